Context: an optimization exercise on an open-source flow, tuned for a short achievable clock period and few clock cycles. The choices shown serve that exercise and are no tape-out recipe. Where RTL was checked, it was by simulation tests only, not by an equivalence proof against the original. Order is by start time. A run may have started before the one above it ended, and the first run may already hold edits. Not every run is shown, and edits may drop behaviour that the tests do not exercise. For runs 2 to 4, 6 to 8, 13 and 14, only the layout was checked, not whether the RTL still works. Power figures rest on the tool's default switching activity, not on a simulated workload.

[flow/config.mk]
export PLATFORM = sky130hd
export DESIGN_NAME = pcpu_top
export DESIGN_NICKNAME = pcpu_top
export VERILOG_FILES = /design/flow/design.v
export SDC_FILE = /design/flow/constraint.sdc
export NUM_CORES = 4
export LEC_CHECK = 0
export ABC_CLOCK_PERIOD_IN_PS = 1500
export CAP_MARGIN = 20
export CORE_MARGIN = 2
export CORE_UTILIZATION = 40
export SETUP_SLACK_MARGIN = 2.7
export SLEW_MARGIN = 20
[flow/constraint.sdc]
create_clock -name core_clock -period 4.5 [get_ports {clock}]
set_input_delay 0.9000 -clock core_clock [delete_from_list [all_inputs] [get_ports {clock}]]
set_output_delay 0.9000 -clock core_clock [all_outputs]
set_load 0.01 [all_outputs]
[flow/design.v]
package isa_pkg;
    localparam logic [4:0] OPC_NOP   = 5'b00000;
    localparam logic [4:0] OPC_HALT  = 5'b00001;
    localparam logic [4:0] OPC_LOAD  = 5'b00010;
    localparam logic [4:0] OPC_STORE = 5'b00011;
    localparam logic [4:0] OPC_SLL   = 5'b00100;
    localparam logic [4:0] OPC_SRL   = 5'b00101;
    localparam logic [4:0] OPC_ADD   = 5'b01000;
    localparam logic [4:0] OPC_ADDI  = 5'b01001;
    localparam logic [4:0] OPC_SUB   = 5'b01010;
    localparam logic [4:0] OPC_SUBI  = 5'b01011;
    localparam logic [4:0] OPC_CMP   = 5'b01100;
    localparam logic [4:0] OPC_AND   = 5'b01101;
    localparam logic [4:0] OPC_OR    = 5'b01110;
    localparam logic [4:0] OPC_XOR   = 5'b01111;
    localparam logic [4:0] OPC_LDIH  = 5'b10000;
    localparam logic [4:0] OPC_JUMP  = 5'b11000;
    localparam logic [4:0] OPC_BZ    = 5'b11010;
    localparam logic [4:0] OPC_BNZ   = 5'b11011;
    localparam logic [4:0] OPC_BN    = 5'b11100;
    localparam logic [4:0] OPC_BNN   = 5'b11101;
    localparam logic [15:0] NOP_WORD = 16'h0000;
endpackage
package pipe_pkg;
    localparam int DATA_W    = 16;
    localparam int REG_COUNT = 8;
    localparam int REG_IDX_W = 3;
    localparam logic [REG_IDX_W-1:0] ZERO_REG = '0;
endpackage
import isa_pkg::*;
import pipe_pkg::*;
module pcpu_top (
    input  logic              clock,
    input  logic              reset,
    input  logic              i_enable,
    input  logic              i_start,
    input  logic [pipe_pkg::DATA_W-1:0] i_i_data,
    input  logic [pipe_pkg::DATA_W-1:0] i_d_rdata,
    output logic [7:0]        o_i_addr,
    output logic [7:0]        o_d_addr,
    output logic [pipe_pkg::DATA_W-1:0] o_d_wdata,
    output logic              o_d_we,
    output logic              o_running
);
    logic       running;     
    logic       started;     
    logic       halt_seen;   
    logic       fetch;       
    logic [7:0] pc;          
    logic [7:1]  e_we;       
    logic        e_wr;       
    logic [2:0]  e_dest;
    logic        e_ld;
    logic        e_st;
    logic        e_setf;
    logic        e_add, e_sub, e_and, e_or, e_xor, e_sll, e_srl;
    logic        e_jmp, e_bz, e_bnz, e_bn, e_bnn;
    logic [15:0] e_a;
    logic [15:0] e_b;
    logic [15:0] e_s;        
    logic        zf;
    logic        nf;
    logic [15:0] regs [1:7];
    logic [15:0] alu;
    logic [15:0] e_result;
    logic        taken;
    logic [7:0]  target;
    always_comb begin
        alu = ({16{e_add}} & (e_a + e_b))
            | ({16{e_sub}} & (e_a - e_b))
            | ({16{e_and}} & (e_a & e_b))
            | ({16{e_or}}  & (e_a | e_b))
            | ({16{e_xor}} & (e_a ^ e_b))
            | ({16{e_sll}} & (e_a << e_b[3:0]))
            | ({16{e_srl}} & (e_a >> e_b[3:0]));
    end
    assign e_result = e_ld ? i_d_rdata : alu;
    assign taken  = e_jmp | (e_bz & zf) | (e_bnz & ~zf) | (e_bn & nf) | (e_bnn & ~nf);
    assign target = e_a[7:0] + e_b[7:0];   
    assign o_i_addr  = taken ? target : pc;
    assign o_d_addr  = e_a[7:0] + e_b[7:0];
    assign o_d_wdata = e_s;
    assign o_d_we    = e_st;
    assign o_running = running;
    logic [15:0] w;
    logic [4:0]  op;
    logic [2:0]  f1, f2, f3;
    logic        d_ld, d_st, d_sll, d_srl, d_add, d_addi, d_sub, d_subi, d_cmp;
    logic        d_and, d_or, d_xor, d_ldih, d_jmp, d_bz, d_bnz, d_bn, d_bnn, d_halt;
    logic        d_wr, d_setf, sel_a1, sel_a2, sel_b3;
    logic [15:0] imm_b;
    logic [15:0] ra1, ra2, ra3;
    logic        fw1, fw2, fw3;
    logic        fwd_a, fwd_b, fwd_s;
    logic [15:0] a_next, b_next, s_next;
    assign w  = i_i_data;
    assign op = w[15:11];
    assign f1 = w[10:8];
    assign f2 = w[6:4];
    assign f3 = w[2:0];
    assign d_ld   = (op == OPC_LOAD);
    assign d_st   = (op == OPC_STORE);
    assign d_sll  = (op == OPC_SLL);
    assign d_srl  = (op == OPC_SRL);
    assign d_add  = (op == OPC_ADD);
    assign d_addi = (op == OPC_ADDI);
    assign d_sub  = (op == OPC_SUB);
    assign d_subi = (op == OPC_SUBI);
    assign d_cmp  = (op == OPC_CMP);
    assign d_and  = (op == OPC_AND);
    assign d_or   = (op == OPC_OR);
    assign d_xor  = (op == OPC_XOR);
    assign d_ldih = (op == OPC_LDIH);
    assign d_jmp  = (op == OPC_JUMP);
    assign d_bz   = (op == OPC_BZ);
    assign d_bnz  = (op == OPC_BNZ);
    assign d_bn   = (op == OPC_BN);
    assign d_bnn  = (op == OPC_BNN);
    assign d_halt = (op == OPC_HALT);
    assign d_setf = d_sll | d_srl | d_add | d_addi | d_sub | d_subi | d_cmp | d_and | d_or | d_xor;
    assign d_wr   = (d_ld | d_sll | d_srl | d_add | d_addi | d_sub | d_subi | d_and | d_or |
                     d_xor | d_ldih) && (f1 != 3'd0);
    assign sel_a1 = d_addi | d_subi | d_bz | d_bnz | d_bn | d_bnn;
    assign sel_a2 = d_ld | d_st | d_sll | d_srl | d_add | d_sub | d_cmp | d_and | d_or | d_xor;
    assign sel_b3 = d_add | d_sub | d_cmp | d_and | d_or | d_xor;
    always_comb begin
        if (d_ldih)
            imm_b = {w[7:0], 8'h00};
        else if (d_ld | d_st | d_sll | d_srl)
            imm_b = {12'h000, w[3:0]};
        else
            imm_b = {8'h00, w[7:0]};
    end
    assign ra1 = (f1 == 3'd0) ? 16'h0000 : regs[f1];
    assign ra2 = (f2 == 3'd0) ? 16'h0000 : regs[f2];
    assign ra3 = (f3 == 3'd0) ? 16'h0000 : regs[f3];
    assign fw1 = e_wr && (e_dest == f1);
    assign fw2 = e_wr && (e_dest == f2);
    assign fw3 = e_wr && (e_dest == f3);
    assign fwd_a = (sel_a1 & fw1) | (sel_a2 & fw2);
    assign fwd_b = sel_b3 & fw3;
    assign fwd_s = fw1;
    always_comb begin
        if (fwd_a)
            a_next = e_result;
        else
            a_next = ({16{sel_a1}} & ra1) | ({16{sel_a2}} & ra2);
        if (fwd_b)
            b_next = e_result;
        else
            b_next = sel_b3 ? ra3 : imm_b;
        s_next = fwd_s ? e_result : ra1;
    end
    logic take_start;
    logic issue;   
    assign take_start = i_start && !started;
    assign fetch      = (running && !halt_seen) || take_start;
    assign issue      = fetch && !d_halt;
    always_ff @(posedge clock or negedge reset) begin
        if (!reset) begin
            running   <= 1'b0;
            started   <= 1'b0;
            halt_seen <= 1'b0;
            pc        <= '0;
            e_we      <= '0;
            e_wr      <= 1'b0;
            e_ld      <= 1'b0;
            e_st      <= 1'b0;
            e_setf    <= 1'b0;
            e_jmp     <= 1'b0;
            e_bz      <= 1'b0;
            e_bnz     <= 1'b0;
            e_bn      <= 1'b0;
            e_bnn     <= 1'b0;
        end else if (i_enable) begin
            if (take_start) begin
                started   <= 1'b1;
                running   <= 1'b1;
                halt_seen <= d_halt;
            end else if (running && (halt_seen || d_halt)) begin
                running <= 1'b0;
            end
            if (fetch)
                pc <= o_i_addr + 8'd1;
            for (int k = 1; k < 8; k++)
                e_we[k] <= issue && d_wr && (f1 == 3'(k));
            e_wr   <= issue && d_wr;
            e_ld   <= issue && d_ld;
            e_st   <= issue && d_st;
            e_setf <= issue && d_setf;
            e_jmp  <= issue && d_jmp;
            e_bz   <= issue && d_bz;
            e_bnz  <= issue && d_bnz;
            e_bn   <= issue && d_bn;
            e_bnn  <= issue && d_bnn;
        end
    end
    always_ff @(posedge clock) begin
        if (i_enable) begin
            e_dest <= f1;
            e_add  <= d_ld | d_st | d_add | d_addi | d_ldih | d_jmp | d_bz | d_bnz | d_bn | d_bnn;
            e_sub  <= d_sub | d_subi | d_cmp;
            e_and  <= d_and;
            e_or   <= d_or;
            e_xor  <= d_xor;
            e_sll  <= d_sll;
            e_srl  <= d_srl;
            e_a    <= a_next;
            e_b    <= b_next;
            e_s    <= s_next;
            if (e_setf) begin
                zf <= (alu == 16'h0000);
                nf <= alu[15];
            end
            for (int k = 1; k < 8; k++)
                if (e_we[k])
                    regs[k] <= e_result;
        end
    end
endmodule
[flow/run.sh]
#!/bin/bash
# synth_recipe.tcl (not shown) runs the flow's synth.tcl, then flattens the netlist and writes it again
# the make line also repeats each setting of config.mk as NAME=value (left out here)
make -C /OpenROAD-flow-scripts/flow DESIGN_CONFIG=/design/flow/config.mk WORK_HOME=/design/flow/orfs CLKGATE_MAP_FILE= SYNTH_SCRIPT=/design/flow/synth_recipe.tcl finish
==> impl_metrics.csv, run 1 <==
group,metric,value,unit
status,outcome,"timing/DRC/antenna clean",
timing,clock_skew,0.0176,ns
synthesis,synth-seq-area-share,0.403,
worst_setup_path,cp.arrival,2.72,ns
timing,setup_violations,0,
synthesis,synth_edf_count,172,
grt,met1_usage,0.361,
timing,slew_headroom,0.473,
synthesis,synth_top_cell_by_area,"edfxtp_1",
synthesis,synth_warnings,18,
synthesis,yosysTopAreaCellShare,0.356,
clock_network,h-tree-depth,4,
synthesis,synth.area.top_cells,"edfxtp_1 36%, mux4_2 6.1%, mux2i_1 5.8%",
worst_setup_path,crit_path_end_kind,"output pin",
grt,grt_use_total,0.278,
timing,finalCritPeriodShare,0.804,
floorplan,die_area,0.0378,mm²
grt,grt_max_degree,50,
drt,wl_per_cell,25.0,µm
drt,routed_via_density,6.28,
timing,fin_setup_tns,0,ns
final_layout,diodes,0,
timing,hold_viol_final,0,
floorplan,io-pin-count,70,
timing,finalCriticalPeriod,3.62,ns
synthesis,synth_most_common_cell,"edfxtp_1",
pwr,p_leak,7.28,nW
timing,rsz0062_at_grt,"true",
clock_network,cts_root_buf,"clkbuf_16",
drt,vias,13500,
grt,use_met2,0.470,
grt,met3_usage,0.0305,
pwr,peakVddDrop,248,µV
timing,drv_slew,0,
clock_network,numCtsBuffers,17,
clock_network,cts_buffer_depth,2,
timing,hold-worst-slack,0.489,ns
grt,antenna_found_initial,0,
floorplan,die_w,194,µm
placed_design,place_ws,0.541,ns
clock_network,clk_latency,0.45,ns
clock_network,numClockSinks,199,
floorplan,die_h,194,µm
flow_run,cap_violations,0,
min_path,hold_path_class,"reg -> reg",
timing,setup_slack,0.880,ns
drt,drc,0,
worst_setup_path,setup.worst_path.start_class,"register",
synthesis,synthesis.area,0.0145,mm²
timing,worst_pin_slew,0.789,ns
floorplan,start_util,0.407,
placed_design,gp_congestion,0.995,
final_layout,drive_above_1_share,0.324,
grt,grt_busiest_layer,"met2",
synthesis,yosys-top-cells-count,"172 x edfxtp_1, 131 x a21oi_1, 126 x nand2_1, 101 x o21ai_0, 89 x inv_1",
clock_network,cts_tree,"built",
synthesis,synthFlopType,"edfxtp_1",
placed_design,placedInstanceArea,0.0159,mm²
drt,ant_nets,0,
grt,grt_remaining_overflow,0,
synthesis,ys_types,75,
synthesis,syn_inst,1490,
synthesis,syn_nets,1577,
worst_setup_path,worstPathMaxFanout,4,
drt,drt-total-wl,53600,µm
worst_setup_path,critPathKind,"reg -> out",
synthesis,async_reset_ff_frac,0.136,
floorplan,core_area,0.0357,mm²
placed_design,portBuffers,69,
clock_network,path_clk_slew,0.08,ns
drt,dr.pass1.iters,21,
worst_setup_path,required,3.60,ns
grt,grt_pass1_wl,79800,µm
drt,drt_iter0_drc,1489,
clock_network,postCtsHoldBufs,0,
pwr,power.total,6.22,mW
synthesis,syn_area_per_cell,9.73,µm²
grt,grt_pass1_vias,12700,
final_layout,final_area,0.0190,mm²
synthesis,ys_ff_latch,199,
floorplan,rows,69,
final_layout,syn2layout_area_growth,31.1,%
final_layout,fill_cells,3028,
final_layout,nNetsFinal,1754,
placed_design,dp_hpwl,36200,µm
pwr,power_density,327,mW/mm²
timing,timing.fmax,276,MHz
[path summary, 6_finish.rpt]
kind                        start          end  slack (ns)  cells after the start
max in group asynchronous   reset         e_ld        3.31                      2
hold / removal              pc[0]        pc[0]        0.49                      2
setup reg to reg           e_a[0]           zf        0.92                     14
min in group asynchronous   reset      e_we[2]        0.89                      2
setup / recovery           e_a[1]  o_i_addr[7]        0.88                     10
hold reg to reg             pc[0]        pc[0]        0.49                      2
[critical path, stage by stage, from the launching register on]
cell      delay (ns)
edfxtp_1        0.50
buf_4           0.17
inv_2           0.04
ha_4            0.28
a211oi_4        0.06
buf_4           0.15
o211ai_1        0.29
nand2_2         0.16
xnor2_4         0.20
mux2_4          0.31
buf_6           0.12
[cell families (layout without fill, tap and decap cells)]
logic type / count (synthesis) / after routing / synth area share
DFF: 199 / 199 / 0.403
and+or+nand+nor: 371 / 371 / 0.122
adders and majority gates: 51 / 51 / 0.0451
xor gates and xnor gates: 30 / 30 / 0.0181
muxes: 157 / 157 / 0.145
buffers and inverters: 208 / 398 / 0.0558
AOI/OAI and AO/OA: 474 / 474 / 0.211
[power by group]
part / leakage [nW] / switching, mW / total (mW) / internal (mW)
combinational: 5.05 / 1.31 / 2.42 / 1.11
sequential: 1.95 / 0.0895 / 2.26 / 2.17
clock: 0.284 / 0.751 / 1.54 / 0.792
[repair_timing]
item / 4_1_cts / 5_1_grt
gates resized for setup: 340 / 75
hold endpoints to repair: 0 / 0
setup buffers: 136 / 22
cloned: 3 / 0
endpoints found under the setup margin: 339 / 221
pin swaps: 64 / 39
[state kept, by name, summed over array words and instances, names as in the netlist, 3 cells and up]
register  count
regs        112
e_a          16
e_b          16
e_s          16
pc            8
e_we          7
e_dest        3
[per-layer routing]
metal / part of all wire / wire length, µm
met2: 0.48 / 25900
met3: 0.071 / 3810
met5: 0 / 0
met1: 0.40 / 21400
met4: 0.046 / 2460
[cell type report]
cell class	instances	area, µm²	share of cell area
Multi-Input combinational cell	1083	9040	0.476
Sequential cell	199	5840	0.307
Timing Repair Buffer	271	2570	0.135
Tap cell	461	577	0.0304
Clock buffer	18	429	0.0226
Inverter	95	392	0.0206
Clock inverter	14	160	0.00843
[per-stage QoR]
| stage | cells | util |
|---|---|---|
| after floorplan | 1490 | - |
| after global placement | 1948 | 0.447 |
| after detailed placement | 1948 | 0.447 |
| after CTS | 2119 | 0.520 |
| after global routing | 2141 | 0.533 |
| final | 2141 | 0.533 |
[placed cells by master (no fill, tap or decap), types with 17 or more instances in the layout]
master | Yosys | routed
clkdlybuf4s50_1 | 0 | 20
a21oi_1 | 131 | 118
buf_4 | 0 | 137
nand2_1 | 126 | 120
a22oi_1 | 27 | 25
o22ai_1 | 38 | 33
clkbuf_16 | 0 | 17
buf_12 | 0 | 17
dfrtp_1 | 27 | 27
nor2b_1 | 21 | 18
mux4_2 | 39 | 39
o21ai_1 | 2 | 24
inv_2 | 2 | 25
nand3_1 | 21 | 17
buf_6 | 2 | 55
buf_2 | 11 | 27
nor3_1 | 24 | 21
nand2b_1 | 24 | 21
mux2i_1 | 84 | 69
inv_1 | 89 | 60
o21ai_0 | 101 | 67
nor2_1 | 86 | 79
a211oi_1 | 29 | 27
edfxtp_1 | 172 | 172
mux2_2 | 34 | 23
ha_1 | 49 | 31
Testbench counts, summed over its fixed seeds: cycles 13,799.
==> inputs of run 2 (changes only) <==
--- a/flow/design.v
+++ b/flow/design.v
@@ -47,4 +47,3 @@
     logic       halt_seen;   
-    logic       fetch;       
-    logic [7:0] pc;          
+    logic [7:0] fa;          
     logic [7:1]  e_we;       
@@ -52,9 +51,11 @@
     logic [2:0]  e_dest;
-    logic        e_ld;
     logic        e_st;
     logic        e_setf;
-    logic        e_add, e_sub, e_and, e_or, e_xor, e_sll, e_srl;
-    logic        e_jmp, e_bz, e_bnz, e_bn, e_bnn;
+    logic        e_bz, e_bnz, e_bn, e_bnn;   
+    logic        e_take;
+    logic [7:0]  e_target;
+    logic        e_ld, e_add, e_sub, e_and, e_or, e_xor, e_sll, e_srl;   
     logic [15:0] e_a;
     logic [15:0] e_b;
+    logic [3:0]  e_off;      
     logic [15:0] e_s;        
@@ -63,20 +64,34 @@
     logic [15:0] regs [1:7];
-    logic [15:0] alu;
+    logic [15:0] sum, dif, r_and, r_or, r_xor, r_sll, r_srl;
     logic [15:0] e_result;
-    logic        taken;
-    logic [7:0]  target;
-    always_comb begin
-        alu = ({16{e_add}} & (e_a + e_b))
-            | ({16{e_sub}} & (e_a - e_b))
-            | ({16{e_and}} & (e_a & e_b))
-            | ({16{e_or}}  & (e_a | e_b))
-            | ({16{e_xor}} & (e_a ^ e_b))
-            | ({16{e_sll}} & (e_a << e_b[3:0]))
-            | ({16{e_srl}} & (e_a >> e_b[3:0]));
-    end
-    assign e_result = e_ld ? i_d_rdata : alu;
-    assign taken  = e_jmp | (e_bz & zf) | (e_bnz & ~zf) | (e_bn & nf) | (e_bnn & ~nf);
-    assign target = e_a[7:0] + e_b[7:0];   
-    assign o_i_addr  = taken ? target : pc;
-    assign o_d_addr  = e_a[7:0] + e_b[7:0];
+    logic        z_add, z_sub, z_and, z_or, z_xor, z_sll, z_srl;
+    logic        zc, nc, zn, nn;
+    assign sum   = e_a + e_b;
+    assign dif   = e_a - e_b;
+    assign r_and = e_a & e_b;
+    assign r_or  = e_a | e_b;
+    assign r_xor = e_a ^ e_b;
+    assign r_sll = e_a << e_off;
+    assign r_srl = e_a >> e_off;
+    assign e_result = ({16{e_add}} & sum) | ({16{e_sub}} & dif) | ({16{e_and}} & r_and)
+                    | ({16{e_or}} & r_or) | ({16{e_xor}} & r_xor) | ({16{e_sll}} & r_sll)
+                    | ({16{e_srl}} & r_srl) | ({16{e_ld}} & i_d_rdata);
+    assign z_add = ((e_a[0] ^ e_b[0]) == 1'b0) &&
+                   ((e_a[15:1] ^ e_b[15:1]) == (e_a[14:0] | e_b[14:0]));
+    assign z_sub = (e_a == e_b);
+    assign z_and = (r_and == 16'h0000);
+    assign z_or  = (r_or == 16'h0000);
+    assign z_xor = z_sub;
+    assign z_sll = (r_sll == 16'h0000);
+    assign z_srl = (r_srl == 16'h0000);
+    assign zc = (e_add & z_add) | (e_sub & z_sub) | (e_and & z_and) | (e_or & z_or)
+              | (e_xor & z_xor) | (e_sll & z_sll) | (e_srl & z_srl);
+    assign nc = (e_add & sum[15]) | (e_sub & dif[15]) | (e_and & r_and[15]) | (e_or & r_or[15])
+              | (e_xor & r_xor[15]) | (e_sll & r_sll[15]) | (e_srl & r_srl[15]);
+    assign e_take   = (e_bz & zf) | (e_bnz & ~zf) | (e_bn & nf) | (e_bnn & ~nf);
+    assign e_target = e_a[7:0] + e_b[7:0];
+    assign zn = e_setf ? zc : zf;
+    assign nn = e_setf ? nc : nf;
+    assign o_i_addr  = fa;
+    assign o_d_addr  = e_a[7:0] + {4'h0, e_off};
     assign o_d_wdata = e_s;
@@ -89,3 +104,3 @@
     logic        d_and, d_or, d_xor, d_ldih, d_jmp, d_bz, d_bnz, d_bn, d_bnn, d_halt;
-    logic        d_wr, d_setf, sel_a1, sel_a2, sel_b3;
+    logic        d_wr, d_setf, d_cond, sel_a1, sel_a2, sel_b3;
     logic [15:0] imm_b;
@@ -95,2 +110,3 @@
     logic [15:0] a_next, b_next, s_next;
+    logic        d_bb, take;
     assign w  = i_i_data;
@@ -122,3 +138,3 @@
                      d_xor | d_ldih) && (f1 != 3'd0);
-    assign sel_a1 = d_addi | d_subi | d_bz | d_bnz | d_bn | d_bnn;
+    assign sel_a1 = d_addi | d_subi | d_bb;
     assign sel_a2 = d_ld | d_st | d_sll | d_srl | d_add | d_sub | d_cmp | d_and | d_or | d_xor;
@@ -153,3 +169,8 @@
     end
+    assign d_cond = d_bz | d_bnz | d_bn | d_bnn;
+    assign d_bb   = d_cond && (f1 != 3'd0);
+    assign take   = d_jmp | ((f1 == 3'd0) & ((d_bz & zn) | (d_bnz & ~zn) | (d_bn & nn) | (d_bnn & ~nn)));
     logic take_start;
+    logic fetch;   
+    logic issue_ok;
     logic issue;   
@@ -157,3 +178,4 @@
     assign fetch      = (running && !halt_seen) || take_start;
-    assign issue      = fetch && !d_halt;
+    assign issue_ok   = fetch && !e_take;   
+    assign issue      = issue_ok && !d_halt;
     always_ff @(posedge clock or negedge reset) begin
@@ -163,9 +185,7 @@
             halt_seen <= 1'b0;
-            pc        <= '0;
+            fa        <= '0;
             e_we      <= '0;
             e_wr      <= 1'b0;
-            e_ld      <= 1'b0;
             e_st      <= 1'b0;
             e_setf    <= 1'b0;
-            e_jmp     <= 1'b0;
             e_bz      <= 1'b0;
@@ -179,7 +199,9 @@
                 halt_seen <= d_halt;
-            end else if (running && (halt_seen || d_halt)) begin
+            end else if (running && (halt_seen || (d_halt && issue_ok))) begin
                 running <= 1'b0;
             end
-            if (fetch)
-                pc <= o_i_addr + 8'd1;
+            if (e_take)
+                fa <= e_target;
+            else if (fetch)
+                fa <= take ? w[7:0] : fa + 8'd1;
             for (int k = 1; k < 8; k++)
@@ -187,10 +209,8 @@
             e_wr   <= issue && d_wr;
-            e_ld   <= issue && d_ld;
             e_st   <= issue && d_st;
             e_setf <= issue && d_setf;
-            e_jmp  <= issue && d_jmp;
-            e_bz   <= issue && d_bz;
-            e_bnz  <= issue && d_bnz;
-            e_bn   <= issue && d_bn;
-            e_bnn  <= issue && d_bnn;
+            e_bz   <= issue && d_bb && d_bz;
+            e_bnz  <= issue && d_bb && d_bnz;
+            e_bn   <= issue && d_bb && d_bn;
+            e_bnn  <= issue && d_bb && d_bnn;
         end
@@ -200,3 +220,4 @@
             e_dest <= f1;
-            e_add  <= d_ld | d_st | d_add | d_addi | d_ldih | d_jmp | d_bz | d_bnz | d_bn | d_bnn;
+            e_ld   <= d_ld;
+            e_add  <= d_st | d_add | d_addi | d_ldih;
             e_sub  <= d_sub | d_subi | d_cmp;
@@ -209,6 +230,7 @@
             e_b    <= b_next;
+            e_off  <= w[3:0];
             e_s    <= s_next;
             if (e_setf) begin
-                zf <= (alu == 16'h0000);
-                nf <= alu[15];
+                zf <= zc;
+                nf <= nc;
             end
==> run 2 against run 1 <==
Hold slack got worse by 0.13 ns. Sequential share of layout area decreased by 2.6 points. Die area is 8.5% higher. Maximum frequency grew 3.7%. Sequential cell count is 3 higher. Final area increased by 11%. Critical path depth increased by 3. Critical path type is now reg -> reg. Critical endpoint is now e_s[14]. Largest cell class unchanged. Highest routed layer unchanged.
==> impl_metrics.csv, run 2 <==
group,metric,value,unit
placed_design,portBuffers,69,
synthesis,ys_ff_latch,202,
worst_setup_path,ff2ff_path_depth,13,
grt,met1_usage,0.390,
drt,routed_via_density,6.28,
grt,grt_use_total,0.286,
clock_network,clk_latency,0.54,ns
synthesis,syn_nets,1746,
timing,hold-worst-slack,0.363,ns
grt,grt_busiest_layer,"met2",
synthesis,async_reset_ff_frac,0.124,
clock_network,numClockSinks,202,
flow_run,cap_violations,0,
final_layout,regMostFlops,"regs",
worst_setup_path,path_common_cell,"a21o_1",
worst_setup_path,crit_path_end_kind,"register",
synthesis,synth_top_cell_by_area,"edfxtp_1",
placed_design,gp_congestion,1.00,
drt,wl_per_cell,25.5,µm
timing,finalCritPeriodShare,0.776,
pwr,p_leak,7.97,nW
timing,worst_pin_slew,0.790,ns
synthesis,synth_edf_count,177,
drt,vias,15000,
floorplan,die_w,202,µm
timing,timing.fmax,286,MHz
min_path,hold_path_class,"in -> async",
drt,drt_iter0_drc,1529,
synthesis,yosysTopAreaCellShare,0.337,
worst_setup_path,required,4.76,ns
grt,grt_pass1_vias,14300,
worst_setup_path,slowest_delay,0.46,ns
floorplan,start_util,0.407,
floorplan,core_area,0.0387,mm²
final_layout,final_cell_mix,"177 x edfxtp_1, 156 x buf_4, 126 x a21oi_1, 102 x nor2_1, 91 x nand2_1",
floorplan,die_area,0.0410,mm²
final_layout,nNetsFinal,1949,
grt,met3_usage,0.0424,
pwr,power_density,323,mW/mm²
drt,ant_nets,0,
grt,grt_pass1_wl,90400,µm
worst_setup_path,cp_slowest_cell,"a2111o_1",
drt,drc,0,
clock_network,cts_buffer_depth,3,
final_layout,final_core_util,0.546,
final_layout,final_common_cell,"edfxtp_1",
clock_network,path_clk_slew,0.06,ns
timing,slew_headroom,0.473,
pwr,peakVddDrop,231,µV
placed_design,dp_hpwl,39800,µm
synthesis,synthFlopType,"edfxtp_1",
clock_network,cts_root_buf,"clkbuf_16",
timing,rsz0062_at_grt,"true",
final_layout,syn2layout_area_growth,34.4,%
synthesis,yosys-top-cells-count,"177 x edfxtp_1, 151 x a21oi_1, 119 x nor2_1, 105 x clkbuf_1, 100 x nand2_1",
floorplan,die_h,202,µm
grt,antenna_found_initial,0,
timing,setup_violations,0,
worst_setup_path,cp_num_buf_inv,2,
worst_setup_path,worstPathMaxFanout,4,
timing,hold_viol_final,0,
timing,finalCriticalPeriod,3.49,ns
floorplan,io-pin-count,70,
grt,use_met2,0.456,
synthesis,syn_inst,1654,
synthesis,synth.area.top_cells,"edfxtp_1 34%, mux4_2 6.1%, mux2i_1 4.9%",
synthesis,synth_most_common_cell,"edfxtp_1",
pwr,power.total,6.84,mW
status,outcome,"timing/DRC/antenna clean",
worst_setup_path,path_delay_family,"compound AO/OA/AOI/OAI gates",
timing,fin_setup_tns,0,ns
grt,grt_max_degree,62,
timing,clock_skew,0.0251,ns
drt,drt-total-wl,61100,µm
grt,grt_remaining_overflow,0,
final_layout,largest_reg_flops,112,
synthesis,syn_area_per_cell,9.53,µm²
synthesis,synthesis.area,0.0158,mm²
worst_setup_path,critPathKind,"reg -> reg",
timing,drv_slew,0,
clock_network,cts_tree,"built",
clock_network,h-tree-depth,1,
worst_setup_path,path_cells,"buf_6 -> ha_4 -> fa_2 -> a21o_1 -> a21o_1 -> a21o_1 -> a2111o_1 -> a31o_2 -> a21o_1 -> buf_6 -> nand3_4 -> a31oi_4 -> mux2_4",
worst_setup_path,setup.worst_path.start_class,"register",
worst_setup_path,cp.arrival,3.75,ns
worst_setup_path,path_depth,13,
drt,dr.pass1.iters,9,
clock_network,numCtsBuffers,24,
synthesis,synth-seq-area-share,0.377,
synthesis,ys_types,80,
final_layout,drive_above_1_share,0.358,
synthesis,synth_warnings,18,
floorplan,rows,72,
run 2: cell count changes after synthesis, moves of 11 or more:
cell      previous run  this run
clkbuf_1            84       105
nor2b_1             21        32
nand2_1            126       100
nor2_1              86       119
a21oi_1            131       151
xnor2_1             21        39
o22ai_1             38        26
nand2b_1            24        43
run 2: worst register-to-register path, cell delays in order, from the launching register on:
cell and delay (ns):
edfxtp_1 0.40, buf_6 0.15, ha_4 0.17, fa_2 0.33, a21o_1 0.20, a21o_1 0.18
a21o_1 0.19, a2111o_1 0.46, a31o_2 0.28, a21o_1 0.20, buf_6 0.13, nand3_4 0.07
a31oi_4 0.15, mux2_4 0.32
run 2: final timing paths:
kind / slack, ns / startpoint / endpoint
max in group asynchronous: 3.61 / reset / fa[2]
hold / removal: 0.36 / reset / e_we[5]
setup reg to reg: 1.01 / e_a[0] / e_s[14]
hold reg to reg: 0.51 / e_bnn / e_bnn
min in group core_clock: 0.51 / e_bnn / e_bnn
setup / recovery: 1.01 / e_a[0] / e_s[14]
run 2: routing by layer:
metal | wire, µm | part of all wire
met1 | 24900 | 0.41
met3 | 5390 | 0.088
met2 | 27900 | 0.46
met5 | 0 | 0
met4 | 2910 | 0.048
run 2: repair_timing:
item | CTS | global route
cloned | 8 | 1
hold buffers | 0 | 0
pin swaps | 68 | 61
setup endpoints to repair | 274 | 219
resized for setup | 348 | 131
setup buffers | 134 | 56
run 2: metrics by stage:
| stage | instance area (µm²) | setup slack, ns | instances |
|---|---|---|---|
| detailed placement | 17400 | 0.513 | 2150 |
| global route | 21200 | 0.925 | 2393 |
| global placement | 17400 | 0.552 | 2150 |
| finish | 21200 | 1.01 | 2394 |
| floorplan | 16800 | 1.16 | 1654 |
| CTS | 20100 | 1.05 | 2336 |
run 2: power by group:
part,total (mW),leakage (nW),internal [mW],switching (mW)
clock,1.82,0.351,1.02,0.794
sequential,2.31,1.94,2.20,0.110
combinational,2.71,5.68,1.25,1.46
total,6.84,7.97,4.47,2.37
run 2: cell type report:
| type | count | area, µm² |
|---|---|---|
| Fill cell | 3328 | 17600 |
| Multi-Input combinational cell | 1226 | 10500 |
| Sequential cell | 202 | 5950 |
| Timing Repair Buffer | 310 | 2950 |
| Clock buffer | 35 | 662 |
| Tap cell | 518 | 648 |
| Inverter | 93 | 419 |
| Clock inverter | 9 | 60.1 |
| Antenna cell | 1 | 2.50 |
run 2: cells by family after synthesis:
logic type | Yosys count | synth area share
AOI/OAI and AO/OA | 520 | 0.218
and+or+nand+nor | 448 | 0.142
buffers and inverters | 229 | 0.0581
DFF | 202 | 0.377
muxes | 151 | 0.133
adders and majority gates | 56 | 0.0459
xor gates and xnor gates | 48 | 0.0267
==> inputs of run 3 (changes only) <==
--- a/flow/design.v
+++ b/flow/design.v
@@ -52,10 +52,13 @@
     logic        e_st;
+    logic        e_ld;
     logic        e_setf;
     logic        e_bz, e_bnz, e_bn, e_bnn;   
-    logic        e_take;
-    logic [7:0]  e_target;
-    logic        e_ld, e_add, e_sub, e_and, e_or, e_xor, e_sll, e_srl;   
-    logic [15:0] e_a;
-    logic [15:0] e_b;
-    logic [3:0]  e_off;      
+    logic [15:0] x_a, x_b;
+    logic        x_c;
+    logic [15:0] l_a, l_b;
+    logic        l_x, l_n;
+    logic [15:0] sl_a, sr_a;
+    logic [3:0]  sl_n, sr_n;
+    logic [15:0] sl_m, sr_m;
+    logic [7:0]  m_a, m_b;
     logic [15:0] e_s;        
@@ -64,34 +67,46 @@
     logic [15:0] regs [1:7];
-    logic [15:0] sum, dif, r_and, r_or, r_xor, r_sll, r_srl;
+    logic [15:0] sum, r_log, r_sll, r_srl;
     logic [15:0] e_result;
-    logic        z_add, z_sub, z_and, z_or, z_xor, z_sll, z_srl;
+    logic        z_add, z_log, z_sll, z_srl;
     logic        zc, nc, zn, nn;
-    assign sum   = e_a + e_b;
-    assign dif   = e_a - e_b;
-    assign r_and = e_a & e_b;
-    assign r_or  = e_a | e_b;
-    assign r_xor = e_a ^ e_b;
-    assign r_sll = e_a << e_off;
-    assign r_srl = e_a >> e_off;
-    assign e_result = ({16{e_add}} & sum) | ({16{e_sub}} & dif) | ({16{e_and}} & r_and)
-                    | ({16{e_or}} & r_or) | ({16{e_xor}} & r_xor) | ({16{e_sll}} & r_sll)
-                    | ({16{e_srl}} & r_srl) | ({16{e_ld}} & i_d_rdata);
-    assign z_add = ((e_a[0] ^ e_b[0]) == 1'b0) &&
-                   ((e_a[15:1] ^ e_b[15:1]) == (e_a[14:0] | e_b[14:0]));
-    assign z_sub = (e_a == e_b);
-    assign z_and = (r_and == 16'h0000);
-    assign z_or  = (r_or == 16'h0000);
-    assign z_xor = z_sub;
-    assign z_sll = (r_sll == 16'h0000);
-    assign z_srl = (r_srl == 16'h0000);
-    assign zc = (e_add & z_add) | (e_sub & z_sub) | (e_and & z_and) | (e_or & z_or)
-              | (e_xor & z_xor) | (e_sll & z_sll) | (e_srl & z_srl);
-    assign nc = (e_add & sum[15]) | (e_sub & dif[15]) | (e_and & r_and[15]) | (e_or & r_or[15])
-              | (e_xor & r_xor[15]) | (e_sll & r_sll[15]) | (e_srl & r_srl[15]);
-    assign e_take   = (e_bz & zf) | (e_bnz & ~zf) | (e_bn & nf) | (e_bnn & ~nf);
-    assign e_target = e_a[7:0] + e_b[7:0];
+    logic        e_take;
+    logic [7:0]  m_sum;
+    logic [15:0] ks_g [0:4];
+    logic [15:0] ks_p [0:4];
+    logic [16:0] carry;
+    always_comb begin
+        ks_g[0] = x_a & x_b;
+        ks_p[0] = x_a ^ x_b;
+        for (int l = 0; l < 4; l++) begin
+            for (int i = 0; i < 16; i++) begin
+                if (i >= (1 << l)) begin
+                    ks_g[l+1][i] = ks_g[l][i] | (ks_p[l][i] & ks_g[l][i-(1<<l)]);
+                    ks_p[l+1][i] = ks_p[l][i] & ks_p[l][i-(1<<l)];
+                end else begin
+                    ks_g[l+1][i] = ks_g[l][i];
+                    ks_p[l+1][i] = ks_p[l][i];
+                end
+            end
+        end
+        carry = {ks_g[4], 1'b0};
+    end
+    assign sum   = (ks_p[0] ^ {16{x_c}}) ^ carry[15:0];
+    assign r_log = ({16{l_x}} & (l_a ^ l_b)) | ({16{l_n}} & (l_a & l_b));
+    assign r_sll = sl_a << sl_n;
+    assign r_srl = sr_a >> sr_n;
+    assign e_result = sum | r_log | r_sll | r_srl | ({16{e_ld}} & i_d_rdata);
+    assign z_add = x_c ? (ks_p[0] == 16'hffff)
+                       : (((x_a[0] ^ x_b[0]) == 1'b0) &&
+                          ((x_a[15:1] ^ x_b[15:1]) == (x_a[14:0] | x_b[14:0])));
+    assign z_log = (r_log == 16'h0000);
+    assign z_sll = ((sl_a & sl_m) == 16'h0000);
+    assign z_srl = ((sr_a & sr_m) == 16'h0000);
+    assign zc = z_add & z_log & z_sll & z_srl;
+    assign nc = sum[15] | r_log[15] | r_sll[15] | r_srl[15];
     assign zn = e_setf ? zc : zf;
     assign nn = e_setf ? nc : nf;
+    assign m_sum  = m_a + m_b;
+    assign e_take = (e_bz & zf) | (e_bnz & ~zf) | (e_bn & nf) | (e_bnn & ~nf);
     assign o_i_addr  = fa;
-    assign o_d_addr  = e_a[7:0] + {4'h0, e_off};
+    assign o_d_addr  = m_sum;
     assign o_d_wdata = e_s;
@@ -104,3 +119,4 @@
     logic        d_and, d_or, d_xor, d_ldih, d_jmp, d_bz, d_bnz, d_bn, d_bnn, d_halt;
-    logic        d_wr, d_setf, d_cond, sel_a1, sel_a2, sel_b3;
+    logic        d_wr, d_setf, d_cond, d_bb, d_sub_any, d_adder, d_logic;
+    logic        sel_a1, sel_a2, sel_b3;
     logic [15:0] imm_b;
@@ -109,4 +125,5 @@
     logic        fwd_a, fwd_b, fwd_s;
-    logic [15:0] a_next, b_next, s_next;
-    logic        d_bb, take;
+    logic [15:0] a_val, b_val, s_next;
+    logic        take;
+    logic [15:0] mask_l, mask_r;
     assign w  = i_i_data;
@@ -135,8 +152,13 @@
     assign d_halt = (op == OPC_HALT);
-    assign d_setf = d_sll | d_srl | d_add | d_addi | d_sub | d_subi | d_cmp | d_and | d_or | d_xor;
-    assign d_wr   = (d_ld | d_sll | d_srl | d_add | d_addi | d_sub | d_subi | d_and | d_or |
-                     d_xor | d_ldih) && (f1 != 3'd0);
+    assign d_cond    = d_bz | d_bnz | d_bn | d_bnn;
+    assign d_bb      = d_cond && (f1 != 3'd0);
+    assign d_sub_any = d_sub | d_subi | d_cmp;
+    assign d_adder   = d_add | d_addi | d_sub | d_subi | d_cmp | d_ldih;
+    assign d_logic   = d_and | d_or | d_xor;
+    assign d_setf    = d_sll | d_srl | d_adder & ~d_ldih | d_logic;
+    assign d_wr      = (d_ld | d_sll | d_srl | d_add | d_addi | d_sub | d_subi | d_logic |
+                        d_ldih) && (f1 != 3'd0);
     assign sel_a1 = d_addi | d_subi | d_bb;
-    assign sel_a2 = d_ld | d_st | d_sll | d_srl | d_add | d_sub | d_cmp | d_and | d_or | d_xor;
-    assign sel_b3 = d_add | d_sub | d_cmp | d_and | d_or | d_xor;
+    assign sel_a2 = d_ld | d_st | d_sll | d_srl | d_add | d_sub | d_cmp | d_logic;
+    assign sel_b3 = d_add | d_sub | d_cmp | d_logic;
     always_comb begin
@@ -160,21 +182,21 @@
         if (fwd_a)
-            a_next = e_result;
+            a_val = e_result;
         else
-            a_next = ({16{sel_a1}} & ra1) | ({16{sel_a2}} & ra2);
+            a_val = ({16{sel_a1}} & ra1) | ({16{sel_a2}} & ra2);
         if (fwd_b)
-            b_next = e_result;
+            b_val = e_result;
         else
-            b_next = sel_b3 ? ra3 : imm_b;
+            b_val = sel_b3 ? ra3 : imm_b;
         s_next = fwd_s ? e_result : ra1;
     end
-    assign d_cond = d_bz | d_bnz | d_bn | d_bnn;
-    assign d_bb   = d_cond && (f1 != 3'd0);
-    assign take   = d_jmp | ((f1 == 3'd0) & ((d_bz & zn) | (d_bnz & ~zn) | (d_bn & nn) | (d_bnn & ~nn)));
+    assign mask_l = 16'hffff >> w[3:0];
+    assign mask_r = 16'hffff << w[3:0];
+    assign take = d_jmp | ((f1 == 3'd0) & ((d_bz & zn) | (d_bnz & ~zn) | (d_bn & nn) | (d_bnn & ~nn)));
     logic take_start;
-    logic fetch;   
-    logic issue_ok;
-    logic issue;   
+    logic fetch;      
+    logic issue_ok;   
+    logic issue;      
     assign take_start = i_start && !started;
     assign fetch      = (running && !halt_seen) || take_start;
-    assign issue_ok   = fetch && !e_take;   
+    assign issue_ok   = fetch && !e_take;
     assign issue      = issue_ok && !d_halt;
@@ -203,3 +225,3 @@
             if (e_take)
-                fa <= e_target;
+                fa <= m_sum;
             else if (fetch)
@@ -221,12 +243,17 @@
             e_ld   <= d_ld;
-            e_add  <= d_st | d_add | d_addi | d_ldih;
-            e_sub  <= d_sub | d_subi | d_cmp;
-            e_and  <= d_and;
-            e_or   <= d_or;
-            e_xor  <= d_xor;
-            e_sll  <= d_sll;
-            e_srl  <= d_srl;
-            e_a    <= a_next;
-            e_b    <= b_next;
-            e_off  <= w[3:0];
+            x_a    <= d_adder ? (d_sub_any ? ~a_val : a_val) : 16'h0000;
+            x_b    <= d_adder ? b_val : 16'h0000;
+            x_c    <= d_adder & d_sub_any;
+            l_a    <= d_logic ? a_val : 16'h0000;
+            l_b    <= d_logic ? b_val : 16'h0000;
+            l_x    <= d_xor | d_or;
+            l_n    <= d_and | d_or;
+            sl_a   <= d_sll ? a_val : 16'h0000;
+            sr_a   <= d_srl ? a_val : 16'h0000;
+            sl_n   <= w[3:0];
+            sr_n   <= w[3:0];
+            sl_m   <= mask_l;
+            sr_m   <= mask_r;
+            m_a    <= a_val[7:0];
+            m_b    <= d_cond ? w[7:0] : {4'h0, w[3:0]};
             e_s    <= s_next;
==> run 3 against run 2 <==
Sequential share of layout area is 7.5 points higher. Critical path depth is 4 lower. Hold slack better by 0.17 ns. Sequential cell count is 87 higher. Final cell count rose by 5.3%. Routed wire length grew 3.1%. Maximum frequency is 3.1% higher. Largest cell class unchanged. Via count fell by 0.11%. Critical path type is now reg -> out. Register-to-register slack gained 0.12 ns. Synthesized cell count is 1.0% higher.
==> impl_metrics.csv, run 3 <==
group,metric,value,unit
status,outcome,"timing/DRC/antenna clean",
worst_setup_path,crit_path_end_kind,"output pin",
clock_network,cts_root_buf,"clkbuf_16",
floorplan,die_w,212,µm
synthesis,ys_types,74,
timing,rsz0062_at_grt,"true",
synthesis,ys_ff_latch,289,
synthesis,syn_area_per_cell,10.4,µm²
min_path,hold_path_class,"reg -> reg",
grt,grt_busiest_layer,"met2",
clock_network,h-tree-depth,1,
worst_setup_path,path_common_cell,"a21oi_2",
timing,setup_violations,0,
worst_setup_path,rr_endpoint,"fa[3]",
synthesis,yosysTopAreaCellShare,0.456,
flow_run,cap_violations,0,
synthesis,syn_nets,1762,
synthesis,synthFlopType,"edfxtp_1",
clock_network,numClockSinks,289,
timing,hold_viol_final,0,
synthesis,yosys-top-cells-count,"264 x edfxtp_1, 164 x nor2_1, 159 x a21oi_1, 118 x nand2_1, 103 x o21ai_0",
timing,worst_pin_slew,0.933,ns
timing,clock_skew,0.0153,ns
worst_setup_path,path_cells,"ha_1 -> a21o_1 -> a21oi_2 -> o21bai_1 -> a21oi_2 -> o21bai_1 -> a21oi_2 -> xnor2_2 -> buf_2",
drt,wl_per_cell,25.0,µm
grt,grt_max_degree,147,
synthesis,syn_inst,1671,
synthesis,synth_edf_count,264,
grt,grt_remaining_overflow,0,
final_layout,nNetsFinal,2005,
placed_design,gp_congestion,0.934,
final_layout,final_area,0.0240,mm²
worst_setup_path,required,3.60,ns
final_layout,largest_reg_flops,112,
floorplan,start_util,0.404,
synthesis,synth_warnings,20,
worst_setup_path,worstPathMaxFanout,2,
grt,met3_usage,0.0400,
pwr,p_leak,8.86,nW
grt,grt_use_total,0.275,
final_layout,regMostFlops,"regs",
min_path,hold_end,"e_we[3]",
final_layout,final_core_util,0.559,
worst_setup_path,cp.arrival,2.49,ns
placed_design,place_ws,0.703,ns
floorplan,die_h,212,µm
worst_setup_path,cp_slowest_cell,"edfxtp_1",
worst_setup_path,ff2ff_path_depth,14,
final_layout,diodes,0,
final_layout,fill_cells,3568,
clock_network,cts_tree,"built",
worst_setup_path,r2r_slack,1.13,ns
synthesis,synthesis.area,0.0174,mm²
floorplan,core_area,0.0430,mm²
timing,finalCriticalPeriod,3.39,ns
min_path,min_from,"e_we[3]",
final_layout,final_cell_mix,"264 x edfxtp_1, 142 x buf_4, 135 x nor2_1, 105 x a21oi_1, 95 x buf_6",
drt,vias,15000,
floorplan,die_area,0.0451,mm²
floorplan,rows,76,
clock_network,clk_latency,0.58,ns
final_layout,drive_above_1_share,0.380,
timing,finalCritPeriodShare,0.752,
synthesis,synth_top_cell_by_area,"edfxtp_1",
synthesis,async_reset_ff_frac,0.0865,
timing,setup_slack,1.11,ns
synthesis,synth-seq-area-share,0.492,
grt,met1_usage,0.371,
drt,ant_nets,0,
grt,use_met2,0.449,
drt,drt_iter0_drc,1567,
worst_setup_path,slowest_delay,0.40,ns
placed_design,placedInstanceArea,0.0194,mm²
placed_design,dp_hpwl,42100,µm
synthesis,synth_most_common_cell,"edfxtp_1",
placed_design,portBuffers,69,
worst_setup_path,setup.worst_path.start_class,"register",
worst_setup_path,r2r_start,"m_b[0]",
timing,fin_setup_tns,0,ns
clock_network,path_clk_slew,0.06,ns
pwr,power.total,8.31,mW
drt,routed_via_density,5.95,
timing,timing.fmax,295,MHz
final_layout,syn2layout_area_growth,38.2,%
drt,drt-total-wl,62900,µm
final_layout,final_common_cell,"edfxtp_1",
timing,drv_slew,0,
drt,drc,0,
timing,slew_headroom,0.378,
clock_network,cts_buffer_depth,3,
grt,grt_pass1_wl,92600,µm
drt,dr.pass1.iters,8,
worst_setup_path,critPathKind,"reg -> out",
synthesis,synth.area.top_cells,"edfxtp_1 46%, mux2i_1 5.1%, a21oi_1 4.6%",
grt,grt_pass1_vias,14600,
grt,antenna_found_initial,0,
min_path,holdPathStages,2,
clock_network,numCtsBuffers,31,
pwr,power_density,346,mW/mm²
pwr,peakVddDrop,298,µV
floorplan,io-pin-count,70,
[run 3: cell types whose count changed in the layout (fill, tap and decap cells not counted), moves of 19 or more]
cell      before  now
nand2b_1      40   20
mux4_2        43   24
nor2_1       102  135
edfxtp_1     177  264
buf_6         67   95
xor2_1         8   27
a21oi_1      126  105
[run 3: worst max-delay path, delay by kind of cell, from the launching register on]
family | cells | cell delay [ns]
buffers and inverters | 1 | 0.16
AO/OA/AOI/OAI | 6 | 0.89
XOR/XNOR | 1 | 0.16
adder cells (fa/ha/maj) | 1 | 0.30
flip-flops | 1 | 0.40
[run 3: layout make-up]
class / count / area [µm²] / share of cell area
flip-flops and latches: 289 / 8550 / 0.356
well taps: 585 / 732 / 0.0305
inverters: 85 / 377 / 0.0157
repair buffers: 317 / 2960 / 0.123
clock inverters: 22 / 279 / 0.0116
multi-input cells: 1189 / 10300 / 0.430
repair inverters: 1 / 8.76 / 0.000365
clock buffers: 33 / 783 / 0.0326
[run 3: routing by layer]
layer / part of all wire / vias to the layer above / routed length [µm]
li1: - / 6671 / -
met1: 0.41 / 7447 / 25500
met2: 0.47 / 748 / 29900
met3: 0.081 / 144 / 5080
met4: 0.039 / 0 / 2490
met5: 0 / - / 0
[run 3: cells by family (layout without fill, tap and decap cells)]
kind of cell,after synthesis,count (layout),share of synthesized area
AOI/OAI and AO/OA,455,456,0.162
xor gates and xnor gates,81,81,0.0408
adders and majority gates,55,55,0.0400
buffers and inverters,194,458,0.0427
DFF,289,289,0.492
muxes,133,133,0.0956
and+or+nand+nor,464,464,0.126
[run 3: report_power, final]
group | switching [mW] | internal (mW)
combinational | 1.28 | 1.09
sequential | 0.110 | 3.12
clock | 1.11 | 1.60
[run 3: how the worst max path moves through the flow]
stage,start,slack [ns],to
finish,m_a[1],1.11,o_d_addr[7]
detailed placement,i_i_data[15],0.70,x_a[2]
global placement,i_i_data[11],0.73,fa[3]
global route,m_b[0],1.02,o_d_addr[6]
floorplan,i_i_data[10],1.67,x_a[11]
CTS,m_a[1],1.08,o_d_addr[7]
[run 3: what timing repair did]
action,CTS,global route
resized for setup,473,143
hold buffers,0,0
gates cloned,4,0
pin swaps,109,70
setup endpoints to repair,306,293
setup buffers,146,49
[run 3: through the flow]
| stage | std cells | hold slack, ns |
|---|---|---|
| after floorplan | 1671 | 0.459 |
| after global placement | 2267 | 0.483 |
| after detailed placement | 2267 | 0.485 |
| after CTS | 2472 | 0.504 |
| after global routing | 2521 | 0.567 |
| final | 2521 | 0.537 |
==> inputs of run 4 (changes only) <==
--- a/flow/design.v
+++ b/flow/design.v
@@ -60,5 +60,7 @@
     logic [15:0] sl_a, sr_a;
-    logic [3:0]  sl_n, sr_n;
+    logic [3:0]  sl_lo, sl_hi, sr_lo, sr_hi;   
     logic [15:0] sl_m, sr_m;
-    logic [7:0]  m_a, m_b;
+    logic [7:0]  m_a;
+    logic [3:0]  m_off;
+    logic [7:0]  t_a, t_b;
     logic [15:0] e_s;        
@@ -67,8 +69,11 @@
     logic [15:0] regs [1:7];
-    logic [15:0] sum, r_log, r_sll, r_srl;
+    logic [15:0] sum, r_log;
+    logic [15:0] r_sll, r_srl;
     logic [15:0] e_result;
     logic        z_add, z_log, z_sll, z_srl;
-    logic        zc, nc, zn, nn;
+    logic        zc, nc;
     logic        e_take;
     logic [7:0]  m_sum;
+    logic [7:0]  t_sum;
+    logic [15:0] sl_t, sr_t;
     logic [15:0] ks_g [0:4];
@@ -94,4 +99,20 @@
     assign r_log = ({16{l_x}} & (l_a ^ l_b)) | ({16{l_n}} & (l_a & l_b));
-    assign r_sll = sl_a << sl_n;
-    assign r_srl = sr_a >> sr_n;
+    always_comb begin
+        for (int i = 0; i < 16; i++) begin
+            sl_t[i] = 1'b0;
+            sr_t[i] = 1'b0;
+            for (int k = 0; k < 4; k++) begin
+                if (i >= k)     sl_t[i] = sl_t[i] | (sl_lo[k] & sl_a[i-k]);
+                if (i + k < 16) sr_t[i] = sr_t[i] | (sr_lo[k] & sr_a[i+k]);
+            end
+        end
+        for (int i = 0; i < 16; i++) begin
+            r_sll[i] = 1'b0;
+            r_srl[i] = 1'b0;
+            for (int k = 0; k < 4; k++) begin
+                if (i >= 4*k)     r_sll[i] = r_sll[i] | (sl_hi[k] & sl_t[i-4*k]);
+                if (i + 4*k < 16) r_srl[i] = r_srl[i] | (sr_hi[k] & sr_t[i+4*k]);
+            end
+        end
+    end
     assign e_result = sum | r_log | r_sll | r_srl | ({16{e_ld}} & i_d_rdata);
@@ -105,5 +126,20 @@
     assign nc = sum[15] | r_log[15] | r_sll[15] | r_srl[15];
-    assign zn = e_setf ? zc : zf;
-    assign nn = e_setf ? nc : nf;
-    assign m_sum  = m_a + m_b;
+    logic [3:0] ma_g, ma_p;
+    logic [4:0] ma_c;
+    always_comb begin
+        ma_g = m_a[3:0] & m_off;
+        ma_p = m_a[3:0] ^ m_off;
+        ma_c[0] = 1'b0;
+        ma_c[1] = ma_g[0];
+        ma_c[2] = ma_g[1] | (ma_p[1] & ma_g[0]);
+        ma_c[3] = ma_g[2] | (ma_p[2] & ma_g[1]) | (ma_p[2] & ma_p[1] & ma_g[0]);
+        ma_c[4] = ma_g[3] | (ma_p[3] & ma_g[2]) | (ma_p[3] & ma_p[2] & ma_g[1]) |
+                  (ma_p[3] & ma_p[2] & ma_p[1] & ma_g[0]);
+        m_sum[3:0] = ma_p ^ ma_c[3:0];
+        m_sum[4]   = m_a[4] ^ ma_c[4];
+        m_sum[5]   = m_a[5] ^ (ma_c[4] & m_a[4]);
+        m_sum[6]   = m_a[6] ^ (ma_c[4] & m_a[4] & m_a[5]);
+        m_sum[7]   = m_a[7] ^ (ma_c[4] & m_a[4] & m_a[5] & m_a[6]);
+    end
+    assign t_sum  = t_a + t_b;
     assign e_take = (e_bz & zf) | (e_bnz & ~zf) | (e_bn & nf) | (e_bnn & ~nf);
@@ -126,3 +162,2 @@
     logic [15:0] a_val, b_val, s_next;
-    logic        take;
     logic [15:0] mask_l, mask_r;
@@ -193,3 +228,22 @@
     assign mask_r = 16'hffff << w[3:0];
-    assign take = d_jmp | ((f1 == 3'd0) & ((d_bz & zn) | (d_bnz & ~zn) | (d_bn & nn) | (d_bnn & ~nn)));
+    logic       r0_cond, tests_z, on_one, late_z, late_n, take_early;
+    logic [7:0] fa_seq, fa_one, fa_zero, fa_early, fa_next;
+    assign r0_cond    = d_cond && (f1 == 3'd0);
+    assign tests_z    = d_bz | d_bnz;
+    assign on_one     = d_bz | d_bn;
+    assign take_early = d_jmp | (r0_cond & ((d_bz & zf) | (d_bnz & ~zf) | (d_bn & nf) | (d_bnn & ~nf)));
+    assign fa_seq     = fa + 8'd1;
+    assign fa_one     = on_one ? w[7:0] : fa_seq;    
+    assign fa_zero    = on_one ? fa_seq : w[7:0];
+    assign fa_early   = e_take ? t_sum : (take_early ? w[7:0] : fa_seq);
+    assign late_z     = !e_take && r0_cond && e_setf && tests_z;
+    assign late_n     = !e_take && r0_cond && e_setf && !tests_z;
+    always_comb begin
+        if (late_z)
+            fa_next = zc ? fa_one : fa_zero;
+        else if (late_n)
+            fa_next = nc ? fa_one : fa_zero;
+        else
+            fa_next = fa_early;
+    end
     logic take_start;
@@ -224,6 +278,4 @@
             end
-            if (e_take)
-                fa <= m_sum;
-            else if (fetch)
-                fa <= take ? w[7:0] : fa + 8'd1;
+            if (fetch)
+                fa <= fa_next;
             for (int k = 1; k < 8; k++)
@@ -252,4 +304,8 @@
             sr_a   <= d_srl ? a_val : 16'h0000;
-            sl_n   <= w[3:0];
-            sr_n   <= w[3:0];
+            for (int k = 0; k < 4; k++) begin
+                sl_lo[k] <= d_sll && (w[1:0] == 2'(k));
+                sl_hi[k] <= d_sll && (w[3:2] == 2'(k));
+                sr_lo[k] <= d_srl && (w[1:0] == 2'(k));
+                sr_hi[k] <= d_srl && (w[3:2] == 2'(k));
+            end
             sl_m   <= mask_l;
@@ -257,3 +313,5 @@
             m_a    <= a_val[7:0];
-            m_b    <= d_cond ? w[7:0] : {4'h0, w[3:0]};
+            m_off  <= w[3:0];
+            t_a    <= d_bb ? a_val[7:0] : 8'h00;
+            t_b    <= d_bb ? w[7:0] : 8'h00;
             e_s    <= s_next;
==> run 4 against run 3 <==
Still clean. First-iteration DRC count grew 34%. Sequential share of layout area shrank 0.20 points. Worst setup slack lost 0.039 ns. Clock skew grew 0.0045 ns. Critical endpoint unchanged. Largest cell class unchanged. Highest routed layer unchanged.
==> impl_metrics.csv, run 4 <==
group,metric,value,unit
grt,antenna_found_initial,0,
final_layout,final_core_util,0.558,
synthesis,yosys-top-cells-count,"292 x edfxtp_1, 171 x nor2_1, 144 x a21oi_1, 134 x nand2_1, 99 x inv_1",
worst_setup_path,worstPathMaxFanout,2,
timing,setup_violations,0,
timing,timing.fmax,292,MHz
worst_setup_path,required,3.60,ns
worst_setup_path,setup.worst_path.start_class,"register",
pwr,swShare,0.289,
final_layout,syn2layout_area_growth,38.1,%
floorplan,rows,80,
timing,finalCriticalPeriod,3.43,ns
final_layout,largest_reg_flops,112,
clock_network,numCtsBuffers,38,
pwr,seqPwrFrac,0.414,
min_path,holdPathStages,2,
pwr,power_density,314,mW/mm²
clock_network,cts_root_buf,"clkbuf_16",
timing,drv_slew,0,
synthesis,ys_ff_latch,317,
final_layout,diodes,0,
clock_network,cts_buffer_depth,3,
clock_network,clk_latency,0.57,ns
synthesis,synth_edf_count,292,
drt,wl_per_cell,26.9,µm
synthesis,synth.area.top_cells,"edfxtp_1 46%, ha_1 4.0%, a21oi_1 3.8%",
placed_design,portBuffers,69,
min_path,hold_path_class,"reg -> reg",
synthesis,syn_inst,1842,
clock_network,h-tree-depth,2,
synthesis,syn_area_per_cell,10.4,µm²
timing,rsz0062_at_grt,"true",
timing,fin_setup_tns,0,ns
final_layout,final_common_cell,"edfxtp_1",
grt,grt_pass1_vias,16700,
grt,grt_use_total,0.290,
clock_network,postCtsHoldBufs,0,
worst_setup_path,crit_path_end_kind,"output pin",
final_layout,seqCellArea,0.00940,mm²
grt,grt_pass1_wl,108000,µm
final_layout,final_cell_mix,"292 x edfxtp_1, 157 x buf_4, 143 x nor2_1, 107 x nand2_1, 95 x buf_6",
clock_network,numClockSinks,317,
pwr,comb_power_share,0.218,
drt,ant_nets,0,
drt,vias,17200,
drt,dr.pass1.iters,10,
floorplan,start_util,0.404,
synthesis,synthesis.area,0.0192,mm²
timing,finalCritPeriodShare,0.761,
worst_setup_path,ff2ff_path_depth,12,
pwr,pwr-share-clk,0.368,
drt,drt-total-wl,74000,µm
final_layout,fill_cells,3901,
synthesis,async_reset_ff_frac,0.0789,
synthesis,ys_types,89,
floorplan,die_w,223,µm
pwr,p_int,5.92,mW
drt,routed_via_density,6.27,
timing,clock_skew,0.0198,ns
synthesis,synthFlopType,"edfxtp_1",
final_layout,drive_above_1_share,0.371,
flow_run,cap_violations,0,
final_layout,nNetsFinal,2205,
floorplan,io-pin-count,70,
final_layout,multi_input_area,0.0112,mm²
placed_design,gp_congestion,1.00,
synthesis,synth_warnings,20,
worst_setup_path,critPathKind,"reg -> out",
pwr,p_sw,2.40,mW
pwr,peakVddDrop,297,µV
worst_setup_path,cp.arrival,2.53,ns
placed_design,dp_hpwl,47800,µm
synthesis,synth_most_common_cell,"edfxtp_1",
floorplan,die_area,0.0498,mm²
pwr,p_leak,10.1,nW
clock_network,path_clk_slew,0.06,ns
timing,worst_pin_slew,0.806,ns
synthesis,synth-seq-area-share,0.489,
drt,drc,0,
status,outcome,"timing/DRC/antenna clean",
final_layout,regMostFlops,"regs",
drt,drt_iter0_drc,2106,
floorplan,die_h,223,µm
grt,grt_max_degree,70,
clock_network,cts_tree,"built",
timing,hold_viol_final,0,
timing,slew_headroom,0.462,
synthesis,syn_nets,1941,
synthesis,synth_top_cell_by_area,"edfxtp_1",
grt,grt_remaining_overflow,0,
floorplan,core_area,0.0475,mm²
synthesis,yosysTopAreaCellShare,0.456,
run 4: cell types whose count changed after synthesis, sizes merged, moves of 12 or more:
cell and delta:
edfxtp +28, a21oi -14, clkbuf -13, nand3 +36, a222oi +15, nand2 +16, a22oi +44, inv +15
and2 +12, buf +26, mux2i -24, o21ai -15, nor2b -14
run 4: final timing paths:
kind                               from           to  slack (ns)
worst min-delay path            started      started        0.47
max in group asynchronous         reset        fa[3]        3.47
worst max-delay path             m_a[1]  o_d_addr[7]        1.07
min in group asynchronous         reset      started        0.72
worst min register to register  started      started        0.47
worst max register to register   x_a[6]      e_s[15]        1.47
run 4: final cells by class:
| cell class | instances | area share |
|---|---|---|
| inverter | 101 | 0.0168 |
| multi-input combinational | 1303 | 0.421 |
| timing repair buffer | 345 | 0.134 |
| clock buffer | 43 | 0.0365 |
| sequential | 317 | 0.354 |
| tap | 615 | 0.0290 |
| clock inverter | 24 | 0.00915 |
run 4: critical path: stages, from the launching register on:
cell	delay, ns
edfxtp_1	0.46
ha_1	0.32
a21o_1	0.17
a21oi_2	0.15
o21bai_1	0.10
ha_2	0.19
ha_4	0.16
ha_4	0.15
xor2_2	0.13
buf_2	0.14
run 4: metrics by stage:
step	worst slack [ns]	hold slack [ns]	instance area, µm²	cells	power [mW]
floorplan	1.89	0.440	20600	1842	4.32
global placement	0.705	0.457	21200	2444	4.74
detailed placement	0.623	0.463	21200	2444	4.75
CTS	1.00	0.476	25400	2691	8.16
global route	0.978	0.537	26500	2748	8.56
finish	1.07	0.473	26500	2748	8.32
run 4: layer usage:
layer | wire length [µm] | part of all wire | track usage | vias up
li1 | - | - | - | 7450
met1 | 28800 | 0.39 | 0.381 | 8530
met2 | 34500 | 0.47 | 0.472 | 1008
met3 | 6760 | 0.091 | 0.0473 | 238
met4 | 3910 | 0.053 | 0.135 | 0
met5 | 0 | 0 | 0 | -
run 4: logic make-up after synthesis:
logic type / share of synthesized area
compound gates: 0.180
fa+ha+maj: 0.0418
mux: 0.0726
flops: 0.489
buf+inv: 0.0481
simple gates: 0.136
xor+xnor: 0.0328
run 4: power groups by stage:
stage | Clock (mW) | Combinational (mW) | Sequential [mW]
global route | 3.20 | 1.90 | 3.45
detailed placement | 0 | 1.23 | 3.53
CTS | 3.10 | 1.62 | 3.44
global placement | 0 | 1.22 | 3.53
floorplan | 0 | 0.869 | 3.45
finish | 3.06 | 1.82 | 3.44
run 4: timing repair:
| item | 4_1_cts | 5_1_grt |
|---|---|---|
| gates cloned | 9 | 0 |
| endpoints found under the setup margin | 468 | 304 |
| pin swaps | 117 | 96 |
| resized for setup | 524 | 151 |
| setup buffers | 171 | 57 |
==> inputs of run 5 (changes only) <==
--- a/flow/design.v
+++ b/flow/design.v
@@ -128,2 +128,3 @@
     logic [4:0] ma_c;
+    logic [3:0] ma_hi1;
     always_comb begin
@@ -137,7 +138,5 @@
                   (ma_p[3] & ma_p[2] & ma_p[1] & ma_g[0]);
+        ma_hi1 = m_a[7:4] + 4'd1;
         m_sum[3:0] = ma_p ^ ma_c[3:0];
-        m_sum[4]   = m_a[4] ^ ma_c[4];
-        m_sum[5]   = m_a[5] ^ (ma_c[4] & m_a[4]);
-        m_sum[6]   = m_a[6] ^ (ma_c[4] & m_a[4] & m_a[5]);
-        m_sum[7]   = m_a[7] ^ (ma_c[4] & m_a[4] & m_a[5] & m_a[6]);
+        m_sum[7:4] = ma_c[4] ? ma_hi1 : m_a[7:4];
     end
==> run 5 against run 4 <==
Still clean. Global-route usage down 0.36 points. Via count down 0.66%. Power up 6.7%. Final area up 0.68%. Final cell count down 0.47%. Die area about the same. Critical path type unchanged. Critical endpoint unchanged. Largest cell class unchanged.
==> impl_metrics.csv, run 5 <==
group,metric,value,unit
timing,slew_headroom,0.403,
min_path,min_from,"e_we[3]",
status,outcome,"timing/DRC/antenna clean",
clock_network,clk_latency,0.56,ns
floorplan,io-pin-count,70,
final_layout,diodes,0,
worst_setup_path,required,3.60,ns
drt,vias,17100,
timing,setup_violations,0,
placed_design,dp_hpwl,50300,µm
synthesis,syn_nets,1946,
grt,grt_pass1_vias,16200,
min_path,hold_path_class,"reg -> reg",
synthesis,async_reset_ff_frac,0.0789,
clock_network,cts_tree,"built",
synthesis,synthFlopType,"edfxtp_1",
drt,wl_per_cell,27.0,µm
worst_setup_path,r2r_start,"x_a[8]",
timing,timing.fmax,313,MHz
clock_network,path_clk_slew,0.06,ns
clock_network,numClockSinks,317,
drt,dr.pass1.iters,11,
final_layout,regMostFlops,"regs",
grt,grt_pass1_wl,106000,µm
synthesis,synthesis.area,0.0192,mm²
final_layout,largest_reg_flops,112,
floorplan,die_h,223,µm
floorplan,start_util,0.404,
final_layout,final_area,0.0267,mm²
floorplan,rows,80,
synthesis,ys_types,79,
placed_design,portBuffers,69,
clock_network,numCtsBuffers,35,
final_layout,nNetsFinal,2192,
clock_network,postCtsHoldBufs,0,
worst_setup_path,slowest_delay,0.42,ns
worst_setup_path,critPathKind,"reg -> out",
timing,fin_setup_tns,0,ns
grt,grt_remaining_overflow,0,
pwr,power_density,333,mW/mm²
min_path,holdPathStages,1,
final_layout,final_core_util,0.562,
drt,drt_iter0_drc,2445,
pwr,p_leak,9.83,nW
synthesis,syn_area_per_cell,10.4,µm²
clock_network,cts_root_buf,"clkbuf_16",
final_layout,final_cell_mix,"292 x edfxtp_1, 135 x buf_4, 127 x nor2_1, 117 x buf_6, 101 x nand2_1",
grt,grt_use_total,0.287,
worst_setup_path,cp.arrival,2.29,ns
placed_design,gp_congestion,0.964,
floorplan,die_area,0.0498,mm²
drt,routed_via_density,6.26,
synthesis,synth.area.top_cells,"edfxtp_1 46%, ha_1 3.8%, mux2i_1 3.6%",
grt,grt_max_degree,90,
grt,antenna_found_initial,0,
synthesis,synth_edf_count,292,
final_layout,multi_input_area,0.0115,mm²
drt,drc,0,
worst_setup_path,crit_path_end_kind,"output pin",
min_path,hold_end,"e_we[3]",
final_layout,fill_cells,3838,
flow_run,cap_violations,0,
timing,hold_viol_final,0,
worst_setup_path,setup.worst_path.start_class,"register",
timing,worst_pin_slew,0.887,ns
placed_design,placedInstanceArea,0.0212,mm²
worst_setup_path,r2r_slack,1.35,ns
synthesis,synth_most_common_cell,"edfxtp_1",
timing,clock_skew,0.0248,ns
synthesis,yosys-top-cells-count,"292 x edfxtp_1, 177 x nor2_1, 128 x nand2_1, 127 x a21oi_1, 97 x clkbuf_1",
timing,hold-worst-slack,0.489,ns
synthesis,ys_ff_latch,317,
worst_setup_path,worstPathMaxFanout,3,
worst_setup_path,cp_slowest_cell,"edfxtp_1",
timing,rsz0062_at_grt,"true",
floorplan,die_w,223,µm
worst_setup_path,ff2ff_path_depth,13,
placed_design,dp_cells,2451,
final_layout,final_cells,2735,
worst_setup_path,path_cells,"ha_1 -> a21o_1 -> a21oi_4 -> nor2b_2 -> or2_4 -> nand4_1 -> xnor2_2 -> buf_2",
synthesis,syn_inst,1849,
final_layout,seqCellArea,0.00940,mm²
pwr,peakVddDrop,265,µV
drt,ant_nets,0,
synthesis,synth_top_cell_by_area,"edfxtp_1",
timing,drv_slew,0,
final_layout,drive_above_1_share,0.389,
timing,finalCritPeriodShare,0.709,
floorplan,core_area,0.0475,mm²
worst_setup_path,rr_endpoint,"fa[1]",
synthesis,synth_warnings,20,
synthesis,yosysTopAreaCellShare,0.457,
synthesis,synth-seq-area-share,0.489,
drt,drt-total-wl,73900,µm
final_layout,syn2layout_area_growth,39.1,%
clock_network,h-tree-depth,2,
final_layout,final_common_cell,"edfxtp_1",
clock_network,cts_buffer_depth,3,
timing,finalCriticalPeriod,3.19,ns
## run 5: cell count changes after synthesis, sizes merged, moves of 7 or more
cell and change:
a21oi -17, a221o +9, and2 -12, and3 +7, buf -18, clkbuf +25, inv -10, nand2b -7
nand3 +8, nor3 +8, o21ai -10
## run 5: worst max-delay path by stage
stage	to	slack, ns	from	cells past startpoint
after floorplan	fa[2]	1.63	x_b[10]	11
after global placement	x_a[8]	0.63	i_i_data[14]	9
after detailed placement	x_a[8]	0.55	i_i_data[14]	9
after CTS	o_d_addr[7]	1.21	m_a[1]	8
after global routing	o_d_addr[7]	1.21	m_a[1]	8
final	o_d_addr[7]	1.31	m_a[1]	8
## run 5: cell families after synthesis
kind of cell,share of synthesized area
multiplexers,0.0752
buffers and inverters,0.0448
AO/OA/AOI/OAI,0.176
AND/OR/NAND/NOR,0.139
XOR/XNOR,0.0358
adder cells (fa/ha/maj),0.0405
flip-flops,0.489
## run 5: area by class of cell
class / count / share of cell area
clock buffers: 40 / 0.0335
clock inverters: 22 / 0.0109
inverters: 91 / 0.0159
multi-input cells: 1313 / 0.430
flip-flops and latches: 317 / 0.352
well taps: 615 / 0.0288
repair buffers: 337 / 0.129
## run 5: critical path, delay by kind of cell (launching register included)
kind / cells / cell delay, ns
xor+xnor: 1 / 0.12
compound gates: 2 / 0.34
fa+ha+maj: 1 / 0.30
buf+inv: 1 / 0.14
simple gates: 3 / 0.42
flops: 1 / 0.42
## run 5: what timing repair did
action | in CTS | in global routing
gates cloned | 5 | 1
setup buffers | 159 | 57
endpoints found under the setup margin | 406 | 360
gates resized for setup | 566 | 194
hold endpoints to repair | 0 | 0
pin swaps | 122 | 109
## run 5: layer usage
metal	part of all wire	track usage
met1	0.40	0.392
met2	0.46	0.455
met3	0.090	0.0491
met4	0.048	0.114
met5	0	0
## run 5: stage by stage
| step | total power [mW] | setup WS [ns] |
|---|---|---|
| global route | 9.16 | 1.21 |
| global placement | 5.25 | 0.628 |
| finish | 8.89 | 1.31 |
| detailed placement | 5.26 | 0.549 |
| CTS | 8.67 | 1.21 |
| floorplan | 4.65 | 1.63 |
## run 5: where the power goes
part           switching (mW)  total, mW  internal (mW)
logic                    1.28       2.34           1.06
registers               0.160       3.55           3.40
clock network            1.24       2.99           1.74
total                    2.68       8.89           6.20
Testbench counts for the RTL of run 5, summed over its fixed seeds: cycles 13,930.
==> inputs of run 6 (changes only) <==
--- a/flow/design.v
+++ b/flow/design.v
@@ -62,4 +62,6 @@
     logic [15:0] sl_m, sr_m;
-    logic [7:0]  m_a;
-    logic [3:0]  m_off;
+    logic [7:0]  d_addr;
+    logic [7:0]  c_p, c_q;
+    logic        c_cin;
+    logic        e_sh;       
     logic [7:0]  t_a, t_b;
@@ -75,3 +77,2 @@
     logic        e_take;
-    logic [7:0]  m_sum;
     logic [7:0]  t_sum;
@@ -126,18 +127,2 @@
     assign nc = sum[15] | r_log[15] | r_sll[15] | r_srl[15];
-    logic [3:0] ma_g, ma_p;
-    logic [4:0] ma_c;
-    logic [3:0] ma_hi1;
-    always_comb begin
-        ma_g = m_a[3:0] & m_off;
-        ma_p = m_a[3:0] ^ m_off;
-        ma_c[0] = 1'b0;
-        ma_c[1] = ma_g[0];
-        ma_c[2] = ma_g[1] | (ma_p[1] & ma_g[0]);
-        ma_c[3] = ma_g[2] | (ma_p[2] & ma_g[1]) | (ma_p[2] & ma_p[1] & ma_g[0]);
-        ma_c[4] = ma_g[3] | (ma_p[3] & ma_g[2]) | (ma_p[3] & ma_p[2] & ma_g[1]) |
-                  (ma_p[3] & ma_p[2] & ma_p[1] & ma_g[0]);
-        ma_hi1 = m_a[7:4] + 4'd1;
-        m_sum[3:0] = ma_p ^ ma_c[3:0];
-        m_sum[7:4] = ma_c[4] ? ma_hi1 : m_a[7:4];
-    end
     assign t_sum  = t_a + t_b;
@@ -145,3 +130,3 @@
     assign o_i_addr  = fa;
-    assign o_d_addr  = m_sum;
+    assign o_d_addr  = d_addr;
     assign o_d_wdata = e_s;
@@ -227,2 +212,13 @@
     assign mask_r = 16'hffff << w[3:0];
+    logic [7:0] addr_rf, addr_fw, addr_next, cs_p, cs_q, cs_s, cs_c;
+    logic       hazard;
+    assign cs_p    = c_p;
+    assign cs_q    = c_q | r_log[7:0] | ({8{e_ld}} & i_d_rdata[7:0]);
+    assign cs_s    = cs_p ^ cs_q ^ {4'h0, w[3:0]};
+    assign cs_c    = {(cs_p[6:0] & cs_q[6:0]) | (cs_p[6:0] & {3'h0, w[3:0]}) |
+                      (cs_q[6:0] & {3'h0, w[3:0]}), c_cin};
+    ks_add8 u_addr_rf (.i_a(ra2[7:0]), .i_b({4'h0, w[3:0]}), .o_sum(addr_rf));
+    ks_add8 u_addr_fw (.i_a(cs_s), .i_b(cs_c), .o_sum(addr_fw));
+    assign addr_next = fw2 ? addr_fw : addr_rf;
+    assign hazard    = (d_ld | d_st) && fw2 && e_sh;
     logic       r0_cond, tests_z, on_one, late_z, late_n, take_early;
@@ -236,3 +232,3 @@
     assign fa_zero    = on_one ? fa_seq : w[7:0];
-    assign fa_early   = e_take ? t_sum : (take_early ? w[7:0] : fa_seq);
+    assign fa_early   = e_take ? t_sum : (hazard ? fa : (take_early ? w[7:0] : fa_seq));
     assign late_z     = !e_take && r0_cond && e_setf && tests_z;
@@ -254,3 +250,3 @@
     assign issue_ok   = fetch && !e_take;
-    assign issue      = issue_ok && !d_halt;
+    assign issue      = issue_ok && !d_halt && !hazard;
     always_ff @(posedge clock or negedge reset) begin
@@ -311,4 +307,7 @@
             sr_m   <= mask_r;
-            m_a    <= a_val[7:0];
-            m_off  <= w[3:0];
+            d_addr <= addr_next;
+            c_p    <= d_adder ? a_val[7:0] : 8'h00;
+            c_q    <= d_adder ? (d_sub_any ? ~b_val[7:0] : b_val[7:0]) : 8'h00;
+            c_cin  <= d_sub_any;
+            e_sh   <= d_sll | d_srl;
             t_a    <= d_bb ? a_val[7:0] : 8'h00;
@@ -325,2 +324,26 @@
     end
+endmodule
+module ks_add8 (
+    input  logic [7:0] i_a,
+    input  logic [7:0] i_b,
+    output logic [7:0] o_sum
+);
+    logic [7:0] g [0:3];
+    logic [7:0] p [0:3];
+    always_comb begin
+        g[0] = i_a & i_b;
+        p[0] = i_a ^ i_b;
+        for (int l = 0; l < 3; l++) begin
+            for (int i = 0; i < 8; i++) begin
+                if (i >= (1 << l)) begin
+                    g[l+1][i] = g[l][i] | (p[l][i] & g[l][i-(1<<l)]);
+                    p[l+1][i] = p[l][i] & p[l][i-(1<<l)];
+                end else begin
+                    g[l+1][i] = g[l][i];
+                    p[l+1][i] = p[l][i];
+                end
+            end
+        end
+        o_sum = p[0] ^ {g[3][6:0], 1'b0};
+    end
 endmodule
==> run 6 against run 5 <==
Synthesized area up 2.5%. Synthesized cell count up 0.11%. Hold slack better by 0.013 ns. Via count up 0.99%. Critical path type is now in -> reg. Core utilization down 0.12 points. Die area up 2.4%. First-iteration DRC count down 15%. Global-route usage down 0.66 points. Highest routed layer is now met5. Count of clock-buffer cells in the layout up 3. Sequential power up 4%.
==> impl_metrics.csv, run 6 <==
group,metric,value,unit
status,outcome,"timing/DRC/antenna clean",
floorplan,die_area,0.0510,mm²
timing,slew_headroom,0.0999,
timing,finalCriticalPeriod,3.09,ns
pwr,seqPwrFrac,0.397,
pwr,pwr-share-clk,0.343,
final_layout,final_cells,2812,
final_layout,drive_above_1_share,0.371,
placed_design,portBuffers,69,
synthesis,async_reset_ff_frac,0.0755,
pwr,p_int,6.50,mW
clock_network,numClockSinks,331,
grt,antenna_found_initial,1,
placed_design,dp_hpwl,47300,µm
final_layout,syn2layout_area_growth,38.9,%
clock_network,clk_latency,0.57,ns
pwr,comb_power_share,0.260,
final_layout,largest_reg_flops,112,
grt,grt_max_degree,179,
timing,hold_viol_final,0,
drt,dr.pass1.iters,6,
worst_setup_path,worstPathMaxFanout,11,
clock_network,cts_buffer_depth,3,
grt,grt_remaining_overflow,0,
drt,drc,0,
synthesis,synth_warnings,23,
timing,drv_slew,0,
floorplan,core_area,0.0487,mm²
synthesis,synthesis.area,0.0197,mm²
final_layout,final_common_cell,"edfxtp_1",
synthesis,synth_most_common_cell,"edfxtp_1",
synthesis,ys_types,80,
floorplan,start_util,0.404,
flow_run,cap_violations,0,
final_layout,diodes,0,
min_path,hold_path_class,"reg -> reg",
pwr,p_leak,10.2,nW
placed_design,gp_congestion,0.912,
timing,clock_skew,0.0261,ns
timing,setup_violations,0,
worst_setup_path,cp.arrival,3.54,ns
synthesis,syn_area_per_cell,10.6,µm²
synthesis,ys_ff_latch,331,
final_layout,nNetsFinal,2232,
timing,finalCritPeriodShare,0.688,
worst_setup_path,crit_path_end_kind,"register",
timing,fin_setup_tns,0,ns
clock_network,numCtsBuffers,38,
synthesis,synth_top_cell_by_area,"edfxtp_1",
floorplan,io-pin-count,70,
worst_setup_path,setup.worst_path.start_class,"input pin",
synthesis,synth-seq-area-share,0.499,
grt,grt_pass1_vias,16900,
synthesis,syn_inst,1851,
timing,timing.fmax,323,MHz
placed_design,dp_cells,2519,
drt,drt-total-wl,73700,µm
clock_network,h-tree-depth,2,
pwr,swShare,0.298,
final_layout,regMostFlops,"regs",
synthesis,synth_edf_count,306,
worst_setup_path,critPathKind,"in -> reg",
drt,routed_via_density,6.15,
floorplan,die_h,226,µm
pwr,p_sw,2.76,mW
grt,grt_use_total,0.280,
pwr,power_density,339,mW/mm²
final_layout,final_cell_mix,"306 x edfxtp_1, 147 x nor2_1, 139 x buf_4, 138 x nand2_1, 100 x buf_6",
floorplan,die_w,226,µm
grt,grt_pass1_wl,106000,µm
synthesis,synthFlopType,"edfxtp_1",
drt,vias,17300,
timing,worst_pin_slew,1.34,ns
synthesis,synth.area.top_cells,"edfxtp_1 47%, ha_1 4.3%, nor2_1 3.8%",
clock_network,cts_root_buf,"clkbuf_16",
synthesis,yosys-top-cells-count,"306 x edfxtp_1, 197 x nor2_1, 164 x nand2_1, 131 x a21oi_1, 96 x inv_1",
clock_network,cts_tree,"built",
pwr,peakVddDrop,244,µV
synthesis,yosysTopAreaCellShare,0.467,
drt,ant_nets,0,
synthesis,syn_nets,1962,
worst_setup_path,required,4.95,ns
clock_network,path_clk_slew,0.06,ns
drt,drt_iter0_drc,2082,
timing,rsz0062_at_grt,"true",
floorplan,rows,81,
drt,wl_per_cell,26.2,µm
==> run 6: changes by cell type after synthesis, sizes merged, moves of 9 or more <==
cell	previous run	this run
a221oi	8	27
nand2	128	165
ha	59	68
and2	23	9
nor3	34	20
edfxtp	292	306
clkbuf	98	83
a22oi	63	89
nor2	177	197
a211oi	26	14
nand3	62	29
==> run 6: path summary, 6_finish.rpt <==
| path | depth (start not counted) | slack [ns] | end | startpoint |
|---|---|---|---|---|
| setup / recovery | 9 | 1.41 | fa[7] | i_i_data[15] |
| min in group asynchronous | 2 | 0.74 | e_bn | reset |
| hold / removal | 1 | 0.50 | e_bz | e_bz |
| hold reg to reg | 1 | 0.50 | e_bz | e_bz |
| max in group asynchronous | 2 | 3.47 | fa[3] | reset |
| setup reg to reg | 12 | 1.42 | fa[0] | x_b[6] |
==> run 6: metal layers <==
layer	track usage	vias up	wire (µm)
li1	-	7505	-
met1	0.362	8654	28900
met2	0.459	897	35200
met3	0.0429	225	5620
met4	0.137	2	4010
met5	0	-	9
==> run 6: critical path, stage by stage <==
cell and delay (ns):
clkbuf_4 0.24, buf_4 0.21, nand2_1 0.19, nor3_1 1.06
xnor2_4 0.26, buf_4 0.22, mux2_4 0.29, o22ai_2 0.09
a21oi_1 0.06
==> run 6: layout make-up <==
class	count	area, µm²
clock buffer	43	991
clock inverter	24	254
sequential	331	9820
fill	3991	21400
tap	664	831
multi-input combinational	1304	11300
timing repair buffer	348	3650
inverter	98	463
==> run 6: logic make-up after synthesis <==
family | count (synthesis) | share of synthesized area
buf+inv | 220 | 0.0435
mux | 118 | 0.0776
fa+ha+maj | 75 | 0.0504
compound gates | 505 | 0.175
simple gates | 520 | 0.118
xor+xnor | 82 | 0.0369
flops | 331 | 0.499
==> run 6: repair_timing <==
item                       in CTS  in global routing
gates cloned                    6                  5
setup endpoints to repair     460                496
pin swaps                     125                 86
setup buffers                 156                 59
hold buffers                    0                  0
gates resized for setup       507                182
==> run 6: stage by stage <==
stage	utilization	setup slack, ns	hold WS (ns)	total power [mW]	instance area, µm²
6_report	0.561	1.41	0.502	9.26	27300
5_1_grt	0.561	1.31	0.515	9.56	27300
4_1_cts	0.533	1.39	0.496	9.04	26000
3_5_place_dp	0.448	0.628	0.482	5.46	21800
3_3_place_gp	0.448	0.594	0.461	5.44	21800
2_1_floorplan	-	1.19	0.450	4.84	20800
==> run 6: power by group through the flow <==
stage	Combinational, mW	Sequential [mW]	Clock (mW)
CTS	2.16	3.67	3.21
finish	2.41	3.68	3.18
floorplan	1.12	3.72	0
global placement	1.68	3.76	0
global route	2.54	3.69	3.33
detailed placement	1.69	3.76	0
==> inputs of run 7 (changes only) <==
--- a/flow/config.mk
+++ b/flow/config.mk
@@ -7,6 +7,6 @@
 export LEC_CHECK = 0
-export ABC_CLOCK_PERIOD_IN_PS = 1500
 export CAP_MARGIN = 20
 export CORE_MARGIN = 2
-export CORE_UTILIZATION = 40
+export CORE_UTILIZATION = 60
+export PLACE_DENSITY = 0.75
 export SETUP_SLACK_MARGIN = 2.7
==> run 7 against run 6 <==
Still clean on timing, DRC and antenna. Sequential power is essentially flat. Power grew 1.0%. Core utilization grew 28 points. Critical endpoint is now x_a[13]. Highest routed layer unchanged.
==> impl_metrics.csv, run 7 <==
group,metric,value,unit
synthesis,syn_inst,1851,
grt,grt_remaining_overflow,0,
drt,drt_iter0_drc,2928,
timing,fin_setup_tns,0,ns
worst_setup_path,required,4.87,ns
drt,dr.pass1.iters,9,
synthesis,async_reset_ff_frac,0.0755,
clock_network,postCtsHoldBufs,0,
timing,timing.fmax,281,MHz
grt,grt_pass1_wl,108000,µm
worst_setup_path,crit_path_end_kind,"register",
synthesis,synth-seq-area-share,0.499,
status,outcome,"timing/DRC/antenna clean",
floorplan,io-pin-count,70,
synthesis,synthesis.area,0.0197,mm²
floorplan,core_area,0.0325,mm²
pwr,peakVddDrop,358,µV
synthesis,synth.area.top_cells,"edfxtp_1 47%, ha_1 4.3%, nor2_1 3.8%",
floorplan,die_w,185,µm
drt,drc,0,
synthesis,ys_ff_latch,331,
floorplan,start_util,0.606,
synthesis,synth_edf_count,306,
worst_setup_path,worstPathMaxFanout,5,
drt,wl_per_cell,30.2,µm
worst_setup_path,cp.arrival,3.94,ns
final_layout,syn2layout_area_growth,38.0,%
flow_run,cap_violations,0,
clock_network,clk_latency,0.56,ns
placed_design,dp_hpwl,44400,µm
worst_setup_path,critPathKind,"reg -> reg",
clock_network,path_clk_slew,0.06,ns
timing,rsz0062_at_grt,"true",
worst_setup_path,slowest_delay,0.47,ns
synthesis,yosys-top-cells-count,"306 x edfxtp_1, 197 x nor2_1, 164 x nand2_1, 131 x a21oi_1, 96 x inv_1",
synthesis,syn_nets,1962,
timing,hold_viol_final,0,
final_layout,nNetsFinal,2245,
floorplan,die_h,185,µm
clock_network,h-tree-depth,2,
clock_network,numCtsBuffers,38,
drt,ant_nets,0,
min_path,hold_path_class,"reg -> reg",
drt,drt-total-wl,78800,µm
drt,vias,18600,
timing,clock_skew,0.0278,ns
pwr,power_density,344,mW/mm²
floorplan,rows,66,
placed_design,dp_cells,2289,
worst_setup_path,path_cells,"inv_1 -> ha_4 -> and3_4 -> a221oi_4 -> o221a_4 -> buf_12 -> o21ai_4 -> a21o_1 -> xnor2_1 -> nand3b_1 -> o21ai_2 -> mux2i_1",
synthesis,yosysTopAreaCellShare,0.467,
worst_setup_path,cp_slowest_cell,"a221oi_4",
clock_network,cts_tree,"built",
grt,antenna_found_initial,1,
synthesis,synth_warnings,23,
floorplan,die_area,0.0343,mm²
timing,finalCritPeriodShare,0.792,
synthesis,synth_top_cell_by_area,"edfxtp_1",
clock_network,cts_root_buf,"clkbuf_16",
final_layout,largest_reg_flops,112,
clock_network,cts_buffer_depth,3,
final_layout,final_common_cell,"edfxtp_1",
final_layout,final_cell_mix,"306 x edfxtp_1, 153 x buf_4, 138 x nand2_1, 134 x nor2_1, 103 x buf_6",
grt,grt_max_degree,93,
clock_network,numClockSinks,331,
drt,routed_via_density,7.12,
synthesis,ys_types,80,
timing,drv_slew,0,
final_layout,regMostFlops,"regs",
pwr,p_leak,10.3,nW
timing,worst_pin_slew,0.881,ns
placed_design,gp_congestion,0.957,
placed_design,portBuffers,69,
worst_setup_path,setup.worst_path.start_class,"register",
grt,grt_use_total,0.431,
synthesis,syn_area_per_cell,10.6,µm²
synthesis,synthFlopType,"edfxtp_1",
grt,grt_pass1_vias,17600,
final_layout,final_cells,2606,
timing,finalCriticalPeriod,3.56,ns
final_layout,drive_above_1_share,0.381,
final_layout,final_core_util,0.837,
timing,setup_violations,0,
synthesis,synth_most_common_cell,"edfxtp_1",
timing,slew_headroom,0.412,
==> run 7: kinds of logic after synthesis <==
group	after synthesis	synth area share
buffers and inverters	220	0.0435
AND/OR/NAND/NOR	520	0.118
multiplexers	118	0.0776
AO/OA/AOI/OAI	505	0.175
adder cells (fa/ha/maj)	75	0.0504
XOR/XNOR	82	0.0369
flip-flops	331	0.499
==> run 7: critical path: cells and delay by family (launching register included) <==
kind	cells	cell delay [ns]
xor gates and xnor gates	1	0.17
and+or+nand+nor	2	0.50
buffers and inverters	2	0.27
muxes	1	0.31
DFF	1	0.46
adders and majority gates	1	0.26
AOI/OAI and AO/OA	5	1.41
==> run 7: area by class of cell <==
| type | instances | area (µm²) |
|---|---|---|
| Antenna cell | 1 | 2.50 |
| Clock buffer | 48 | 1020 |
| Clock inverter | 21 | 218 |
| Fill cell | 1621 | 5300 |
| Inverter | 98 | 455 |
| Multi-Input combinational cell | 1303 | 11300 |
| Sequential cell | 331 | 9820 |
| Tap cell | 442 | 553 |
| Timing Repair Buffer | 362 | 3780 |
==> run 7: where the power goes <==
group	leakage, nW	switching [mW]	total [mW]	internal (mW)
Combinational	6.51	1.41	2.52	1.12
Sequential	3.20	0.131	3.68	3.55
Clock	0.609	1.31	3.15	1.84
==> run 7: final timing paths <==
path	startpoint	to	slack, ns	cells after the start
hold reg to reg	e_bz	e_bz	0.48	1
setup reg to reg	x_b[4]	x_a[13]	0.94	12
setup / recovery	x_b[4]	x_a[13]	0.94	12
max in group asynchronous	reset	fa[3]	3.46	2
min in group asynchronous	reset	e_bn	0.75	2
hold / removal	e_bz	e_bz	0.48	1
==> run 7: repair_timing <==
action                     CTS  global route
setup endpoints to repair  467           438
pin swaps                   96            86
setup buffers              182            52
cloned                      11             2
gates resized for setup    513           189
==> run 7: layer usage <==
layer  routed length (µm)  share of wire  GRT usage
met5                   12        0.00015          0
met4                 6990          0.089      0.275
met3                 9960           0.13     0.0910
met2                35400           0.45      0.681
met1                26400           0.33      0.540
==> run 7: stage by stage <==
step / worst slack, ns / cell area, µm² / hold slack (ns) / total power [mW]
global route: 0.949 / 27200 / 0.497 / 9.57
detailed placement: 0.594 / 21500 / 0.467 / 5.42
finish: 0.937 / 27200 / 0.478 / 9.35
floorplan: 1.19 / 20800 / 0.450 / 4.84
global placement: 0.632 / 21500 / 0.463 / 5.40
CTS: 1.36 / 25900 / 0.480 / 8.97
==> inputs of run 8 (changes only) <==
--- a/flow/config.mk
+++ b/flow/config.mk
@@ -9,5 +9,4 @@
 export CORE_MARGIN = 2
-export CORE_UTILIZATION = 60
-export PLACE_DENSITY = 0.75
-export SETUP_SLACK_MARGIN = 2.7
+export CORE_UTILIZATION = 40
+export SETUP_SLACK_MARGIN = 1.5
 export SLEW_MARGIN = 20
==> run 8 against run 7 <==
Hold slack gained 0.011 ns. Combinational power decreased by 25%. Non-clock buffer count is 152 lower. Via count shrank 13%. Largest cell class unchanged.
==> impl_metrics.csv, run 8 <==
group,metric,value,unit
status,outcome,"timing/DRC/antenna clean",
drt,routed_via_density,6.06,
placed_design,dp_hpwl,46800,µm
timing,setup_violations,0,
min_path,hold_end,"e_bn",
synthesis,yosysTopAreaCellShare,0.467,
clock_network,h-tree-depth,2,
timing,hold_viol_final,0,
placed_design,placedInstanceArea,0.0212,mm²
pwr,comb_power_share,0.212,
clock_network,cts_buffer_depth,3,
final_layout,syn2layout_area_growth,22.2,%
worst_setup_path,worstPathMaxFanout,5,
worst_setup_path,cp_slowest_cell,"a221oi_4",
grt,grt_pass1_vias,15900,
pwr,p_leak,8.96,nW
timing,drv_slew,0,
synthesis,synthFlopType,"edfxtp_1",
placed_design,gp_congestion,0.955,
final_layout,diodes,0,
pwr,swShare,0.287,
timing,fin_setup_tns,0,ns
floorplan,io-pin-count,70,
timing,setup_slack,1.30,ns
floorplan,die_h,226,µm
floorplan,start_util,0.404,
worst_setup_path,setup.worst_path.start_class,"register",
final_layout,largest_reg_flops,112,
synthesis,synth-seq-area-share,0.499,
synthesis,synth.area.top_cells,"edfxtp_1 47%, ha_1 4.3%, nor2_1 3.8%",
drt,drt-total-wl,66800,µm
synthesis,synth_xor_area_frac,0.0369,
floorplan,die_area,0.0510,mm²
timing,finalCritPeriodShare,0.711,
pwr,pwr-share-clk,0.375,
clock_network,path_clk_slew,0.06,ns
timing,finalCriticalPeriod,3.20,ns
synthesis,synth-simple-area-share,0.118,
synthesis,synthesis.area,0.0197,mm²
worst_setup_path,crit_path_end_kind,"register",
worst_setup_path,path_common_cell,"a221oi_4",
worst_setup_path,critPathKind,"reg -> reg",
synthesis,ys_types,80,
timing,slew_headroom,0.458,
worst_setup_path,path_cells,"buf_4 -> ha_4 -> a21o_1 -> a221oi_4 -> o221a_4 -> o211ai_4 -> mux2i_4 -> buf_12 -> mux2_4 -> or2_4 -> a221oi_4 -> a211oi_2",
drt,drc,0,
placed_design,place_ws,0.525,ns
worst_setup_path,rr_endpoint,"fa[0]",
grt,grt_use_total,0.260,
synthesis,synth_edf_count,306,
pwr,power_density,373,mW/mm²
synthesis,synth_most_common_cell,"edfxtp_1",
drt,ant_nets,0,
synthesis,ys_ff_latch,331,
timing,rsz0062_at_grt,"true",
final_layout,drive_above_1_share,0.203,
synthesis,synthAdderAreaFrac,0.0504,
synthesis,yosys-top-cells-count,"306 x edfxtp_1, 197 x nor2_1, 164 x nand2_1, 131 x a21oi_1, 96 x inv_1",
clock_network,numClockSinks,331,
synthesis,syn_inst,1851,
floorplan,die_w,226,µm
grt,grt_pass1_wl,98800,µm
synthesis,async_reset_ff_frac,0.0755,
worst_setup_path,ff2ff_path_depth,12,
synthesis,syn_area_per_cell,10.6,µm²
floorplan,rows,81,
timing,clock_skew,0.0246,ns
synthesis,synth-compound-area-share,0.175,
clock_network,cts_root_buf,"clkbuf_16",
drt,vias,16200,
drt,wl_per_cell,25.0,µm
drt,dr.pass1.iters,8,
flow_run,cap_violations,0,
grt,grt_remaining_overflow,0,
final_layout,nNetsFinal,2091,
floorplan,core_area,0.0487,mm²
pwr,p_int,6.39,mW
pwr,peakVddDrop,236,µV
pwr,seqPwrFrac,0.412,
placed_design,portBuffers,69,
worst_setup_path,r2r_slack,1.30,ns
timing,timing.fmax,313,MHz
synthesis,synth_top_cell_by_area,"edfxtp_1",
pwr,p_sw,2.57,mW
timing,worst_pin_slew,0.813,ns
clock_network,numCtsBuffers,39,
final_layout,final_area,0.0240,mm²
min_path,holdPathStages,1,
final_layout,regMostFlops,"regs",
clock_network,clk_latency,0.58,ns
worst_setup_path,required,4.94,ns
worst_setup_path,r2r_start,"x_b[3]",
synthesis,synth_warnings,23,
final_layout,final_common_cell,"edfxtp_1",
clock_network,cts_tree,"built",
final_layout,final_cell_mix,"306 x edfxtp_1, 186 x nor2_1, 156 x nand2_1, 120 x buf_4, 111 x a21oi_1",
worst_setup_path,slowest_delay,0.43,ns
synthesis,syn_nets,1962,
worst_setup_path,cp.arrival,3.64,ns
drt,drt_iter0_drc,2045,
grt,antenna_found_initial,0,
grt,grt_max_degree,125,
min_path,hold_path_class,"reg -> reg",
synthesis,synthMuxAreaShare,0.0776,
min_path,min_from,"e_bn",
synthesis,synth_comb_area_leader,"compound AO/OA/AOI/OAI gates",
run 8: final cells by class:
type,instances,area (µm²)
Timing Repair Buffer,210,1840
Fill cell,4357,24700
Sequential cell,331,9810
Inverter,98,387
Clock buffer,46,1020
Tap cell,664,831
Multi-Input combinational cell,1300,9840
Clock inverter,24,310
run 8: critical path, delay by kind of cell, from the launching register on:
| family | cells | cell delay [ns] |
|---|---|---|
| adders and majority gates | 1 | 0.15 |
| AOI/OAI and AO/OA | 6 | 1.35 |
| muxes | 2 | 0.55 |
| buffers and inverters | 2 | 0.32 |
| DFF | 1 | 0.40 |
| and+or+nand+nor | 1 | 0.26 |
run 8: cells by family (layout without fill, tap and decap cells):
| kind of cell | Yosys count | in the layout |
|---|---|---|
| flip-flops | 331 | 331 |
| XOR/XNOR | 82 | 82 |
| adder cells (fa/ha/maj) | 75 | 75 |
| AO/OA/AOI/OAI | 505 | 505 |
| multiplexers | 118 | 118 |
| AND/OR/NAND/NOR | 520 | 520 |
| buffers and inverters | 220 | 378 |
run 8: power by group through the flow:
stage | Clock, mW | Combinational (mW) | Sequential, mW
after global placement | 0 | 1.58 | 3.77
after global routing | 3.52 | 2.03 | 3.71
final | 3.36 | 1.90 | 3.69
after CTS | 3.42 | 1.74 | 3.70
after detailed placement | 0 | 1.59 | 3.77
after floorplan | 0 | 0.999 | 3.72
run 8: layer usage:
layer	part of all wire	GRT usage	wire [µm]
met5	0	0	0
met3	0.073	0.0324	4870
met4	0.046	0.120	3080
met1	0.41	0.343	27200
met2	0.47	0.427	31600
run 8: worst max-delay path by stage:
stage | slack (ns) | endpoint | start | cells past startpoint
final | 1.30 | fa[0] | x_b[3] | 12
after global routing | 1.22 | d_addr[7] | e_ld | 15
after CTS | 1.34 | fa[0] | x_b[3] | 11
after detailed placement | 0.53 | d_addr[7] | i_d_rdata[1] | 16
after global placement | 0.54 | d_addr[7] | i_d_rdata[1] | 16
after floorplan | 1.17 | d_addr[6] | i_i_data[0] | 16
run 8: repair_timing:
| action | CTS | global route |
|---|---|---|
| pin swaps | 42 | 43 |
| endpoints found under the setup margin | 162 | 153 |
| gates resized for setup | 97 | 94 |
| setup buffers | 46 | 29 |
| hold buffers | 0 | 0 |
run 8: through the flow:
stage	hold WS (ns)	instances	total power, mW	util
after global routing	0.524	2673	9.26	0.493
after detailed placement	0.477	2528	5.36	0.436
after floorplan	0.450	1851	4.72	-
after CTS	0.494	2644	8.85	0.480
after global placement	0.472	2528	5.35	0.436
final	0.490	2673	8.96	0.493
==> inputs of run 9 (changes only) <==
--- a/flow/design.v
+++ b/flow/design.v
@@ -63,2 +63,3 @@
     logic [7:0]  d_addr;
+    logic        e_au;       
     logic [7:0]  c_p, c_q;
@@ -145,3 +146,3 @@
     logic        fwd_a, fwd_b, fwd_s;
-    logic [15:0] a_val, b_val, s_next;
+    logic [15:0] a_val, b_val, a_rf, b_rf, s_next;
     logic [15:0] mask_l, mask_r;
@@ -200,10 +201,6 @@
     always_comb begin
-        if (fwd_a)
-            a_val = e_result;
-        else
-            a_val = ({16{sel_a1}} & ra1) | ({16{sel_a2}} & ra2);
-        if (fwd_b)
-            b_val = e_result;
-        else
-            b_val = sel_b3 ? ra3 : imm_b;
+        a_rf  = ({16{sel_a1}} & ra1) | ({16{sel_a2}} & ra2);
+        b_rf  = sel_b3 ? ra3 : imm_b;
+        a_val = fwd_a ? e_result : a_rf;
+        b_val = fwd_b ? e_result : b_rf;
         s_next = fwd_s ? e_result : ra1;
@@ -212,6 +209,6 @@
     assign mask_r = 16'hffff << w[3:0];
-    logic [7:0] addr_rf, addr_fw, addr_next, cs_p, cs_q, cs_s, cs_c;
+    logic [7:0] addr_rf, addr_add, addr_oth, addr_next, cs_p, cs_q, cs_s, cs_c;
     logic       hazard;
     assign cs_p    = c_p;
-    assign cs_q    = c_q | r_log[7:0] | ({8{e_ld}} & i_d_rdata[7:0]);
+    assign cs_q    = c_q;
     assign cs_s    = cs_p ^ cs_q ^ {4'h0, w[3:0]};
@@ -220,4 +217,6 @@
     ks_add8 u_addr_rf (.i_a(ra2[7:0]), .i_b({4'h0, w[3:0]}), .o_sum(addr_rf));
-    ks_add8 u_addr_fw (.i_a(cs_s), .i_b(cs_c), .o_sum(addr_fw));
-    assign addr_next = fw2 ? addr_fw : addr_rf;
+    ks_add8 u_addr_add (.i_a(cs_s), .i_b(cs_c), .o_sum(addr_add));
+    ks_add8 u_addr_oth (.i_a(r_log[7:0] | ({8{e_ld}} & i_d_rdata[7:0])), .i_b({4'h0, w[3:0]}),
+                        .o_sum(addr_oth));
+    assign addr_next = fw2 ? (e_au ? addr_add : addr_oth) : addr_rf;
     assign hazard    = (d_ld | d_st) && fw2 && e_sh;
@@ -286,31 +285,121 @@
     end
+    logic [2:0]  n_e_dest;
+    logic        n_e_ld, n_x_c, n_l_x, n_l_n, n_c_cin, n_e_sh, n_e_au;
+    logic [15:0] n_x_a, n_x_b, n_l_a, n_l_b, n_sl_a, n_sr_a, n_sl_m, n_sr_m, n_e_s;
+    logic [3:0]  n_sl_lo, n_sl_hi, n_sr_lo, n_sr_hi;
+    logic [7:0]  n_d_addr, n_c_p, n_c_q, n_t_a, n_t_b;
+    always_comb begin
+        n_e_dest = f1;
+        n_e_ld   = d_ld;
+        n_x_a    = ({16{d_adder & fwd_a & ~d_sub_any}} & e_result)
+                 | ({16{d_adder & fwd_a & d_sub_any}} & ~e_result)
+                 | ({16{d_adder & ~fwd_a}} & (a_rf ^ {16{d_sub_any}}));
+        n_x_b    = ({16{d_adder & fwd_b}} & e_result) | ({16{d_adder & ~fwd_b}} & b_rf);
+        n_x_c    = d_adder & d_sub_any;
+        n_l_a    = ({16{d_logic & fwd_a}} & e_result) | ({16{d_logic & ~fwd_a}} & a_rf);
+        n_l_b    = ({16{d_logic & fwd_b}} & e_result) | ({16{d_logic & ~fwd_b}} & b_rf);
+        n_l_x    = d_xor | d_or;
+        n_l_n    = d_and | d_or;
+        n_sl_a   = ({16{d_sll & fwd_a}} & e_result) | ({16{d_sll & ~fwd_a}} & a_rf);
+        n_sr_a   = ({16{d_srl & fwd_a}} & e_result) | ({16{d_srl & ~fwd_a}} & a_rf);
+        for (int k = 0; k < 4; k++) begin
+            n_sl_lo[k] = d_sll && (w[1:0] == 2'(k));
+            n_sl_hi[k] = d_sll && (w[3:2] == 2'(k));
+            n_sr_lo[k] = d_srl && (w[1:0] == 2'(k));
+            n_sr_hi[k] = d_srl && (w[3:2] == 2'(k));
+        end
+        n_sl_m   = mask_l;
+        n_sr_m   = mask_r;
+        n_d_addr = addr_next;
+        n_c_p    = d_adder ? a_val[7:0] : 8'h00;
+        n_c_q    = d_adder ? (d_sub_any ? ~b_val[7:0] : b_val[7:0]) : 8'h00;
+        n_c_cin  = d_sub_any;
+        n_e_sh   = d_sll | d_srl;
+        n_e_au   = d_adder;
+        n_t_a    = d_bb ? a_val[7:0] : 8'h00;
+        n_t_b    = d_bb ? w[7:0] : 8'h00;
+        n_e_s    = s_next;
+    end
+    logic [2:0] e_dest_k;
+    logic e_ld_k;
+    logic [15:0] x_a_k;
+    logic [15:0] x_b_k;
+    logic x_c_k;
+    logic [15:0] l_a_k;
+    logic [15:0] l_b_k;
+    logic l_x_k;
+    logic l_n_k;
+    logic [15:0] sl_a_k;
+    logic [15:0] sr_a_k;
+    logic [3:0] sl_lo_k;
+    logic [3:0] sl_hi_k;
+    logic [3:0] sr_lo_k;
+    logic [3:0] sr_hi_k;
+    logic [15:0] sl_m_k;
+    logic [15:0] sr_m_k;
+    logic [7:0] d_addr_k;
+    logic [7:0] c_p_k;
+    logic [7:0] c_q_k;
+    logic c_cin_k;
+    logic e_sh_k;
+    logic e_au_k;
+    logic [7:0] t_a_k;
+    logic [7:0] t_b_k;
+    logic [15:0] e_s_k;
+    always_ff @(posedge clock) begin
+        e_dest <= i_enable ? n_e_dest : e_dest_k;
+        e_dest_k <= i_enable ? n_e_dest : e_dest;
+        e_ld <= i_enable ? n_e_ld : e_ld_k;
+        e_ld_k <= i_enable ? n_e_ld : e_ld;
+        x_a <= i_enable ? n_x_a : x_a_k;
+        x_a_k <= i_enable ? n_x_a : x_a;
+        x_b <= i_enable ? n_x_b : x_b_k;
+        x_b_k <= i_enable ? n_x_b : x_b;
+        x_c <= i_enable ? n_x_c : x_c_k;
+        x_c_k <= i_enable ? n_x_c : x_c;
+        l_a <= i_enable ? n_l_a : l_a_k;
+        l_a_k <= i_enable ? n_l_a : l_a;
+        l_b <= i_enable ? n_l_b : l_b_k;
+        l_b_k <= i_enable ? n_l_b : l_b;
+        l_x <= i_enable ? n_l_x : l_x_k;
+        l_x_k <= i_enable ? n_l_x : l_x;
+        l_n <= i_enable ? n_l_n : l_n_k;
+        l_n_k <= i_enable ? n_l_n : l_n;
+        sl_a <= i_enable ? n_sl_a : sl_a_k;
+        sl_a_k <= i_enable ? n_sl_a : sl_a;
+        sr_a <= i_enable ? n_sr_a : sr_a_k;
+        sr_a_k <= i_enable ? n_sr_a : sr_a;
+        sl_lo <= i_enable ? n_sl_lo : sl_lo_k;
+        sl_lo_k <= i_enable ? n_sl_lo : sl_lo;
+        sl_hi <= i_enable ? n_sl_hi : sl_hi_k;
+        sl_hi_k <= i_enable ? n_sl_hi : sl_hi;
+        sr_lo <= i_enable ? n_sr_lo : sr_lo_k;
+        sr_lo_k <= i_enable ? n_sr_lo : sr_lo;
+        sr_hi <= i_enable ? n_sr_hi : sr_hi_k;
+        sr_hi_k <= i_enable ? n_sr_hi : sr_hi;
+        sl_m <= i_enable ? n_sl_m : sl_m_k;
+        sl_m_k <= i_enable ? n_sl_m : sl_m;
+        sr_m <= i_enable ? n_sr_m : sr_m_k;
+        sr_m_k <= i_enable ? n_sr_m : sr_m;
+        d_addr <= i_enable ? n_d_addr : d_addr_k;
+        d_addr_k <= i_enable ? n_d_addr : d_addr;
+        c_p <= i_enable ? n_c_p : c_p_k;
+        c_p_k <= i_enable ? n_c_p : c_p;
+        c_q <= i_enable ? n_c_q : c_q_k;
+        c_q_k <= i_enable ? n_c_q : c_q;
+        c_cin <= i_enable ? n_c_cin : c_cin_k;
+        c_cin_k <= i_enable ? n_c_cin : c_cin;
+        e_sh <= i_enable ? n_e_sh : e_sh_k;
+        e_sh_k <= i_enable ? n_e_sh : e_sh;
+        e_au <= i_enable ? n_e_au : e_au_k;
+        e_au_k <= i_enable ? n_e_au : e_au;
+        t_a <= i_enable ? n_t_a : t_a_k;
+        t_a_k <= i_enable ? n_t_a : t_a;
+        t_b <= i_enable ? n_t_b : t_b_k;
+        t_b_k <= i_enable ? n_t_b : t_b;
+        e_s <= i_enable ? n_e_s : e_s_k;
+        e_s_k <= i_enable ? n_e_s : e_s;
+    end
     always_ff @(posedge clock) begin
         if (i_enable) begin
-            e_dest <= f1;
-            e_ld   <= d_ld;
-            x_a    <= d_adder ? (d_sub_any ? ~a_val : a_val) : 16'h0000;
-            x_b    <= d_adder ? b_val : 16'h0000;
-            x_c    <= d_adder & d_sub_any;
-            l_a    <= d_logic ? a_val : 16'h0000;
-            l_b    <= d_logic ? b_val : 16'h0000;
-            l_x    <= d_xor | d_or;
-            l_n    <= d_and | d_or;
-            sl_a   <= d_sll ? a_val : 16'h0000;
-            sr_a   <= d_srl ? a_val : 16'h0000;
-            for (int k = 0; k < 4; k++) begin
-                sl_lo[k] <= d_sll && (w[1:0] == 2'(k));
-                sl_hi[k] <= d_sll && (w[3:2] == 2'(k));
-                sr_lo[k] <= d_srl && (w[1:0] == 2'(k));
-                sr_hi[k] <= d_srl && (w[3:2] == 2'(k));
-            end
-            sl_m   <= mask_l;
-            sr_m   <= mask_r;
-            d_addr <= addr_next;
-            c_p    <= d_adder ? a_val[7:0] : 8'h00;
-            c_q    <= d_adder ? (d_sub_any ? ~b_val[7:0] : b_val[7:0]) : 8'h00;
-            c_cin  <= d_sub_any;
-            e_sh   <= d_sll | d_srl;
-            t_a    <= d_bb ? a_val[7:0] : 8'h00;
-            t_b    <= d_bb ? w[7:0] : 8'h00;
-            e_s    <= s_next;
             if (e_setf) begin
@@ -335,3 +424,12 @@
         p[0] = i_a ^ i_b;
-        for (int l = 0; l < 3; l++) begin
+        for (int i = 0; i < 8; i++) begin
+            if (i >= 1) begin
+                g[1][i] = g[0][i] | ((p[0][i] & i_a[i-1]) & i_b[i-1]);
+                p[1][i] = p[0][i] & p[0][i-1];
+            end else begin
+                g[1][i] = g[0][i];
+                p[1][i] = p[0][i];
+            end
+        end
+        for (int l = 1; l < 3; l++) begin
             for (int i = 0; i < 8; i++) begin
--- a/flow/config.mk
+++ b/flow/config.mk
@@ -9,4 +9,4 @@
 export CORE_MARGIN = 2
-export CORE_UTILIZATION = 40
-export SETUP_SLACK_MARGIN = 1.5
+export CORE_UTILIZATION = 30
+export SETUP_SLACK_MARGIN = 2.7
 export SLEW_MARGIN = 20
==> run 9 against run 8 <==
Sequential share of layout area down 9.1 points. Largest power group unchanged. Register-to-register slack better by 0.33 ns. Sequential power is 53% higher. Still clean. Global-route usage is 3.8 points lower.
==> impl_metrics.csv, run 9 <==
group,metric,value,unit
placed_design,portBuffers,69,
floorplan,die_w,307,µm
worst_setup_path,path_delay_family,"compound AO/OA/AOI/OAI gates",
clock_network,cts_buffer_depth,3,
grt,met1_usage,0.295,
clock_network,cts_root_buf,"clkbuf_16",
drt,dr.pass1.iters,9,
synthesis,syn_inst,2889,
drt,drc,0,
min_path,hold_path_class,"reg -> reg",
placed_design,gp_congestion,0.969,
floorplan,io-pin-count,70,
final_layout,final_area,0.0397,mm²
worst_setup_path,critPathKind,"reg -> reg",
worst_setup_path,cp.arrival,3.42,ns
pwr,power_density,361,mW/mm²
placed_design,dp_hpwl,68800,µm
grt,antenna_found_initial,2,
clock_network,numCtsBuffers,61,
grt,grt_pass1_vias,23800,
clock_network,cts_tree,"built",
synthesis,synthesis.area,0.0275,mm²
placed_design,dp_cells,4015,
drt,wl_per_cell,25.0,µm
timing,setup_violations,0,
synthesis,synth_most_common_cell,"dfxtp_1",
timing,finalCriticalPeriod,2.87,ns
grt,grt_remaining_overflow,0,
timing,rsz0062_at_grt,"true",
timing,worst_pin_slew,0.868,ns
worst_setup_path,cp_slowest_cell,"mux2_1",
floorplan,die_area,0.0942,mm²
drt,vias,25200,
worst_setup_path,path_cells,"inv_2 -> ha_4 -> a211oi_4 -> buf_4 -> o211ai_1 -> nand3_2 -> a21oi_4 -> mux2i_4 -> buf_12 -> buf_12 -> xnor2_4 -> mux2_1 -> a31oi_1",
floorplan,start_util,0.302,
floorplan,die_h,307,µm
grt,use_met2,0.342,
clock_network,postCtsHoldBufs,0,
final_layout,final_cells,4411,
synthesis,ys_types,96,
final_layout,final_common_cell,"dfxtp_1",
synthesis,synth_edf_count,114,
timing,timing.fmax,349,MHz
drt,drt_iter0_drc,2726,
grt,grt_pass1_wl,158000,µm
pwr,peakVddDrop,320,µV
pwr,p_leak,14.7,nW
final_layout,syn2layout_area_growth,44.2,%
timing,slew_headroom,0.421,
drt,drt-total-wl,110000,µm
synthesis,synth-seq-area-share,0.453,
synthesis,ys_ff_latch,559,
final_layout,nNetsFinal,3286,
grt,grt_use_total,0.222,
synthesis,yosysTopAreaCellShare,0.305,
worst_setup_path,crit_path_end_kind,"register",
floorplan,rows,111,
synthesis,yosys-top-cells-count,"420 x dfxtp_1, 215 x o21ai_0, 200 x nand2_1, 195 x inv_1, 167 x a21oi_1",
timing,clock_skew,0.0468,ns
clock_network,path_clk_slew,0.06,ns
final_layout,drive_above_1_share,0.391,
final_layout,final_core_util,0.435,
final_layout,largest_reg_flops,112,
final_layout,final_cell_mix,"339 x dfxtp_1, 195 x buf_4, 164 x inv_1, 141 x nand2_1, 121 x nor2_1",
flow_run,cap_violations,0,
clock_network,h-tree-depth,2,
synthesis,synthFlopType,"dfxtp_1",
drt,ant_nets,0,
status,outcome,"timing/DRC/antenna clean",
worst_setup_path,required,5.05,ns
timing,fin_setup_tns,0,ns
final_layout,regMostFlops,"regs",
worst_setup_path,path_common_cell,"buf_12",
drt,routed_via_density,5.72,
timing,finalCritPeriodShare,0.637,
synthesis,syn_area_per_cell,9.53,µm²
final_layout,diodes,0,
floorplan,core_area,0.0912,mm²
timing,hold_viol_final,0,
timing,drv_slew,0,
synthesis,syn_nets,3002,
worst_setup_path,r2r_slack,1.63,ns
worst_setup_path,worstPathMaxFanout,5,
worst_setup_path,setup.worst_path.start_class,"register",
worst_setup_path,slowest_delay,0.35,ns
grt,met3_usage,0.0405,
synthesis,async_reset_ff_frac,0.0447,
clock_network,numClockSinks,559,
clock_network,clk_latency,0.68,ns
worst_setup_path,cp_num_buf_inv,4,
synthesis,synth_warnings,23,
grt,grt_max_degree,93,
grt,grt_busiest_layer,"met2",
synthesis,synth.area.top_cells,"dfxtp_1 31%, edfxtp_1 12%, o2bb2ai_1 5.0%",
synthesis,synth_top_cell_by_area,"dfxtp_1",
placed_design,placedInstanceArea,0.0310,mm²
[run 9: changes by cell type after synthesis, moves of 50 or more]
cell / previous run / this run
clkbuf_1: 82 / 132
o21ai_0: 79 / 215
inv_1: 96 / 195
o2bb2ai_1: 6 / 158
dfxtp_1: 0 / 420
edfxtp_1: 306 / 114
[run 9: path summary, 6_finish.rpt]
kind,start,to,cells after the start
max in group asynchronous,reset,fa[4],2
min in group asynchronous,reset,e_we[2],2
worst min-delay path,x_b_k[3],x_b[3],1
worst max register to register,x_b[1],fa[4],13
worst min register to register,x_b_k[3],x_b[3],1
worst max-delay path,x_b[1],fa[4],13
[run 9: where the power goes]
group | switching, mW | internal [mW]
sequential | 0.187 | 5.44
clock | 2.22 | 3.04
combinational | 1.87 | 1.57
total | 4.28 | 10.1
[run 9: cell families after synthesis]
logic type               count (synthesis)  synth area share
AND/OR/NAND/NOR                        614             0.107
flip-flops                             559             0.453
AO/OA/AOI/OAI                          997             0.252
XOR/XNOR                                96            0.0314
buffers and inverters                  413            0.0603
multiplexers                           133            0.0608
adder cells (fa/ha/maj)                 77            0.0364
[run 9: what timing repair did]
item                                    in CTS  in global routing
endpoints found under the hold margin        0                  0
endpoints found under the setup margin     584                509
cloned                                      14                  6
setup buffers                              209                 52
gates resized for setup                    754                231
pin swaps                                  148                 97
[run 9: through the flow]
| stage | setup slack, ns | hold slack, ns | total power [mW] |
|---|---|---|---|
| 3_5_place_dp | 0.538 | 0.394 | 8.00 |
| 4_1_cts | 1.70 | 0.380 | 14.0 |
| 3_3_place_gp | 0.627 | 0.394 | 7.98 |
| 2_1_floorplan | 1.52 | 0.389 | 7.23 |
| 6_report | 1.63 | 0.397 | 14.3 |
| 5_1_grt | 1.50 | 0.410 | 14.8 |
[run 9: per-layer routing]
metal | part of all wire | routed length (µm)
met3 | 0.085 | 9380
met4 | 0.060 | 6610
met1 | 0.41 | 45300
met5 | 0.00010 | 11
met2 | 0.44 | 48800
[run 9: cell type report]
class	instances	area (µm²)
fill	8218	51600
multi-input combinational	1923	17800
sequential	559	12600
timing repair buffer	428	4870
clock buffer	88	1810
tap	1186	1480
inverter	199	816
clock inverter	27	337
timing repair inverter	1	11.3
Testbench counts for the RTL of run 9, summed over its fixed seeds: cycles 13,981.
==> inputs of run 10 (changes only) <==
--- a/flow/config.mk
+++ b/flow/config.mk
@@ -7,5 +7,6 @@
 export LEC_CHECK = 0
+export ABC_CLOCK_PERIOD_IN_PS = 1500
 export CAP_MARGIN = 20
 export CORE_MARGIN = 2
-export CORE_UTILIZATION = 30
+export CORE_UTILIZATION = 40
 export SETUP_SLACK_MARGIN = 2.7
==> run 10 against run 9 <==
Still clean. Worst setup slack got worse by 0.23 ns. Core utilization grew 13 points. Global-route usage is 8.0 points higher. Synthesized cell count did not move. Clock skew fell by 0.017 ns. Die area fell by 25%. Routed wire length increased by 0.78%. Clock power about the same. Critical path depth grew 1. Via count hardly changed. Synthesized area did not move. Sequential share of layout area grew 0.82 points. Largest power group unchanged.
==> impl_metrics.csv, run 10 <==
group,metric,value,unit
grt,grt_remaining_overflow,0,
synthesis,yosysTopAreaCellShare,0.305,
timing,setup_violations,0,
floorplan,io-pin-count,70,
timing,worst_pin_slew,0.842,ns
drt,drt_iter0_drc,3399,
timing,drv_slew,0,
worst_setup_path,r2r_start,"l_b[1]",
drt,dr.pass1.iters,9,
drt,routed_via_density,6.20,
final_layout,final_cells,4065,
worst_setup_path,rr_endpoint,"d_addr_k[6]",
synthesis,synth_top_cell_by_area,"dfxtp_1",
synthesis,syn_inst,2889,
worst_setup_path,cp.arrival,3.60,ns
synthesis,synth.area.top_cells,"dfxtp_1 31%, edfxtp_1 12%, o2bb2ai_1 5.0%",
timing,finalCriticalPeriod,3.09,ns
synthesis,synthFlopType,"dfxtp_1",
timing,fin_setup_tns,0,ns
worst_setup_path,setup.worst_path.start_class,"register",
final_layout,final_area,0.0387,mm²
drt,vias,25200,
placed_design,dp_hpwl,71900,µm
synthesis,synthMuxAreaShare,0.0608,
worst_setup_path,required,5.01,ns
synthesis,ys_ff_latch,559,
pwr,pwr-share-clk,0.368,
placed_design,placedInstanceArea,0.0307,mm²
worst_setup_path,critPathKind,"reg -> reg",
pwr,comb_power_share,0.236,
synthesis,synth_most_common_cell,"dfxtp_1",
pwr,peakVddDrop,294,µV
placed_design,dp_cells,3728,
synthesis,async_reset_ff_frac,0.0447,
status,outcome,"timing/DRC/antenna clean",
min_path,hold_path_class,"in -> async",
pwr,seqPwrFrac,0.396,
clock_network,numCtsBuffers,61,
timing,finalCritPeriodShare,0.687,
final_layout,final_common_cell,"dfxtp_1",
final_layout,largest_reg_flops,112,
pwr,power_density,368,mW/mm²
placed_design,portBuffers,69,
synthesis,synth-compound-area-share,0.252,
synthesis,syn_area_per_cell,9.53,µm²
pwr,p_int,9.95,mW
floorplan,die_area,0.0709,mm²
drt,ant_nets,0,
synthesis,synth_comb_area_leader,"compound AO/OA/AOI/OAI gates",
synthesis,synth_xor_area_frac,0.0314,
final_layout,final_cell_mix,"343 x dfxtp_1, 172 x inv_1, 166 x buf_4, 148 x nand2_1, 122 x buf_6",
timing,hold_viol_final,0,
pwr,p_sw,4.30,mW
grt,antenna_found_initial,3,
timing,clock_skew,0.0297,ns
synthesis,synthesis.area,0.0275,mm²
floorplan,core_area,0.0683,mm²
final_layout,syn2layout_area_growth,40.6,%
floorplan,start_util,0.403,
clock_network,h-tree-depth,2,
clock_network,path_clk_slew,0.06,ns
floorplan,die_w,266,µm
clock_network,numClockSinks,559,
drt,wl_per_cell,27.3,µm
timing,timing.fmax,324,MHz
grt,grt_pass1_vias,24400,
synthesis,syn_nets,3002,
grt,grt_use_total,0.302,
drt,drt-total-wl,111000,µm
timing,rsz0062_at_grt,"true",
clock_network,clk_latency,0.66,ns
synthesis,yosys-top-cells-count,"420 x dfxtp_1, 215 x o21ai_0, 200 x nand2_1, 195 x inv_1, 167 x a21oi_1",
worst_setup_path,crit_path_end_kind,"register",
synthesis,ys_types,96,
drt,drc,0,
synthesis,synth-seq-area-share,0.453,
final_layout,nNetsFinal,3243,
worst_setup_path,r2r_slack,1.41,ns
final_layout,regMostFlops,"regs",
worst_setup_path,worstPathMaxFanout,3,
synthesis,synth_edf_count,114,
floorplan,rows,96,
worst_setup_path,ff2ff_path_depth,14,
pwr,p_leak,14.4,nW
clock_network,cts_tree,"built",
placed_design,gp_congestion,0.945,
floorplan,die_h,266,µm
synthesis,synthAdderAreaFrac,0.0364,
clock_network,cts_root_buf,"clkbuf_16",
grt,grt_max_degree,103,
final_layout,drive_above_1_share,0.383,
clock_network,cts_buffer_depth,3,
synthesis,synth_warnings,23,
pwr,swShare,0.302,
synthesis,synth-simple-area-share,0.107,
grt,grt_pass1_wl,161000,µm
flow_run,cap_violations,0,
timing,slew_headroom,0.439,
## run 10: cell counts after synthesis
Identical to the previous run, type by type.
## run 10: cell families after synthesis
| family | after synthesis |
|---|---|
| XOR/XNOR | 96 |
| flip-flops | 559 |
| AND/OR/NAND/NOR | 614 |
| multiplexers | 133 |
| buffers and inverters | 413 |
| adder cells (fa/ha/maj) | 77 |
| AO/OA/AOI/OAI | 997 |
## run 10: how the worst max path moves through the flow
stage | depth (start not counted) | to | start | slack, ns
2_1_floorplan | 12 | d_addr[4] | i_i_data[5] | 1.52
3_3_place_gp | 9 | sl_a_k[8] | i_i_data[15] | 0.24
3_5_place_dp | 9 | x_a[10] | i_i_data[8] | 0.59
4_1_cts | 13 | d_addr_k[6] | l_b[1] | 1.57
5_1_grt | 14 | d_addr_k[6] | l_b[1] | 1.31
6_report | 14 | d_addr_k[6] | l_b[1] | 1.41
## run 10: what timing repair did
item / CTS / global route
pin swaps: 136 / 118
gates cloned: 12 / 1
setup buffers: 152 / 56
endpoints found under the hold margin: 0 / 0
setup endpoints to repair: 574 / 538
hold buffers: 0 / 0
resized for setup: 670 / 292
## run 10: final cells by class
cell class | count | area, µm²
Antenna cell | 1 | 2.50
Sequential cell | 559 | 12600
Clock inverter | 44 | 430
Timing Repair Buffer | 390 | 4290
Tap cell | 882 | 1100
Multi-Input combinational cell | 1918 | 17800
Inverter | 199 | 803
Fill cell | 5629 | 29700
Clock buffer | 71 | 1670
Timing Repair inverter | 1 | 11.3
## run 10: worst max-delay path, cell delays in order (launching register included)
cell and delay, ns:
dfxtp_4 0.36, ha_4 0.24, a222oi_1 0.39, buf_4 0.24, inv_4 0.06, ha_4 0.27
buf_4 0.12, nand2_4 0.06, o21bai_4 0.18, a311oi_4 0.13, nor3_2 0.18, xnor2_1 0.11
or3_1 0.32, o211ai_1 0.18, o32ai_1 0.12
## run 10: power by group through the flow
stage               sequential, mW  combinational (mW)  clock, mW
global placement              5.74                2.25          0
global route                  5.66                3.53       5.49
detailed placement            5.75                2.28          0
CTS                           5.63                2.98       5.30
finish                        5.64                3.36       5.25
floorplan                     5.69                1.54          0
## run 10: through the flow
| step | setup slack (ns) | hold WS, ns | util | total power [mW] |
|---|---|---|---|---|
| finish | 1.41 | 0.238 | 0.566 | 14.3 |
| global route | 1.31 | 0.263 | 0.566 | 14.7 |
| CTS | 1.57 | 0.413 | 0.536 | 13.9 |
| detailed placement | 0.590 | 0.396 | 0.450 | 8.03 |
| global placement | 0.235 | 0.394 | 0.450 | 7.99 |
| floorplan | 1.52 | 0.389 | - | 7.23 |
## run 10: per-layer routing
| layer | routed length, µm | GRT usage |
|---|---|---|
| met1 | 45800 | 0.408 |
| met2 | 49400 | 0.469 |
| met3 | 10600 | 0.0618 |
| met4 | 5170 | 0.130 |
| met5 | 13 | 0 |
==> inputs of run 11 (changes only) <==
--- a/flow/config.mk
+++ b/flow/config.mk
@@ -7,6 +7,5 @@
 export LEC_CHECK = 0
-export ABC_CLOCK_PERIOD_IN_PS = 1500
 export CAP_MARGIN = 20
 export CORE_MARGIN = 2
-export CORE_UTILIZATION = 40
+export CORE_UTILIZATION = 20
 export SETUP_SLACK_MARGIN = 2.7
==> run 11 against run 10 <==
Still clean. Sequential cell count is the same. Sequential share of layout area shrank 1.1 points. Synthesized area is the same. Non-clock buffer count grew 37. Critical path type unchanged. Critical endpoint is now l_b_k[14]. Largest cell class unchanged. Largest power group unchanged.
==> impl_metrics.csv, run 11 <==
group,metric,value,unit
synthesis,synthesis.area,0.0275,mm²
worst_setup_path,ff2ff_path_depth,8,
floorplan,die_h,375,µm
synthesis,syn_nets,3002,
synthesis,synth-seq-area-share,0.453,
final_layout,final_cells,5014,
worst_setup_path,path_depth,8,
final_layout,drive_above_1_share,0.381,
clock_network,numCtsBuffers,59,
timing,setup_violations,0,
grt,grt_max_degree,189,
synthesis,synth-simple-area-share,0.107,
worst_setup_path,slowest_delay,0.59,ns
worst_setup_path,path_common_cell,"mux2i_4",
drt,vias,25300,
worst_setup_path,worstPathMaxFanout,7,
synthesis,syn_area_per_cell,9.53,µm²
pwr,p_leak,14.6,nW
timing,slew_headroom,0.300,
worst_setup_path,crit_path_end_kind,"register",
grt,grt_use_total,0.146,
timing,clock_skew,0.0214,ns
timing,finalCriticalPeriod,3.00,ns
worst_setup_path,critPathKind,"reg -> reg",
placed_design,portBuffers,69,
drt,ant_nets,0,
synthesis,synth_warnings,23,
synthesis,synth_comb_area_leader,"compound AO/OA/AOI/OAI gates",
floorplan,start_util,0.201,
placed_design,dp_cells,4619,
timing,drv_slew,0,
worst_setup_path,required,5.00,ns
synthesis,synthMuxAreaShare,0.0608,
drt,drt_iter0_drc,2782,
clock_network,cts_root_buf,"clkbuf_16",
final_layout,largest_reg_flops,112,
synthesis,synth.area.top_cells,"dfxtp_1 31%, edfxtp_1 12%, o2bb2ai_1 5.0%",
floorplan,io-pin-count,70,
clock_network,postCtsHoldBufs,0,
grt,grt_pass1_vias,23700,
worst_setup_path,cp_slowest_cell,"a222oi_1",
clock_network,cts_buffer_depth,3,
pwr,peakVddDrop,244,µV
grt,grt_remaining_overflow,0,
synthesis,synthFlopType,"dfxtp_1",
floorplan,core_area,0.137,mm²
synthesis,synth_edf_count,114,
worst_setup_path,path_cells,"ha_4 -> a222oi_1 -> o221ai_1 -> or4_4 -> nor2_4 -> mux2i_4 -> mux2i_4 -> o2bb2ai_1",
drt,routed_via_density,5.04,
final_layout,syn2layout_area_growth,45.6,%
synthesis,async_reset_ff_frac,0.0447,
status,outcome,"timing/DRC/antenna clean",
floorplan,die_area,0.141,mm²
synthesis,synth_most_common_cell,"dfxtp_1",
final_layout,seqCellArea,0.0126,mm²
min_path,holdPathStages,1,
synthesis,synth_top_cell_by_area,"dfxtp_1",
clock_network,numClockSinks,559,
timing,hold_viol_final,0,
final_layout,multi_input_area,0.0176,mm²
clock_network,cts_tree,"built",
pwr,power_density,361,mW/mm²
synthesis,synth-compound-area-share,0.252,
final_layout,nNetsFinal,3281,
timing,rsz0062_at_grt,"true",
clock_network,h-tree-depth,2,
worst_setup_path,setup.worst_path.start_class,"register",
clock_network,clk_latency,0.65,ns
final_layout,final_cell_mix,"337 x dfxtp_1, 197 x buf_4, 165 x inv_1, 146 x nand2_1, 136 x buf_6",
grt,antenna_found_initial,11,
floorplan,die_w,375,µm
floorplan,rows,136,
grt,grt_pass1_wl,157000,µm
min_path,hold_path_class,"reg -> reg",
drt,drc,0,
clock_network,path_clk_slew,0.06,ns
timing,finalCritPeriodShare,0.666,
drt,drt-total-wl,111000,µm
worst_setup_path,cp.arrival,3.50,ns
final_layout,final_common_cell,"dfxtp_1",
synthesis,yosys-top-cells-count,"420 x dfxtp_1, 215 x o21ai_0, 200 x nand2_1, 195 x inv_1, 167 x a21oi_1",
drt,wl_per_cell,22.1,µm
synthesis,synth_xor_area_frac,0.0314,
drt,dr.pass1.iters,8,
placed_design,gp_congestion,0.897,
final_layout,fill_cells,13700,
synthesis,ys_types,96,
timing,worst_pin_slew,1.05,ns
timing,timing.fmax,333,MHz
final_layout,regMostFlops,"regs",
synthesis,syn_inst,2889,
synthesis,yosysTopAreaCellShare,0.305,
timing,fin_setup_tns,0,ns
synthesis,synthAdderAreaFrac,0.0364,
synthesis,ys_ff_latch,559,
worst_setup_path,path_delay_family,"compound AO/OA/AOI/OAI gates",
placed_design,dp_hpwl,71500,µm
flow_run,cap_violations,0,
worst_setup_path,cp_num_buf_inv,0,
==> run 11: power by group <==
part | switching, mW | internal (mW) | leakage [nW]
clock network | 2.16 | 3.21 | 1.04
registers | 0.189 | 5.44 | 4.82
logic | 1.90 | 1.57 | 8.78
total | 4.25 | 10.2 | 14.6
==> run 11: logic make-up (layout without fill, tap and decap cells) <==
logic type | after synthesis | in the layout
buffers and inverters | 413 | 738
and+or+nand+nor | 614 | 617
other | 0 | 2
adders and majority gates | 77 | 77
muxes | 133 | 134
DFF | 559 | 559
AOI/OAI and AO/OA | 997 | 997
xor gates and xnor gates | 96 | 96
==> run 11: final timing paths <==
path	endpoint	slack (ns)	from
max in group asynchronous	fa[5]	3.58	reset
min in group asynchronous	e_bn	0.65	reset
hold reg to reg	sr_m[15]	0.41	sr_m_k[15]
hold / removal	sr_m[15]	0.41	sr_m_k[15]
setup reg to reg	l_b_k[14]	1.50	l_a[14]
setup / recovery	l_b_k[14]	1.50	l_a[14]
==> run 11: routing by layer <==
layer | global-route usage | vias to the layer above | wire (µm) | part of all wire
met3 | 0.0337 | 343 | 11000 | 0.099
met5 | 0 | - | 73 | 0.00066
met2 | 0.226 | 1279 | 48300 | 0.44
met4 | 0.0681 | 12 | 5960 | 0.054
li1 | - | 11200 | - | -
met1 | 0.193 | 12400 | 45500 | 0.41
==> run 11: per-stage QoR <==
step                 util  instance area [µm²]  hold WS (ns)  setup WS [ns]  power [mW]
floorplan               -                30000         0.389           1.52        7.23
global placement    0.232                31700         0.397          0.536        8.03
detailed placement  0.232                31700         0.394          0.522        8.05
CTS                 0.277                37900         0.408           1.57        14.1
global route        0.293                40100         0.425           1.45        14.9
finish              0.293                40100         0.405           1.50        14.5
==> run 11: timing repair <==
action	CTS	global route
cloned	10	4
setup buffers	195	73
gates resized for setup	724	293
endpoints found under the hold margin	0	0
pin swaps	141	128
setup endpoints to repair	665	560
==> run 11: final cells by class <==
type | instances | share of cell area
multi-input cells | 1921 | 0.439
flip-flops and latches | 559 | 0.314
repair buffers | 427 | 0.117
well taps | 1794 | 0.0560
clock buffers | 81 | 0.0422
inverters | 199 | 0.0205
clock inverters | 30 | 0.0111
repair inverters | 1 | 0.000281
diodes | 2 | 0.000125
==> inputs of run 12 (changes only) <==
--- a/flow/config.mk
+++ b/flow/config.mk
@@ -9,3 +9,4 @@
 export CORE_MARGIN = 2
-export CORE_UTILIZATION = 20
+export CORE_UTILIZATION = 30
+export PLACE_DENSITY = 0.45
 export SETUP_SLACK_MARGIN = 2.7
==> run 12 against run 11 <==
Final area about the same. Clock skew increased by 0.0055 ns. Critical path depth increased by 3. Via count decreased by 0.55%. Sequential power about the same. Combinational power increased by 1%. Critical endpoint is now fa[2]. Highest routed layer is now met4.
==> impl_metrics.csv, run 12 <==
group,metric,value,unit
synthesis,synth_edf_count,114,
floorplan,die_area,0.0942,mm²
synthesis,synth_comb_area_leader,"compound AO/OA/AOI/OAI gates",
clock_network,cts_tree,"built",
drt,vias,25100,
synthesis,synth_top_cell_by_area,"dfxtp_1",
synthesis,syn_inst,2889,
synthesis,synth.area.top_cells,"dfxtp_1 31%, edfxtp_1 12%, o2bb2ai_1 5.0%",
grt,grt_use_total,0.246,
synthesis,synth_xor_area_frac,0.0314,
drt,wl_per_cell,27.1,µm
placed_design,place_ws,0.492,ns
drt,wl_met1,54000,µm
drt,top_layer_used,"met4",
final_layout,final_cell_mix,"327 x dfxtp_1, 184 x buf_4, 162 x inv_1, 144 x nand2_1, 126 x buf_6",
synthesis,ys_types,96,
worst_setup_path,worstPathMaxFanout,5,
synthesis,synth-seq-area-share,0.453,
min_path,holdPathStages,1,
placed_design,gp_congestion,0.912,
clock_network,path_clk_slew,0.06,ns
synthesis,yosysTopAreaCellShare,0.305,
min_path,hold_end,"sl_m[0]",
floorplan,core_area,0.0912,mm²
worst_setup_path,path_common_cell,"buf_6",
clock_network,clk_latency,0.64,ns
synthesis,synth-compound-area-share,0.252,
worst_setup_path,crit_path_end_kind,"register",
pwr,p_leak,14.9,nW
timing,setup_slack,1.67,ns
timing,drv_slew,0,
timing,worst_pin_slew,1.05,ns
synthesis,synth_warnings,23,
synthesis,synthAdderAreaFrac,0.0364,
worst_setup_path,path_delay_family,"simple AND/OR/NAND/NOR gates",
timing,setup_violations,0,
synthesis,syn_nets,3002,
timing,finalCritPeriodShare,0.628,
timing,finalCriticalPeriod,2.83,ns
clock_network,numClockSinks,559,
final_layout,largest_reg_flops,112,
drt,met3_length,8290,µm
drt,dr.pass1.iters,9,
clock_network,cts_root_buf,"clkbuf_16",
worst_setup_path,path_cells,"ha_4 -> buf_6 -> nor4_4 -> a41oi_2 -> a21oi_4 -> nand4_1 -> buf_6 -> o21a_1 -> or2_4 -> or3_4 -> a31oi_4",
worst_setup_path,r2r_start,"l_a[0]",
drt,routed_via_density,5.68,
final_layout,regMostFlops,"regs",
synthesis,async_reset_ff_frac,0.0447,
grt,grt_pass1_vias,24100,
flow_run,cap_violations,0,
worst_setup_path,cp_slowest_cell,"or3_4",
clock_network,numCtsBuffers,70,
min_path,hold_path_class,"reg -> reg",
grt,grt_pass1_wl,170000,µm
floorplan,start_util,0.302,
timing,fin_setup_tns,0,ns
synthesis,synthMuxAreaShare,0.0608,
worst_setup_path,ff2ff_path_depth,11,
drt,drc,0,
pwr,power.total,15.0,mW
timing,hold_viol_final,0,
placed_design,portBuffers,69,
clock_network,postCtsHoldBufs,0,
status,outcome,"timing/DRC/antenna clean",
min_path,min_from,"sl_m_k[0]",
floorplan,io-pin-count,70,
final_layout,syn2layout_area_growth,45.6,%
synthesis,synthFlopType,"dfxtp_1",
worst_setup_path,critPathKind,"reg -> reg",
synthesis,yosys-top-cells-count,"420 x dfxtp_1, 215 x o21ai_0, 200 x nand2_1, 195 x inv_1, 167 x a21oi_1",
floorplan,die_h,307,µm
worst_setup_path,r2r_slack,1.67,ns
worst_setup_path,rr_endpoint,"fa[2]",
worst_setup_path,slowest_delay,0.42,ns
worst_setup_path,required,5.06,ns
synthesis,synthesis.area,0.0275,mm²
pwr,power_density,375,mW/mm²
drt,ant_nets,0,
synthesis,synth-simple-area-share,0.107,
grt,grt_remaining_overflow,0,
synthesis,syn_area_per_cell,9.53,µm²
timing,slew_headroom,0.295,
drt,drt-total-wl,120000,µm
final_layout,nNetsFinal,3292,
floorplan,die_w,307,µm
drt,wl_met2,53600,µm
timing,timing.fmax,354,MHz
worst_setup_path,cp.arrival,3.38,ns
clock_network,cts_buffer_depth,3,
drt,drt_iter0_drc,2362,
placed_design,dp_hpwl,77900,µm
synthesis,ys_ff_latch,559,
timing,clock_skew,0.0269,ns
floorplan,rows,111,
grt,grt_max_degree,127,
worst_setup_path,setup.worst_path.start_class,"register",
pwr,peakVddDrop,259,µV
worst_setup_path,cp_num_buf_inv,2,
final_layout,drive_above_1_share,0.400,
grt,antenna_found_initial,3,
final_layout,final_common_cell,"dfxtp_1",
timing,rsz0062_at_grt,"true",
synthesis,synth_most_common_cell,"dfxtp_1",
clock_network,h-tree-depth,3,
[run 12: layout make-up]
cell class | count | area [µm²]
clock buffers | 106 | 2080
repair buffers | 426 | 4820
repair inverters | 2 | 27.5
clock inverters | 22 | 327
diodes | 1 | 2.50
fillers | 8537 | 51200
multi-input cells | 1921 | 17900
well taps | 1186 | 1480
flip-flops and latches | 559 | 12600
inverters | 199 | 821
[run 12: worst max path at each step]
stage | from | endpoint | depth (start not counted)
finish | l_a[0] | fa[2] | 11
global route | l_b[1] | d_addr[7] | 14
CTS | l_b[1] | d_addr_k[5] | 13
detailed placement | i_i_data[5] | d_addr[7] | 12
global placement | i_i_data[5] | d_addr[4] | 12
floorplan | i_i_data[5] | d_addr[4] | 12
[run 12: kinds of logic (layout without fill, tap and decap cells)]
logic type / count (synthesis) / in the layout
AOI/OAI and AO/OA: 997 / 997
xor gates and xnor gates: 96 / 96
adders and majority gates: 77 / 77
buffers and inverters: 413 / 755
DFF: 559 / 559
muxes: 133 / 133
other: 0 / 1
and+or+nand+nor: 614 / 618
[run 12: layer usage]
| metal | vias to the layer above | track usage |
|---|---|---|
| met2 | 1056 | 0.380 |
| met4 | 0 | 0.0834 |
| met3 | 197 | 0.0414 |
| met1 | 12600 | 0.346 |
| li1 | 11200 | - |
| met5 | - | 0 |
[run 12: power breakdown]
| part | leakage (nW) | switching (mW) | internal [mW] |
|---|---|---|---|
| combinational | 8.90 | 1.92 | 1.59 |
| sequential | 4.83 | 0.191 | 5.44 |
| clock | 1.17 | 2.33 | 3.56 |
| total | 14.9 | 4.45 | 10.6 |
[run 12: timing repair]
| item | 4_1_cts | 5_1_grt |
|---|---|---|
| pin swaps | 166 | 123 |
| resized for setup | 800 | 227 |
| hold endpoints to repair | 0 | 0 |
| setup buffers | 181 | 63 |
| cloned | 15 | 3 |
| endpoints found under the setup margin | 567 | 499 |
[run 12: worst register-to-register path, stage by stage, from the launching register on]
cell     delay [ns]
dfxtp_4        0.36
ha_4           0.24
buf_6          0.12
nor4_4         0.27
a41oi_2        0.18
a21oi_4        0.23
nand4_1        0.14
buf_6          0.18
o21a_1         0.23
or2_4          0.27
or3_4          0.42
a31oi_4        0.14
[run 12: stage by stage]
stage          instance area, µm²  cells  hold WS, ns  utilization
6_report                    40100   4422        0.404        0.439
5_1_grt                     40100   4421        0.420        0.439
4_1_cts                     38400   4355        0.409        0.420
3_5_place_dp                31200   4031        0.398        0.342
3_3_place_gp                31200   4031        0.399        0.342
2_1_floorplan               30000   2889        0.389            -
==> inputs of run 13 (changes only) <==
--- a/flow/design.v
+++ b/flow/design.v
@@ -128,2 +128,5 @@
     assign nc = sum[15] | r_log[15] | r_sll[15] | r_srl[15];
+    logic n_hi1, n_hi0;
+    assign n_hi0 = (ks_p[0][15] ^ x_c) | r_log[15] | r_sll[15] | r_srl[15];
+    assign n_hi1 = ~(ks_p[0][15] ^ x_c) | r_log[15] | r_sll[15] | r_srl[15];
     assign t_sum  = t_a + t_b;
@@ -238,3 +241,3 @@
         else if (late_n)
-            fa_next = nc ? fa_one : fa_zero;
+            fa_next = carry[15] ? (n_hi1 ? fa_one : fa_zero) : (n_hi0 ? fa_one : fa_zero);
         else
==> run 13 against run 12 <==
Worst setup slack worse by 0.27 ns. Non-clock buffer count rose by 50. Die area down 1.9%. Hold slack better by 0.0098 ns. Clock power decreased by 3.9%. Count of clock-buffer cells in the layout shrank 3. Clock skew barely moved. Via count fell by 2.4%. Highest routed layer is now met5. Sequential cell count unchanged. Global-route usage shrank 0.25 points. Synthesized cell count shrank 2.3%.
==> impl_metrics.csv, run 13 <==
group,metric,value,unit
status,outcome,"timing/DRC/antenna clean",
placed_design,gp_congestion,0.913,
final_layout,regMostFlops,"regs",
worst_setup_path,worstPathMaxFanout,7,
final_layout,final_area,0.0395,mm²
clock_network,cts_root_buf,"clkbuf_16",
pwr,seqPwrFrac,0.382,
drt,drt_iter0_drc,2178,
drt,drc,0,
synthesis,synthFlopType,"dfxtp_1",
floorplan,start_util,0.301,
clock_network,path_clk_slew,0.06,ns
timing,clock_skew,0.0265,ns
floorplan,die_h,304,µm
grt,antenna_found_initial,3,
final_layout,final_cell_mix,"348 x dfxtp_1, 201 x buf_4, 169 x inv_1, 162 x nand2_1, 149 x buf_6",
placed_design,placedInstanceArea,0.0304,mm²
synthesis,synth.area.top_cells,"dfxtp_1 31%, edfxtp_1 13%, o2bb2ai_1 5.2%",
drt,vias,24500,
synthesis,yosys-top-cells-count,"420 x dfxtp_1, 219 x o21ai_0, 215 x nand2_1, 196 x inv_1, 181 x a21oi_1",
clock_network,clk_latency,0.63,ns
grt,grt_pass1_vias,23900,
synthesis,synth_top_cell_by_area,"dfxtp_1",
floorplan,die_area,0.0924,mm²
worst_setup_path,cp.arrival,3.47,ns
timing,worst_pin_slew,0.985,ns
clock_network,cts_buffer_depth,3,
drt,wl_per_cell,26.5,µm
floorplan,core_area,0.0896,mm²
flow_run,cap_violations,0,
timing,rsz0062_at_grt,"true",
timing,setup_slack,1.40,ns
timing,hold_viol_final,0,
synthesis,synth-seq-area-share,0.461,
clock_network,numClockSinks,559,
final_layout,largest_reg_flops,112,
drt,drt-total-wl,117000,µm
final_layout,final_common_cell,"dfxtp_1",
synthesis,synthesis.area,0.0270,mm²
synthesis,async_reset_ff_frac,0.0447,
final_layout,fill_cells,8283,
floorplan,rows,110,
pwr,pwr-share-clk,0.383,
synthesis,yosysTopAreaCellShare,0.311,
pwr,comb_power_share,0.236,
synthesis,syn_area_per_cell,9.56,µm²
synthesis,ys_types,92,
worst_setup_path,required,4.87,ns
synthesis,syn_inst,2823,
pwr,p_leak,15.2,nW
timing,slew_headroom,0.343,
placed_design,place_ws,0.395,ns
floorplan,io-pin-count,70,
pwr,p_int,10.4,mW
pwr,swShare,0.295,
clock_network,postCtsHoldBufs,0,
final_layout,syn2layout_area_growth,46.2,%
drt,routed_via_density,5.57,
timing,finalCritPeriodShare,0.688,
pwr,p_sw,4.37,mW
synthesis,syn_nets,2936,
timing,fin_setup_tns,0,ns
placed_design,portBuffers,69,
synthesis,synth_warnings,23,
worst_setup_path,crit_path_end_kind,"register",
synthesis,ys_ff_latch,559,
timing,timing.fmax,323,MHz
grt,grt_pass1_wl,167000,µm
clock_network,h-tree-depth,3,
grt,grt_use_total,0.243,
timing,drv_slew,0,
floorplan,die_w,304,µm
final_layout,diodes,0,
final_layout,drive_above_1_share,0.390,
grt,grt_max_degree,160,
synthesis,synth_edf_count,114,
pwr,peakVddDrop,230,µV
timing,setup_violations,0,
worst_setup_path,critPathKind,"reg -> reg",
drt,dr.pass1.iters,8,
final_layout,nNetsFinal,3286,
min_path,hold_path_class,"reg -> reg",
worst_setup_path,setup.worst_path.start_class,"register",
timing,finalCriticalPeriod,3.10,ns
synthesis,synth_most_common_cell,"dfxtp_1",
placed_design,dp_hpwl,74800,µm
pwr,power_density,375,mW/mm²
clock_network,numCtsBuffers,69,
drt,ant_nets,0,
grt,grt_remaining_overflow,0,
clock_network,cts_tree,"built",
==> run 13: power by group through the flow <==
stage	combinational [mW]	clock (mW)	sequential, mW
global route	3.66	5.98	5.67
detailed placement	2.26	0	5.75
CTS	3.13	5.78	5.64
global placement	2.23	0	5.74
finish	3.49	5.66	5.65
floorplan	1.49	0	5.70
==> run 13: cells by family after synthesis <==
logic type,count (synthesis),share of synthesized area
mux,131,0.0587
simple gates,568,0.0968
flops,559,0.461
fa+ha+maj,77,0.0371
buf+inv,402,0.0601
xor+xnor,100,0.0331
compound gates,986,0.253
==> run 13: per-layer routing <==
metal	part of all wire	vias up	GRT usage
met4	0.048	2	0.112
li1	-	11100	-
met5	0.000094	-	0
met2	0.46	966	0.393
met3	0.060	264	0.0415
met1	0.43	12200	0.318
==> run 13: area by class of cell <==
cell class              instances  area, µm²  area share
multi-input cells            1867      16900       0.428
flip-flops and latches        559      12600       0.319
repair buffers                476       5400       0.137
clock buffers                 103       2060      0.0522
well taps                    1176       1470      0.0373
inverters                     199        797      0.0202
clock inverters                25        244     0.00618
repair inverters                1       16.3    0.000412
==> run 13: worst max-delay path, stage by stage (launching register included) <==
cell and delay, ns:
dfxtp_2 0.34, inv_2 0.05, ha_4 0.29, buf_4 0.12, buf_6 0.09, buf_6 0.09, nand3_4 0.08, a21o_4 0.20
buf_4 0.14, buf_6 0.12, a21bo_4 0.23, o21a_4 0.23, xnor2_4 0.19, nand3_4 0.18, buf_12 0.22, buf_4 0.13
buf_6 0.13
==> run 13: timing repair <==
item | in CTS | in global routing
resized for setup | 758 | 252
setup endpoints to repair | 628 | 514
endpoints found under the hold margin | 0 | 0
pin swaps | 178 | 115
setup buffers | 226 | 73
gates cloned | 19 | 4
==> run 13: stage by stage <==
step | total power, mW | hold WS (ns) | std cells | util
after detailed placement | 8.00 | 0.411 | 3956 | 0.339
after global routing | 15.3 | 0.433 | 4406 | 0.440
after floorplan | 7.19 | 0.400 | 2823 | -
after global placement | 7.97 | 0.408 | 3956 | 0.339
final | 14.8 | 0.414 | 4406 | 0.440
after CTS | 14.5 | 0.415 | 4329 | 0.420
==> run 13: worst paths after layout <==
path                          start  depth (start not counted)    endpoint  slack, ns
hold reg to reg            l_b_k[4]                          2      l_b[4]       0.41
min in group asynchronous     reset                          1     e_we[7]       0.60
setup reg to reg             x_a[3]                         16  regs[4][8]       1.40
max in group asynchronous     reset                          2       fa[0]       3.25
setup / recovery             x_a[3]                         16  regs[4][8]       1.40
hold / removal             l_b_k[4]                          2      l_b[4]       0.41
==> inputs of run 14 (changes only) <==
--- a/flow/design.v
+++ b/flow/design.v
@@ -72,2 +72,4 @@
     logic [15:0] regs [1:7];
+    logic [7:1]  wb_we;
+    logic [15:0] wb_d, wb_d_k;
     logic [15:0] sum, r_log;
@@ -128,5 +130,2 @@
     assign nc = sum[15] | r_log[15] | r_sll[15] | r_srl[15];
-    logic n_hi1, n_hi0;
-    assign n_hi0 = (ks_p[0][15] ^ x_c) | r_log[15] | r_sll[15] | r_srl[15];
-    assign n_hi1 = ~(ks_p[0][15] ^ x_c) | r_log[15] | r_sll[15] | r_srl[15];
     assign t_sum  = t_a + t_b;
@@ -194,5 +193,5 @@
     end
-    assign ra1 = (f1 == 3'd0) ? 16'h0000 : regs[f1];
-    assign ra2 = (f2 == 3'd0) ? 16'h0000 : regs[f2];
-    assign ra3 = (f3 == 3'd0) ? 16'h0000 : regs[f3];
+    assign ra1 = (f1 == 3'd0) ? 16'h0000 : (wb_we[f1] ? wb_d : regs[f1]);
+    assign ra2 = (f2 == 3'd0) ? 16'h0000 : (wb_we[f2] ? wb_d : regs[f2]);
+    assign ra3 = (f3 == 3'd0) ? 16'h0000 : (wb_we[f3] ? wb_d : regs[f3]);
     assign fw1 = e_wr && (e_dest == f1);
@@ -241,3 +240,3 @@
         else if (late_n)
-            fa_next = carry[15] ? (n_hi1 ? fa_one : fa_zero) : (n_hi0 ? fa_one : fa_zero);
+            fa_next = nc ? fa_one : fa_zero;
         else
@@ -260,2 +259,3 @@
             e_we      <= '0;
+            wb_we     <= '0;
             e_wr      <= 1'b0;
@@ -279,2 +279,3 @@
                 e_we[k] <= issue && d_wr && (f1 == 3'(k));
+            wb_we  <= e_we;
             e_wr   <= issue && d_wr;
@@ -406,2 +407,6 @@
     always_ff @(posedge clock) begin
+        wb_d   <= i_enable ? e_result : wb_d_k;
+        wb_d_k <= i_enable ? e_result : wb_d;
+    end
+    always_ff @(posedge clock) begin
         if (i_enable) begin
@@ -412,4 +417,4 @@
             for (int k = 1; k < 8; k++)
-                if (e_we[k])
-                    regs[k] <= e_result;
+                if (wb_we[k])
+                    regs[k] <= wb_d;
         end
==> run 14 against run 13 <==
Power rose by 5.8%. Sequential share of layout area rose by 0.46 points. Final area rose by 5.4%. Via count rose by 9.9%. Final cell count rose by 6.1%. Hold slack improved by 0.0037 ns. Core utilization fell by 0.26 points. Count of clock-buffer cells in the layout fell by 8. Maximum frequency fell by 4.0%. Synthesized cell count rose by 6.6%. Critical path type is now in -> reg. Critical endpoint is now d_addr[7]. Highest routed layer is now met4.
==> impl_metrics.csv, run 14 <==
group,metric,value,unit
status,outcome,"timing/DRC/antenna clean",
final_layout,drive_above_1_share,0.392,
floorplan,io-pin-count,70,
grt,grt_pass1_wl,185000,µm
pwr,p_sw,4.80,mW
placed_design,portBuffers,69,
timing,setup_slack,1.28,ns
worst_setup_path,ff2ff_path_depth,11,
drt,dr.pass1.iters,10,
synthesis,synth-seq-area-share,0.462,
timing,finalCriticalPeriod,3.22,ns
pwr,power_density,376,mW/mm²
floorplan,die_h,314,µm
drt,drc,0,
grt,grt_remaining_overflow,0,
synthesis,synth_warnings,23,
worst_setup_path,r2r_start,"wb_we[2]",
final_layout,nNetsFinal,3485,
synthesis,syn_nets,3139,
synthesis,ys_types,87,
final_layout,regMostFlops,"regs",
final_layout,final_common_cell,"dfxtp_1",
final_layout,largest_reg_flops,112,
floorplan,rows,113,
clock_network,cts_root_buf,"clkbuf_16",
pwr,power.total,15.7,mW
pwr,p_int,10.8,mW
drt,drt_iter0_drc,2766,
timing,setup_violations,0,
final_layout,syn2layout_area_growth,44.8,%
floorplan,die_area,0.0983,mm²
pwr,peakVddDrop,243,µV
placed_design,dp_cells,4297,
drt,vias,26900,
clock_network,h-tree-depth,3,
min_path,holdPathStages,2,
final_layout,final_cells,4675,
timing,fin_setup_tns,0,ns
synthesis,synthesis.area,0.0287,mm²
synthesis,syn_inst,3010,
worst_setup_path,setup.worst_path.start_class,"input pin",
timing,slew_headroom,0.339,
clock_network,postCtsHoldBufs,0,
timing,timing.fmax,310,MHz
drt,drt-total-wl,129000,µm
synthesis,ys_ff_latch,598,
synthesis,synthAdderAreaFrac,0.0418,
grt,grt_pass1_vias,26300,
synthesis,synth_most_common_cell,"dfxtp_1",
pwr,pwr-share-clk,0.377,
clock_network,numCtsBuffers,72,
synthesis,async_reset_ff_frac,0.0535,
worst_setup_path,critPathKind,"in -> reg",
flow_run,cap_violations,0,
floorplan,core_area,0.0950,mm²
synthesis,yosys-top-cells-count,"452 x dfxtp_1, 208 x nor2_1, 189 x clkbuf_1, 183 x inv_1, 169 x a22oi_1",
synthesis,yosysTopAreaCellShare,0.315,
floorplan,die_w,314,µm
pwr,p_leak,15.2,nW
timing,clock_skew,0.0243,ns
final_layout,fill_cells,9007,
final_layout,final_core_util,0.438,
final_layout,final_area,0.0416,mm²
grt,grt_max_degree,141,
floorplan,start_util,0.303,
synthesis,synthFlopType,"dfxtp_1",
timing,hold-worst-slack,0.418,ns
synthesis,synth_edf_count,114,
clock_network,path_clk_slew,0.06,ns
worst_setup_path,cp.arrival,3.76,ns
drt,wl_per_cell,27.6,µm
placed_design,gp_congestion,0.968,
worst_setup_path,rr_endpoint,"d_addr[7]",
min_path,hold_path_class,"reg -> reg",
timing,finalCritPeriodShare,0.716,
synthesis,synth_top_cell_by_area,"dfxtp_1",
pwr,seqPwrFrac,0.396,
timing,hold_viol_final,0,
synthesis,synth-compound-area-share,0.281,
clock_network,numClockSinks,598,
worst_setup_path,crit_path_end_kind,"register",
drt,routed_via_density,5.76,
synthesis,synth_comb_area_leader,"compound AO/OA/AOI/OAI gates",
timing,drv_slew,0,
synthesis,syn_area_per_cell,9.55,µm²
pwr,swShare,0.307,
worst_setup_path,required,5.03,ns
placed_design,place_ws,-0.103,ns
final_layout,final_cell_mix,"362 x dfxtp_1, 243 x buf_4, 167 x nor2_1, 157 x inv_1, 157 x a22oi_1",
synthesis,synth-simple-area-share,0.103,
synthesis,synth.area.top_cells,"dfxtp_1 31%, edfxtp_1 12%, o2bb2ai_1 5.1%",
pwr,comb_power_share,0.227,
synthesis,synthMuxAreaShare,0.0307,
timing,worst_pin_slew,0.989,ns
worst_setup_path,r2r_slack,1.31,ns
placed_design,dp_hpwl,86800,µm
grt,grt_use_total,0.254,
timing,rsz0062_at_grt,"true",
clock_network,cts_buffer_depth,3,
synthesis,synth_xor_area_frac,0.0268,
clock_network,clk_latency,0.67,ns
clock_network,cts_tree,"built",
grt,antenna_found_initial,0,
min_path,hold_end,"d_addr[0]",
min_path,min_from,"d_addr_k[0]",
placed_design,placedInstanceArea,0.0323,mm²
final_layout,diodes,0,
drt,ant_nets,0,
worst_setup_path,worstPathMaxFanout,8,
==> run 14: routing by layer <==
layer  track usage  vias up  part of all wire
li1              -    12000                 -
met1         0.340    13500              0.44
met2         0.414     1126              0.46
met3        0.0377      290             0.057
met4        0.0994        0             0.046
met5             0        -                 0
==> run 14: worst max path at each step <==
stage                 from         to  depth (start not counted)
2_1_floorplan  i_i_data[5]  d_addr[7]                         15
3_3_place_gp   i_i_data[0]  x_b_k[12]                         11
3_5_place_dp   i_i_data[0]  x_b_k[12]                         11
4_1_cts           wb_we[2]  d_addr[7]                         12
5_1_grt           wb_we[2]  d_addr[7]                         12
6_report       i_i_data[6]  d_addr[7]                         12
==> run 14: kinds of logic after synthesis <==
family,Yosys count
AO/OA/AOI/OAI,1113
AND/OR/NAND/NOR,627
flip-flops,598
buffers and inverters,412
adder cells (fa/ha/maj),93
XOR/XNOR,88
multiplexers,79
==> run 14: final cells by class <==
| type | instances | area (µm²) | share of cell area |
|---|---|---|---|
| Inverter | 186 | 779 | 0.0187 |
| Clock buffer | 95 | 2040 | 0.0490 |
| Sequential cell | 598 | 13500 | 0.323 |
| Tap cell | 1265 | 1580 | 0.0380 |
| Timing Repair inverter | 1 | 16.3 | 0.000391 |
| Timing Repair Buffer | 489 | 5050 | 0.121 |
| Multi-Input combinational cell | 2008 | 18300 | 0.440 |
| Clock inverter | 33 | 370 | 0.00890 |
==> run 14: power by group through the flow <==
| stage | logic, mW | clock network, mW | registers [mW] |
|---|---|---|---|
| 2_1_floorplan | 1.43 | 0 | 6.15 |
| 3_3_place_gp | 2.44 | 0 | 6.28 |
| 3_5_place_dp | 2.46 | 0 | 6.28 |
| 4_1_cts | 3.25 | 6.04 | 6.18 |
| 5_1_grt | 3.73 | 6.24 | 6.22 |
| 6_report | 3.55 | 5.91 | 6.19 |
==> run 14: repair_timing <==
item / in CTS / in global routing
cloned: 14 / 3
resized for setup: 983 / 251
setup buffers: 171 / 62
pin swaps: 228 / 141
setup endpoints to repair: 534 / 435
==> run 14: critical path, stage by stage <==
cell	delay (ns)
buf_8	0.12
o21a_1	0.19
mux4_2	0.55
buf_6	0.16
a2111oi_4	0.34
a2111oi_4	0.07
ha_1	0.40
buf_4	0.13
a41oi_2	0.16
a2111oi_4	0.34
xor2_1	0.29
a211oi_2	0.11
==> inputs of run 15 (changes only) <==
--- a/flow/design.v
+++ b/flow/design.v
@@ -72,4 +72,2 @@
     logic [15:0] regs [1:7];
-    logic [7:1]  wb_we;
-    logic [15:0] wb_d, wb_d_k;
     logic [15:0] sum, r_log;
@@ -193,5 +191,5 @@
     end
-    assign ra1 = (f1 == 3'd0) ? 16'h0000 : (wb_we[f1] ? wb_d : regs[f1]);
-    assign ra2 = (f2 == 3'd0) ? 16'h0000 : (wb_we[f2] ? wb_d : regs[f2]);
-    assign ra3 = (f3 == 3'd0) ? 16'h0000 : (wb_we[f3] ? wb_d : regs[f3]);
+    assign ra1 = (f1 == 3'd0) ? 16'h0000 : regs[f1];
+    assign ra2 = (f2 == 3'd0) ? 16'h0000 : regs[f2];
+    assign ra3 = (f3 == 3'd0) ? 16'h0000 : regs[f3];
     assign fw1 = e_wr && (e_dest == f1);
@@ -259,3 +257,2 @@
             e_we      <= '0;
-            wb_we     <= '0;
             e_wr      <= 1'b0;
@@ -279,3 +276,2 @@
                 e_we[k] <= issue && d_wr && (f1 == 3'(k));
-            wb_we  <= e_we;
             e_wr   <= issue && d_wr;
@@ -407,6 +403,2 @@
     always_ff @(posedge clock) begin
-        wb_d   <= i_enable ? e_result : wb_d_k;
-        wb_d_k <= i_enable ? e_result : wb_d;
-    end
-    always_ff @(posedge clock) begin
         if (i_enable) begin
@@ -417,4 +409,4 @@
             for (int k = 1; k < 8; k++)
-                if (wb_we[k])
-                    regs[k] <= wb_d;
+                if (e_we[k])
+                    regs[k] <= e_result;
         end
--- a/flow/config.mk
+++ b/flow/config.mk
@@ -10,3 +10,3 @@
 export CORE_UTILIZATION = 30
-export PLACE_DENSITY = 0.45
+export PLACE_DENSITY = 0.35
 export SETUP_SLACK_MARGIN = 2.7
==> run 15 against run 14 <==
Still clean on timing, DRC and antenna. Synthesized area decreased by 4.2%. Count of clock-buffer cells in the layout decreased by 1. Maximum frequency increased by 4.3%. Synthesized cell count decreased by 4.0%. Via count decreased by 7.9%. Sequential power decreased by 9.0%. Sequential share of layout area decreased by 0.88 points. Routed wire length decreased by 0.50%. Global-route usage increased by 1.3 points. Die area decreased by 4.2%. Register-to-register slack improved by 0.10 ns. Largest cell class unchanged. Largest power group is now the clock network. Highest routed layer is now met5.
==> impl_metrics.csv, run 15 <==
group,metric,value,unit
status,outcome,"timing/DRC/antenna clean",
drt,wl_per_cell,28.7,µm
synthesis,async_reset_ff_frac,0.0447,
drt,vias,24800,
clock_network,h-tree-depth,3,
timing,fin_setup_tns,0,ns
clock_network,numClockSinks,559,
pwr,power_density,377,mW/mm²
worst_setup_path,slowest_delay,0.41,ns
placed_design,gp_congestion,0.874,
drt,routed_via_density,5.55,
timing,clock_skew,0.0232,ns
floorplan,core_area,0.0912,mm²
worst_setup_path,path_delay_family,"compound AO/OA/AOI/OAI gates",
flow_run,cap_violations,0,
placed_design,portBuffers,69,
grt,grt_remaining_overflow,0,
floorplan,io-pin-count,70,
floorplan,die_area,0.0942,mm²
timing,hold_viol_final,0,
synthesis,synth_warnings,23,
synthesis,synth.area.top_cells,"dfxtp_1 31%, edfxtp_1 12%, o2bb2ai_1 5.0%",
worst_setup_path,setup.worst_path.start_class,"register",
floorplan,start_util,0.302,
synthesis,ys_types,96,
final_layout,final_cells,4470,
worst_setup_path,crit_path_end_kind,"register",
synthesis,synth-seq-area-share,0.453,
floorplan,die_h,307,µm
synthesis,yosysTopAreaCellShare,0.305,
worst_setup_path,r2r_start,"l_a[1]",
drt,drt-total-wl,128000,µm
worst_setup_path,crit_start,"l_a[1]",
worst_setup_path,cp_num_buf_inv,4,
drt,dr.pass1.iters,7,
placed_design,dp_hpwl,86600,µm
worst_setup_path,r2r_slack,1.41,ns
grt,grt_pass1_vias,24600,
clock_network,postCtsHoldBufs,0,
grt,grt_max_degree,117,
drt,ant_nets,0,
final_layout,final_common_cell,"dfxtp_1",
drt,drc,0,
synthesis,synthesis.area,0.0275,mm²
grt,grt_use_total,0.267,
final_layout,drive_above_1_share,0.397,
final_layout,seqCellArea,0.0126,mm²
final_layout,fill_cells,8752,
final_layout,largest_reg_flops,112,
clock_network,path_clk_slew,0.06,ns
min_path,hold_path_class,"reg -> reg",
drt,drt_iter0_drc,1957,
worst_setup_path,critPathKind,"reg -> reg",
final_layout,syn2layout_area_growth,45.7,%
pwr,p_leak,15.0,nW
worst_setup_path,path_common_cell,"buf_4",
worst_setup_path,cp.arrival,3.64,ns
timing,finalCriticalPeriod,3.09,ns
timing,rsz0062_at_grt,"true",
synthesis,synth_most_common_cell,"dfxtp_1",
synthesis,syn_nets,3002,
final_layout,multi_input_area,0.0175,mm²
min_path,min_from,"sr_m_k[15]",
timing,timing.fmax,324,MHz
synthesis,synth_edf_count,114,
synthesis,ys_ff_latch,559,
synthesis,synth_top_cell_by_area,"dfxtp_1",
pwr,power.total,15.1,mW
timing,slew_headroom,0.308,
clock_network,cts_buffer_depth,3,
worst_setup_path,required,5.05,ns
clock_network,numCtsBuffers,71,
worst_setup_path,path_cells,"ha_4 -> a222oi_1 -> buf_4 -> clkinvlp_4 -> ha_4 -> nand2_4 -> o21bai_4 -> a311oi_2 -> buf_4 -> xnor2_2 -> o211ai_1 -> o311ai_2 -> buf_4 -> o21ai_2",
grt,antenna_found_initial,2,
floorplan,die_w,307,µm
floorplan,rows,111,
timing,drv_slew,0,
worst_setup_path,worstPathMaxFanout,3,
final_layout,regMostFlops,"regs",
clock_network,clk_latency,0.64,ns
clock_network,cts_root_buf,"clkbuf_16",
placed_design,dp_cells,4051,
timing,worst_pin_slew,1.03,ns
final_layout,final_cell_mix,"337 x dfxtp_1, 203 x buf_4, 162 x inv_1, 153 x buf_6, 146 x nand2_1",
synthesis,syn_area_per_cell,9.53,µm²
pwr,peakVddDrop,245,µV
synthesis,syn_inst,2889,
clock_network,cts_tree,"built",
synthesis,synthFlopType,"dfxtp_1",
timing,finalCritPeriodShare,0.687,
timing,setup_violations,0,
synthesis,yosys-top-cells-count,"420 x dfxtp_1, 215 x o21ai_0, 200 x nand2_1, 195 x inv_1, 167 x a21oi_1",
grt,grt_pass1_wl,182000,µm
final_layout,nNetsFinal,3340,
worst_setup_path,cp_slowest_cell,"a222oi_1",
==> run 15: changes by cell type after synthesis, sizes merged, moves of 25 or more <==
cell,previous run,this run
mux2i,54,87
nor2,208,153
dfxtp,452,420
nand2b,16,42
clkbuf,189,132
a22oi,169,84
o21a,74,49
buf,37,82
nand2,162,200
a221oi,47,16
o21ai,177,234
==> run 15: kinds of logic after synthesis <==
logic type,Yosys count,synth area share
and+or+nand+nor,614,0.107
AOI/OAI and AO/OA,997,0.252
DFF,559,0.453
xor gates and xnor gates,96,0.0314
adders and majority gates,77,0.0364
muxes,133,0.0608
buffers and inverters,413,0.0603
==> run 15: worst register-to-register path: stages (launching register included) <==
cell,delay [ns]
dfxtp_4,0.36
ha_4,0.21
a222oi_1,0.41
buf_4,0.26
clkinvlp_4,0.14
ha_4,0.24
nand2_4,0.06
o21bai_4,0.06
a311oi_2,0.36
buf_4,0.18
xnor2_2,0.05
o211ai_1,0.23
o311ai_2,0.18
buf_4,0.20
o21ai_2,0.05
==> run 15: path summary, 6_finish.rpt <==
check                      depth (start not counted)        end
setup / recovery                                  14  d_addr[4]
hold / removal                                     1   sr_m[15]
setup reg to reg                                  14  d_addr[4]
hold reg to reg                                    1   sr_m[15]
max in group asynchronous                          2      fa[2]
min in group asynchronous                          2    started
==> run 15: layer usage <==
| layer | part of all wire | vias to the layer above | GRT usage |
|---|---|---|---|
| met4 | 0.021 | 4 | 0.0557 |
| met5 | 0.00017 | - | 0 |
| met1 | 0.46 | 12700 | 0.366 |
| met2 | 0.48 | 661 | 0.449 |
| met3 | 0.043 | 159 | 0.0343 |
| li1 | - | 11300 | - |
==> run 15: per-stage QoR <==
step	setup slack (ns)	util	area, µm²	hold slack (ns)
after floorplan	1.52	-	30000	0.389
after global placement	0.253	0.343	31300	0.395
after detailed placement	0.263	0.343	31300	0.402
after CTS	1.39	0.424	38700	0.418
after global routing	1.28	0.439	40100	0.430
final	1.41	0.439	40100	0.416
==> run 15: final cells by class <==
class	instances	area share
timing repair buffer	473	0.130
sequential	559	0.315
clock buffer	94	0.0503
tap	1186	0.0370
antenna	2	0.000125
timing repair inverter	2	0.000811
clock inverter	34	0.00996
inverter	199	0.0202
multi-input combinational	1921	0.437
==> run 15: repair_timing <==
action,CTS,global route
setup buffers,229,44
resized for setup,812,190
pin swaps,170,78
setup endpoints to repair,640,586
cloned,14,2
==> run 15: power by group <==
part | switching (mW) | total (mW) | internal [mW]
registers | 0.190 | 5.63 | 5.44
clock network | 2.36 | 5.98 | 3.62
logic | 1.92 | 3.50 | 1.58
Testbench counts for the RTL of run 15, summed over its fixed seeds: cycles 13,981.
==> inputs of run 16 (changes only) <==
--- a/flow/config.mk
+++ b/flow/config.mk
@@ -10,3 +10,4 @@
 export CORE_UTILIZATION = 30
-export PLACE_DENSITY = 0.35
+export GPL_ROUTABILITY_DRIVEN = 0
+export PLACE_DENSITY = 0.45
 export SETUP_SLACK_MARGIN = 2.7
==> run 16 against run 15 <==
Synthesized area unchanged. Hold slack got worse by 0.15 ns. Final area shrank 1.8%. Critical path depth decreased by 1. Synthesized cell count unchanged. Register-to-register slack better by 0.12 ns. Combinational power is 2% lower. Clock skew is 0.017 ns higher. Critical endpoint is now d_addr[5]. Largest cell class unchanged. Highest routed layer is now met4.
==> impl_metrics.csv, run 16 <==
group,metric,value,unit
status,outcome,"timing/DRC/antenna clean",
pwr,comb_power_share,0.233,
timing,slew_headroom,0.382,
final_layout,syn2layout_area_growth,43.0,%
pwr,power_density,375,mW/mm²
pwr,p_int,10.3,mW
pwr,peakVddDrop,251,µV
clock_network,numClockSinks,559,
timing,setup_violations,0,
final_layout,final_common_cell,"dfxtp_1",
final_layout,regMostFlops,"regs",
flow_run,cap_violations,0,
synthesis,synth-seq-area-share,0.453,
synthesis,synth_top_cell_by_area,"dfxtp_1",
synthesis,synth_xor_area_frac,0.0314,
final_layout,drive_above_1_share,0.383,
drt,ant_nets,0,
clock_network,h-tree-depth,3,
pwr,seqPwrFrac,0.381,
synthesis,ys_types,96,
final_layout,final_cell_mix,"348 x dfxtp_1, 187 x buf_4, 169 x inv_1, 147 x nand2_1, 130 x buf_6",
final_layout,final_cells,4414,
pwr,p_leak,14.6,nW
drt,dr.pass1.iters,7,
synthesis,synth_comb_area_leader,"compound AO/OA/AOI/OAI gates",
drt,drt_iter0_drc,2611,
worst_setup_path,cp.arrival,3.53,ns
clock_network,cts_root_buf,"clkbuf_16",
grt,grt_max_degree,101,
synthesis,ys_ff_latch,559,
grt,antenna_found_initial,0,
worst_setup_path,required,5.06,ns
drt,vias,25100,
timing,fin_setup_tns,0,ns
synthesis,yosysTopAreaCellShare,0.305,
synthesis,syn_area_per_cell,9.53,µm²
timing,hold_viol_final,0,
clock_network,path_clk_slew,0.06,ns
grt,grt_pass1_vias,24300,
drt,drt-total-wl,119000,µm
drt,wl_met1,53100,µm
synthesis,synthFlopType,"dfxtp_1",
synthesis,synthesis.area,0.0275,mm²
worst_setup_path,setup.worst_path.start_class,"register",
pwr,swShare,0.301,
synthesis,yosys-top-cells-count,"420 x dfxtp_1, 215 x o21ai_0, 200 x nand2_1, 195 x inv_1, 167 x a21oi_1",
floorplan,die_h,307,µm
worst_setup_path,critPathKind,"reg -> reg",
placed_design,portBuffers,69,
clock_network,numCtsBuffers,70,
floorplan,die_w,307,µm
synthesis,synth_warnings,23,
grt,grt_use_total,0.241,
clock_network,clk_latency,0.66,ns
floorplan,rows,111,
synthesis,synth_edf_count,114,
worst_setup_path,worstPathMaxFanout,3,
clock_network,cts_buffer_depth,3,
worst_setup_path,rr_endpoint,"d_addr[5]",
worst_setup_path,ff2ff_path_depth,13,
worst_setup_path,r2r_start,"l_b[1]",
pwr,p_sw,4.45,mW
grt,grt_pass1_wl,169000,µm
min_path,hold_path_class,"in -> async",
synthesis,synthAdderAreaFrac,0.0364,
drt,top_layer_used,"met4",
placed_design,dp_hpwl,78300,µm
synthesis,synth.area.top_cells,"dfxtp_1 31%, edfxtp_1 12%, o2bb2ai_1 5.0%",
synthesis,syn_inst,2889,
placed_design,dp_cells,4045,
worst_setup_path,crit_start,"l_b[1]",
timing,finalCriticalPeriod,2.98,ns
floorplan,core_area,0.0912,mm²
synthesis,synth_most_common_cell,"dfxtp_1",
floorplan,io-pin-count,70,
drt,met3_length,8550,µm
floorplan,die_area,0.0942,mm²
timing,clock_skew,0.0407,ns
clock_network,cts_tree,"built",
timing,drv_slew,0,
floorplan,start_util,0.302,
timing,timing.fmax,336,MHz
timing,rsz0062_at_grt,"true",
final_layout,multi_input_area,0.0176,mm²
drt,wl_per_cell,26.9,µm
timing,finalCritPeriodShare,0.661,
final_layout,seqCellArea,0.0126,mm²
drt,routed_via_density,5.68,
worst_setup_path,r2r_slack,1.52,ns
drt,wl_met2,53300,µm
worst_setup_path,crit_end,"d_addr[5]",
synthesis,synth-compound-area-share,0.252,
synthesis,syn_nets,3002,
synthesis,synthMuxAreaShare,0.0608,
final_layout,nNetsFinal,3284,
synthesis,async_reset_ff_frac,0.0447,
synthesis,synth-simple-area-share,0.107,
drt,drc,0,
pwr,pwr-share-clk,0.386,
grt,grt_remaining_overflow,0,
final_layout,largest_reg_flops,112,
worst_setup_path,crit_path_end_kind,"register",
timing,worst_pin_slew,0.927,ns
final_layout,fill_cells,8603,
-- run 16: cell counts after synthesis --
Identical to the previous run, type by type.
-- run 16: worst min-delay path by stage --
| stage | endpoint | slack (ns) | cells past startpoint |
|---|---|---|---|
| after global routing | fa[1] | 0.30 | 1 |
| after CTS | fa[1] | 0.26 | 1 |
| final | fa[1] | 0.27 | 1 |
| after global placement | sl_m[0] | 0.40 | 1 |
| after floorplan | sl_m[0] | 0.39 | 1 |
| after detailed placement | sl_m[0] | 0.40 | 1 |
-- run 16: layer usage --
layer | up-vias | global-route usage
li1 | 11200 | -
met1 | 12600 | 0.334
met2 | 1048 | 0.378
met3 | 207 | 0.0427
met4 | 0 | 0.0809
met5 | - | 0
-- run 16: metrics by stage --
stage | total power [mW] | util | setup WS (ns) | area (µm²) | hold WS, ns
floorplan | 7.23 | - | 1.52 | 30000 | 0.389
global placement | 8.08 | 0.343 | 0.432 | 31300 | 0.396
detailed placement | 8.10 | 0.343 | 0.370 | 31300 | 0.404
CTS | 14.6 | 0.414 | 1.52 | 37800 | 0.255
global route | 15.3 | 0.431 | 1.38 | 39400 | 0.300
finish | 14.8 | 0.431 | 1.52 | 39400 | 0.269
-- run 16: critical path, stage by stage (launching register included) --
cell	delay, ns
dfxtp_2	0.34
ha_4	0.24
a222oi_1	0.37
buf_4	0.24
inv_4	0.05
ha_4	0.27
nand2_2	0.05
o21ai_2	0.06
a21oi_2	0.09
or4b_4	0.56
a21oi_4	0.17
a2111oi_4	0.05
a31o_1	0.28
nor2_1	0.11
-- run 16: area by class of cell --
type / instances / area share
tap: 1186 / 0.0377
antenna: 1 / 0.0000636
clock inverter: 23 / 0.00547
clock buffer: 105 / 0.0538
timing repair inverter: 3 / 0.00111
inverter: 199 / 0.0204
sequential: 559 / 0.319
timing repair buffer: 417 / 0.113
multi-input combinational: 1921 / 0.448
-- run 16: what timing repair did --
action | CTS | global route
endpoints found under the setup margin | 564 | 491
cloned | 9 | 6
setup buffers | 178 | 47
pin swaps | 159 | 100
resized for setup | 774 | 195
hold buffers | 0 | 0
-- run 16: cell families (layout without fill, tap and decap cells) --
| family | after synthesis | count (layout) |
|---|---|---|
| buffers and inverters | 413 | 747 |
| multiplexers | 133 | 133 |
| flip-flops | 559 | 559 |
| XOR/XNOR | 96 | 96 |
| adder cells (fa/ha/maj) | 77 | 77 |
| other | 0 | 1 |
| AND/OR/NAND/NOR | 614 | 618 |
| AO/OA/AOI/OAI | 997 | 997 |
-- run 16: power by group through the flow --
stage	Combinational [mW]	Clock, mW	Sequential [mW]
after floorplan	1.54	0	5.69
after global placement	2.34	0	5.74
after detailed placement	2.36	0	5.74
after CTS	3.13	5.81	5.63
after global routing	3.62	5.99	5.66
final	3.44	5.70	5.63
==> inputs of run 17 (changes only) <==
--- a/flow/config.mk
+++ b/flow/config.mk
@@ -10,5 +10,4 @@
 export CORE_UTILIZATION = 30
-export GPL_ROUTABILITY_DRIVEN = 0
 export PLACE_DENSITY = 0.45
-export SETUP_SLACK_MARGIN = 2.7
+export SETUP_SLACK_MARGIN = 1.8
 export SLEW_MARGIN = 20
==> run 17 against run 16 <==
Still clean on timing, DRC and antenna. Power shrank 4.0%. First-iteration DRC count down 8.5%. Maximum frequency decreased by 3.7%. Count of clock-buffer cells in the layout shrank 8. Critical path depth unchanged. Register-to-register slack worse by 0.08 ns. Worst setup slack worse by 0.12 ns. Sequential power barely moved. Clock skew fell by 0.014 ns. Core utilization down 3.5 points. Die area unchanged. Critical path type is now in -> reg. Critical endpoint is now d_addr[6].
==> impl_metrics.csv, run 17 <==
group,metric,value,unit
grt,grt_pass1_vias,23300,
worst_setup_path,critPathKind,"in -> reg",
worst_setup_path,path_delay_family,"compound AO/OA/AOI/OAI gates",
worst_setup_path,r2r_slack,1.44,ns
floorplan,core_area,0.0912,mm²
synthesis,async_reset_ff_frac,0.0447,
synthesis,yosysTopAreaCellShare,0.305,
drt,dr.pass1.iters,7,
grt,grt_remaining_overflow,0,
synthesis,ys_types,96,
synthesis,synth_most_common_cell,"dfxtp_1",
worst_setup_path,slowest_delay,0.43,ns
timing,finalCriticalPeriod,3.09,ns
placed_design,gp_congestion,0.899,
final_layout,diodes,0,
timing,rsz0062_at_grt,"true",
floorplan,die_area,0.0942,mm²
min_path,hold_path_class,"reg -> reg",
grt,antenna_found_initial,2,
clock_network,cts_tree,"built",
synthesis,yosys-top-cells-count,"420 x dfxtp_1, 215 x o21ai_0, 200 x nand2_1, 195 x inv_1, 167 x a21oi_1",
final_layout,final_common_cell,"dfxtp_1",
placed_design,placedInstanceArea,0.0300,mm²
clock_network,numCtsBuffers,69,
synthesis,syn_inst,2889,
synthesis,ys_ff_latch,559,
drt,drc,0,
clock_network,cts_root_buf,"clkbuf_16",
worst_setup_path,cp.arrival,3.53,ns
worst_setup_path,cp_num_buf_inv,4,
drt,drt_iter0_drc,2389,
clock_network,cts_buffer_depth,3,
synthesis,synth_top_cell_by_area,"dfxtp_1",
worst_setup_path,rr_endpoint,"d_addr_k[5]",
synthesis,synthFlopType,"dfxtp_1",
worst_setup_path,setup.worst_path.start_class,"input pin",
clock_network,numClockSinks,559,
final_layout,drive_above_1_share,0.259,
timing,fin_setup_tns,0,ns
drt,ant_nets,0,
floorplan,start_util,0.302,
floorplan,rows,111,
timing,clock_skew,0.0265,ns
final_layout,final_cells,4322,
clock_network,h-tree-depth,3,
clock_network,clk_latency,0.64,ns
flow_run,cap_violations,0,
worst_setup_path,ff2ff_path_depth,14,
synthesis,synthesis.area,0.0275,mm²
final_layout,fill_cells,8933,
drt,wl_per_cell,25.4,µm
placed_design,dp_hpwl,76700,µm
timing,timing.fmax,324,MHz
synthesis,syn_nets,3002,
min_path,min_from,"sr_m_k[15]",
drt,routed_via_density,5.61,
synthesis,synth_warnings,23,
clock_network,path_clk_slew,0.05,ns
floorplan,io-pin-count,70,
placed_design,dp_cells,4058,
drt,drt-total-wl,110000,µm
timing,drv_slew,0,
grt,grt_max_degree,217,
synthesis,syn_area_per_cell,9.53,µm²
synthesis,synth_edf_count,114,
final_layout,syn2layout_area_growth,31.3,%
min_path,hold_end,"sr_m[15]",
pwr,power_density,392,mW/mm²
grt,grt_use_total,0.227,
timing,slew_headroom,0.158,
final_layout,largest_reg_flops,112,
worst_setup_path,r2r_start,"l_b[1]",
pwr,peakVddDrop,264,µV
synthesis,synth.area.top_cells,"dfxtp_1 31%, edfxtp_1 12%, o2bb2ai_1 5.0%",
worst_setup_path,path_common_cell,"nor3_2",
drt,vias,24200,
floorplan,die_w,307,µm
final_layout,nNetsFinal,3193,
worst_setup_path,path_cells,"clkdlybuf4s50_1 -> a222oi_1 -> buf_4 -> inv_2 -> ha_4 -> inv_4 -> nor3_2 -> a311oi_2 -> nor3_2 -> xnor2_1 -> or3_1 -> o211ai_1 -> o32ai_1",
worst_setup_path,worstPathMaxFanout,4,
final_layout,regMostFlops,"regs",
timing,worst_pin_slew,1.26,ns
floorplan,die_h,307,µm
pwr,power.total,14.2,mW
pwr,p_leak,13.4,nW
final_layout,final_area,0.0362,mm²
timing,finalCritPeriodShare,0.687,
worst_setup_path,crit_path_end_kind,"register",
final_layout,final_cell_mix,"385 x dfxtp_1, 188 x nand2_1, 185 x inv_1, 180 x buf_4, 171 x o21ai_0",
min_path,holdPathStages,1,
timing,setup_violations,0,
worst_setup_path,cp_slowest_cell,"clkdlybuf4s50_1",
placed_design,portBuffers,69,
grt,grt_pass1_wl,159000,µm
clock_network,postCtsHoldBufs,0,
worst_setup_path,required,4.94,ns
synthesis,synth-seq-area-share,0.453,
status,outcome,"timing/DRC/antenna clean",
timing,hold_viol_final,0,
run 17: per-layer routing:
layer / vias up / routed length (µm) / part of all wire / track usage
met1: 12100 / 49900 / 0.45 / 0.321
li1: 11000 / - / - / -
met4: 4 / 3380 / 0.031 / 0.0690
met3: 169 / 7190 / 0.065 / 0.0376
met2: 952 / 49400 / 0.45 / 0.354
met5: - / 31 / 0.00028 / 0
run 17: what timing repair did:
action,in CTS,in global routing
endpoints found under the hold margin,0,0
setup buffers,66,66
endpoints found under the setup margin,378,281
pin swaps,75,94
gates resized for setup,331,255
cloned,4,0
run 17: cell type report:
class                      instances  area [µm²]  area share
inverter                         199         771      0.0213
tap                             1186        1480      0.0410
clock buffer                      97        1950      0.0540
multi-input combinational       1917       15800       0.436
sequential                       559       12500       0.346
timing repair buffer             334        3330      0.0920
clock inverter                    30         342     0.00945
run 17: logic make-up (layout without fill, tap and decap cells):
kind of cell | Yosys count | in the layout | synth area share
AO/OA/AOI/OAI | 997 | 997 | 0.252
XOR/XNOR | 96 | 96 | 0.0314
adder cells (fa/ha/maj) | 77 | 77 | 0.0364
buffers and inverters | 413 | 660 | 0.0603
flip-flops | 559 | 559 | 0.453
multiplexers | 133 | 133 | 0.0608
AND/OR/NAND/NOR | 614 | 614 | 0.107
run 17: power by group:
group          switching [mW]  internal, mW  total [mW]
clock network            2.33          3.35        5.68
registers               0.208          5.43        5.64
logic                    1.62          1.24        2.86
run 17: worst max-delay path by stage:
stage / startpoint / end / slack [ns] / depth (start not counted)
2_1_floorplan: i_i_data[5] / d_addr[4] / 1.51 / 12
3_3_place_gp: i_i_data[5] / d_addr[7] / 0.41 / 12
3_5_place_dp: i_i_data[5] / d_addr_k[7] / 0.35 / 13
4_1_cts: l_b[1] / d_addr[6] / 1.36 / 13
5_1_grt: l_b[1] / d_addr[5] / 1.31 / 14
6_report: i_d_rdata[3] / d_addr[6] / 1.41 / 13
run 17: worst reg2reg max path: cells and delay by family (launching register included):
family,cells,cell delay [ns]
DFF,1,0.33
AOI/OAI and AO/OA,6,0.95
buffers and inverters,3,0.52
adders and majority gates,2,0.52
and+or+nand+nor,3,0.64
run 17: stage by stage:
stage	hold WS [ns]	utilization	setup WS (ns)
5_1_grt	0.423	0.396	1.31
6_report	0.412	0.396	1.41
2_1_floorplan	0.389	-	1.51
3_3_place_gp	0.397	0.329	0.409
3_5_place_dp	0.399	0.329	0.352
4_1_cts	0.413	0.377	1.36
==> inputs of run 18 (changes only) <==
--- a/flow/config.mk
+++ b/flow/config.mk
@@ -9,5 +9,5 @@
 export CORE_MARGIN = 2
-export CORE_UTILIZATION = 30
+export CORE_UTILIZATION = 25
 export PLACE_DENSITY = 0.45
-export SETUP_SLACK_MARGIN = 1.8
+export SETUP_SLACK_MARGIN = 2.7
 export SLEW_MARGIN = 20
==> run 18 against run 17 <==
Sequential power is essentially flat. Non-clock buffer count grew 114. Worst setup slack gained 0.22 ns.
==> impl_metrics.csv, run 18 <==
group,metric,value,unit
status,outcome,"timing/DRC/antenna clean",
drt,ant_nets,0,
placed_design,placedInstanceArea,0.0314,mm²
timing,clock_skew,0.0343,ns
synthesis,synthesis.area,0.0275,mm²
pwr,peakVddDrop,253,µV
timing,hold-worst-slack,0.406,ns
grt,grt_use_total,0.204,
worst_setup_path,r2r_slack,1.63,ns
clock_network,path_clk_slew,0.06,ns
grt,antenna_found_initial,5,
drt,vias,24600,
floorplan,die_h,336,µm
clock_network,h-tree-depth,3,
pwr,p_leak,14.9,nW
worst_setup_path,r2r_start,"l_a[14]",
synthesis,yosysTopAreaCellShare,0.305,
floorplan,die_w,336,µm
worst_setup_path,slowest_delay,0.52,ns
synthesis,synthFlopType,"dfxtp_1",
synthesis,yosys-top-cells-count,"420 x dfxtp_1, 215 x o21ai_0, 200 x nand2_1, 195 x inv_1, 167 x a21oi_1",
synthesis,synth-seq-area-share,0.453,
synthesis,synth.area.top_cells,"dfxtp_1 31%, edfxtp_1 12%, o2bb2ai_1 5.0%",
timing,setup_violations,0,
worst_setup_path,crit_path_end_kind,"register",
clock_network,cts_root_buf,"clkbuf_16",
worst_setup_path,critPathKind,"reg -> reg",
worst_setup_path,path_cells,"ha_4 -> a222oi_1 -> o221ai_1 -> or4_4 -> nor2b_4 -> mux2i_4 -> mux2i_1 -> buf_4 -> o2bb2ai_2",
clock_network,cts_buffer_depth,3,
drt,wl_per_cell,25.0,µm
worst_setup_path,setup.worst_path.start_class,"register",
clock_network,numClockSinks,559,
final_layout,regMostFlops,"regs",
worst_setup_path,ff2ff_path_depth,9,
timing,rsz0062_at_grt,"true",
synthesis,synth_top_cell_by_area,"dfxtp_1",
worst_setup_path,worstPathMaxFanout,7,
synthesis,synth_warnings,23,
final_layout,final_cell_mix,"338 x dfxtp_1, 211 x buf_4, 161 x inv_1, 151 x nand2_1, 125 x buf_6",
synthesis,ys_types,96,
final_layout,drive_above_1_share,0.384,
placed_design,gp_congestion,0.882,
pwr,power_density,368,mW/mm²
drt,dr.pass1.iters,7,
min_path,hold_end,"sl_m[0]",
flow_run,cap_violations,0,
worst_setup_path,path_delay_family,"compound AO/OA/AOI/OAI gates",
pwr,power.total,14.7,mW
timing,timing.fmax,348,MHz
placed_design,portBuffers,69,
clock_network,clk_latency,0.65,ns
grt,grt_remaining_overflow,0,
timing,worst_pin_slew,0.827,ns
placed_design,dp_cells,4260,
final_layout,final_common_cell,"dfxtp_1",
final_layout,final_cells,4666,
synthesis,async_reset_ff_frac,0.0447,
drt,drc,0,
drt,drt-total-wl,117000,µm
timing,finalCritPeriodShare,0.638,
clock_network,postCtsHoldBufs,0,
grt,grt_pass1_wl,170000,µm
synthesis,ys_ff_latch,559,
floorplan,die_area,0.113,mm²
worst_setup_path,cp.arrival,3.37,ns
drt,drt_iter0_drc,2185,
clock_network,cts_tree,"built",
synthesis,syn_area_per_cell,9.53,µm²
min_path,min_from,"sl_m_k[0]",
final_layout,nNetsFinal,3310,
placed_design,dp_hpwl,77000,µm
synthesis,syn_inst,2889,
timing,finalCriticalPeriod,2.87,ns
floorplan,rows,121,
final_layout,largest_reg_flops,112,
floorplan,io-pin-count,70,
final_layout,syn2layout_area_growth,45.3,%
worst_setup_path,cp_num_buf_inv,1,
clock_network,numCtsBuffers,69,
worst_setup_path,rr_endpoint,"l_b[14]",
synthesis,syn_nets,3002,
min_path,holdPathStages,1,
final_layout,final_area,0.0400,mm²
synthesis,synth_most_common_cell,"dfxtp_1",
grt,grt_pass1_vias,24000,
timing,hold_viol_final,0,
timing,drv_slew,0,
floorplan,start_util,0.253,
synthesis,synth_edf_count,114,
floorplan,core_area,0.109,mm²
worst_setup_path,cp_slowest_cell,"or4_4",
min_path,hold_path_class,"reg -> reg",
drt,routed_via_density,5.27,
timing,fin_setup_tns,0,ns
worst_setup_path,required,5.00,ns
grt,grt_max_degree,100,
timing,slew_headroom,0.444,
final_layout,diodes,0,
==> run 18: cell counts after synthesis <==
No cell type changed its count.
==> run 18: kinds of logic after synthesis <==
kind of cell | after synthesis | share of synthesized area
AND/OR/NAND/NOR | 614 | 0.107
AO/OA/AOI/OAI | 997 | 0.252
XOR/XNOR | 96 | 0.0314
buffers and inverters | 413 | 0.0603
flip-flops | 559 | 0.453
adder cells (fa/ha/maj) | 77 | 0.0364
multiplexers | 133 | 0.0608
==> run 18: layout make-up <==
| cell class | instances | area [µm²] |
|---|---|---|
| fillers | 10800 | 69000 |
| well taps | 1414 | 1770 |
| inverters | 199 | 811 |
| clock inverters | 23 | 203 |
| clock buffers | 103 | 2060 |
| multi-input cells | 1918 | 17500 |
| repair buffers | 448 | 5010 |
| repair inverters | 2 | 32.5 |
| flip-flops and latches | 559 | 12600 |
==> run 18: metal layers <==
layer | up-vias | track usage | wire (µm)
li1 | 11300 | - | -
met1 | 12200 | 0.285 | 53000
met2 | 903 | 0.314 | 51300
met3 | 197 | 0.0414 | 8190
met4 | 2 | 0.0636 | 4240
met5 | - | 0 | 13
==> run 18: worst max-delay path by stage <==
stage	start	endpoint	slack [ns]	depth (start not counted)
floorplan	i_i_data[5]	d_addr[4]	1.52	12
global placement	i_i_data[13]	sl_a[5]	0.47	9
detailed placement	i_i_data[13]	sl_a_k[5]	0.39	9
CTS	l_a[14]	l_b_k[14]	1.65	9
global route	x_b[1]	x_a_k[14]	1.54	11
finish	l_a[14]	l_b[14]	1.63	9
==> run 18: report_power, final <==
| part | switching (mW) | internal (mW) | leakage, nW | total (mW) |
|---|---|---|---|---|
| Clock | 2.30 | 3.29 | 1.11 | 5.60 |
| Sequential | 0.183 | 5.44 | 4.82 | 5.63 |
| Combinational | 1.91 | 1.60 | 8.95 | 3.50 |
==> run 18: through the flow <==
| stage | utilization | worst slack [ns] |
|---|---|---|
| floorplan | - | 1.52 |
| global placement | 0.288 | 0.470 |
| detailed placement | 0.288 | 0.392 |
| CTS | 0.354 | 1.65 |
| global route | 0.367 | 1.54 |
| finish | 0.367 | 1.63 |
==> run 18: what timing repair did <==
item | 4_1_cts | 5_1_grt
hold endpoints to repair | 0 | 0
cloned | 12 | 0
gates resized for setup | 798 | 200
setup buffers | 217 | 51
pin swaps | 158 | 92
setup endpoints to repair | 587 | 518
==> inputs of run 19 (changes only) <==
--- a/flow/config.mk
+++ b/flow/config.mk
@@ -8,4 +8,5 @@
 export CAP_MARGIN = 20
+export CELL_PAD_IN_SITES_GLOBAL_PLACEMENT = 2
 export CORE_MARGIN = 2
-export CORE_UTILIZATION = 25
+export CORE_UTILIZATION = 30
 export PLACE_DENSITY = 0.45
==> run 19 against run 18 <==
Hold slack improved by 0.0035 ns. Sequential cell count did not move. Core utilization rose by 8.2 points. Register-to-register slack got worse by 0.07 ns. Sequential share of layout area fell by 0.67 points. Sequential power barely moved. Critical endpoint is now l_b_k[10]. Largest power group is now the clock network.
==> impl_metrics.csv, run 19 <==
group,metric,value,unit
floorplan,start_util,0.302,
floorplan,io-pin-count,70,
timing,timing.fmax,340,MHz
synthesis,synth-simple-area-share,0.107,
synthesis,async_reset_ff_frac,0.0447,
grt,grt_pass1_wl,182000,µm
worst_setup_path,r2r_slack,1.56,ns
worst_setup_path,setup.worst_path.start_class,"register",
pwr,p_sw,4.60,mW
placed_design,portBuffers,69,
clock_network,path_clk_slew,0.06,ns
synthesis,synth_warnings,23,
placed_design,placedInstanceArea,0.0314,mm²
synthesis,ys_ff_latch,559,
grt,grt_pass1_vias,24500,
final_layout,drive_above_1_share,0.414,
synthesis,ys_types,96,
grt,grt_max_degree,138,
final_layout,final_common_cell,"dfxtp_1",
timing,hold_viol_final,0,
status,outcome,"timing/DRC/antenna clean",
pwr,power.total,15.2,mW
synthesis,synthesis.area,0.0275,mm²
clock_network,numCtsBuffers,71,
min_path,holdPathStages,1,
synthesis,syn_inst,2889,
worst_setup_path,rr_endpoint,"l_b_k[10]",
timing,finalCriticalPeriod,2.94,ns
worst_setup_path,crit_path_end_kind,"register",
placed_design,dp_hpwl,86600,µm
floorplan,die_area,0.0942,mm²
synthesis,synth-seq-area-share,0.453,
worst_setup_path,r2r_start,"x_a[1]",
synthesis,synthFlopType,"dfxtp_1",
synthesis,synth_top_cell_by_area,"dfxtp_1",
synthesis,yosysTopAreaCellShare,0.305,
pwr,p_int,10.6,mW
min_path,hold_path_class,"reg -> reg",
timing,rsz0062_at_grt,"true",
timing,slew_headroom,0.423,
synthesis,syn_nets,3002,
drt,drt_iter0_drc,2125,
drt,wl_per_cell,28.8,µm
flow_run,cap_violations,0,
clock_network,clk_latency,0.65,ns
drt,drc,0,
min_path,min_from,"sr_m_k[15]",
drt,vias,25000,
synthesis,synthAdderAreaFrac,0.0364,
grt,grt_remaining_overflow,0,
synthesis,synth_comb_area_leader,"compound AO/OA/AOI/OAI gates",
pwr,power_density,370,mW/mm²
final_layout,regMostFlops,"regs",
final_layout,final_cell_mix,"332 x dfxtp_1, 217 x buf_4, 166 x inv_1, 145 x buf_6, 141 x nand2_1",
drt,ant_nets,0,
final_layout,syn2layout_area_growth,48.7,%
pwr,swShare,0.303,
synthesis,synthMuxAreaShare,0.0608,
pwr,comb_power_share,0.249,
floorplan,rows,111,
worst_setup_path,worstPathMaxFanout,6,
final_layout,largest_reg_flops,112,
drt,drt-total-wl,129000,µm
placed_design,dp_cells,4055,
placed_design,gp_congestion,0.864,
floorplan,core_area,0.0912,mm²
synthesis,synth_xor_area_frac,0.0314,
grt,grt_use_total,0.268,
synthesis,synth.area.top_cells,"dfxtp_1 31%, edfxtp_1 12%, o2bb2ai_1 5.0%",
pwr,p_leak,15.3,nW
timing,fin_setup_tns,0,ns
clock_network,postCtsHoldBufs,0,
worst_setup_path,cp.arrival,3.44,ns
timing,setup_violations,0,
timing,clock_skew,0.0136,ns
worst_setup_path,ff2ff_path_depth,12,
clock_network,cts_buffer_depth,3,
synthesis,yosys-top-cells-count,"420 x dfxtp_1, 215 x o21ai_0, 200 x nand2_1, 195 x inv_1, 167 x a21oi_1",
final_layout,final_cells,4478,
clock_network,h-tree-depth,3,
timing,drv_slew,0,
drt,routed_via_density,5.57,
grt,antenna_found_initial,0,
timing,worst_pin_slew,0.863,ns
floorplan,die_h,307,µm
timing,finalCritPeriodShare,0.654,
clock_network,numClockSinks,559,
clock_network,cts_root_buf,"clkbuf_16",
synthesis,synth-compound-area-share,0.252,
min_path,hold_end,"sr_m[15]",
synthesis,synth_edf_count,114,
drt,dr.pass1.iters,7,
final_layout,nNetsFinal,3353,
pwr,seqPwrFrac,0.371,
worst_setup_path,required,5.00,ns
clock_network,cts_tree,"built",
final_layout,final_area,0.0409,mm²
synthesis,synth_most_common_cell,"dfxtp_1",
pwr,pwr-share-clk,0.380,
worst_setup_path,critPathKind,"reg -> reg",
final_layout,final_core_util,0.448,
synthesis,syn_area_per_cell,9.53,µm²
pwr,peakVddDrop,266,µV
floorplan,die_w,307,µm
==> run 19: cell families (layout without fill, tap and decap cells) <==
kind of cell,count (synthesis),count (layout)
xor gates and xnor gates,96,96
buffers and inverters,413,815
muxes,133,133
and+or+nand+nor,614,614
AOI/OAI and AO/OA,997,997
adders and majority gates,77,77
DFF,559,559
other,0,1
==> run 19: how the worst max path moves through the flow <==
stage,start,to,slack (ns),cells after the start
after floorplan,i_i_data[5],d_addr[4],1.52,12
after global placement,i_i_data[5],d_addr[4],0.40,12
after detailed placement,i_i_data[5],d_addr[4],0.45,12
after CTS,l_a[14],l_b_k[14],1.56,9
after global routing,l_a[14],l_b_k[14],1.46,9
final,x_a[1],l_b_k[10],1.56,12
==> run 19: timing repair <==
action                     in CTS  in global routing
resized for setup             848                243
setup endpoints to repair     585                502
cloned                         13                  3
pin swaps                     165                100
setup buffers                 226                 56
==> run 19: critical path: stages, from the launching register on <==
cell and delay (ns):
dfxtp_4 0.37, inv_4 0.05, ha_4 0.26, a211oi_4 0.31, o21bai_4 0.16, a2111oi_4 0.45, buf_4 0.18, nor2_2 0.04
xnor2_2 0.21, nand3_4 0.22, mux2i_2 0.28, buf_6 0.18, o2bb2ai_2 0.06
==> run 19: metal layers <==
layer / global-route usage / share of wire / vias up
met5: 0 / 0 / -
li1: - / - / 11400
met1: 0.375 / 0.46 / 12700
met4: 0.0800 / 0.032 / 0
met3: 0.0389 / 0.055 / 165
met2: 0.425 / 0.45 / 783
==> run 19: area by class of cell <==
class | count | area, µm²
Timing Repair inverter | 3 | 43.8
Sequential cell | 559 | 12600
Inverter | 199 | 823
Timing Repair Buffer | 489 | 5540
Antenna cell | 1 | 2.50
Multi-Input combinational cell | 1917 | 18100
Fill cell | 8604 | 50300
Tap cell | 1186 | 1480
Clock inverter | 31 | 324
Clock buffer | 93 | 2000
==> run 19: power groups by stage <==
stage                     Clock, mW  Sequential, mW  Combinational [mW]
after global routing           6.11            5.66                3.97
after global placement            0            5.74                2.49
after detailed placement          0            5.74                2.49
after CTS                      5.92            5.63                3.40
after floorplan                   0            5.69                1.54
final                          5.76            5.63                3.77
==> run 19: through the flow <==
stage	hold slack, ns	setup WS, ns
2_1_floorplan	0.389	1.52
3_3_place_gp	0.398	0.396
3_5_place_dp	0.394	0.453
4_1_cts	0.415	1.56
5_1_grt	0.434	1.46
6_report	0.410	1.56
==> inputs of run 20 (changes only) <==
--- a/flow/config.mk
+++ b/flow/config.mk
@@ -8,3 +8,2 @@
 export CAP_MARGIN = 20
-export CELL_PAD_IN_SITES_GLOBAL_PLACEMENT = 2
 export CORE_MARGIN = 2
@@ -12,3 +11,3 @@
 export PLACE_DENSITY = 0.45
-export SETUP_SLACK_MARGIN = 2.7
+export SETUP_SLACK_MARGIN = 3.5
 export SLEW_MARGIN = 20
==> run 20 against run 19 <==
Core utilization increased by 0.76 points. Clock skew increased by 0.022 ns. Power increased by 1.0%. Final cell count increased by 0.94%. Maximum frequency decreased by 1.6%. Via count increased by 2.7%. Clock power increased by 4.3%. Critical path type unchanged. Largest power group unchanged.
==> impl_metrics.csv, run 20 <==
group,metric,value,unit
status,outcome,"timing/DRC/antenna clean",
drt,ant_nets,0,
pwr,power_density,368,mW/mm²
timing,setup_violations,0,
min_path,hold_path_class,"reg -> reg",
timing,rsz0062_at_grt,"true",
worst_setup_path,rr_endpoint,"d_addr_k[5]",
synthesis,synth_warnings,23,
floorplan,rows,111,
synthesis,synth-seq-area-share,0.453,
synthesis,ys_types,96,
clock_network,cts_buffer_depth,3,
synthesis,yosysTopAreaCellShare,0.305,
worst_setup_path,crit_path_end_kind,"register",
pwr,power.total,15.3,mW
timing,drv_slew,0,
synthesis,yosys-top-cells-count,"420 x dfxtp_1, 215 x o21ai_0, 200 x nand2_1, 195 x inv_1, 167 x a21oi_1",
synthesis,synth_edf_count,114,
drt,drt-total-wl,128000,µm
drt,dr.pass1.iters,8,
min_path,min_from,"l_b_k[4]",
synthesis,synth_top_cell_by_area,"dfxtp_1",
clock_network,cts_root_buf,"clkbuf_16",
final_layout,syn2layout_area_growth,51.2,%
clock_network,path_clk_slew,0.06,ns
placed_design,gp_congestion,0.867,
grt,grt_remaining_overflow,0,
synthesis,ys_ff_latch,559,
final_layout,nNetsFinal,3388,
timing,hold_viol_final,0,
grt,grt_max_degree,68,
worst_setup_path,r2r_slack,1.51,ns
min_path,hold_end,"l_b[4]",
drt,wl_per_cell,28.2,µm
grt,antenna_found_initial,4,
timing,timing.fmax,334,MHz
final_layout,drive_above_1_share,0.415,
grt,grt_use_total,0.252,
timing,hold-worst-slack,0.418,ns
drt,routed_via_density,5.67,
timing,finalCritPeriodShare,0.664,
final_layout,largest_reg_flops,112,
final_layout,regMostFlops,"regs",
grt,grt_pass1_vias,24400,
timing,finalCriticalPeriod,2.99,ns
floorplan,start_util,0.302,
synthesis,async_reset_ff_frac,0.0447,
floorplan,core_area,0.0912,mm²
drt,vias,25600,
clock_network,postCtsHoldBufs,0,
floorplan,die_h,307,µm
synthesis,synthFlopType,"dfxtp_1",
synthesis,synth_most_common_cell,"dfxtp_1",
clock_network,numCtsBuffers,71,
timing,slew_headroom,0.230,
grt,grt_pass1_wl,175000,µm
worst_setup_path,setup.worst_path.start_class,"register",
drt,drt_iter0_drc,2495,
placed_design,dp_hpwl,78500,µm
clock_network,numClockSinks,559,
min_path,holdPathStages,2,
pwr,p_leak,15.7,nW
timing,clock_skew,0.0359,ns
timing,fin_setup_tns,0,ns
worst_setup_path,required,5.06,ns
synthesis,synth.area.top_cells,"dfxtp_1 31%, edfxtp_1 12%, o2bb2ai_1 5.0%",
flow_run,cap_violations,0,
synthesis,syn_nets,3002,
clock_network,h-tree-depth,3,
synthesis,synthesis.area,0.0275,mm²
placed_design,portBuffers,69,
floorplan,die_area,0.0942,mm²
synthesis,syn_area_per_cell,9.53,µm²
pwr,peakVddDrop,287,µV
worst_setup_path,worstPathMaxFanout,4,
worst_setup_path,cp.arrival,3.55,ns
worst_setup_path,ff2ff_path_depth,14,
floorplan,io-pin-count,70,
drt,drc,0,
clock_network,cts_tree,"built",
timing,worst_pin_slew,1.15,ns
worst_setup_path,r2r_start,"l_b[1]",
worst_setup_path,critPathKind,"reg -> reg",
final_layout,final_cell_mix,"352 x dfxtp_1, 220 x buf_4, 167 x inv_1, 142 x buf_6, 135 x nand2_1",
final_layout,final_common_cell,"dfxtp_1",
clock_network,clk_latency,0.64,ns
floorplan,die_w,307,µm
synthesis,syn_inst,2889,
## run 20: cell count changes in the layout (fill, tap and decap cells not counted), moves of 11 or more
cell / before / now
o21ai_2: 31 / 58
dfxtp_1: 332 / 352
o21ai_0: 68 / 41
clkbuf_16: 76 / 87
buf_16: 11 / 26
dfxtp_2: 71 / 54
## run 20: what timing repair did
item,CTS,global route
pin swaps,131,127
setup buffers,202,118
gates resized for setup,693,379
setup endpoints to repair,703,719
gates cloned,22,19
## run 20: metrics by stage
stage,instances,util,worst slack (ns),instance area (µm²)
CTS,4382,0.422,1.61,38500
global route,4520,0.456,1.39,41600
global placement,4027,0.343,0.314,31300
detailed placement,4027,0.343,0.355,31300
floorplan,2889,-,1.52,30500
finish,4520,0.456,1.51,41600
## run 20: worst max path at each step
stage,slack [ns],end,from
3_5_place_dp,0.35,d_addr[4],i_i_data[5]
5_1_grt,1.39,d_addr_k[5],l_b[1]
6_report,1.51,d_addr_k[5],l_b[1]
2_1_floorplan,1.52,d_addr[4],i_i_data[5]
4_1_cts,1.61,d_addr[5],l_b[1]
3_3_place_gp,0.31,d_addr[4],i_i_data[5]
## run 20: layout make-up
type | count | area (µm²)
Antenna cell | 1 | 2.50
Clock buffer | 101 | 2100
Clock inverter | 30 | 369
Fill cell | 8326 | 49600
Inverter | 199 | 820
Multi-Input combinational cell | 1921 | 17900
Sequential cell | 559 | 12600
Tap cell | 1186 | 1480
Timing Repair Buffer | 521 | 6350
Timing Repair inverter | 2 | 27.5
## run 20: report_power, final
group / switching [mW] / internal [mW]
registers: 0.194 / 5.44
logic: 1.99 / 1.68
clock network: 2.34 / 3.67
## run 20: logic make-up after synthesis
logic type | after synthesis | synth area share
fa+ha+maj | 77 | 0.0364
mux | 133 | 0.0608
buf+inv | 413 | 0.0603
simple gates | 614 | 0.107
flops | 559 | 0.453
compound gates | 997 | 0.252
xor+xnor | 96 | 0.0314
## run 20: critical path: stages (launching register included)
cell,delay (ns)
dfxtp_2,0.34
ha_4,0.24
a222oi_1,0.39
buf_4,0.26
inv_6,0.05
ha_4,0.29
buf_6,0.10
nand2_4,0.04
o21ai_2,0.06
a21oi_2,0.10
or4b_4,0.49
a21oi_2,0.17
a2111oi_2,0.06
a31o_1,0.23
nor2_1,0.09
## run 20: metal layers
| layer | track usage | share of wire | wire length, µm | vias up |
|---|---|---|---|---|
| met5 | 0 | 0 | 0 | - |
| met4 | 0.0683 | 0.041 | 5280 | 0 |
| met3 | 0.0394 | 0.068 | 8710 | 247 |
| met2 | 0.409 | 0.46 | 58500 | 1047 |
| met1 | 0.349 | 0.43 | 55200 | 12900 |
| li1 | - | - | - | 11400 |
==> inputs of run 21 (changes only) <==
--- a/flow/config.mk
+++ b/flow/config.mk
@@ -11,3 +11,4 @@
 export PLACE_DENSITY = 0.45
-export SETUP_SLACK_MARGIN = 3.5
+export SETUP_SLACK_MARGIN = 2.7
 export SLEW_MARGIN = 20
+export TNS_END_PERCENT = 50
==> run 21 against run 20 <==
Critical endpoint is now d_addr_k[6]. Routed wire length is 9.7% lower. Non-clock buffer count is 102 lower. Combinational power is 8.7% lower. Highest routed layer unchanged. Register-to-register slack better by 0.05 ns. Synthesized cell count stayed put. Final area is 6.6% lower. Worst setup slack better by 0.054 ns. Still clean on timing, DRC and antenna. Sequential cell count stayed put. Sequential power hardly changed. Final cell count is 2.5% lower.
==> impl_metrics.csv, run 21 <==
group,metric,value,unit
status,outcome,"timing/DRC/antenna clean",
pwr,swShare,0.296,
floorplan,die_area,0.0942,mm²
final_layout,drive_above_1_share,0.351,
worst_setup_path,cp.arrival,3.39,ns
pwr,peakVddDrop,275,µV
floorplan,die_w,307,µm
grt,grt_use_total,0.240,
clock_network,cts_tree,"built",
synthesis,synth_warnings,23,
timing,worst_pin_slew,1.01,ns
timing,fin_setup_tns,0,ns
worst_setup_path,setup.worst_path.start_class,"register",
pwr,p_leak,14.4,nW
floorplan,io-pin-count,70,
pwr,comb_power_share,0.227,
drt,vias,24800,
timing,finalCriticalPeriod,2.94,ns
drt,routed_via_density,5.63,
timing,finalCritPeriodShare,0.652,
drt,drt-total-wl,115000,µm
worst_setup_path,crit_path_end_kind,"register",
clock_network,cts_root_buf,"clkbuf_16",
pwr,pwr-share-clk,0.390,
synthesis,syn_inst,2889,
timing,slew_headroom,0.328,
worst_setup_path,critPathKind,"reg -> reg",
final_layout,final_cell_mix,"355 x dfxtp_1, 208 x buf_4, 163 x inv_1, 160 x nand2_1, 124 x nor2_1",
worst_setup_path,cp_num_buf_inv,3,
placed_design,portBuffers,69,
pwr,power_density,378,mW/mm²
worst_setup_path,cp_slowest_cell,"a222oi_1",
synthesis,synth_edf_count,114,
drt,wl_per_cell,26.2,µm
floorplan,rows,111,
final_layout,final_core_util,0.426,
final_layout,regMostFlops,"regs",
final_layout,largest_reg_flops,112,
placed_design,place_ws,0.323,ns
synthesis,ys_types,96,
worst_setup_path,slowest_delay,0.34,ns
synthesis,syn_nets,3002,
synthesis,syn_area_per_cell,9.53,µm²
timing,hold-worst-slack,0.411,ns
clock_network,cts_buffer_depth,3,
synthesis,synthFlopType,"dfxtp_1",
timing,setup_slack,1.56,ns
synthesis,yosysTopAreaCellShare,0.305,
floorplan,start_util,0.302,
drt,dr.pass1.iters,8,
timing,setup_violations,0,
clock_network,clk_latency,0.65,ns
drt,drt_iter0_drc,2415,
floorplan,die_h,307,µm
placed_design,dp_hpwl,77900,µm
worst_setup_path,path_delay_family,"compound AO/OA/AOI/OAI gates",
synthesis,yosys-top-cells-count,"420 x dfxtp_1, 215 x o21ai_0, 200 x nand2_1, 195 x inv_1, 167 x a21oi_1",
grt,grt_pass1_vias,24100,
pwr,p_sw,4.35,mW
timing,drv_slew,0,
floorplan,core_area,0.0912,mm²
flow_run,cap_violations,0,
final_layout,nNetsFinal,3279,
synthesis,synth-seq-area-share,0.453,
drt,ant_nets,0,
worst_setup_path,path_cells,"ha_4 -> a222oi_1 -> buf_4 -> inv_2 -> ha_4 -> inv_4 -> nor3_2 -> a311oi_2 -> nor3_2 -> xnor2_1 -> or3_1 -> o211ai_1 -> o32ai_1",
timing,clock_skew,0.0325,ns
final_layout,syn2layout_area_growth,41.2,%
clock_network,h-tree-depth,3,
synthesis,async_reset_ff_frac,0.0447,
timing,timing.fmax,341,MHz
placed_design,dp_cells,4059,
final_layout,final_common_cell,"dfxtp_1",
grt,grt_pass1_wl,168000,µm
synthesis,synth_most_common_cell,"dfxtp_1",
pwr,seqPwrFrac,0.383,
synthesis,ys_ff_latch,559,
synthesis,synthesis.area,0.0275,mm²
timing,rsz0062_at_grt,"true",
min_path,hold_path_class,"reg -> reg",
drt,drc,0,
clock_network,path_clk_slew,0.06,ns
worst_setup_path,required,4.96,ns
final_layout,fill_cells,8615,
grt,grt_remaining_overflow,0,
final_layout,final_cells,4406,
clock_network,numCtsBuffers,70,
placed_design,gp_congestion,0.897,
clock_network,postCtsHoldBufs,0,
pwr,p_int,10.3,mW
worst_setup_path,worstPathMaxFanout,4,
grt,grt_max_degree,198,
synthesis,synth.area.top_cells,"dfxtp_1 31%, edfxtp_1 12%, o2bb2ai_1 5.0%",
timing,hold_viol_final,0,
clock_network,numClockSinks,559,
synthesis,synth_top_cell_by_area,"dfxtp_1",
grt,antenna_found_initial,2,
run 21: area by class of cell:
class	count	area, µm²	area share
multi-input combinational	1917	17200	0.443
timing repair buffer	419	4460	0.115
clock inverter	23	297	0.00763
inverter	199	807	0.0208
antenna	2	5.00	0.000129
clock buffer	101	2040	0.0525
sequential	559	12600	0.323
tap	1186	1480	0.0382
run 21: kinds of logic (layout without fill, tap and decap cells):
group                      Yosys count  in the layout  share of synthesized area
AOI/OAI and AO/OA                  997            997                      0.252
and+or+nand+nor                    614            614                      0.107
DFF                                559            559                      0.453
buffers and inverters              413            742                     0.0603
muxes                              133            133                     0.0608
xor gates and xnor gates            96             96                     0.0314
adders and majority gates           77             77                     0.0364
other                                0              2                          0
run 21: stage by stage:
step | power (mW) | area [µm²]
floorplan | 7.18 | 29500
global placement | 8.08 | 31100
detailed placement | 8.10 | 31100
CTS | 14.5 | 37300
global route | 15.2 | 38900
finish | 14.7 | 38900
run 21: power by group through the flow:
stage	clock, mW	combinational, mW	sequential, mW
floorplan	0	1.48	5.69
global placement	0	2.34	5.73
detailed placement	0	2.36	5.74
CTS	5.85	3.02	5.64
global route	6.05	3.53	5.66
finish	5.72	3.34	5.63
run 21: worst register-to-register path, cell delays in order (launching register included):
cell and delay [ns]:
dfxtp_2 0.33, ha_4 0.24, a222oi_1 0.34, buf_4 0.26
inv_2 0.08, ha_4 0.27, inv_4 0.07, nor3_2 0.04
a311oi_2 0.29, nor3_2 0.08, xnor2_1 0.13, or3_1 0.30
o211ai_1 0.17, o32ai_1 0.14
run 21: final timing paths:
check / endpoint / slack, ns / depth (start not counted) / from
worst min-delay path: sl_m[0] / 0.41 / 1 / sl_m_k[0]
max in group asynchronous: fa[1] / 3.57 / 2 / reset
worst min register to register: sl_m[0] / 0.41 / 1 / sl_m_k[0]
worst max register to register: d_addr_k[6] / 1.56 / 13 / l_b[3]
min in group asynchronous: started / 0.62 / 2 / reset
worst max-delay path: d_addr_k[6] / 1.56 / 13 / l_b[3]
run 21: per-layer routing:
layer  GRT usage  part of all wire  up-vias
li1            -                 -    11200
met1       0.338              0.45    12400
met2       0.377              0.45      957
met3      0.0374             0.067      209
met4      0.0731             0.036        0
met5           0                 0        -
run 21: what timing repair did:
item                                    4_1_cts  5_1_grt
endpoints found under the setup margin      558      562
setup buffers                               162       50
resized for setup                           552      263
pin swaps                                   162      110
endpoints found under the hold margin         0        0
gates cloned                                  8        1

-- separate check: timing with driven ports --
The flow's constraints put no driver on any port. The routed layouts listed below were extracted and timed again, unchanged, in two steps. Step 1: set_driving_cell puts a clkbuf_16 on clock and a buf_2 on each other input, an assumption about the parent block. Step 2 also shifts input and output timing later by t, the mid clock arrival at the registers, as if the neighbouring blocks saw the same clock. Three values: ideal ports, drivers, drivers and shift; two values: the first two.
run | t, ns | setup slack, ns | worst setup path at the end | slew at the worst register clock pin (ns) | worst slew at a driven data input, ns
run 1 | 0.497 | 0.880 / 0.824 / 0.919 | register to register | 0.08 / 0.08 | 0.04
run 2 | 0.575 | 1.009 / 1.009 / 1.009 | register to register | 0.06 / 0.06 | 0.04
run 3 | 0.627 | 1.114 / 1.063 / 1.082 | input to register | 0.07 / 0.07 | 0.06
run 4 | 0.618 | 1.075 / 1.019 / 1.238 | input to register | 0.06 / 0.06 | 0.08
run 5 | 0.598 | 1.308 / 1.252 / 0.992 | input to register | 0.07 / 0.07 | 0.17
run 6 | 0.615 | 1.406 / 1.422 / 0.828 | input to register | 0.06 / 0.06 | 0.12
run 7 | 0.597 | 0.937 / 0.937 / 0.763 | input to register | 0.07 / 0.07 | 0.06
run 8 | 0.625 | 1.301 / 1.301 / 0.812 | input to register | 0.06 / 0.06 | 0.04
run 9 | 0.722 | 1.635 / 1.635 / 0.995 | input to register | 0.07 / 0.07 | 0.32
run 10 | 0.708 | 1.409 / 1.409 / 0.881 | input to register | 0.07 / 0.07 | 0.11
run 11 | 0.693 | 1.501 / 1.501 / 0.825 | input to register | 0.07 / 0.07 | 0.17
run 12 | 0.688 | 1.672 / 1.672 / 0.996 | input to register | 0.06 / 0.06 | 0.19
run 13 | 0.686 | 1.404 / 1.404 / 0.798 | input to register | 0.06 / 0.06 | 0.20
run 14 | 0.724 | 1.277 / 1.281 / 0.556 | input to register | 0.07 / 0.07 | 0.09
run 15 | 0.695 | 1.410 / 1.410 / 0.780 | input to register | 0.06 / 0.06 | 0.18
run 16 | 0.703 | 1.525 / 1.525 / 0.978 | input to register | 0.06 / 0.06 | 0.33
run 17 | 0.685 | 1.409 / 1.441 / 0.755 | input to register | 0.07 / 0.07 | 0.07
run 18 | 0.695 | 1.630 / 1.630 / 1.025 | input to register | 0.06 / 0.06 | 0.19
run 19 | 0.712 | 1.558 / 1.558 / 0.928 | input to register | 0.07 / 0.07 | 0.27
run 20 | 0.687 | 1.510 / 1.510 / 0.945 | input to register | 0.06 / 0.06 | 0.28
run 21 | 0.697 | 1.565 / 1.565 / 0.873 | input to register | 0.06 / 0.06 | 0.20
After both steps every run listed still meets setup and hold. For run 14, which loses most, drivers alone change the setup slack by +0.004 ns; drivers and shift together by -0.721 ns.
